This design comes from an exercise in tuning for small area, a short achievable clock period and few clock cycles per item on the open sky130 flow, not from production work. Only simulation tests tie the RTL to the original design; equivalence was not proved. The runs stand in the order in which they began. Some may have run side by side, so a run need not build on the results above it, and the first need not be the original design. The series may have gaps, and a smaller design here may also do less where the tests do not look.

**design.v**
```verilog
package iir_pkg;
  localparam int DEF_MAN = 23;
  localparam int DEF_EXP = 8;
  localparam int FW = DEF_MAN + DEF_EXP + 1;
  typedef enum logic [2:0] {
    S_IDLE,
    S_MUL0,
    S_MAC1,
    S_MAC2,
    S_MAC3,
    S_MAC4,
    S_ACC_LAST,
    S_OUT
  } state_t;
  localparam logic [2:0] C_B0  = 3'd0;
  localparam logic [2:0] C_B1  = 3'd1;
  localparam logic [2:0] C_B2  = 3'd2;
  localparam logic [2:0] C_NA1 = 3'd3;
  localparam logic [2:0] C_NA2 = 3'd4;
  localparam logic [FW-1:0] FLOAT_ZERO = '0;
  localparam logic [FW-1:0] FLOAT_ONE  = {2'b00, {(DEF_EXP-1){1'b1}}, {DEF_MAN{1'b0}}};
endpackage
module int2float #(
  parameter int MAN = 23,
  parameter int EXP = 8
) (
  input  logic [MAN-1:0]   a,
  output logic [MAN+EXP:0] f
);
  localparam int BIAS = (1 << (EXP - 1)) - 1;
  logic [MAN-1:0] mag;
  logic [MAN:0]   norm;
  int             msb;
  always_comb begin
    mag = a[MAN-1] ? (~a + 1'b1) : a;
    msb = 0;
    for (int i = 0; i < MAN; i++)
      if (mag[i]) msb = i;
    norm = {1'b0, mag} << (MAN - msb);
    f = '0;
    if (mag != '0) f = {a[MAN-1], EXP'(BIAS + msb), norm[MAN-1:0]};
  end
endmodule
module mult #(
  parameter int MAN = 23,
  parameter int EXP = 8
) (
  input  logic [MAN+EXP:0] a,
  input  logic [MAN+EXP:0] b,
  output logic [MAN+EXP:0] p
);
  localparam logic signed [EXP+1:0] BIAS_S = (EXP+2)'((1 << (EXP - 1)) - 1);
  localparam logic signed [EXP+1:0] EMAX   = (EXP+2)'((1 << EXP) - 1);
  localparam logic signed [EXP+1:0] EONE   = (EXP+2)'(1);
  logic [2*MAN+1:0]     prod;
  logic [MAN-1:0]       man;
  logic signed [EXP+1:0] e;
  always_comb begin
    prod = {1'b1, a[MAN-1:0]} * {1'b1, b[MAN-1:0]};
    e = $signed({2'b00, a[MAN+EXP-1:MAN]}) + $signed({2'b00, b[MAN+EXP-1:MAN]}) - BIAS_S;
    man = prod[2*MAN+1] ? prod[2*MAN:MAN+1] : prod[2*MAN-1:MAN];
    if (prod[2*MAN+1]) e = e + EONE;
    p = '0;
    if (a[MAN+EXP-1:MAN] != '0 && b[MAN+EXP-1:MAN] != '0 && e > 0) begin
      if (e >= EMAX) p = {a[MAN+EXP] ^ b[MAN+EXP], {(EXP-1){1'b1}}, 1'b0, {MAN{1'b1}}};
      else           p = {a[MAN+EXP] ^ b[MAN+EXP], e[EXP-1:0], man};
    end
  end
endmodule
module soma #(
  parameter int MAN = 23,
  parameter int EXP = 8
) (
  input  logic [MAN+EXP:0] a,
  input  logic [MAN+EXP:0] b,
  output logic [MAN+EXP:0] s
);
  localparam int MW = MAN + 3;
  localparam logic [EXP-1:0] MW_E = EXP'(MW);
  localparam logic signed [EXP+1:0] EONE = (EXP+2)'(1);
  logic [MAN+EXP:0]      big, sml;
  logic [EXP-1:0]        eb, es, dsh;
  logic [MW-1:0]         mb, ms;
  logic [MW:0]           sum, norm;
  logic signed [EXP+1:0] e;
  int                    lead;
  always_comb begin
    if (a[MAN+EXP-1:0] >= b[MAN+EXP-1:0]) begin
      big = a;
      sml = b;
    end else begin
      big = b;
      sml = a;
    end
    eb  = big[MAN+EXP-1:MAN];
    es  = sml[MAN+EXP-1:MAN];
    mb  = {1'b1, big[MAN-1:0], 2'b00};
    ms  = (es == '0) ? '0 : {1'b1, sml[MAN-1:0], 2'b00};
    dsh = eb - es;
    ms  = (dsh >= MW_E) ? '0 : (ms >> dsh);
    sum = (big[MAN+EXP] == sml[MAN+EXP]) ? ({1'b0, mb} + {1'b0, ms}) : ({1'b0, mb} - {1'b0, ms});
    lead = 0;
    for (int i = 0; i <= MW; i++)
      if (sum[i]) lead = i;
    e = $signed({2'b00, eb});
    if (lead == MW) begin
      norm = sum >> 1;
      e = e + EONE;
    end else begin
      norm = sum << (MW - 1 - lead);
      e = e - $signed((EXP+2)'(MW - 1 - lead));
    end
    s = '0;
    if (eb != '0 && sum != '0 && e > 0) s = {big[MAN+EXP], e[EXP-1:0], norm[MW-2:2]};
  end
endmodule
module float2int #(
  parameter int MAN = 23,
  parameter int EXP = 8
) (
  input  logic [MAN+EXP:0] f,
  output logic [MAN+EXP:0] i
);
  localparam int W    = MAN + EXP + 1;
  localparam int BIAS = (1 << (EXP - 1)) - 1;
  logic [W-1:0] mag;
  int           sh;
  always_comb begin
    sh  = int'(f[MAN+EXP-1:MAN]) - BIAS;
    mag = '0;
    if (sh >= W - 1)    mag = {1'b0, {(W-1){1'b1}}};
    else if (sh >= MAN) mag = W'({1'b1, f[MAN-1:0]}) << (sh - MAN);
    else if (sh >= 0)   mag = W'({1'b1, f[MAN-1:0]}) >> (MAN - sh);
    i = f[MAN+EXP] ? (~mag + 1'b1) : mag;
  end
endmodule
import iir_pkg::*;
module iir_coef_bank #(
  parameter int FWB = iir_pkg::FW
) (
  input  logic           clk,
  input  logic           rst_n,
  input  logic           we,
  input  logic [2:0]     addr,
  input  logic [FWB-1:0] wdata,
  input  logic           commit,
  input  iir_pkg::state_t state,
  output logic [FWB-1:0] coef
);
  logic [FWB-1:0] shadow [5];
  logic [FWB-1:0] active [5];
  always_ff @(posedge clk or negedge rst_n) begin
    if (!rst_n) begin
      for (int k = 0; k < 5; k++) begin
        shadow[k] <= '0;
        active[k] <= '0;
      end
    end else begin
      if (commit)
        for (int k = 0; k < 5; k++) active[k] <= shadow[k];
      if (we) begin
        case (addr)
          C_B0:    shadow[0] <= wdata;
          C_B1:    shadow[1] <= wdata;
          C_B2:    shadow[2] <= wdata;
          C_NA1:   shadow[3] <= wdata;
          C_NA2:   shadow[4] <= wdata;
          default: ;
        endcase
      end
    end
  end
  always_comb begin
    coef = '0;
    case (state)
      S_MUL0:  coef = active[C_B0];
      S_MAC1:  coef = active[C_B1];
      S_MAC2:  coef = active[C_B2];
      S_MAC3:  coef = active[C_NA1];
      S_MAC4:  coef = active[C_NA2];
      default: coef = '0;
    endcase
  end
endmodule
import iir_pkg::*;
module iir_biquad_seq #(
  parameter int MAN = iir_pkg::DEF_MAN,
  parameter int EXP = iir_pkg::DEF_EXP
) (
  input  logic             clk,
  input  logic             rst_n,
  input  logic             in_valid,
  output logic             in_ready,
  input  logic [MAN-1:0]   in_sample,
  output logic             out_valid,
  input  logic             out_ready,
  output logic [MAN+EXP:0] out_sample,
  input  logic             coef_we,
  input  logic [2:0]       coef_addr,
  input  logic [MAN+EXP:0] coef_data,
  input  logic             clr,
  output logic             busy
);
  localparam int W = MAN + EXP + 1;
  iir_pkg::state_t state, state_nxt;
  logic [W-1:0]   x0, x1, x2, y1, y2, prod, acc, out_q;
  logic [W-1:0]   x_flt, mul_res, sum_res, int_res, coef, operand;
  logic           in_rdy, accept, ld_prod, acc_byp, acc_add, ld_out, shift;
  iir_coef_bank #(.FWB(W)) u_coef (
    .clk    (clk),
    .rst_n  (rst_n),
    .we     (coef_we),
    .addr   (coef_addr),
    .wdata  (coef_data),
    .commit (accept),
    .state  (state),
    .coef   (coef)
  );
  int2float #(.MAN(MAN), .EXP(EXP)) u_i2f (.a(in_sample), .f(x_flt));
  mult      #(.MAN(MAN), .EXP(EXP)) u_mul (.a(coef), .b(operand), .p(mul_res));
  soma      #(.MAN(MAN), .EXP(EXP)) u_add (.a(acc), .b(prod), .s(sum_res));
  float2int #(.MAN(MAN), .EXP(EXP)) u_f2i (.f(sum_res), .i(int_res));
  always_ff @(posedge clk or negedge rst_n) begin
    if (!rst_n) state <= S_IDLE;
    else        state <= state_nxt;
  end
  always_comb begin
    state_nxt = state;
    case (state)
      S_IDLE:     if (accept) state_nxt = S_MUL0;
      S_MUL0:     state_nxt = S_MAC1;
      S_MAC1:     state_nxt = S_MAC2;
      S_MAC2:     state_nxt = S_MAC3;
      S_MAC3:     state_nxt = S_MAC4;
      S_MAC4:     state_nxt = S_ACC_LAST;
      S_ACC_LAST: state_nxt = S_OUT;
      S_OUT:      if (out_ready) state_nxt = S_IDLE;
      default:    state_nxt = S_IDLE;
    endcase
    if (clr) state_nxt = S_IDLE;
  end
  always_comb begin
    in_rdy   = (state == S_IDLE) && !clr;
    accept   = in_rdy && in_valid;
    ld_prod  = (state == S_MUL0) || (state == S_MAC1) || (state == S_MAC2) ||
               (state == S_MAC3) || (state == S_MAC4);
    acc_byp  = (state == S_MAC1);
    acc_add  = (state == S_MAC2) || (state == S_MAC3) || (state == S_MAC4) ||
               (state == S_ACC_LAST);
    ld_out   = (state == S_ACC_LAST);
    shift    = (state == S_OUT) && out_ready;
    operand  = '0;
    case (state)
      S_MUL0:  operand = x0;
      S_MAC1:  operand = x1;
      S_MAC2:  operand = x2;
      S_MAC3:  operand = y1;
      S_MAC4:  operand = y2;
      default: operand = '0;
    endcase
  end
  assign in_ready   = in_rdy;
  assign busy       = (state != S_IDLE);
  assign out_valid  = (state == S_OUT);
  assign out_sample = out_q;
  always_ff @(posedge clk or negedge rst_n) begin
    if (!rst_n) begin
      x0 <= '0; x1 <= '0; x2 <= '0; y1 <= '0; y2 <= '0;
      prod <= '0; acc <= '0; out_q <= '0;
    end else if (clr) begin
      x0 <= '0; x1 <= '0; x2 <= '0; y1 <= '0; y2 <= '0;
      prod <= '0; acc <= '0;
    end else begin
      if (accept)       x0 <= x_flt;
      if (ld_prod)      prod <= mul_res;
      if (acc_byp)      acc <= prod;
      else if (acc_add) acc <= sum_res;
      if (ld_out)       out_q <= int_res;
      if (shift) begin
        x2 <= x1;
        x1 <= x0;
        y2 <= y1;
        y1 <= acc;
      end
    end
  end
endmodule
```
**run.sh**
```bash
#!/bin/bash
# synth_recipe.tcl (not shown) runs the flow's synth.tcl, then flattens the netlist and writes it again
# the make line also repeats each setting of config.mk as NAME=value (left out here)
make -C /OpenROAD-flow-scripts/flow DESIGN_CONFIG=/design/flow/config.mk WORK_HOME=/design/flow/orfs CLKGATE_MAP_FILE= SYNTH_SCRIPT=/design/flow/synth_recipe.tcl finish
```
**config.mk**
```make
export PLATFORM = sky130hd
export DESIGN_NAME = iir_biquad_seq
export DESIGN_NICKNAME = iir_biquad_seq
export VERILOG_FILES = /design/flow/design.v
export SDC_FILE = /design/flow/constraint.sdc
export NUM_CORES = 4
export LEC_CHECK = 0
export CAP_MARGIN = 20
export CORE_MARGIN = 2
export CORE_UTILIZATION = 40
export SLEW_MARGIN = 20
```
**constraint.sdc**
```tcl
create_clock -name core_clock -period 18.0 [get_ports {clk}]
set_input_delay 3.6000 -clock core_clock [delete_from_list [all_inputs] [get_ports {clk}]]
set_output_delay 3.6000 -clock core_clock [all_outputs]
set_load 0.01 [all_outputs]
```
==> results.sh, run 1 <==
export IMPL_grt_antenna_before_repair=1
export IMPL_r2r_end="out_q[29]"
export IMPL_grt_setup_unrepaired="yes"
export IMPL_ios=99
export IMPL_min_from="u_coef.shadow[4][0]"
export IMPL_design_area_um2=65760
export IMPL_cp_max_fo=19
export IMPL_rr_worst_depth=75
export IMPL_yosysWarnings=8
export IMPL_cap_violations=0
export IMPL_synthCells=7227
export IMPL_grt_max_degree=145
export IMPL_root_buffer="clkbuf_16"
export IMPL_drt_pass1_iter_count=7
export IMPL_rows=141
export IMPL_htree_num_levels=3
export IMPL_synth_ff_type="dfrtp_1"
export IMPL_die_h_um=389.6
export IMPL_drc=0
export IMPL_ctsHoldBuffers=0
export IMPL_fin_nets=8038
export IMPL_drive_gt1_share_pct=10.41
export IMPL_endpoint_kind="flop"
export IMPL_start_kind="flop"
export IMPL_final_antenna_net_count=0
export IMPL_synth_seq_cells=579
export IMPL_viasPerCell=5.934
export IMPL_clk_pin_slew_ns=0.06
export IMPL_post_drt_wl_per_cell_um=23.24
export IMPL_hold_path_class="reg2reg"
export IMPL_clk_insertion_delay_late_ns=0.68
export IMPL_yosysUniqueCellTypes=124
export IMPL_gp_congestion=1.019
export IMPL_cts_buffers=67
export IMPL_synth_nets=8076
export IMPL_hold_viol=0
export IMPL_synthesis_area_um2=59470
export IMPL_grt_pass1_vias=54210
export IMPL_vias=54417
export IMPL_post_dp_cell_area_um2=63160
export IMPL_coreArea_um2=147700
export IMPL_async_flop_share_pct=100.0
export IMPL_ys_seq_area_share_pct=24.36
export IMPL_fmax_mhz=58.54
export IMPL_gr_usage_all_layers_pct=27.87
export IMPL_reg2reg_setup_slack_ns=0.92
export IMPL_criticalPathCategory="reg2reg"
export IMPL_holdPathEnd="u_coef.active[4][0]"
export IMPL_area_delta_synth_final_pct=10.58
export IMPL_avgSynthCellArea_um2=8.229
export IMPL_cts_buffer_depth=3
export IMPL_synth_edf_count=0
export IMPL_worstMarginPinSlew_ns=1.160
export IMPL_num_fill_cells=14601
export IMPL_cp_startpoint="prod[26]"
export IMPL_die_area_um2=151800
export IMPL_finalWirelength_mm=213.1
export IMPL_die_w_um=389.6
export IMPL_arrival_ns=17.60
export IMPL_port_buffers=98
export IMPL_cp_slowest_cell="or4_4"
export IMPL_dp_hpwl_mm=155.4
export IMPL_finish_utilization_pct=44.54
export IMPL_outcome="finished clean"
export IMPL_start_util_pct=40.28
export IMPL_slew_violations=0
export IMPL_worstPathRequired_ns=18.52
export IMPL_min_path_cells=2
export IMPL_max_slew_margin_pct=22.64
export IMPL_period_share_pct=94.91
export IMPL_drt_iter0_markers=4933
export IMPL_setup_violations=0
export IMPL_reg2reg_from="prod[26]"
export IMPL_post_route_min_period_ns=17.08
export IMPL_gr_total_overflow=0
export IMPL_cpPeakStageDelay_ns=0.62
export IMPL_skew_ns=0.04344
export IMPL_cts_tree="built"
export IMPL_grt_pass1_wl_mm=330.4
export IMPL_clock_sinks=579
critical path, delay by kind of cell, from the launching register on:
| family | cells | cell delay (ns) |
|---|---|---|
| compound gates | 30 | 6.17 |
| xor+xnor | 3 | 0.48 |
| fa+ha+maj | 7 | 2.04 |
| buf+inv | 6 | 0.90 |
| flops | 1 | 0.42 |
| mux | 2 | 0.56 |
| simple gates | 27 | 6.33 |
per-layer routing:
layer / up-vias / GRT usage, % / share of wire [%]
li1: 24494 / - / -
met1: 27020 / 36.99 / 42
met2: 2345 / 45.00 / 46
met3: 556 / 5.088 / 7.9
met4: 2 / 10.96 / 4.4
met5: - / 0 / 0.0052
state kept, by name, indices dropped and copies added (netlist names):
register / flops
y1: 32
y2: 32
x0: 32
prod: 32
acc: 32
out_q: 32
x1: 32
x2: 32
u_coef.active: 160
state: 3
u_coef.shadow: 160
synth_stat cells (all sizes together) (14+ instances only):
library cell | instances | area [um2]
nand2 | 1632 | 6126
inv | 679 | 2549
dfrtp | 579 | 14490
fa | 484 | 9689
nor2 | 442 | 1667
clkbuf | 384 | 1443
a21oi | 377 | 1917
ha | 301 | 3766
o21ai | 294 | 1486
mux2 | 194 | 2185
a22oi | 132 | 991.0
nand3 | 132 | 670.6
nor3 | 113 | 575.6
o211ai | 94 | 710.7
mux2i | 91 | 914.6
and2 | 90 | 563.0
xnor2 | 82 | 725.7
a211oi | 70 | 543.0
a22o | 61 | 534.3
buf | 59 | 296.5
a31oi | 58 | 362.9
o22ai | 53 | 331.6
xor2 | 51 | 446.7
a21o | 45 | 345.3
or3 | 45 | 281.5
nand2b | 44 | 275.3
nand4 | 44 | 287.8
nor4 | 38 | 295.3
o221ai | 37 | 336.6
nor2b | 36 | 232.7
or2 | 35 | 219.0
o31ai | 34 | 260.3
and3 | 33 | 206.5
o21a | 22 | 165.2
o21bai | 18 | 135.1
o311ai | 18 | 192.7
a311oi | 17 | 148.9
mux4 | 17 | 382.9
o211a | 17 | 170.2
a2111oi | 15 | 176.4
a41oi | 15 | 131.4
a221oi | 14 | 128.9
o2111ai | 14 | 128.9
how the worst max path moves through the flow:
stage | slack (ns) | end | depth (start not counted)
after floorplan | 0.17 | out_q[29] | 86
after global placement | 0.56 | out_q[29] | 75
after detailed placement | 0.22 | out_q[29] | 77
after CTS | 0.15 | out_q[29] | 78
after global routing | -0.09 | out_q[23] | 77
final | 0.92 | out_q[29] | 75
area by class of cell:
type	instances	area (um2)	area share [%]
multi-input combinational	5521	41210	62.67
timing repair buffer	336	2808	4.269
sequential	579	14490	22.04
tap	1930	2415	3.672
antenna	1	2.502	0.003805
inverter	684	2567	3.904
clock inverter	25	322.8	0.4909
clock buffer	95	1943	2.955
cell families (layout without fill, tap and decap cells):
kind of cell	count (synthesis)	count (layout)	synth area share [%]
AO/OA/AOI/OAI	1558	1558	17.89
XOR/XNOR	133	133	1.971
adder cells (fa/ha/maj)	785	785	22.62
buffers and inverters	1127	1140	7.241
flip-flops	579	579	24.36
multiplexers	302	302	5.855
other	0	1	0
AND/OR/NAND/NOR	2743	2743	20.06
repair_timing:
action,in CTS,in global routing
gates resized for setup,0,64
endpoints found under the setup margin,0,32
setup buffers,0,12
layout by cell type, fill, tap and decap left out, types with 18 or more instances in the layout:
| master | instances |
|---|---|
| clkdlybuf4s50_1 | 96 |
| and3_1 | 29 |
| a21oi_1 | 369 |
| or3_1 | 45 |
| o21ai_1 | 24 |
| nor4_1 | 30 |
| xor2_1 | 47 |
| nor2_1 | 428 |
| xnor2_1 | 74 |
| o31ai_1 | 33 |
| o21a_1 | 22 |
| mux2_2 | 191 |
| o211ai_1 | 93 |
| nand3_1 | 128 |
| mux2i_1 | 89 |
| o21bai_1 | 18 |
| o221ai_1 | 35 |
| a211oi_1 | 61 |
| and2_1 | 84 |
| or2_2 | 30 |
| nor2b_1 | 33 |
| buf_4 | 232 |
| fa_1 | 484 |
| a22o_1 | 61 |
| a22oi_1 | 132 |
| a31oi_1 | 56 |
| o21ai_0 | 252 |
| nor3_1 | 106 |
| inv_1 | 673 |
| nand2_1 | 1628 |
| nand4_1 | 42 |
| a21o_1 | 43 |
| dfrtp_1 | 576 |
| clkbuf_16 | 68 |
| o22ai_1 | 53 |
| ha_1 | 294 |
| nand2b_1 | 44 |
through the flow:
| step | std cells | worst slack (ns) | hold WS, ns | TNS (ns) |
|---|---|---|---|---|
| 6_report | 9171 | 0.9171 | 0.4433 | 0 |
| 5_1_grt | 9170 | -0.09267 | 0.4625 | -0.3365 |
| 4_1_cts | 9158 | 0.1463 | 0.4462 | 0 |
| 3_5_place_dp | 9038 | 0.2232 | 0.4470 | 0 |
| 3_3_place_gp | 9037 | 0.5551 | 0.4429 | 0 |
| 2_1_floorplan | 7227 | 0.1680 | 0.4331 | 0 |
Testbench counts, summed over its fixed seeds: cycles 16,384, items 2,048.
Power of run 1 is not shown: default switching activity piles up to over one toggle a cycle in this logic, so the estimate is an artifact.
==> run 2, diff against run 1 <==
==> design.v (replaced) <==
package iir_pkg;
  localparam int DEF_MAN = 23;
  localparam int DEF_EXP = 8;
  localparam int FW = DEF_MAN + DEF_EXP + 1;
endpackage
module int2float #(
  parameter int MAN = 23,
  parameter int EXP = 8
) (
  input  logic [MAN-1:0]   a,
  output logic [MAN+EXP:0] f
);
  localparam int BIAS = (1 << (EXP - 1)) - 1;
  logic [MAN-1:0] mag;
  logic [31:0]    v;
  logic [4:0]     lz;
  always_comb begin
    mag = a[MAN-1] ? (~a + 1'b1) : a;
    v   = {mag, {(32-MAN){1'b0}}};
    lz  = '0;
    if (v[31:16] == '0) begin lz[4] = 1'b1; v = {v[15:0], 16'd0}; end
    if (v[31:24] == '0) begin lz[3] = 1'b1; v = {v[23:0], 8'd0};  end
    if (v[31:28] == '0) begin lz[2] = 1'b1; v = {v[27:0], 4'd0};  end
    if (v[31:30] == '0) begin lz[1] = 1'b1; v = {v[29:0], 2'd0};  end
    if (v[31]    == 1'b0) begin lz[0] = 1'b1; v = {v[30:0], 1'd0}; end
    f = '0;
    if (mag != '0) f = {a[MAN-1], EXP'(BIAS + MAN - 1) - EXP'(lz), v[30:31-MAN]};
  end
endmodule
module mult #(
  parameter int MAN = 23,
  parameter int EXP = 8
) (
  input  logic [MAN+EXP:0] a,
  input  logic [MAN+EXP:0] b,
  output logic [MAN+EXP:0] p
);
  localparam logic [EXP+1:0] BIAS = (EXP+2)'((1 << (EXP - 1)) - 1);
  logic [2*MAN+1:0] prod;
  logic [EXP+1:0]   e0, e1, e;
  logic             nz;
  always_comb begin
    prod = {1'b1, a[MAN-1:0]} * {1'b1, b[MAN-1:0]};
    nz = (a[MAN+EXP-1:MAN] != '0) && (b[MAN+EXP-1:MAN] != '0);
    e0 = {2'b00, a[MAN+EXP-1:MAN]} + {2'b00, b[MAN+EXP-1:MAN]} - BIAS;
    e1 = {2'b00, a[MAN+EXP-1:MAN]} + {2'b00, b[MAN+EXP-1:MAN]} - BIAS + 1'b1;
    e  = prod[2*MAN+1] ? e1 : e0;
    p = '0;
    if (nz && !e[EXP+1] && e != '0) begin
      if (e >= (EXP+2)'((1 << EXP) - 1))
        p = {a[MAN+EXP] ^ b[MAN+EXP], {(EXP-1){1'b1}}, 1'b0, {MAN{1'b1}}};
      else
        p = {a[MAN+EXP] ^ b[MAN+EXP], e[EXP-1:0],
             prod[2*MAN+1] ? prod[2*MAN:MAN+1] : prod[2*MAN-1:MAN]};
    end
  end
endmodule
module soma #(
  parameter int MAN = 23,
  parameter int EXP = 8
) (
  input  logic [MAN+EXP:0] a,
  input  logic [MAN+EXP:0] b,
  output logic [MAN+EXP:0] s
);
  localparam int MW = MAN + 3;         
  logic              sub, eagb, near, zero, sf_s, sn_s, sgn;
  logic [EXP-1:0]    ea, eb, emax, es, d;
  logic [EXP:0]      dab, dba;
  logic [MAN+EXP:0]  fa, fs;
  logic [MW-1:0]     ma, mb, mfb, mfs, msf, d1, dn, v;
  logic [MW:0]       sf, dAB, dBA;
  logic [4:0]        lz;
  logic [EXP+1:0]    ef, en, e;
  logic [MAN-1:0]    mf, mn, m;
  always_comb begin
    ea   = a[MAN+EXP-1:MAN];
    eb   = b[MAN+EXP-1:MAN];
    sub  = a[MAN+EXP] ^ b[MAN+EXP];
    dab  = {1'b0, ea} - {1'b0, eb};
    dba  = {1'b0, eb} - {1'b0, ea};
    eagb = !dab[EXP];
    d    = eagb ? dab[EXP-1:0] : dba[EXP-1:0];
    emax = eagb ? ea : eb;
    fa   = eagb ? a : b;
    fs   = eagb ? b : a;
    es   = fs[MAN+EXP-1:MAN];
    mfb  = {1'b1, fa[MAN-1:0], 2'b00};
    mfs  = (es == '0) ? '0 : {1'b1, fs[MAN-1:0], 2'b00};
    near = sub && (d[EXP-1:1] == '0);
    msf = (d[EXP-1:5] != '0) ? '0 : (mfs >> d[4:0]);
    sf  = sub ? ({1'b0, mfb} - {1'b0, msf}) : ({1'b0, mfb} + {1'b0, msf});
    sf_s = fa[MAN+EXP];
    if (sf[MW]) begin
      mf = sf[MW-1:3];
      ef = {2'b00, emax} + 1'b1;
    end else if (sf[MW-1]) begin
      mf = sf[MW-2:2];
      ef = {2'b00, emax};
    end else begin
      mf = sf[MW-3:1];
      ef = {2'b00, emax} - 1'b1;
    end
    ma  = {1'b1, a[MAN-1:0], 2'b00};
    mb  = {1'b1, b[MAN-1:0], 2'b00};
    dAB = {1'b0, ma} - {1'b0, mb};
    dBA = {1'b0, mb} - {1'b0, ma};
    d1  = mfb - {1'b0, mfs[MW-1:1]};
    if (d[0]) begin
      dn = d1;             sn_s = fa[MAN+EXP];
    end else if (!dAB[MW]) begin
      dn = dAB[MW-1:0];    sn_s = a[MAN+EXP];
    end else begin
      dn = dBA[MW-1:0];    sn_s = b[MAN+EXP];
    end
    v   = dn;
    lz  = '0;
    if (v[MW-1:MW-16] == '0) begin lz[4] = 1'b1; v = {v[MW-17:0], 16'd0}; end
    if (v[MW-1:MW-8]  == '0) begin lz[3] = 1'b1; v = {v[MW-9:0],  8'd0};  end
    if (v[MW-1:MW-4]  == '0) begin lz[2] = 1'b1; v = {v[MW-5:0],  4'd0};  end
    if (v[MW-1:MW-2]  == '0) begin lz[1] = 1'b1; v = {v[MW-3:0],  2'd0};  end
    if (v[MW-1]       == 1'b0) begin lz[0] = 1'b1; v = {v[MW-2:0], 1'd0}; end
    mn  = v[MW-2:2];
    en  = {2'b00, emax} - {5'd0, lz};
    m    = near ? mn : mf;
    e    = near ? en : ef;
    sgn  = near ? sn_s : sf_s;
    zero = (emax == '0) || e[EXP+1] || (e == '0) || (near && dn == '0);
    s    = zero ? '0 : {sgn, e[EXP-1:0], m};
  end
endmodule
module float2int #(
  parameter int MAN = 23,
  parameter int EXP = 8
) (
  input  logic [MAN+EXP:0] f,
  output logic [MAN+EXP:0] i
);
  localparam int W    = MAN + EXP + 1;
  localparam int BIAS = (1 << (EXP - 1)) - 1;
  logic [W-1:0]   mag;
  logic [EXP-1:0] r;
  always_comb begin
    r   = EXP'(BIAS + W - 2) - f[MAN+EXP-1:MAN];
    mag = '0;
    if (f[MAN+EXP-1:MAN] >= EXP'(BIAS + W - 1))
      mag = {1'b0, {(W-1){1'b1}}};
    else if (f[MAN+EXP-1:MAN] >= EXP'(BIAS))
      mag = {1'b0, {1'b1, f[MAN-1:0], {(W-2-MAN){1'b0}}} >> r[4:0]};
    i = f[MAN+EXP] ? (~mag + 1'b1) : mag;
  end
endmodule
module iir_coef_bank #(
  parameter int FWB = 32,
  parameter int MAN = 23
) (
  input  logic           clk,
  input  logic           rst_n,
  input  logic           we,
  input  logic [2:0]     addr,
  input  logic [FWB-1:0] wdata,
  input  logic           hold,     
  output logic [FWB-1:0] coef
);
  logic [FWB-1:0] shadow [5];
  logic [4:0]     sz;              
  logic [FWB-1:0] cur [5];         
  logic [FWB-1:0] act [5];
  always_ff @(posedge clk or negedge rst_n) begin
    if (!rst_n) sz <= '1;
    else if (we && addr < 3'd5) sz[addr] <= 1'b0;
  end
  always_ff @(posedge clk) begin
    if (we) begin
      for (int k = 0; k < 5; k++)
        if (addr == 3'(k)) shadow[k] <= wdata;
    end
  end
  always_comb begin
    for (int k = 0; k < 5; k++) begin
      cur[k] = shadow[k];
      if (sz[k]) cur[k][FWB-2:MAN] = '0;
    end
  end
  always_ff @(posedge clk) begin
    if (!hold) begin
      act[0] <= cur[1];
      act[1] <= cur[0];
      act[2] <= cur[2];
      act[3] <= cur[3];
      act[4] <= cur[4];
    end else begin
      for (int k = 0; k < 4; k++) act[k] <= act[k+1];
    end
  end
  assign coef = act[0];
endmodule
module iir_biquad_seq #(
  parameter int MAN = iir_pkg::DEF_MAN,
  parameter int EXP = iir_pkg::DEF_EXP
) (
  input  logic             clk,
  input  logic             rst_n,
  input  logic             in_valid,
  output logic             in_ready,
  input  logic [MAN-1:0]   in_sample,
  output logic             out_valid,
  input  logic             out_ready,
  output logic [MAN+EXP:0] out_sample,
  input  logic             coef_we,
  input  logic [2:0]       coef_addr,
  input  logic [MAN+EXP:0] coef_data,
  input  logic             clr,
  output logic             busy
);
  localparam int W = MAN + EXP + 1;
  logic [MAN-1:0] x_in;
  logic [W-1:0]   x0, x1, x2, y1, y2, opb, p, acc, out_q;
  logic [2:0]     xnz;            
  logic [1:0]     ynz;            
  logic [5:0]     vld;            
  logic [1:0]     cnt;            
  logic           pend;           
  logic           oval;
  logic [W-1:0]   x_flt, coef, nb, mul_res, sum_res, int_res;
  logic           nbz, accept, take, load_out, hold;
  assign hold      = |vld[3:0];
  assign in_ready  = !hold && cnt != 2'd2;
  assign accept    = in_valid && in_ready && !clr;
  assign take      = oval && out_ready && !clr;
  assign load_out  = pend && !oval;
  assign out_valid = oval;
  assign out_sample = out_q;
  assign busy      = cnt != 2'd0;
  iir_coef_bank #(.FWB(W), .MAN(MAN)) u_coef (
    .clk   (clk),
    .rst_n (rst_n),
    .we    (coef_we),
    .addr  (coef_addr),
    .wdata (coef_data),
    .hold  (hold),
    .coef  (coef)
  );
  int2float #(.MAN(MAN), .EXP(EXP)) u_i2f (.a(x_in), .f(x_flt));
  mult      #(.MAN(MAN), .EXP(EXP)) u_mul (.a(coef), .b(opb), .p(mul_res));
  soma      #(.MAN(MAN), .EXP(EXP)) u_add (.a(acc), .b(p), .s(sum_res));
  float2int #(.MAN(MAN), .EXP(EXP)) u_f2i (.f(y1), .i(int_res));
  always_comb begin
    nb  = x0;
    nbz = !xnz[0];
    if (vld[0]) begin nb = x_flt; nbz = 1'b0;    end
    if (vld[1]) begin nb = x2;    nbz = !xnz[2]; end
    if (vld[2]) begin nb = y1;    nbz = !ynz[0]; end
    if (vld[3]) begin nb = y2;    nbz = !ynz[1]; end
    if (nbz) nb[W-2:MAN] = '0;
  end
  always_ff @(posedge clk or negedge rst_n) begin
    if (!rst_n) begin
      vld <= '0; cnt <= '0; pend <= 1'b0; oval <= 1'b0; xnz <= '0; ynz <= '0;
    end else if (clr) begin
      vld <= '0; cnt <= '0; pend <= 1'b0; oval <= 1'b0; xnz <= '0; ynz <= '0;
    end else begin
      vld <= {vld[4:0], accept};
      cnt <= cnt + 2'(accept) - 2'(take);
      if (vld[0]) xnz <= {xnz[1:0], 1'b1};
      if (vld[5]) ynz <= {ynz[0], 1'b1};
      if (vld[5])        pend <= 1'b1;
      else if (load_out) pend <= 1'b0;
      if (load_out)      oval <= 1'b1;
      else if (take)     oval <= 1'b0;
    end
  end
  always_ff @(posedge clk) begin
    if (!vld[0]) x_in <= in_sample;
    opb <= nb;
    p   <= mul_res;
    acc <= vld[0] ? '0 : sum_res;
    if (vld[0]) begin
      x0 <= x_flt;
      x1 <= x0;
      x2 <= x1;
    end
    if (vld[5]) begin
      y1 <= sum_res;
      y2 <= y1;
    end
    if (load_out) out_q <= int_res;
  end
endmodule
--- a/config.mk
+++ b/config.mk
@@ -7,5 +7,6 @@
 export LEC_CHECK = 0
 export CAP_MARGIN = 20
 export CORE_MARGIN = 2
-export CORE_UTILIZATION = 40
+export CORE_UTILIZATION = 60
+export SETUP_SLACK_MARGIN = 5
 export SLEW_MARGIN = 20
==> results.sh, run 2 <==
export IMPL_yosysMostFrequentCell="nand2_1"
export IMPL_ios=99
export IMPL_ys_top_cells_by_area="edfxtp_1 20%, fa_1 17%, dfxtp_1 9.0%, ha_1 7.3%, nand2_1 7.1%"
export IMPL_coreArea_um2=94590
export IMPL_worstPathRequired_ns=18.33
export IMPL_grt_max_degree=90
export IMPL_place_inst=7374
export IMPL_worstMarginPinSlew_ns=1.132
export IMPL_yosysUniqueCellTypes=118
export IMPL_synth_nets=7149
export IMPL_drive_gt1_share_pct=5.893
export IMPL_cp_slowest_cell="or4_1"
export IMPL_arrival_ns=12.67
export IMPL_synthesis_area_um2=56960
export IMPL_post_dp_cell_area_um2=58850
export IMPL_grt_pass1_wl_mm=269.5
export IMPL_ys_top_cells_by_count="1075 x nand2_1, 709 x inv_1, 489 x fa_1"
export IMPL_period_share_pct=68.54
export IMPL_avgSynthCellArea_um2=9.092
export IMPL_clock_sinks=651
export IMPL_design_area_um2=61350
export IMPL_tns_ns=0
export IMPL_viasPerCell=6.178
export IMPL_die_w_um=312.1
export IMPL_final_cell_mix="1074 x nand2_1, 706 x inv_1, 489 x fa_1"
export IMPL_num_fill_cells=7688
export IMPL_slew_violations=0
export IMPL_cp_startpoint="acc[23]"
export IMPL_post_route_min_period_ns=12.34
export IMPL_root_buffer="clkbuf_16"
export IMPL_outcome="finished clean"
export IMPL_grt_setup_unrepaired="no"
export IMPL_hold_path_class="reg2reg"
export IMPL_dp_hpwl_mm=133.1
export IMPL_start_util_pct=60.22
export IMPL_min_from="u_coef.act[3][4]"
export IMPL_fin_nets=7072
export IMPL_finalWirelength_mm=175.6
export IMPL_vias=46403
export IMPL_async_flop_share_pct=3.072
export IMPL_cap_violations=0
export IMPL_drt_iter0_markers=4749
export IMPL_cp_num_buf_inv=6
export IMPL_synth_edf_count=375
export IMPL_synth_seq_cells=651
export IMPL_htree_num_levels=3
export IMPL_die_area_um2=97410
export IMPL_timing_critical_path_mode_cell="a21oi_1"
export IMPL_reg2reg_from="acc[23]"
export IMPL_grt_antenna_before_repair=4
export IMPL_ys_seq_area_share_pct=29.66
export IMPL_drt_pass1_iter_count=6
export IMPL_gp_congestion=0.9930
export IMPL_cts_tree="built"
export IMPL_cpPeakStageDelay_ns=0.67
export IMPL_clk_insertion_delay_late_ns=0.65
export IMPL_synth_ff_type="edfxtp_1"
export IMPL_max_slew_margin_pct=23.74
export IMPL_drc=0
export IMPL_crit_family="simple AND/OR/NAND/NOR gates"
export IMPL_port_buffers=98
export IMPL_multi_input_comb_area_um2=36030
export IMPL_fmax_mhz=81.06
export IMPL_cp_max_fo=60
export IMPL_gr_usage_all_layers_pct=35.85
export IMPL_register_area_um2=16900
export IMPL_yosys_area_top_type="edfxtp_1"
export IMPL_layout_commonest_cell="nand2_1"
export IMPL_hold_viol=0
export IMPL_clk_pin_slew_ns=0.06
export IMPL_die_h_um=312.1
export IMPL_grt_pass1_vias=45990
export IMPL_area_delta_synth_final_pct=7.708
export IMPL_synthCells=6265
export IMPL_gr_total_overflow=0
export IMPL_fin_cells=7511
export IMPL_post_drt_wl_per_cell_um=23.38
export IMPL_ctsHoldBuffers=0
export IMPL_start_kind="flop"
export IMPL_netlist_area_leader_share_pct=19.77
export IMPL_skew_ns=0.05377
export IMPL_yosysWarnings=9
export IMPL_criticalPathCategory="reg2reg"
export IMPL_cts_buffers=69
export IMPL_cts_buffer_depth=3
export IMPL_rows=113
export IMPL_reg_top3="u_coef.act: 160 flops, u_coef.shadow: 160 flops"
export IMPL_final_antenna_net_count=0
export IMPL_endpoint_kind="flop"
export IMPL_reg2reg_setup_slack_ns=5.66
export IMPL_setup_violations=0
## run 2: changes by cell type in the layout (fill, tap and decap cells not counted), moves of 105 or more
cell,before,now
a22oi_1,132,12
and2_1,84,249
buf_4,232,97
dfrtp_1,576,12
dfxtp_1,0,256
edfxtp_1,0,375
mux2_2,191,21
nand2_1,1628,1074
nor2_1,428,323
## run 2: worst paths after layout
| kind | to | depth (start not counted) |
|---|---|---|
| worst max-delay path | y1[5] | 41 |
| worst min-delay path | u_coef.act[2][4] | 2 |
| worst max register to register | y1[5] | 41 |
| worst min register to register | u_coef.act[2][4] | 2 |
| max in group asynchronous | vld[0] | 1 |
| min in group asynchronous | cnt[1] | 1 |
## run 2: cell type report
class / count / area share (%)
timing repair buffer: 197 / 2.810
inverter: 715 / 4.385
sequential: 651 / 27.54
tap: 1265 / 2.580
clock inverter: 33 / 0.8015
clock buffer: 95 / 3.139
multi-input combinational: 4554 / 58.74
antenna: 1 / 0.004079
## run 2: layer usage
layer | vias up | track usage [%] | part of all wire [%]
met5 | - | 0 | 0.017
met4 | 4 | 16.53 | 5.1
met3 | 459 | 5.667 | 8.2
met2 | 2168 | 59.56 | 48
met1 | 22719 | 46.31 | 39
li1 | 21053 | - | -
## run 2: kinds of logic after synthesis
family	share of synthesized area (%)
mux	4.692
simple gates	17.85
fa+ha+maj	24.46
flops	29.66
buf+inv	7.258
compound gates	13.86
xor+xnor	2.230
## run 2: per-stage QoR
stage	setup WS (ns)	util, %	hold slack (ns)
after global routing	5.097	64.86	0.4020
after detailed placement	4.926	62.21	0.4045
after floorplan	7.615	-	0.3918
after global placement	4.911	62.21	0.4007
final	5.663	64.86	0.3980
after CTS	5.078	64.77	0.3929
## run 2: worst register-to-register path: cells and delay by family, from the launching register on
family / cells / cell delay (ns)
simple gates: 13 / 4.77
compound gates: 15 / 3.39
mux: 2 / 0.57
fa+ha+maj: 5 / 1.52
flops: 1 / 0.41
buf+inv: 6 / 1.35
## run 2: timing repair
item,in CTS,in global routing
setup endpoints to repair,4,54
hold endpoints to repair,0,0
setup buffers,0,7
pin swaps,0,2
resized for setup,1,3
Testbench counts for the RTL of run 2, summed over its fixed seeds: cycles 10,272, items 2,048.
Power of run 2 is left out for the same reason.
==> run 3, diff against run 2 <==
==> flow/run.sh (new file) <==
#!/bin/bash
set -euo pipefail
MARGIN=${REPAIR_SETUP_MARGIN:-9}
bash standard.sh synth > synth.log 2>&1
bash standard.sh SETUP_SLACK_MARGIN=$MARGIN finish > layout.log 2>&1
test -s out/final.def
==> standard.sh (new file) <==
#!/bin/bash
# synth_recipe.tcl (not shown) runs the flow's synth.tcl, then flattens the netlist and writes it again
# the make line also repeats each setting of config.mk as NAME=value (left out here)
make -C /OpenROAD-flow-scripts/flow DESIGN_CONFIG=/design/flow/config.mk WORK_HOME=/design/flow/orfs CLKGATE_MAP_FILE= SYNTH_SCRIPT=/design/flow/synth_recipe.tcl "${@:-finish}"
--- a/config.mk
+++ b/config.mk
@@ -8,5 +8,4 @@
 export CAP_MARGIN = 20
 export CORE_MARGIN = 2
 export CORE_UTILIZATION = 60
-export SETUP_SLACK_MARGIN = 5
 export SLEW_MARGIN = 20
removed: run.sh
==> results.sh, run 3 <==
export IMPL_outcome="finished clean"
export IMPL_ys_seq_area_share_pct=29.66
export IMPL_tns_ns=0
export IMPL_start_kind="flop"
export IMPL_grt_pass1_vias=46272
export IMPL_arrival_ns=9.35
export IMPL_hold_path_class="reg2reg"
export IMPL_cp_slowest_cell="or4_4"
export IMPL_endpoint_kind="flop"
export IMPL_async_flop_share_pct=3.072
export IMPL_synth_nets=7149
export IMPL_hold_viol=0
export IMPL_cp_max_fo=8
export IMPL_yosysMostFrequentCell="nand2_1"
export IMPL_die_w_um=312.1
export IMPL_synth_seq_cells=651
export IMPL_synthCells=6265
export IMPL_synth_edf_count=375
export IMPL_port_buffers=98
export IMPL_setup_violations=0
export IMPL_drt_pass1_iter_count=7
export IMPL_post_route_min_period_ns=9.005
export IMPL_cap_violations=0
export IMPL_die_h_um=312.1
export IMPL_cts_tree="built"
export IMPL_final_antenna_net_count=0
export IMPL_drc=0
export IMPL_skew_ns=0.04058
export IMPL_worstMarginPinSlew_ns=1.247
export IMPL_criticalPathCategory="reg2reg"
export IMPL_yosys_area_top_type="edfxtp_1"
export IMPL_grt_max_degree=85
export IMPL_period_share_pct=50.03
export IMPL_yosysUniqueCellTypes=118
export IMPL_num_fill_cells=7431
export IMPL_ios=99
export IMPL_gr_usage_all_layers_pct=37.39
export IMPL_finish_utilization_pct=66.97
export IMPL_fmax_mhz=111.0
export IMPL_final_cell_mix="1071 x nand2_1, 702 x inv_1, 486 x fa_1"
export IMPL_reg_top3="u_coef.act: 160 flops, u_coef.shadow: 160 flops"
export IMPL_synthesis_area_um2=56960
export IMPL_cts_buffers=69
export IMPL_holdPathEnd="u_coef.act[2][22]"
export IMPL_max_slew_margin_pct=16.31
export IMPL_r2r_end="y1[5]"
export IMPL_rr_worst_depth=40
export IMPL_fin_nets=7171
export IMPL_gp_congestion=1.019
export IMPL_die_area_um2=97410
export IMPL_grt_pass1_wl_mm=278.9
export IMPL_area_delta_synth_final_pct=11.22
export IMPL_vias=47500
export IMPL_ys_top_cells_by_area="edfxtp_1 20%, fa_1 17%, dfxtp_1 9.0%, ha_1 7.3%, nand2_1 7.1%"
export IMPL_grt_antenna_before_repair=7
export IMPL_finalWirelength_mm=184.6
export IMPL_dp_hpwl_mm=135.8
export IMPL_cts_buffer_depth=3
export IMPL_yosysWarnings=9
export IMPL_layout_commonest_cell="nand2_1"
export IMPL_rows=113
export IMPL_avgSynthCellArea_um2=9.092
export IMPL_gr_total_overflow=0
export IMPL_coreArea_um2=94590
export IMPL_htree_num_levels=3
export IMPL_start_util_pct=60.22
export IMPL_clk_pin_slew_ns=0.06
export IMPL_synth_ff_type="edfxtp_1"
export IMPL_clock_sinks=651
export IMPL_min_path_cells=2
export IMPL_reg2reg_setup_slack_ns=8.99
export IMPL_drt_iter0_markers=4940
export IMPL_min_from="u_coef.act[3][22]"
export IMPL_root_buffer="clkbuf_16"
export IMPL_viasPerCell=6.242
export IMPL_worstPathRequired_ns=18.35
export IMPL_slew_violations=0
export IMPL_post_drt_wl_per_cell_um=24.25
export IMPL_cpPeakStageDelay_ns=0.60
export IMPL_netlist_area_leader_share_pct=19.77
export IMPL_reg2reg_from="acc[23]"
export IMPL_grt_setup_unrepaired="yes"
export IMPL_drive_gt1_share_pct=9.869
export IMPL_clk_insertion_delay_late_ns=0.64
export IMPL_ys_top_cells_by_count="1075 x nand2_1, 709 x inv_1, 489 x fa_1"
## run 3: cell counts after synthesis
Identical to the previous run, type by type.
## run 3: timing repair
item                       in CTS  in global routing
gates resized for setup       149                112
setup endpoints to repair      96                 85
pin swaps                      34                 54
cloned                         12                  5
hold buffers                    0                  0
setup buffers                  52                 35
## run 3: critical path, delay by kind of cell (launching register included)
kind	cells	cell delay [ns]
buffers and inverters	5	0.40
and+or+nand+nor	12	3.32
DFF	1	0.35
AOI/OAI and AO/OA	17	2.89
adders and majority gates	5	1.35
muxes	1	0.38
## run 3: layout make-up
| class | instances | area (um2) | share of cell area, % |
|---|---|---|---|
| Clock buffer | 95 | 1916 | 3.024 |
| Sequential cell | 651 | 16910 | 26.69 |
| Clock inverter | 32 | 415.4 | 0.6557 |
| Timing Repair Buffer | 282 | 2589 | 4.087 |
| Multi-Input combinational cell | 4567 | 37210 | 58.75 |
| Antenna cell | 2 | 5.005 | 0.007900 |
| Timing Repair inverter | 1 | 6.256 | 0.009876 |
| Inverter | 715 | 2711 | 4.280 |
| Tap cell | 1265 | 1583 | 2.499 |
## run 3: routing by layer
layer | global-route usage [%] | vias to the layer above | routed length [um]
li1 | - | 21274 | -
met1 | 48.37 | 23315 | 71500
met2 | 61.07 | 2368 | 86610
met3 | 7.007 | 541 | 16210
met4 | 17.62 | 2 | 10230
met5 | 0 | - | 13
## run 3: worst max-delay path by stage
stage	startpoint	endpoint	slack [ns]	cells after the start
after floorplan	acc[23]	y1[7]	8.78	48
after global placement	acc[23]	y1[6]	6.24	40
after detailed placement	acc[23]	y1[5]	6.22	40
after CTS	acc[23]	y1[5]	8.99	39
after global routing	acc[23]	y1[5]	8.80	41
final	acc[23]	y1[5]	8.99	40
## run 3: logic make-up (layout without fill, tap and decap cells)
| logic type | Yosys count | after routing | synth area share [%] |
|---|---|---|---|
| and+or+nand+nor | 2184 | 2193 | 17.85 |
| other | 0 | 2 | 0 |
| DFF | 651 | 651 | 29.66 |
| adders and majority gates | 820 | 820 | 24.46 |
| muxes | 223 | 225 | 4.692 |
| buffers and inverters | 1060 | 1125 | 7.258 |
| xor gates and xnor gates | 145 | 145 | 2.230 |
| AOI/OAI and AO/OA | 1182 | 1184 | 13.86 |
## run 3: metrics by stage
stage / hold WS, ns / instances / area, um2 / worst slack [ns]
floorplan: 0.3918 / 6265 / 57210 / 8.775
global placement: 0.3989 / 7377 / 59000 / 6.241
detailed placement: 0.4020 / 7377 / 59000 / 6.220
CTS: 0.4046 / 7568 / 62490 / 8.988
global route: 0.4179 / 7609 / 63350 / 8.800
finish: 0.4077 / 7610 / 63350 / 8.995
Power of run 3 is left out for the same reason.
==> run 4, diff against run 3 <==
--- a/design.v
+++ b/design.v
@@ -27,6 +27,40 @@
     if (mag != '0) f = {a[MAN-1], EXP'(BIAS + MAN - 1) - EXP'(lz), v[30:31-MAN]};
   end
 endmodule
+module sigmul (
+  input  logic [23:0] a,
+  input  logic [23:0] b,
+  output logic [47:0] y
+);
+  localparam int NR = 13;                  
+  logic [26:0] bx;                         
+  logic [24:0] mag [NR];
+  logic [NR-1:0] neg;
+  logic [47:0] rows [NR];
+  logic [47:0] negs;
+  logic [47:0] kc;                        
+  always_comb begin
+    bx = {2'b00, b, 1'b0};
+    negs = '0;
+    kc = '0;
+    for (int i = 0; i < NR; i++) begin
+      logic [2:0] t;
+      t = bx[2*i +: 3];
+      case (t)
+        3'b001, 3'b010: begin mag[i] = {1'b0, a};   neg[i] = 1'b0; end
+        3'b011:         begin mag[i] = {a, 1'b0};   neg[i] = 1'b0; end
+        3'b100:         begin mag[i] = ~{a, 1'b0};  neg[i] = 1'b1; end
+        3'b101, 3'b110: begin mag[i] = ~{1'b0, a};  neg[i] = 1'b1; end
+        default:        begin mag[i] = '0;          neg[i] = 1'b0; end
+      endcase
+      rows[i] = 48'({~neg[i], mag[i]}) << (2 * i);
+      negs[2*i] = neg[i];
+      kc = kc - (48'd1 << (25 + 2 * i));
+    end
+    y = negs + kc;
+    for (int i = 0; i < NR; i++) y = y + rows[i];
+  end
+endmodule
 module mult #(
   parameter int MAN = 23,
   parameter int EXP = 8
@@ -39,8 +73,10 @@
   logic [2*MAN+1:0] prod;
   logic [EXP+1:0]   e0, e1, e;
   logic             nz;
+  logic [2*MAN+1:0] prod_b;
+  sigmul u_sm (.a({1'b1, a[MAN-1:0]}), .b({1'b1, b[MAN-1:0]}), .y(prod_b));
   always_comb begin
-    prod = {1'b1, a[MAN-1:0]} * {1'b1, b[MAN-1:0]};
+    prod = prod_b;
     nz = (a[MAN+EXP-1:MAN] != '0) && (b[MAN+EXP-1:MAN] != '0);
     e0 = {2'b00, a[MAN+EXP-1:MAN]} + {2'b00, b[MAN+EXP-1:MAN]} - BIAS;
     e1 = {2'b00, a[MAN+EXP-1:MAN]} + {2'b00, b[MAN+EXP-1:MAN]} - BIAS + 1'b1;
@@ -73,6 +109,7 @@
   logic [4:0]        lz;
   logic [EXP+1:0]    ef, en, e;
   logic [MAN-1:0]    mf, mn, m;
+  logic [MW-1:0]     nmask;
   always_comb begin
     ea   = a[MAN+EXP-1:MAN];
     eb   = b[MAN+EXP-1:MAN];
@@ -125,8 +162,10 @@
     m    = near ? mn : mf;
     e    = near ? en : ef;
     sgn  = near ? sn_s : sf_s;
-    zero = (emax == '0) || e[EXP+1] || (e == '0) || (near && dn == '0);
-    s    = zero ? '0 : {sgn, e[EXP-1:0], m};
+    for (int i = 0; i < MW; i++) nmask[i] = {1'b0, emax} >= (EXP+1)'(MW - i);
+    zero = near ? ((dn & nmask) == '0)
+                : (emax == '0) || (emax == EXP'(1) && sf[MW:MW-1] == 2'b00);
+    s    = {sgn, zero ? EXP'(0) : e[EXP-1:0], m};
   end
 endmodule
 module float2int #(
@@ -214,23 +253,22 @@
   output logic             busy
 );
   localparam int W = MAN + EXP + 1;
-  logic [MAN-1:0] x_in;
-  logic [W-1:0]   x0, x1, x2, y1, y2, opb, p, acc, out_q;
+  logic [MAN-1:0] x0, x1, x2;    
+  logic [W-1:0]   y1, y2, opb, p, acc;
   logic [2:0]     xnz;            
   logic [1:0]     ynz;            
   logic [5:0]     vld;            
   logic [1:0]     cnt;            
-  logic           pend;           
-  logic           oval;
+  logic [1:0]     pcnt;           
+  logic [MAN-1:0] xsel;
   logic [W-1:0]   x_flt, coef, nb, mul_res, sum_res, int_res;
-  logic           nbz, accept, take, load_out, hold;
+  logic           nbz, accept, take, hold;
   assign hold      = |vld[3:0];
   assign in_ready  = !hold && cnt != 2'd2;
   assign accept    = in_valid && in_ready && !clr;
-  assign take      = oval && out_ready && !clr;
-  assign load_out  = pend && !oval;
-  assign out_valid = oval;
-  assign out_sample = out_q;
+  assign take      = out_valid && out_ready && !clr;
+  assign out_valid = pcnt != 2'd0;
+  assign out_sample = int_res;
   assign busy      = cnt != 2'd0;
   iir_coef_bank #(.FWB(W), .MAN(MAN)) u_coef (
     .clk   (clk),
@@ -241,42 +279,37 @@
     .hold  (hold),
     .coef  (coef)
   );
-  int2float #(.MAN(MAN), .EXP(EXP)) u_i2f (.a(x_in), .f(x_flt));
+  int2float #(.MAN(MAN), .EXP(EXP)) u_i2f (.a(xsel), .f(x_flt));
   mult      #(.MAN(MAN), .EXP(EXP)) u_mul (.a(coef), .b(opb), .p(mul_res));
   soma      #(.MAN(MAN), .EXP(EXP)) u_add (.a(acc), .b(p), .s(sum_res));
-  float2int #(.MAN(MAN), .EXP(EXP)) u_f2i (.f(y1), .i(int_res));
+  float2int #(.MAN(MAN), .EXP(EXP)) u_f2i (.f(pcnt[1] ? y2 : y1), .i(int_res));
   always_comb begin
-    nb  = x0;
-    nbz = !xnz[0];
-    if (vld[0]) begin nb = x_flt; nbz = 1'b0;    end
-    if (vld[1]) begin nb = x2;    nbz = !xnz[2]; end
-    if (vld[2]) begin nb = y1;    nbz = !ynz[0]; end
-    if (vld[3]) begin nb = y2;    nbz = !ynz[1]; end
+    xsel = vld[1] ? x2 : x0;
+    nb   = x_flt;
+    nbz  = vld[1] ? !xnz[2] : !xnz[0];
+    if (vld[2]) begin nb = y1; nbz = !ynz[0]; end
+    if (vld[3]) begin nb = y2; nbz = !ynz[1]; end
     if (nbz) nb[W-2:MAN] = '0;
   end
   always_ff @(posedge clk or negedge rst_n) begin
     if (!rst_n) begin
-      vld <= '0; cnt <= '0; pend <= 1'b0; oval <= 1'b0; xnz <= '0; ynz <= '0;
+      vld <= '0; cnt <= '0; pcnt <= '0; xnz <= '0; ynz <= '0;
     end else if (clr) begin
-      vld <= '0; cnt <= '0; pend <= 1'b0; oval <= 1'b0; xnz <= '0; ynz <= '0;
+      vld <= '0; cnt <= '0; pcnt <= '0; xnz <= '0; ynz <= '0;
     end else begin
       vld <= {vld[4:0], accept};
       cnt <= cnt + 2'(accept) - 2'(take);
-      if (vld[0]) xnz <= {xnz[1:0], 1'b1};
+      if (accept) xnz <= {xnz[1:0], 1'b1};
       if (vld[5]) ynz <= {ynz[0], 1'b1};
-      if (vld[5])        pend <= 1'b1;
-      else if (load_out) pend <= 1'b0;
-      if (load_out)      oval <= 1'b1;
-      else if (take)     oval <= 1'b0;
+      pcnt <= pcnt + 2'(vld[5]) - 2'(take);
     end
   end
   always_ff @(posedge clk) begin
-    if (!vld[0]) x_in <= in_sample;
     opb <= nb;
     p   <= mul_res;
     acc <= vld[0] ? '0 : sum_res;
-    if (vld[0]) begin
-      x0 <= x_flt;
+    if (accept) begin
+      x0 <= in_sample;
       x1 <= x0;
       x2 <= x1;
     end
@@ -284,6 +317,5 @@
       y1 <= sum_res;
       y2 <= y1;
     end
-    if (load_out) out_q <= int_res;
   end
 endmodule
==> flow/run.sh (replaced) <==
#!/bin/bash
set -euo pipefail
MARGIN=10
bash standard.sh synth > synth.log 2>&1
bash standard.sh SETUP_SLACK_MARGIN=$MARGIN finish > layout.log 2>&1
test -s out/final.def
==> results.sh, run 4 <==
export IMPL_endpoint_kind="primary output"
export IMPL_endpoint="out_sample[30]"
export IMPL_start_kind="flop"
export IMPL_clk_insertion_delay_late_ns=0.66
export IMPL_cts_buffers=56
export IMPL_cp_num_buf_inv=6
export IMPL_drt_pass1_iter_count=9
export IMPL_cp_max_fo=8
export IMPL_grt_setup_unrepaired="yes"
export IMPL_synthCells=6149
export IMPL_max_slew_margin_pct=24.23
export IMPL_yosysWarnings=12
export IMPL_gp_congestion=1.052
export IMPL_area_delta_synth_final_pct=16.48
export IMPL_setup_violations=0
export IMPL_reg_top3="u_coef.act: 160 flops, u_coef.shadow: 160 flops"
export IMPL_finalWirelength_mm=191.9
export IMPL_synth_seq_cells=569
export IMPL_grt_pass1_wl_mm=277.7
export IMPL_yosys_area_top_type="edfxtp_1"
export IMPL_viasPerCell=6.641
export IMPL_arrival_ns=5.02
export IMPL_die_h_um=303.5
export IMPL_netlist_area_leader_share_pct=18.13
export IMPL_post_route_min_period_ns=8.615
export IMPL_slew_violations=0
export IMPL_grt_max_degree=99
export IMPL_clock_sinks=569
export IMPL_ys_seq_area_share_pct=27.41
export IMPL_grt_antenna_before_repair=11
export IMPL_period_share_pct=47.86
export IMPL_grt_pass1_vias=45425
export IMPL_final_cell_mix="727 x nand2_1, 504 x nor2_1, 424 x inv_1"
export IMPL_hold_path_class="reg2reg"
export IMPL_crit_family="multiplexers"
export IMPL_drc=0
export IMPL_drt_iter0_markers=6199
export IMPL_rr_worst_depth=36
export IMPL_yosysMostFrequentCell="nand2_1"
export IMPL_dp_hpwl_mm=132.3
export IMPL_async_flop_share_pct=3.515
export IMPL_cts_tree="built"
export IMPL_reg2reg_setup_slack_ns=9.96
export IMPL_gr_usage_all_layers_pct=39.54
export IMPL_fin_cells=7449
export IMPL_cp_slowest_cell="dfrtp_2"
export IMPL_cap_violations=0
export IMPL_worstPathRequired_ns=14.40
export IMPL_ios=99
export IMPL_worstMarginPinSlew_ns=1.125
export IMPL_final_antenna_net_count=0
export IMPL_tns_ns=0
export IMPL_crit_chain="buf_12 > mux2i_4 > buf_12 > mux2i_2 > mux4_2 > mux2i_2 > mux2i_1 > o221ai_2 > inv_1 > ha_2 > inv_2 > or3_4 > nor3_4 > nand3_2 > nor2_4 > nand2_4 > nor3_4 > a41oi_2 > buf_4 > a21oi_2 > xnor2_1 > buf_2"
export IMPL_drive_gt1_share_pct=16.32
export IMPL_avgSynthCellArea_um2=8.753
export IMPL_clk_pin_slew_ns=0.07
export IMPL_outcome="finished clean"
export IMPL_port_buffers=98
export IMPL_synth_nets=6814
export IMPL_ys_top_cells_by_area="edfxtp_1 18%, fa_1 9.7%, dfxtp_1 8.3%, ha_1 7.9%, nand2_1 5.2%"
export IMPL_reg2reg_from="opb[21]"
export IMPL_design_area_um2=62690
export IMPL_root_buffer="clkbuf_16"
export IMPL_coreArea_um2=88650
export IMPL_synth_ff_type="edfxtp_1"
export IMPL_yosysUniqueCellTypes=125
export IMPL_synth_edf_count=325
export IMPL_fmax_mhz=116.1
export IMPL_skew_ns=0.07970
export IMPL_start_util_pct=60.72
export IMPL_hold_viol=0
export IMPL_synthesis_area_um2=53820
export IMPL_die_w_um=303.5
export IMPL_r2r_end="p[0]"
export IMPL_criticalPathCategory="reg2out"
export IMPL_place_inst=7074
export IMPL_post_dp_cell_area_um2=55390
export IMPL_htree_num_levels=2
export IMPL_layout_commonest_cell="nand2_1"
export IMPL_cp_depth=22
export IMPL_die_area_um2=92120
export IMPL_gr_total_overflow=0
export IMPL_fin_nets=6897
export IMPL_post_drt_wl_per_cell_um=25.76
export IMPL_cts_buffer_depth=3
export IMPL_ys_top_cells_by_count="741 x nand2_1, 524 x nor2_1, 445 x inv_1"
export IMPL_rows=109
export IMPL_cpPeakStageDelay_ns=0.41
export IMPL_vias=49468
export IMPL_cp_startpoint="pcnt[1]"
export IMPL_timing_hold_ws_ns=0.4070
## run 4: changes by cell type after synthesis, moves of 86 or more
cell and change:
and2_1 -213, nor2_1 +201, xor2_1 +176, a22oi_1 +94
inv_1 -264, nand2_1 -334, a221oi_1 +86, fa_1 -228
## run 4: timing repair
action	4_1_cts	5_1_grt
setup buffers	126	97
cloned	25	17
hold buffers	0	0
resized for setup	355	370
pin swaps	53	133
endpoints found under the setup margin	126	127
## run 4: kinds of logic after synthesis
group	share of synthesized area (%)
AO/OA/AOI/OAI	19.01
XOR/XNOR	6.574
adder cells (fa/ha/maj)	17.63
buffers and inverters	6.546
flip-flops	27.41
multiplexers	7.120
AND/OR/NAND/NOR	15.72
## run 4: through the flow
step                worst slack, ns  utilization [%]
CTS                           9.475            67.63
detailed placement            8.003            62.48
finish                        9.385            70.72
global placement              8.159            62.47
global route                  9.227            70.72
floorplan                     10.00                -
## run 4: metal layers
metal	track usage [%]	vias to the layer above	part of all wire, %
met2	60.43	3092	43
met5	0	-	0.014
li1	-	21926	-
met4	20.88	4	7.0
met3	7.603	670	11
met1	53.37	23776	39
## run 4: worst min path at each step
stage                         from           endpoint  slack (ns)  depth (start not counted)
2_1_floorplan    u_coef.act[1][23]  u_coef.act[0][23]        0.39                          2
3_3_place_gp     u_coef.act[3][24]  u_coef.act[2][24]        0.40                          2
3_5_place_dp     u_coef.act[1][25]  u_coef.act[0][25]        0.40                          2
4_1_cts        u_coef.shadow[4][0]   u_coef.act[4][0]        0.39                          0
5_1_grt        u_coef.shadow[4][0]   u_coef.act[4][0]        0.40                          0
6_report       u_coef.shadow[4][0]   u_coef.act[4][0]        0.41                          0
## run 4: cell type report
class,instances,area [um2]
Tap cell,1165,1458
Timing Repair Buffer,449,4671
Timing Repair inverter,4,27.53
Clock buffer,82,1600
Fill cell,6661,25950
Antenna cell,4,10.01
Inverter,451,1737
Multi-Input combinational cell,4701,38110
Sequential cell,569,14840
Clock inverter,24,239.0
Testbench counts for the RTL of run 4, summed over its fixed seeds: cycles 10,264, items 2,048.
Power of run 4 is left out for the same reason.
==> run 5, diff against run 4 <==
==> design.v (replaced) <==
package iir_pkg;
  localparam int DEF_MAN = 23;
  localparam int DEF_EXP = 8;
  localparam int FW = DEF_MAN + DEF_EXP + 1;
endpackage
module cneg #(
  parameter int N = 32
) (
  input  logic [N-1:0] x,
  input  logic         neg,
  output logic [N-1:0] y
);
  logic [N-1:0] o;
  always_comb begin
    o = x;
    for (int span = 1; span < N; span *= 2)
      for (int i = 0; i < N; i++)
        if ((i / span) % 2 == 1) o[i] = o[i] | o[(i / span) * span - 1];
    y = x ^ ({N{neg}} & {o[N-2:0], 1'b0});
  end
endmodule
module int2float #(
  parameter int MAN = 23,
  parameter int EXP = 8
) (
  input  logic [MAN-1:0]   a,
  output logic [MAN+EXP:0] f
);
  localparam int BIAS = (1 << (EXP - 1)) - 1;
  logic [MAN-1:0] mag;
  logic [31:0]    v, u;
  logic [4:0]     lz, zl;
  cneg #(.N(MAN)) u_abs (.x(a), .neg(a[MAN-1]), .y(mag));
  always_comb begin
    v   = {mag, {(32-MAN){1'b0}}};
    lz  = '0;
    if (v[31:16] == '0) begin lz[4] = 1'b1; v = {v[15:0], 16'd0}; end
    if (v[31:24] == '0) begin lz[3] = 1'b1; v = {v[23:0], 8'd0};  end
    if (v[31:28] == '0) begin lz[2] = 1'b1; v = {v[27:0], 4'd0};  end
    if (v[31:30] == '0) begin lz[1] = 1'b1; v = {v[29:0], 2'd0};  end
    if (v[31]    == 1'b0) begin lz[0] = 1'b1; v = {v[30:0], 1'd0}; end
    u     = {mag, {(32-MAN){1'b0}}};
    zl[4] = u[31:16] == '0;
    zl[3] = zl[4] ? (u[15:8] == '0) : (u[31:24] == '0);
    zl[2] = u[31 - 8 * zl[4:3] -: 4] == '0;
    zl[1] = u[31 - 4 * zl[4:2] -: 2] == '0;
    zl[0] = !u[31 - 2 * zl[4:1]];
    f = '0;
    if (mag != '0) f = {a[MAN-1], EXP'(BIAS + MAN - 1) - EXP'(zl), v[30:31-MAN]};
  end
endmodule
module sigmul (
  input  logic [23:0] a,
  input  logic [23:0] b,
  output logic [47:0] y
);
  logic [26:0] bx;
  logic [12:0] one, two, neg;
  logic [24:0] pp0;
  logic [24:0] pp1;
  logic [24:0] pp2;
  logic [24:0] pp3;
  logic [24:0] pp4;
  logic [24:0] pp5;
  logic [24:0] pp6;
  logic [24:0] pp7;
  logic [24:0] pp8;
  logic [24:0] pp9;
  logic [24:0] pp10;
  logic [24:0] pp11;
  logic [24:0] pp12;
  logic t1, t2, t3, t4, t5, t6, t7, t8, t9, t10, t11, t12, t13, t14, t15, t16, t17, t18, t19, t20, t21, t22, t23, t24, t25, t26, t27, t28, t29, t30, t31, t32, t33, t34, t35, t36, t37, t38, t39, t40, t41, t42, t43, t44, t45, t46, t47, t48, t49, t50, t51, t52, t53, t54, t55, t56, t57, t58, t59, t60, t61, t62, t63, t64, t65, t66, t67, t68, t69, t70, t71, t72, t73, t74, t75, t76, t77, t78, t79, t80, t81, t82, t83, t84, t85, t86, t87, t88, t89, t90, t91, t92, t93, t94, t95, t96, t97, t98, t99, t100, t101, t102, t103, t104, t105, t106, t107, t108, t109, t110, t111, t112, t113, t114, t115, t116, t117, t118, t119, t120, t121, t122, t123, t124, t125, t126, t127, t128, t129, t130, t131, t132, t133, t134, t135, t136, t137, t138, t139, t140, t141, t142, t143, t144, t145, t146, t147, t148, t149, t150, t151, t152, t153, t154, t155, t156, t157, t158, t159, t160, t161, t162, t163, t164, t165, t166, t167, t168, t169, t170, t171, t172, t173, t174, t175, t176, t177, t178, t179, t180, t181, t182, t183, t184, t185, t186, t187, t188, t189, t190, t191, t192, t193, t194, t195, t196, t197, t198, t199, t200, t201, t202, t203, t204, t205, t206, t207, t208, t209, t210, t211, t212, t213, t214, t215, t216, t217, t218, t219, t220, t221, t222, t223, t224, t225, t226, t227, t228, t229, t230, t231, t232, t233, t234, t235, t236, t237, t238, t239, t240, t241, t242, t243, t244, t245, t246, t247, t248, t249, t250, t251, t252, t253, t254, t255, t256, t257, t258, t259, t260, t261, t262, t263, t264, t265, t266, t267, t268, t269, t270, t271, t272, t273, t274, t275, t276, t277, t278, t279, t280, t281, t282, t283, t284, t285, t286, t287, t288, t289, t290, t291, t292, t293, t294, t295, t296, t297, t298, t299, t300, t301, t302, t303, t304, t305, t306, t307, t308, t309, t310, t311, t312, t313, t314, t315, t316, t317, t318, t319, t320, t321, t322, t323, t324, t325, t326, t327, t328, t329, t330, t331, t332, t333, t334, t335, t336, t337, t338, t339, t340, t341, t342, t343, t344, t345, t346, t347, t348, t349, t350, t351, t352, t353, t354, t355, t356, t357, t358, t359, t360, t361, t362, t363, t364, t365, t366, t367, t368, t369, t370, t371, t372, t373, t374, t375, t376, t377, t378, t379, t380, t381, t382, t383, t384, t385, t386, t387, t388, t389, t390, t391, t392, t393, t394, t395, t396, t397, t398, t399, t400, t401, t402, t403, t404, t405, t406, t407, t408, t409, t410, t411, t412, t413, t414, t415, t416, t417, t418, t419, t420, t421, t422, t423, t424, t425, t426, t427, t428, t429, t430, t431, t432, t433, t434, t435, t436, t437, t438, t439, t440, t441, t442, t443, t444, t445, t446, t447, t448, t449, t450, t451, t452, t453, t454, t455, t456, t457, t458, t459, t460, t461, t462, t463, t464, t465, t466, t467, t468, t469, t470, t471, t472, t473, t474, t475, t476, t477, t478, t479, t480, t481, t482, t483, t484, t485, t486, t487, t488, t489, t490, t491, t492, t493, t494, t495, t496, t497, t498, t499, t500, t501, t502, t503, t504, t505, t506, t507, t508, t509, t510, t511, t512, t513, t514, t515, t516, t517, t518, t519, t520, t521, t522, t523, t524, t525, t526, t527, t528, t529, t530, t531, t532, t533, t534, t535, t536, t537, t538, t539, t540, t541, t542, t543, t544, t545, t546, t547, t548, t549, t550, t551, t552, t553, t554, t555, t556, t557, t558, t559, t560, t561, t562, t563, t564, t565, t566, t567, t568, t569, t570, t571, t572, t573, t574, t575, t576, t577, t578, t579, t580, t581, t582, t583, t584, t585, t586, t587, t588, t589, t590, t591, t592, t593, t594, t595, t596, t597, t598, t599, t600, t601, t602, t603, t604, t605, t606, t607, t608, t609, t610, t611, t612, t613, t614, t615, t616, t617, t618, t619, t620, t621, t622, t623, t624, t625, t626, t627, t628, t629, t630, t631, t632, t633, t634, t635, t636, t637, t638, t639, t640, t641, t642, t643, t644, t645, t646, t647, t648, t649, t650, t651, t652, t653, t654, t655, t656, t657, t658, t659, t660, t661, t662, t663, t664, t665, t666, t667, t668, t669, t670, t671, t672, t673, t674, t675, t676, t677, t678, t679, t680, t681, t682, t683, t684, t685, t686, t687, t688, t689, t690, t691, t692, t693, t694, t695, t696, t697, t698, t699, t700, t701, t702, t703, t704, t705, t706, t707, t708, t709, t710, t711, t712, t713, t714, t715, t716, t717, t718, t719, t720, t721, t722, t723, t724, t725, t726, t727, t728, t729, t730, t731, t732, t733, t734, t735, t736, t737, t738, t739, t740, t741, t742, t743, t744, t745, t746, t747, t748, t749, t750, t751, t752, t753, t754, t755, t756, t757, t758, t759, t760, t761, t762, t763, t764, t765, t766, t767, t768, t769, t770, t771, t772, t773, t774, t775, t776, t777, t778, t779, t780, t781, t782, t783, t784, t785, t786, t787, t788, t789, t790, t791, t792, t793, t794, t795, t796, t797, t798, t799, t800, t801, t802, t803, t804, t805, t806, t807, t808, t809, t810, t811, t812, t813, t814, t815, t816, t817, t818, t819, t820, t821, t822, t823, t824, t825, t826, t827, t828, t829, t830, t831, t832, t833, t834, t835, t836, t837, t838, t839, t840, t841, t842, t843, t844, t845, t846, t847, t848, t849, t850, t851, t852, t853, t854, t855, t856, t857, t858, t859, t860, t861, t862, t863, t864, t865, t866, t867, t868, t869, t870, t871, t872, t873, t874, t875, t876, t877, t878, t879, t880, t881, t882, t883, t884, t885, t886, t887, t888, t889, t890, t891, t892, t893, t894, t895, t896, t897, t898, t899, t900, t901, t902, t903, t904, t905, t906, t907, t908, t909, t910, t911, t912, t913, t914, t915, t916, t917, t918, t919, t920, t921, t922, t923, t924, t925, t926, t927, t928, t929, t930, t931, t932, t933, t934, t935, t936, t937, t938, t939, t940, t941, t942, t943, t944, t945, t946, t947, t948, t949, t950, t951, t952, t953, t954, t955, t956, t957, t958, t959, t960, t961, t962, t963, t964, t965, t966, t967, t968, t969, t970, t971, t972, t973, t974, t975, t976, t977, t978, t979, t980, t981, t982, t983, t984, t985, t986, t987, t988, t989, t990, t991, t992, t993, t994, t995, t996, t997;
  assign bx = {2'b00, b, 1'b0};
  always_comb begin
    for (int i = 0; i < 13; i++) begin
      one[i] = bx[2*i] ^ bx[2*i+1];
      two[i] = (bx[2*i+2] ^ bx[2*i+1]) & ~(bx[2*i+1] ^ bx[2*i]);
      neg[i] = bx[2*i+2] & ~(bx[2*i+1] & bx[2*i]);
    end
  end
  assign pp0 = (({25{one[0]}} & {1'b0, a}) | ({25{two[0]}} & {a, 1'b0})) ^ {25{neg[0]}};
  assign pp1 = (({25{one[1]}} & {1'b0, a}) | ({25{two[1]}} & {a, 1'b0})) ^ {25{neg[1]}};
  assign pp2 = (({25{one[2]}} & {1'b0, a}) | ({25{two[2]}} & {a, 1'b0})) ^ {25{neg[2]}};
  assign pp3 = (({25{one[3]}} & {1'b0, a}) | ({25{two[3]}} & {a, 1'b0})) ^ {25{neg[3]}};
  assign pp4 = (({25{one[4]}} & {1'b0, a}) | ({25{two[4]}} & {a, 1'b0})) ^ {25{neg[4]}};
  assign pp5 = (({25{one[5]}} & {1'b0, a}) | ({25{two[5]}} & {a, 1'b0})) ^ {25{neg[5]}};
  assign pp6 = (({25{one[6]}} & {1'b0, a}) | ({25{two[6]}} & {a, 1'b0})) ^ {25{neg[6]}};
  assign pp7 = (({25{one[7]}} & {1'b0, a}) | ({25{two[7]}} & {a, 1'b0})) ^ {25{neg[7]}};
  assign pp8 = (({25{one[8]}} & {1'b0, a}) | ({25{two[8]}} & {a, 1'b0})) ^ {25{neg[8]}};
  assign pp9 = (({25{one[9]}} & {1'b0, a}) | ({25{two[9]}} & {a, 1'b0})) ^ {25{neg[9]}};
  assign pp10 = (({25{one[10]}} & {1'b0, a}) | ({25{two[10]}} & {a, 1'b0})) ^ {25{neg[10]}};
  assign pp11 = (({25{one[11]}} & {1'b0, a}) | ({25{two[11]}} & {a, 1'b0})) ^ {25{neg[11]}};
  assign pp12 = (({25{one[12]}} & {1'b0, a}) | ({25{two[12]}} & {a, 1'b0})) ^ {25{neg[12]}};
  assign t1 = pp0[24] ^ pp1[22];
  assign t2 = pp0[24] & pp1[22];
  assign t3 = ~neg[0] ^ pp1[23] ^ pp2[21];
  assign t4 = (~neg[0] & pp1[23]) | (~neg[0] & pp2[21]) | (pp1[23] & pp2[21]);
  assign t5 = pp1[24] ^ pp2[22];
  assign t6 = pp1[24] & pp2[22];
  assign t7 = pp0[16] ^ pp1[14];
  assign t8 = pp0[16] & pp1[14];
  assign t9 = pp0[17] ^ pp1[15];
  assign t10 = pp0[17] & pp1[15];
  assign t11 = pp0[18] ^ pp1[16] ^ pp2[14];
  assign t12 = (pp0[18] & pp1[16]) | (pp0[18] & pp2[14]) | (pp1[16] & pp2[14]);
  assign t13 = pp3[12] ^ pp4[10];
  assign t14 = pp3[12] & pp4[10];
  assign t15 = pp0[19] ^ pp1[17] ^ pp2[15];
  assign t16 = (pp0[19] & pp1[17]) | (pp0[19] & pp2[15]) | (pp1[17] & pp2[15]);
  assign t17 = pp3[13] ^ pp4[11];
  assign t18 = pp3[13] & pp4[11];
  assign t19 = pp0[20] ^ pp1[18] ^ pp2[16];
  assign t20 = (pp0[20] & pp1[18]) | (pp0[20] & pp2[16]) | (pp1[18] & pp2[16]);
  assign t21 = pp3[14] ^ pp4[12] ^ pp5[10];
  assign t22 = (pp3[14] & pp4[12]) | (pp3[14] & pp5[10]) | (pp4[12] & pp5[10]);
  assign t23 = pp6[8] ^ pp7[6];
  assign t24 = pp6[8] & pp7[6];
  assign t25 = pp0[21] ^ pp1[19] ^ pp2[17];
  assign t26 = (pp0[21] & pp1[19]) | (pp0[21] & pp2[17]) | (pp1[19] & pp2[17]);
  assign t27 = pp3[15] ^ pp4[13] ^ pp5[11];
  assign t28 = (pp3[15] & pp4[13]) | (pp3[15] & pp5[11]) | (pp4[13] & pp5[11]);
  assign t29 = pp6[9] ^ pp7[7];
  assign t30 = pp6[9] & pp7[7];
  assign t31 = pp0[22] ^ pp1[20] ^ pp2[18];
  assign t32 = (pp0[22] & pp1[20]) | (pp0[22] & pp2[18]) | (pp1[20] & pp2[18]);
  assign t33 = pp3[16] ^ pp4[14] ^ pp5[12];
  assign t34 = (pp3[16] & pp4[14]) | (pp3[16] & pp5[12]) | (pp4[14] & pp5[12]);
  assign t35 = pp6[10] ^ pp7[8] ^ pp8[6];
  assign t36 = (pp6[10] & pp7[8]) | (pp6[10] & pp8[6]) | (pp7[8] & pp8[6]);
  assign t37 = pp9[4] ^ pp10[2];
  assign t38 = pp9[4] & pp10[2];
  assign t39 = pp0[23] ^ pp1[21] ^ pp2[19];
  assign t40 = (pp0[23] & pp1[21]) | (pp0[23] & pp2[19]) | (pp1[21] & pp2[19]);
  assign t41 = pp3[17] ^ pp4[15] ^ pp5[13];
  assign t42 = (pp3[17] & pp4[15]) | (pp3[17] & pp5[13]) | (pp4[15] & pp5[13]);
  assign t43 = pp6[11] ^ pp7[9] ^ pp8[7];
  assign t44 = (pp6[11] & pp7[9]) | (pp6[11] & pp8[7]) | (pp7[9] & pp8[7]);
  assign t45 = pp9[5] ^ pp10[3];
  assign t46 = pp9[5] & pp10[3];
  assign t47 = pp2[20] ^ pp3[18] ^ pp4[16];
  assign t48 = (pp2[20] & pp3[18]) | (pp2[20] & pp4[16]) | (pp3[18] & pp4[16]);
  assign t49 = pp5[14] ^ pp6[12] ^ pp7[10];
  assign t50 = (pp5[14] & pp6[12]) | (pp5[14] & pp7[10]) | (pp6[12] & pp7[10]);
  assign t51 = pp8[8] ^ pp9[6] ^ pp10[4];
  assign t52 = (pp8[8] & pp9[6]) | (pp8[8] & pp10[4]) | (pp9[6] & pp10[4]);
  assign t53 = pp11[2] ^ pp12[0] ^ neg[12];
  assign t54 = (pp11[2] & pp12[0]) | (pp11[2] & neg[12]) | (pp12[0] & neg[12]);
  assign t55 = pp3[19] ^ pp4[17] ^ pp5[15];
  assign t56 = (pp3[19] & pp4[17]) | (pp3[19] & pp5[15]) | (pp4[17] & pp5[15]);
  assign t57 = pp6[13] ^ pp7[11] ^ pp8[9];
  assign t58 = (pp6[13] & pp7[11]) | (pp6[13] & pp8[9]) | (pp7[11] & pp8[9]);
  assign t59 = pp9[7] ^ pp10[5] ^ pp11[3];
  assign t60 = (pp9[7] & pp10[5]) | (pp9[7] & pp11[3]) | (pp10[5] & pp11[3]);
  assign t61 = pp12[1] ^ 1'b1 ^ t3;
  assign t62 = (pp12[1] & 1'b1) | (pp12[1] & t3) | (1'b1 & t3);
  assign t63 = pp3[20] ^ pp4[18] ^ pp5[16];
  assign t64 = (pp3[20] & pp4[18]) | (pp3[20] & pp5[16]) | (pp4[18] & pp5[16]);
  assign t65 = pp6[14] ^ pp7[12] ^ pp8[10];
  assign t66 = (pp6[14] & pp7[12]) | (pp6[14] & pp8[10]) | (pp7[12] & pp8[10]);
  assign t67 = pp9[8] ^ pp10[6] ^ pp11[4];
  assign t68 = (pp9[8] & pp10[6]) | (pp9[8] & pp11[4]) | (pp10[6] & pp11[4]);
  assign t69 = pp12[2] ^ 1'b1 ^ t5;
  assign t70 = (pp12[2] & 1'b1) | (pp12[2] & t5) | (1'b1 & t5);
  assign t71 = ~neg[1] ^ pp2[23] ^ pp3[21];
  assign t72 = (~neg[1] & pp2[23]) | (~neg[1] & pp3[21]) | (pp2[23] & pp3[21]);
  assign t73 = pp4[19] ^ pp5[17] ^ pp6[15];
  assign t74 = (pp4[19] & pp5[17]) | (pp4[19] & pp6[15]) | (pp5[17] & pp6[15]);
  assign t75 = pp7[13] ^ pp8[11] ^ pp9[9];
  assign t76 = (pp7[13] & pp8[11]) | (pp7[13] & pp9[9]) | (pp8[11] & pp9[9]);
  assign t77 = pp10[7] ^ pp11[5] ^ pp12[3];
  assign t78 = (pp10[7] & pp11[5]) | (pp10[7] & pp12[3]) | (pp11[5] & pp12[3]);
  assign t79 = pp2[24] ^ pp3[22] ^ pp4[20];
  assign t80 = (pp2[24] & pp3[22]) | (pp2[24] & pp4[20]) | (pp3[22] & pp4[20]);
  assign t81 = pp5[18] ^ pp6[16] ^ pp7[14];
  assign t82 = (pp5[18] & pp6[16]) | (pp5[18] & pp7[14]) | (pp6[16] & pp7[14]);
  assign t83 = pp8[12] ^ pp9[10] ^ pp10[8];
  assign t84 = (pp8[12] & pp9[10]) | (pp8[12] & pp10[8]) | (pp9[10] & pp10[8]);
  assign t85 = pp11[6] ^ pp12[4];
  assign t86 = pp11[6] & pp12[4];
  assign t87 = ~neg[2] ^ pp3[23] ^ pp4[21];
  assign t88 = (~neg[2] & pp3[23]) | (~neg[2] & pp4[21]) | (pp3[23] & pp4[21]);
  assign t89 = pp5[19] ^ pp6[17] ^ pp7[15];
  assign t90 = (pp5[19] & pp6[17]) | (pp5[19] & pp7[15]) | (pp6[17] & pp7[15]);
  assign t91 = pp8[13] ^ pp9[11] ^ pp10[9];
  assign t92 = (pp8[13] & pp9[11]) | (pp8[13] & pp10[9]) | (pp9[11] & pp10[9]);
  assign t93 = pp3[24] ^ pp4[22] ^ pp5[20];
  assign t94 = (pp3[24] & pp4[22]) | (pp3[24] & pp5[20]) | (pp4[22] & pp5[20]);
  assign t95 = pp6[18] ^ pp7[16] ^ pp8[14];
  assign t96 = (pp6[18] & pp7[16]) | (pp6[18] & pp8[14]) | (pp7[16] & pp8[14]);
  assign t97 = pp9[12] ^ pp10[10];
  assign t98 = pp9[12] & pp10[10];
  assign t99 = ~neg[3] ^ pp4[23] ^ pp5[21];
  assign t100 = (~neg[3] & pp4[23]) | (~neg[3] & pp5[21]) | (pp4[23] & pp5[21]);
  assign t101 = pp6[19] ^ pp7[17] ^ pp8[15];
  assign t102 = (pp6[19] & pp7[17]) | (pp6[19] & pp8[15]) | (pp7[17] & pp8[15]);
  assign t103 = pp4[24] ^ pp5[22] ^ pp6[20];
  assign t104 = (pp4[24] & pp5[22]) | (pp4[24] & pp6[20]) | (pp5[22] & pp6[20]);
  assign t105 = pp7[18] ^ pp8[16];
  assign t106 = pp7[18] & pp8[16];
  assign t107 = ~neg[4] ^ pp5[23] ^ pp6[21];
  assign t108 = (~neg[4] & pp5[23]) | (~neg[4] & pp6[21]) | (pp5[23] & pp6[21]);
  assign t109 = pp5[24] ^ pp6[22];
  assign t110 = pp5[24] & pp6[22];
  assign t111 = pp0[10] ^ pp1[8];
  assign t112 = pp0[10] & pp1[8];
  assign t113 = pp0[11] ^ pp1[9];
  assign t114 = pp0[11] & pp1[9];
  assign t115 = pp0[12] ^ pp1[10] ^ pp2[8];
  assign t116 = (pp0[12] & pp1[10]) | (pp0[12] & pp2[8]) | (pp1[10] & pp2[8]);
  assign t117 = pp3[6] ^ pp4[4];
  assign t118 = pp3[6] & pp4[4];
  assign t119 = pp0[13] ^ pp1[11] ^ pp2[9];
  assign t120 = (pp0[13] & pp1[11]) | (pp0[13] & pp2[9]) | (pp1[11] & pp2[9]);
  assign t121 = pp3[7] ^ pp4[5];
  assign t122 = pp3[7] & pp4[5];
  assign t123 = pp0[14] ^ pp1[12] ^ pp2[10];
  assign t124 = (pp0[14] & pp1[12]) | (pp0[14] & pp2[10]) | (pp1[12] & pp2[10]);
  assign t125 = pp3[8] ^ pp4[6] ^ pp5[4];
  assign t126 = (pp3[8] & pp4[6]) | (pp3[8] & pp5[4]) | (pp4[6] & pp5[4]);
  assign t127 = pp6[2] ^ pp7[0];
  assign t128 = pp6[2] & pp7[0];
  assign t129 = pp0[15] ^ pp1[13] ^ pp2[11];
  assign t130 = (pp0[15] & pp1[13]) | (pp0[15] & pp2[11]) | (pp1[13] & pp2[11]);
  assign t131 = pp3[9] ^ pp4[7] ^ pp5[5];
  assign t132 = (pp3[9] & pp4[7]) | (pp3[9] & pp5[5]) | (pp4[7] & pp5[5]);
  assign t133 = pp6[3] ^ pp7[1];
  assign t134 = pp6[3] & pp7[1];
  assign t135 = pp2[12] ^ pp3[10] ^ pp4[8];
  assign t136 = (pp2[12] & pp3[10]) | (pp2[12] & pp4[8]) | (pp3[10] & pp4[8]);
  assign t137 = pp5[6] ^ pp6[4] ^ pp7[2];
  assign t138 = (pp5[6] & pp6[4]) | (pp5[6] & pp7[2]) | (pp6[4] & pp7[2]);
  assign t139 = pp8[0] ^ neg[8] ^ t7;
  assign t140 = (pp8[0] & neg[8]) | (pp8[0] & t7) | (neg[8] & t7);
  assign t141 = pp2[13] ^ pp3[11] ^ pp4[9];
  assign t142 = (pp2[13] & pp3[11]) | (pp2[13] & pp4[9]) | (pp3[11] & pp4[9]);
  assign t143 = pp5[7] ^ pp6[5] ^ pp7[3];
  assign t144 = (pp5[7] & pp6[5]) | (pp5[7] & pp7[3]) | (pp6[5] & pp7[3]);
  assign t145 = pp8[1] ^ t9 ^ t8;
  assign t146 = (pp8[1] & t9) | (pp8[1] & t8) | (t9 & t8);
  assign t147 = pp5[8] ^ pp6[6] ^ pp7[4];
  assign t148 = (pp5[8] & pp6[6]) | (pp5[8] & pp7[4]) | (pp6[6] & pp7[4]);
  assign t149 = pp8[2] ^ pp9[0] ^ neg[9];
  assign t150 = (pp8[2] & pp9[0]) | (pp8[2] & neg[9]) | (pp9[0] & neg[9]);
  assign t151 = t11 ^ t13 ^ t10;
  assign t152 = (t11 & t13) | (t11 & t10) | (t13 & t10);
  assign t153 = pp5[9] ^ pp6[7] ^ pp7[5];
  assign t154 = (pp5[9] & pp6[7]) | (pp5[9] & pp7[5]) | (pp6[7] & pp7[5]);
  assign t155 = pp8[3] ^ pp9[1] ^ t15;
  assign t156 = (pp8[3] & pp9[1]) | (pp8[3] & t15) | (pp9[1] & t15);
  assign t157 = t17 ^ t12 ^ t14;
  assign t158 = (t17 & t12) | (t17 & t14) | (t12 & t14);
  assign t159 = pp8[4] ^ pp9[2] ^ pp10[0];
  assign t160 = (pp8[4] & pp9[2]) | (pp8[4] & pp10[0]) | (pp9[2] & pp10[0]);
  assign t161 = neg[10] ^ t19 ^ t21;
  assign t162 = (neg[10] & t19) | (neg[10] & t21) | (t19 & t21);
  assign t163 = t23 ^ t16 ^ t18;
  assign t164 = (t23 & t16) | (t23 & t18) | (t16 & t18);
  assign t165 = pp8[5] ^ pp9[3] ^ pp10[1];
  assign t166 = (pp8[5] & pp9[3]) | (pp8[5] & pp10[1]) | (pp9[3] & pp10[1]);
  assign t167 = t25 ^ t27 ^ t29;
  assign t168 = (t25 & t27) | (t25 & t29) | (t27 & t29);
  assign t169 = t20 ^ t22 ^ t24;
  assign t170 = (t20 & t22) | (t20 & t24) | (t22 & t24);
  assign t171 = pp11[0] ^ neg[11] ^ t31;
  assign t172 = (pp11[0] & neg[11]) | (pp11[0] & t31) | (neg[11] & t31);
  assign t173 = t33 ^ t35 ^ t37;
  assign t174 = (t33 & t35) | (t33 & t37) | (t35 & t37);
  assign t175 = t26 ^ t28 ^ t30;
  assign t176 = (t26 & t28) | (t26 & t30) | (t28 & t30);
  assign t177 = pp11[1] ^ t39 ^ t41;
  assign t178 = (pp11[1] & t39) | (pp11[1] & t41) | (t39 & t41);
  assign t179 = t43 ^ t45 ^ t32;
  assign t180 = (t43 & t45) | (t43 & t32) | (t45 & t32);
  assign t181 = t34 ^ t36 ^ t38;
  assign t182 = (t34 & t36) | (t34 & t38) | (t36 & t38);
  assign t183 = t1 ^ t47 ^ t49;
  assign t184 = (t1 & t47) | (t1 & t49) | (t47 & t49);
  assign t185 = t51 ^ t53 ^ t40;
  assign t186 = (t51 & t53) | (t51 & t40) | (t53 & t40);
  assign t187 = t42 ^ t44 ^ t46;
  assign t188 = (t42 & t44) | (t42 & t46) | (t44 & t46);
  assign t189 = t2 ^ t55 ^ t57;
  assign t190 = (t2 & t55) | (t2 & t57) | (t55 & t57);
  assign t191 = t59 ^ t61 ^ t48;
  assign t192 = (t59 & t61) | (t59 & t48) | (t61 & t48);
  assign t193 = t50 ^ t52 ^ t54;
  assign t194 = (t50 & t52) | (t50 & t54) | (t52 & t54);
  assign t195 = t4 ^ t63 ^ t65;
  assign t196 = (t4 & t63) | (t4 & t65) | (t63 & t65);
  assign t197 = t67 ^ t69 ^ t56;
  assign t198 = (t67 & t69) | (t67 & t56) | (t69 & t56);
  assign t199 = t58 ^ t60 ^ t62;
  assign t200 = (t58 & t60) | (t58 & t62) | (t60 & t62);
  assign t201 = t6 ^ t71 ^ t73;
  assign t202 = (t6 & t71) | (t6 & t73) | (t71 & t73);
  assign t203 = t75 ^ t77 ^ t64;
  assign t204 = (t75 & t77) | (t75 & t64) | (t77 & t64);
  assign t205 = t66 ^ t68 ^ t70;
  assign t206 = (t66 & t68) | (t66 & t70) | (t68 & t70);
  assign t207 = 1'b1 ^ t79 ^ t81;
  assign t208 = (1'b1 & t79) | (1'b1 & t81) | (t79 & t81);
  assign t209 = t83 ^ t85 ^ t72;
  assign t210 = (t83 & t85) | (t83 & t72) | (t85 & t72);
  assign t211 = t74 ^ t76 ^ t78;
  assign t212 = (t74 & t76) | (t74 & t78) | (t76 & t78);
  assign t213 = pp11[7] ^ pp12[5] ^ t87;
  assign t214 = (pp11[7] & pp12[5]) | (pp11[7] & t87) | (pp12[5] & t87);
  assign t215 = t89 ^ t91 ^ t80;
  assign t216 = (t89 & t91) | (t89 & t80) | (t91 & t80);
  assign t217 = t82 ^ t84 ^ t86;
  assign t218 = (t82 & t84) | (t82 & t86) | (t84 & t86);
  assign t219 = pp11[8] ^ pp12[6] ^ 1'b1;
  assign t220 = (pp11[8] & pp12[6]) | (pp11[8] & 1'b1) | (pp12[6] & 1'b1);
  assign t221 = t93 ^ t95 ^ t97;
  assign t222 = (t93 & t95) | (t93 & t97) | (t95 & t97);
  assign t223 = t88 ^ t90 ^ t92;
  assign t224 = (t88 & t90) | (t88 & t92) | (t90 & t92);
  assign t225 = pp9[13] ^ pp10[11] ^ pp11[9];
  assign t226 = (pp9[13] & pp10[11]) | (pp9[13] & pp11[9]) | (pp10[11] & pp11[9]);
  assign t227 = pp12[7] ^ t99 ^ t101;
  assign t228 = (pp12[7] & t99) | (pp12[7] & t101) | (t99 & t101);
  assign t229 = t94 ^ t96 ^ t98;
  assign t230 = (t94 & t96) | (t94 & t98) | (t96 & t98);
  assign t231 = pp9[14] ^ pp10[12] ^ pp11[10];
  assign t232 = (pp9[14] & pp10[12]) | (pp9[14] & pp11[10]) | (pp10[12] & pp11[10]);
  assign t233 = pp12[8] ^ 1'b1 ^ t103;
  assign t234 = (pp12[8] & 1'b1) | (pp12[8] & t103) | (1'b1 & t103);
  assign t235 = t105 ^ t100 ^ t102;
  assign t236 = (t105 & t100) | (t105 & t102) | (t100 & t102);
  assign t237 = pp7[19] ^ pp8[17] ^ pp9[15];
  assign t238 = (pp7[19] & pp8[17]) | (pp7[19] & pp9[15]) | (pp8[17] & pp9[15]);
  assign t239 = pp10[13] ^ pp11[11] ^ pp12[9];
  assign t240 = (pp10[13] & pp11[11]) | (pp10[13] & pp12[9]) | (pp11[11] & pp12[9]);
  assign t241 = t107 ^ t104 ^ t106;
  assign t242 = (t107 & t104) | (t107 & t106) | (t104 & t106);
  assign t243 = pp7[20] ^ pp8[18] ^ pp9[16];
  assign t244 = (pp7[20] & pp8[18]) | (pp7[20] & pp9[16]) | (pp8[18] & pp9[16]);
  assign t245 = pp10[14] ^ pp11[12] ^ pp12[10];
  assign t246 = (pp10[14] & pp11[12]) | (pp10[14] & pp12[10]) | (pp11[12] & pp12[10]);
  assign t247 = 1'b1 ^ t109 ^ t108;
  assign t248 = (1'b1 & t109) | (1'b1 & t108) | (t109 & t108);
  assign t249 = ~neg[5] ^ pp6[23] ^ pp7[21];
  assign t250 = (~neg[5] & pp6[23]) | (~neg[5] & pp7[21]) | (pp6[23] & pp7[21]);
  assign t251 = pp8[19] ^ pp9[17] ^ pp10[15];
  assign t252 = (pp8[19] & pp9[17]) | (pp8[19] & pp10[15]) | (pp9[17] & pp10[15]);
  assign t253 = pp11[13] ^ pp12[11] ^ t110;
  assign t254 = (pp11[13] & pp12[11]) | (pp11[13] & t110) | (pp12[11] & t110);
  assign t255 = pp6[24] ^ pp7[22] ^ pp8[20];
  assign t256 = (pp6[24] & pp7[22]) | (pp6[24] & pp8[20]) | (pp7[22] & pp8[20]);
  assign t257 = pp9[18] ^ pp10[16] ^ pp11[14];
  assign t258 = (pp9[18] & pp10[16]) | (pp9[18] & pp11[14]) | (pp10[16] & pp11[14]);
  assign t259 = pp12[12] ^ 1'b1;
  assign t260 = pp12[12] & 1'b1;
  assign t261 = ~neg[6] ^ pp7[23] ^ pp8[21];
  assign t262 = (~neg[6] & pp7[23]) | (~neg[6] & pp8[21]) | (pp7[23] & pp8[21]);
  assign t263 = pp9[19] ^ pp10[17] ^ pp11[15];
  assign t264 = (pp9[19] & pp10[17]) | (pp9[19] & pp11[15]) | (pp10[17] & pp11[15]);
  assign t265 = pp7[24] ^ pp8[22] ^ pp9[20];
  assign t266 = (pp7[24] & pp8[22]) | (pp7[24] & pp9[20]) | (pp8[22] & pp9[20]);
  assign t267 = pp10[18] ^ pp11[16];
  assign t268 = pp10[18] & pp11[16];
  assign t269 = ~neg[7] ^ pp8[23] ^ pp9[21];
  assign t270 = (~neg[7] & pp8[23]) | (~neg[7] & pp9[21]) | (pp8[23] & pp9[21]);
  assign t271 = pp8[24] ^ pp9[22];
  assign t272 = pp8[24] & pp9[22];
  assign t273 = pp0[6] ^ pp1[4];
  assign t274 = pp0[6] & pp1[4];
  assign t275 = pp0[7] ^ pp1[5];
  assign t276 = pp0[7] & pp1[5];
  assign t277 = pp0[8] ^ pp1[6] ^ pp2[4];
  assign t278 = (pp0[8] & pp1[6]) | (pp0[8] & pp2[4]) | (pp1[6] & pp2[4]);
  assign t279 = pp3[2] ^ pp4[0];
  assign t280 = pp3[2] & pp4[0];
  assign t281 = pp0[9] ^ pp1[7] ^ pp2[5];
  assign t282 = (pp0[9] & pp1[7]) | (pp0[9] & pp2[5]) | (pp1[7] & pp2[5]);
  assign t283 = pp3[3] ^ pp4[1];
  assign t284 = pp3[3] & pp4[1];
  assign t285 = pp2[6] ^ pp3[4] ^ pp4[2];
  assign t286 = (pp2[6] & pp3[4]) | (pp2[6] & pp4[2]) | (pp3[4] & pp4[2]);
  assign t287 = pp5[0] ^ neg[5] ^ t111;
  assign t288 = (pp5[0] & neg[5]) | (pp5[0] & t111) | (neg[5] & t111);
  assign t289 = pp2[7] ^ pp3[5] ^ pp4[3];
  assign t290 = (pp2[7] & pp3[5]) | (pp2[7] & pp4[3]) | (pp3[5] & pp4[3]);
  assign t291 = pp5[1] ^ t113 ^ t112;
  assign t292 = (pp5[1] & t113) | (pp5[1] & t112) | (t113 & t112);
  assign t293 = pp5[2] ^ pp6[0] ^ neg[6];
  assign t294 = (pp5[2] & pp6[0]) | (pp5[2] & neg[6]) | (pp6[0] & neg[6]);
  assign t295 = t115 ^ t117 ^ t114;
  assign t296 = (t115 & t117) | (t115 & t114) | (t117 & t114);
  assign t297 = pp5[3] ^ pp6[1] ^ t119;
  assign t298 = (pp5[3] & pp6[1]) | (pp5[3] & t119) | (pp6[1] & t119);
  assign t299 = t121 ^ t116 ^ t118;
  assign t300 = (t121 & t116) | (t121 & t118) | (t116 & t118);
  assign t301 = neg[7] ^ t123 ^ t125;
  assign t302 = (neg[7] & t123) | (neg[7] & t125) | (t123 & t125);
  assign t303 = t127 ^ t120 ^ t122;
  assign t304 = (t127 & t120) | (t127 & t122) | (t120 & t122);
  assign t305 = t129 ^ t131 ^ t133;
  assign t306 = (t129 & t131) | (t129 & t133) | (t131 & t133);
  assign t307 = t124 ^ t126 ^ t128;
  assign t308 = (t124 & t126) | (t124 & t128) | (t126 & t128);
  assign t309 = t135 ^ t137 ^ t139;
  assign t310 = (t135 & t137) | (t135 & t139) | (t137 & t139);
  assign t311 = t130 ^ t132 ^ t134;
  assign t312 = (t130 & t132) | (t130 & t134) | (t132 & t134);
  assign t313 = t141 ^ t143 ^ t145;
  assign t314 = (t141 & t143) | (t141 & t145) | (t143 & t145);
  assign t315 = t136 ^ t138 ^ t140;
  assign t316 = (t136 & t138) | (t136 & t140) | (t138 & t140);
  assign t317 = t147 ^ t149 ^ t151;
  assign t318 = (t147 & t149) | (t147 & t151) | (t149 & t151);
  assign t319 = t142 ^ t144 ^ t146;
  assign t320 = (t142 & t144) | (t142 & t146) | (t144 & t146);
  assign t321 = t153 ^ t155 ^ t157;
  assign t322 = (t153 & t155) | (t153 & t157) | (t155 & t157);
  assign t323 = t148 ^ t150 ^ t152;
  assign t324 = (t148 & t150) | (t148 & t152) | (t150 & t152);
  assign t325 = t159 ^ t161 ^ t163;
  assign t326 = (t159 & t161) | (t159 & t163) | (t161 & t163);
  assign t327 = t154 ^ t156 ^ t158;
  assign t328 = (t154 & t156) | (t154 & t158) | (t156 & t158);
  assign t329 = t165 ^ t167 ^ t169;
  assign t330 = (t165 & t167) | (t165 & t169) | (t167 & t169);
  assign t331 = t160 ^ t162 ^ t164;
  assign t332 = (t160 & t162) | (t160 & t164) | (t162 & t164);
  assign t333 = t171 ^ t173 ^ t175;
  assign t334 = (t171 & t173) | (t171 & t175) | (t173 & t175);
  assign t335 = t166 ^ t168 ^ t170;
  assign t336 = (t166 & t168) | (t166 & t170) | (t168 & t170);
  assign t337 = t177 ^ t179 ^ t181;
  assign t338 = (t177 & t179) | (t177 & t181) | (t179 & t181);
  assign t339 = t172 ^ t174 ^ t176;
  assign t340 = (t172 & t174) | (t172 & t176) | (t174 & t176);
  assign t341 = t183 ^ t185 ^ t187;
  assign t342 = (t183 & t185) | (t183 & t187) | (t185 & t187);
  assign t343 = t178 ^ t180 ^ t182;
  assign t344 = (t178 & t180) | (t178 & t182) | (t180 & t182);
  assign t345 = t189 ^ t191 ^ t193;
  assign t346 = (t189 & t191) | (t189 & t193) | (t191 & t193);
  assign t347 = t184 ^ t186 ^ t188;
  assign t348 = (t184 & t186) | (t184 & t188) | (t186 & t188);
  assign t349 = t195 ^ t197 ^ t199;
  assign t350 = (t195 & t197) | (t195 & t199) | (t197 & t199);
  assign t351 = t190 ^ t192 ^ t194;
  assign t352 = (t190 & t192) | (t190 & t194) | (t192 & t194);
  assign t353 = t201 ^ t203 ^ t205;
  assign t354 = (t201 & t203) | (t201 & t205) | (t203 & t205);
  assign t355 = t196 ^ t198 ^ t200;
  assign t356 = (t196 & t198) | (t196 & t200) | (t198 & t200);
  assign t357 = t207 ^ t209 ^ t211;
  assign t358 = (t207 & t209) | (t207 & t211) | (t209 & t211);
  assign t359 = t202 ^ t204 ^ t206;
  assign t360 = (t202 & t204) | (t202 & t206) | (t204 & t206);
  assign t361 = t213 ^ t215 ^ t217;
  assign t362 = (t213 & t215) | (t213 & t217) | (t215 & t217);
  assign t363 = t208 ^ t210 ^ t212;
  assign t364 = (t208 & t210) | (t208 & t212) | (t210 & t212);
  assign t365 = t219 ^ t221 ^ t223;
  assign t366 = (t219 & t221) | (t219 & t223) | (t221 & t223);
  assign t367 = t214 ^ t216 ^ t218;
  assign t368 = (t214 & t216) | (t214 & t218) | (t216 & t218);
  assign t369 = t225 ^ t227 ^ t229;
  assign t370 = (t225 & t227) | (t225 & t229) | (t227 & t229);
  assign t371 = t220 ^ t222 ^ t224;
  assign t372 = (t220 & t222) | (t220 & t224) | (t222 & t224);
  assign t373 = t231 ^ t233 ^ t235;
  assign t374 = (t231 & t233) | (t231 & t235) | (t233 & t235);
  assign t375 = t226 ^ t228 ^ t230;
  assign t376 = (t226 & t228) | (t226 & t230) | (t228 & t230);
  assign t377 = t237 ^ t239 ^ t241;
  assign t378 = (t237 & t239) | (t237 & t241) | (t239 & t241);
  assign t379 = t232 ^ t234 ^ t236;
  assign t380 = (t232 & t234) | (t232 & t236) | (t234 & t236);
  assign t381 = t243 ^ t245 ^ t247;
  assign t382 = (t243 & t245) | (t243 & t247) | (t245 & t247);
  assign t383 = t238 ^ t240 ^ t242;
  assign t384 = (t238 & t240) | (t238 & t242) | (t240 & t242);
  assign t385 = t249 ^ t251 ^ t253;
  assign t386 = (t249 & t251) | (t249 & t253) | (t251 & t253);
  assign t387 = t244 ^ t246 ^ t248;
  assign t388 = (t244 & t246) | (t244 & t248) | (t246 & t248);
  assign t389 = t255 ^ t257 ^ t259;
  assign t390 = (t255 & t257) | (t255 & t259) | (t257 & t259);
  assign t391 = t250 ^ t252 ^ t254;
  assign t392 = (t250 & t252) | (t250 & t254) | (t252 & t254);
  assign t393 = pp12[13] ^ t261 ^ t263;
  assign t394 = (pp12[13] & t261) | (pp12[13] & t263) | (t261 & t263);
  assign t395 = t256 ^ t258 ^ t260;
  assign t396 = (t256 & t258) | (t256 & t260) | (t258 & t260);
  assign t397 = pp12[14] ^ 1'b1 ^ t265;
  assign t398 = (pp12[14] & 1'b1) | (pp12[14] & t265) | (1'b1 & t265);
  assign t399 = t267 ^ t262 ^ t264;
  assign t400 = (t267 & t262) | (t267 & t264) | (t262 & t264);
  assign t401 = pp10[19] ^ pp11[17] ^ pp12[15];
  assign t402 = (pp10[19] & pp11[17]) | (pp10[19] & pp12[15]) | (pp11[17] & pp12[15]);
  assign t403 = t269 ^ t266 ^ t268;
  assign t404 = (t269 & t266) | (t269 & t268) | (t266 & t268);
  assign t405 = pp10[20] ^ pp11[18] ^ pp12[16];
  assign t406 = (pp10[20] & pp11[18]) | (pp10[20] & pp12[16]) | (pp11[18] & pp12[16]);
  assign t407 = 1'b1 ^ t271 ^ t270;
  assign t408 = (1'b1 & t271) | (1'b1 & t270) | (t271 & t270);
  assign t409 = ~neg[8] ^ pp9[23] ^ pp10[21];
  assign t410 = (~neg[8] & pp9[23]) | (~neg[8] & pp10[21]) | (pp9[23] & pp10[21]);
  assign t411 = pp11[19] ^ pp12[17] ^ t272;
  assign t412 = (pp11[19] & pp12[17]) | (pp11[19] & t272) | (pp12[17] & t272);
  assign t413 = pp9[24] ^ pp10[22] ^ pp11[20];
  assign t414 = (pp9[24] & pp10[22]) | (pp9[24] & pp11[20]) | (pp10[22] & pp11[20]);
  assign t415 = pp12[18] ^ 1'b1;
  assign t416 = pp12[18] & 1'b1;
  assign t417 = ~neg[9] ^ pp10[23] ^ pp11[21];
  assign t418 = (~neg[9] & pp10[23]) | (~neg[9] & pp11[21]) | (pp10[23] & pp11[21]);
  assign t419 = pp10[24] ^ pp11[22];
  assign t420 = pp10[24] & pp11[22];
  assign t421 = pp0[4] ^ pp1[2];
  assign t422 = pp0[4] & pp1[2];
  assign t423 = pp0[5] ^ pp1[3];
  assign t424 = pp0[5] & pp1[3];
  assign t425 = pp2[2] ^ pp3[0] ^ neg[3];
  assign t426 = (pp2[2] & pp3[0]) | (pp2[2] & neg[3]) | (pp3[0] & neg[3]);
  assign t427 = pp2[3] ^ pp3[1] ^ t275;
  assign t428 = (pp2[3] & pp3[1]) | (pp2[3] & t275) | (pp3[1] & t275);
  assign t429 = neg[4] ^ t277 ^ t279;
  assign t430 = (neg[4] & t277) | (neg[4] & t279) | (t277 & t279);
  assign t431 = t281 ^ t283 ^ t278;
  assign t432 = (t281 & t283) | (t281 & t278) | (t283 & t278);
  assign t433 = t285 ^ t287 ^ t282;
  assign t434 = (t285 & t287) | (t285 & t282) | (t287 & t282);
  assign t435 = t289 ^ t291 ^ t286;
  assign t436 = (t289 & t291) | (t289 & t286) | (t291 & t286);
  assign t437 = t293 ^ t295 ^ t290;
  assign t438 = (t293 & t295) | (t293 & t290) | (t295 & t290);
  assign t439 = t297 ^ t299 ^ t294;
  assign t440 = (t297 & t299) | (t297 & t294) | (t299 & t294);
  assign t441 = t301 ^ t303 ^ t298;
  assign t442 = (t301 & t303) | (t301 & t298) | (t303 & t298);
  assign t443 = t305 ^ t307 ^ t302;
  assign t444 = (t305 & t307) | (t305 & t302) | (t307 & t302);
  assign t445 = t309 ^ t311 ^ t306;
  assign t446 = (t309 & t311) | (t309 & t306) | (t311 & t306);
  assign t447 = t313 ^ t315 ^ t310;
  assign t448 = (t313 & t315) | (t313 & t310) | (t315 & t310);
  assign t449 = t317 ^ t319 ^ t314;
  assign t450 = (t317 & t319) | (t317 & t314) | (t319 & t314);
  assign t451 = t321 ^ t323 ^ t318;
  assign t452 = (t321 & t323) | (t321 & t318) | (t323 & t318);
  assign t453 = t325 ^ t327 ^ t322;
  assign t454 = (t325 & t327) | (t325 & t322) | (t327 & t322);
  assign t455 = t329 ^ t331 ^ t326;
  assign t456 = (t329 & t331) | (t329 & t326) | (t331 & t326);
  assign t457 = t333 ^ t335 ^ t330;
  assign t458 = (t333 & t335) | (t333 & t330) | (t335 & t330);
  assign t459 = t337 ^ t339 ^ t334;
  assign t460 = (t337 & t339) | (t337 & t334) | (t339 & t334);
  assign t461 = t341 ^ t343 ^ t338;
  assign t462 = (t341 & t343) | (t341 & t338) | (t343 & t338);
  assign t463 = t345 ^ t347 ^ t342;
  assign t464 = (t345 & t347) | (t345 & t342) | (t347 & t342);
  assign t465 = t349 ^ t351 ^ t346;
  assign t466 = (t349 & t351) | (t349 & t346) | (t351 & t346);
  assign t467 = t353 ^ t355 ^ t350;
  assign t468 = (t353 & t355) | (t353 & t350) | (t355 & t350);
  assign t469 = t357 ^ t359 ^ t354;
  assign t470 = (t357 & t359) | (t357 & t354) | (t359 & t354);
  assign t471 = t361 ^ t363 ^ t358;
  assign t472 = (t361 & t363) | (t361 & t358) | (t363 & t358);
  assign t473 = t365 ^ t367 ^ t362;
  assign t474 = (t365 & t367) | (t365 & t362) | (t367 & t362);
  assign t475 = t369 ^ t371 ^ t366;
  assign t476 = (t369 & t371) | (t369 & t366) | (t371 & t366);
  assign t477 = t373 ^ t375 ^ t370;
  assign t478 = (t373 & t375) | (t373 & t370) | (t375 & t370);
  assign t479 = t377 ^ t379 ^ t374;
  assign t480 = (t377 & t379) | (t377 & t374) | (t379 & t374);
  assign t481 = t381 ^ t383 ^ t378;
  assign t482 = (t381 & t383) | (t381 & t378) | (t383 & t378);
  assign t483 = t385 ^ t387 ^ t382;
  assign t484 = (t385 & t387) | (t385 & t382) | (t387 & t382);
  assign t485 = t389 ^ t391 ^ t386;
  assign t486 = (t389 & t391) | (t389 & t386) | (t391 & t386);
  assign t487 = t393 ^ t395 ^ t390;
  assign t488 = (t393 & t395) | (t393 & t390) | (t395 & t390);
  assign t489 = t397 ^ t399 ^ t394;
  assign t490 = (t397 & t399) | (t397 & t394) | (t399 & t394);
  assign t491 = t401 ^ t403 ^ t398;
  assign t492 = (t401 & t403) | (t401 & t398) | (t403 & t398);
  assign t493 = t405 ^ t407 ^ t402;
  assign t494 = (t405 & t407) | (t405 & t402) | (t407 & t402);
  assign t495 = t409 ^ t411 ^ t406;
  assign t496 = (t409 & t411) | (t409 & t406) | (t411 & t406);
  assign t497 = t413 ^ t415 ^ t410;
  assign t498 = (t413 & t415) | (t413 & t410) | (t415 & t410);
  assign t499 = pp12[19] ^ t417 ^ t414;
  assign t500 = (pp12[19] & t417) | (pp12[19] & t414) | (t417 & t414);
  assign t501 = pp12[20] ^ 1'b1 ^ t419;
  assign t502 = (pp12[20] & 1'b1) | (pp12[20] & t419) | (1'b1 & t419);
  assign t503 = ~neg[10] ^ pp11[23] ^ pp12[21];
  assign t504 = (~neg[10] & pp11[23]) | (~neg[10] & pp12[21]) | (pp11[23] & pp12[21]);
  assign t505 = pp11[24] ^ pp12[22];
  assign t506 = pp11[24] & pp12[22];
  assign t507 = pp0[2] ^ pp1[0];
  assign t508 = pp0[2] & pp1[0];
  assign t509 = pp0[3] ^ pp1[1];
  assign t510 = pp0[3] & pp1[1];
  assign t511 = pp2[0] ^ neg[2] ^ t421;
  assign t512 = (pp2[0] & neg[2]) | (pp2[0] & t421) | (neg[2] & t421);
  assign t513 = pp2[1] ^ t423 ^ t422;
  assign t514 = (pp2[1] & t423) | (pp2[1] & t422) | (t423 & t422);
  assign t515 = t273 ^ t425 ^ t424;
  assign t516 = (t273 & t425) | (t273 & t424) | (t425 & t424);
  assign t517 = t274 ^ t427 ^ t426;
  assign t518 = (t274 & t427) | (t274 & t426) | (t427 & t426);
  assign t519 = t276 ^ t429 ^ t428;
  assign t520 = (t276 & t429) | (t276 & t428) | (t429 & t428);
  assign t521 = t280 ^ t431 ^ t430;
  assign t522 = (t280 & t431) | (t280 & t430) | (t431 & t430);
  assign t523 = t284 ^ t433 ^ t432;
  assign t524 = (t284 & t433) | (t284 & t432) | (t433 & t432);
  assign t525 = t288 ^ t435 ^ t434;
  assign t526 = (t288 & t435) | (t288 & t434) | (t435 & t434);
  assign t527 = t292 ^ t437 ^ t436;
  assign t528 = (t292 & t437) | (t292 & t436) | (t437 & t436);
  assign t529 = t296 ^ t439 ^ t438;
  assign t530 = (t296 & t439) | (t296 & t438) | (t439 & t438);
  assign t531 = t300 ^ t441 ^ t440;
  assign t532 = (t300 & t441) | (t300 & t440) | (t441 & t440);
  assign t533 = t304 ^ t443 ^ t442;
  assign t534 = (t304 & t443) | (t304 & t442) | (t443 & t442);
  assign t535 = t308 ^ t445 ^ t444;
  assign t536 = (t308 & t445) | (t308 & t444) | (t445 & t444);
  assign t537 = t312 ^ t447 ^ t446;
  assign t538 = (t312 & t447) | (t312 & t446) | (t447 & t446);
  assign t539 = t316 ^ t449 ^ t448;
  assign t540 = (t316 & t449) | (t316 & t448) | (t449 & t448);
  assign t541 = t320 ^ t451 ^ t450;
  assign t542 = (t320 & t451) | (t320 & t450) | (t451 & t450);
  assign t543 = t324 ^ t453 ^ t452;
  assign t544 = (t324 & t453) | (t324 & t452) | (t453 & t452);
  assign t545 = t328 ^ t455 ^ t454;
  assign t546 = (t328 & t455) | (t328 & t454) | (t455 & t454);
  assign t547 = t332 ^ t457 ^ t456;
  assign t548 = (t332 & t457) | (t332 & t456) | (t457 & t456);
  assign t549 = t336 ^ t459 ^ t458;
  assign t550 = (t336 & t459) | (t336 & t458) | (t459 & t458);
  assign t551 = t340 ^ t461 ^ t460;
  assign t552 = (t340 & t461) | (t340 & t460) | (t461 & t460);
  assign t553 = t344 ^ t463 ^ t462;
  assign t554 = (t344 & t463) | (t344 & t462) | (t463 & t462);
  assign t555 = t348 ^ t465 ^ t464;
  assign t556 = (t348 & t465) | (t348 & t464) | (t465 & t464);
  assign t557 = t352 ^ t467 ^ t466;
  assign t558 = (t352 & t467) | (t352 & t466) | (t467 & t466);
  assign t559 = t356 ^ t469 ^ t468;
  assign t560 = (t356 & t469) | (t356 & t468) | (t469 & t468);
  assign t561 = t360 ^ t471 ^ t470;
  assign t562 = (t360 & t471) | (t360 & t470) | (t471 & t470);
  assign t563 = t364 ^ t473 ^ t472;
  assign t564 = (t364 & t473) | (t364 & t472) | (t473 & t472);
  assign t565 = t368 ^ t475 ^ t474;
  assign t566 = (t368 & t475) | (t368 & t474) | (t475 & t474);
  assign t567 = t372 ^ t477 ^ t476;
  assign t568 = (t372 & t477) | (t372 & t476) | (t477 & t476);
  assign t569 = t376 ^ t479 ^ t478;
  assign t570 = (t376 & t479) | (t376 & t478) | (t479 & t478);
  assign t571 = t380 ^ t481 ^ t480;
  assign t572 = (t380 & t481) | (t380 & t480) | (t481 & t480);
  assign t573 = t384 ^ t483 ^ t482;
  assign t574 = (t384 & t483) | (t384 & t482) | (t483 & t482);
  assign t575 = t388 ^ t485 ^ t484;
  assign t576 = (t388 & t485) | (t388 & t484) | (t485 & t484);
  assign t577 = t392 ^ t487 ^ t486;
  assign t578 = (t392 & t487) | (t392 & t486) | (t487 & t486);
  assign t579 = t396 ^ t489 ^ t488;
  assign t580 = (t396 & t489) | (t396 & t488) | (t489 & t488);
  assign t581 = t400 ^ t491 ^ t490;
  assign t582 = (t400 & t491) | (t400 & t490) | (t491 & t490);
  assign t583 = t404 ^ t493 ^ t492;
  assign t584 = (t404 & t493) | (t404 & t492) | (t493 & t492);
  assign t585 = t408 ^ t495 ^ t494;
  assign t586 = (t408 & t495) | (t408 & t494) | (t495 & t494);
  assign t587 = t412 ^ t497 ^ t496;
  assign t588 = (t412 & t497) | (t412 & t496) | (t497 & t496);
  assign t589 = t416 ^ t499 ^ t498;
  assign t590 = (t416 & t499) | (t416 & t498) | (t499 & t498);
  assign t591 = t418 ^ t501 ^ t500;
  assign t592 = (t418 & t501) | (t418 & t500) | (t501 & t500);
  assign t593 = t420 ^ t503 ^ t502;
  assign t594 = (t420 & t503) | (t420 & t502) | (t503 & t502);
  assign t595 = 1'b1 ^ t505 ^ t504;
  assign t596 = (1'b1 & t505) | (1'b1 & t504) | (t505 & t504);
  assign t597 = ~neg[11] ^ pp12[23] ^ t506;
  assign t598 = (~neg[11] & pp12[23]) | (~neg[11] & t506) | (pp12[23] & t506);
  assign t599 = pp0[0] & neg[0];
  assign t600 = pp0[1] & 1'b0;
  assign t601 = neg[1] & t507;
  assign t602 = t509 & t508;
  assign t603 = t511 & t510;
  assign t604 = t513 & t512;
  assign t605 = t515 & t514;
  assign t606 = t517 & t516;
  assign t607 = t519 & t518;
  assign t608 = t521 & t520;
  assign t609 = t523 & t522;
  assign t610 = t525 & t524;
  assign t611 = t527 & t526;
  assign t612 = t529 & t528;
  assign t613 = t531 & t530;
  assign t614 = t533 & t532;
  assign t615 = t535 & t534;
  assign t616 = t537 & t536;
  assign t617 = t539 & t538;
  assign t618 = t541 & t540;
  assign t619 = t543 & t542;
  assign t620 = t545 & t544;
  assign t621 = t547 & t546;
  assign t622 = t549 & t548;
  assign t623 = t551 & t550;
  assign t624 = t553 & t552;
  assign t625 = t555 & t554;
  assign t626 = t557 & t556;
  assign t627 = t559 & t558;
  assign t628 = t561 & t560;
  assign t629 = t563 & t562;
  assign t630 = t565 & t564;
  assign t631 = t567 & t566;
  assign t632 = t569 & t568;
  assign t633 = t571 & t570;
  assign t634 = t573 & t572;
  assign t635 = t575 & t574;
  assign t636 = t577 & t576;
  assign t637 = t579 & t578;
  assign t638 = t581 & t580;
  assign t639 = t583 & t582;
  assign t640 = t585 & t584;
  assign t641 = t587 & t586;
  assign t642 = t589 & t588;
  assign t643 = t591 & t590;
  assign t644 = t593 & t592;
  assign t645 = t595 & t594;
  assign t646 = t597 & t596;
  assign t647 = pp0[0] ^ neg[0];
  assign t648 = pp0[1] ^ 1'b0;
  assign t649 = neg[1] ^ t507;
  assign t650 = t509 ^ t508;
  assign t651 = t511 ^ t510;
  assign t652 = t513 ^ t512;
  assign t653 = t515 ^ t514;
  assign t654 = t517 ^ t516;
  assign t655 = t519 ^ t518;
  assign t656 = t521 ^ t520;
  assign t657 = t523 ^ t522;
  assign t658 = t525 ^ t524;
  assign t659 = t527 ^ t526;
  assign t660 = t529 ^ t528;
  assign t661 = t531 ^ t530;
  assign t662 = t533 ^ t532;
  assign t663 = t535 ^ t534;
  assign t664 = t537 ^ t536;
  assign t665 = t539 ^ t538;
  assign t666 = t541 ^ t540;
  assign t667 = t543 ^ t542;
  assign t668 = t545 ^ t544;
  assign t669 = t547 ^ t546;
  assign t670 = t549 ^ t548;
  assign t671 = t551 ^ t550;
  assign t672 = t553 ^ t552;
  assign t673 = t555 ^ t554;
  assign t674 = t557 ^ t556;
  assign t675 = t559 ^ t558;
  assign t676 = t561 ^ t560;
  assign t677 = t563 ^ t562;
  assign t678 = t565 ^ t564;
  assign t679 = t567 ^ t566;
  assign t680 = t569 ^ t568;
  assign t681 = t571 ^ t570;
  assign t682 = t573 ^ t572;
  assign t683 = t575 ^ t574;
  assign t684 = t577 ^ t576;
  assign t685 = t579 ^ t578;
  assign t686 = t581 ^ t580;
  assign t687 = t583 ^ t582;
  assign t688 = t585 ^ t584;
  assign t689 = t587 ^ t586;
  assign t690 = t589 ^ t588;
  assign t691 = t591 ^ t590;
  assign t692 = t593 ^ t592;
  assign t693 = t595 ^ t594;
  assign t694 = t597 ^ t596;
  assign t695 = t600 | (t648 & t599);
  assign t696 = t648 & t647;
  assign t697 = t602 | (t650 & t601);
  assign t698 = t650 & t649;
  assign t699 = t604 | (t652 & t603);
  assign t700 = t652 & t651;
  assign t701 = t606 | (t654 & t605);
  assign t702 = t654 & t653;
  assign t703 = t608 | (t656 & t607);
  assign t704 = t656 & t655;
  assign t705 = t610 | (t658 & t609);
  assign t706 = t658 & t657;
  assign t707 = t612 | (t660 & t611);
  assign t708 = t660 & t659;
  assign t709 = t614 | (t662 & t613);
  assign t710 = t662 & t661;
  assign t711 = t616 | (t664 & t615);
  assign t712 = t664 & t663;
  assign t713 = t618 | (t666 & t617);
  assign t714 = t666 & t665;
  assign t715 = t620 | (t668 & t619);
  assign t716 = t668 & t667;
  assign t717 = t622 | (t670 & t621);
  assign t718 = t670 & t669;
  assign t719 = t624 | (t672 & t623);
  assign t720 = t672 & t671;
  assign t721 = t626 | (t674 & t625);
  assign t722 = t674 & t673;
  assign t723 = t628 | (t676 & t627);
  assign t724 = t676 & t675;
  assign t725 = t630 | (t678 & t629);
  assign t726 = t678 & t677;
  assign t727 = t632 | (t680 & t631);
  assign t728 = t680 & t679;
  assign t729 = t634 | (t682 & t633);
  assign t730 = t682 & t681;
  assign t731 = t636 | (t684 & t635);
  assign t732 = t684 & t683;
  assign t733 = t638 | (t686 & t637);
  assign t734 = t686 & t685;
  assign t735 = t640 | (t688 & t639);
  assign t736 = t688 & t687;
  assign t737 = t642 | (t690 & t641);
  assign t738 = t690 & t689;
  assign t739 = t644 | (t692 & t643);
  assign t740 = t692 & t691;
  assign t741 = t646 | (t694 & t645);
  assign t742 = t694 & t693;
  assign t743 = t601 | (t649 & t695);
  assign t744 = t649 & t696;
  assign t745 = t697 | (t698 & t695);
  assign t746 = t698 & t696;
  assign t747 = t605 | (t653 & t699);
  assign t748 = t653 & t700;
  assign t749 = t701 | (t702 & t699);
  assign t750 = t702 & t700;
  assign t751 = t609 | (t657 & t703);
  assign t752 = t657 & t704;
  assign t753 = t705 | (t706 & t703);
  assign t754 = t706 & t704;
  assign t755 = t613 | (t661 & t707);
  assign t756 = t661 & t708;
  assign t757 = t709 | (t710 & t707);
  assign t758 = t710 & t708;
  assign t759 = t617 | (t665 & t711);
  assign t760 = t665 & t712;
  assign t761 = t713 | (t714 & t711);
  assign t762 = t714 & t712;
  assign t763 = t621 | (t669 & t715);
  assign t764 = t669 & t716;
  assign t765 = t717 | (t718 & t715);
  assign t766 = t718 & t716;
  assign t767 = t625 | (t673 & t719);
  assign t768 = t673 & t720;
  assign t769 = t721 | (t722 & t719);
  assign t770 = t722 & t720;
  assign t771 = t629 | (t677 & t723);
  assign t772 = t677 & t724;
  assign t773 = t725 | (t726 & t723);
  assign t774 = t726 & t724;
  assign t775 = t633 | (t681 & t727);
  assign t776 = t681 & t728;
  assign t777 = t729 | (t730 & t727);
  assign t778 = t730 & t728;
  assign t779 = t637 | (t685 & t731);
  assign t780 = t685 & t732;
  assign t781 = t733 | (t734 & t731);
  assign t782 = t734 & t732;
  assign t783 = t641 | (t689 & t735);
  assign t784 = t689 & t736;
  assign t785 = t737 | (t738 & t735);
  assign t786 = t738 & t736;
  assign t787 = t645 | (t693 & t739);
  assign t788 = t693 & t740;
  assign t789 = t741 | (t742 & t739);
  assign t790 = t742 & t740;
  assign t791 = t603 | (t651 & t745);
  assign t792 = t651 & t746;
  assign t793 = t699 | (t700 & t745);
  assign t794 = t700 & t746;
  assign t795 = t747 | (t748 & t745);
  assign t796 = t748 & t746;
  assign t797 = t749 | (t750 & t745);
  assign t798 = t750 & t746;
  assign t799 = t611 | (t659 & t753);
  assign t800 = t659 & t754;
  assign t801 = t707 | (t708 & t753);
  assign t802 = t708 & t754;
  assign t803 = t755 | (t756 & t753);
  assign t804 = t756 & t754;
  assign t805 = t757 | (t758 & t753);
  assign t806 = t758 & t754;
  assign t807 = t619 | (t667 & t761);
  assign t808 = t667 & t762;
  assign t809 = t715 | (t716 & t761);
  assign t810 = t716 & t762;
  assign t811 = t763 | (t764 & t761);
  assign t812 = t764 & t762;
  assign t813 = t765 | (t766 & t761);
  assign t814 = t766 & t762;
  assign t815 = t627 | (t675 & t769);
  assign t816 = t675 & t770;
  assign t817 = t723 | (t724 & t769);
  assign t818 = t724 & t770;
  assign t819 = t771 | (t772 & t769);
  assign t820 = t772 & t770;
  assign t821 = t773 | (t774 & t769);
  assign t822 = t774 & t770;
  assign t823 = t635 | (t683 & t777);
  assign t824 = t683 & t778;
  assign t825 = t731 | (t732 & t777);
  assign t826 = t732 & t778;
  assign t827 = t779 | (t780 & t777);
  assign t828 = t780 & t778;
  assign t829 = t781 | (t782 & t777);
  assign t830 = t782 & t778;
  assign t831 = t643 | (t691 & t785);
  assign t832 = t691 & t786;
  assign t833 = t739 | (t740 & t785);
  assign t834 = t740 & t786;
  assign t835 = t787 | (t788 & t785);
  assign t836 = t788 & t786;
  assign t837 = t789 | (t790 & t785);
  assign t838 = t790 & t786;
  assign t839 = t607 | (t655 & t797);
  assign t840 = t655 & t798;
  assign t841 = t703 | (t704 & t797);
  assign t842 = t704 & t798;
  assign t843 = t751 | (t752 & t797);
  assign t844 = t752 & t798;
  assign t845 = t753 | (t754 & t797);
  assign t846 = t754 & t798;
  assign t847 = t799 | (t800 & t797);
  assign t848 = t800 & t798;
  assign t849 = t801 | (t802 & t797);
  assign t850 = t802 & t798;
  assign t851 = t803 | (t804 & t797);
  assign t852 = t804 & t798;
  assign t853 = t805 | (t806 & t797);
  assign t854 = t806 & t798;
  assign t855 = t623 | (t671 & t813);
  assign t856 = t671 & t814;
  assign t857 = t719 | (t720 & t813);
  assign t858 = t720 & t814;
  assign t859 = t767 | (t768 & t813);
  assign t860 = t768 & t814;
  assign t861 = t769 | (t770 & t813);
  assign t862 = t770 & t814;
  assign t863 = t815 | (t816 & t813);
  assign t864 = t816 & t814;
  assign t865 = t817 | (t818 & t813);
  assign t866 = t818 & t814;
  assign t867 = t819 | (t820 & t813);
  assign t868 = t820 & t814;
  assign t869 = t821 | (t822 & t813);
  assign t870 = t822 & t814;
  assign t871 = t639 | (t687 & t829);
  assign t872 = t687 & t830;
  assign t873 = t735 | (t736 & t829);
  assign t874 = t736 & t830;
  assign t875 = t783 | (t784 & t829);
  assign t876 = t784 & t830;
  assign t877 = t785 | (t786 & t829);
  assign t878 = t786 & t830;
  assign t879 = t831 | (t832 & t829);
  assign t880 = t832 & t830;
  assign t881 = t833 | (t834 & t829);
  assign t882 = t834 & t830;
  assign t883 = t835 | (t836 & t829);
  assign t884 = t836 & t830;
  assign t885 = t837 | (t838 & t829);
  assign t886 = t838 & t830;
  assign t887 = t615 | (t663 & t853);
  assign t888 = t663 & t854;
  assign t889 = t711 | (t712 & t853);
  assign t890 = t712 & t854;
  assign t891 = t759 | (t760 & t853);
  assign t892 = t760 & t854;
  assign t893 = t761 | (t762 & t853);
  assign t894 = t762 & t854;
  assign t895 = t807 | (t808 & t853);
  assign t896 = t808 & t854;
  assign t897 = t809 | (t810 & t853);
  assign t898 = t810 & t854;
  assign t899 = t811 | (t812 & t853);
  assign t900 = t812 & t854;
  assign t901 = t813 | (t814 & t853);
  assign t902 = t814 & t854;
  assign t903 = t855 | (t856 & t853);
  assign t904 = t856 & t854;
  assign t905 = t857 | (t858 & t853);
  assign t906 = t858 & t854;
  assign t907 = t859 | (t860 & t853);
  assign t908 = t860 & t854;
  assign t909 = t861 | (t862 & t853);
  assign t910 = t862 & t854;
  assign t911 = t863 | (t864 & t853);
  assign t912 = t864 & t854;
  assign t913 = t865 | (t866 & t853);
  assign t914 = t866 & t854;
  assign t915 = t867 | (t868 & t853);
  assign t916 = t868 & t854;
  assign t917 = t869 | (t870 & t853);
  assign t918 = t870 & t854;
  assign t919 = t631 | (t679 & t917);
  assign t920 = t679 & t918;
  assign t921 = t727 | (t728 & t917);
  assign t922 = t728 & t918;
  assign t923 = t775 | (t776 & t917);
  assign t924 = t776 & t918;
  assign t925 = t777 | (t778 & t917);
  assign t926 = t778 & t918;
  assign t927 = t823 | (t824 & t917);
  assign t928 = t824 & t918;
  assign t929 = t825 | (t826 & t917);
  assign t930 = t826 & t918;
  assign t931 = t827 | (t828 & t917);
  assign t932 = t828 & t918;
  assign t933 = t829 | (t830 & t917);
  assign t934 = t830 & t918;
  assign t935 = t871 | (t872 & t917);
  assign t936 = t872 & t918;
  assign t937 = t873 | (t874 & t917);
  assign t938 = t874 & t918;
  assign t939 = t875 | (t876 & t917);
  assign t940 = t876 & t918;
  assign t941 = t877 | (t878 & t917);
  assign t942 = t878 & t918;
  assign t943 = t879 | (t880 & t917);
  assign t944 = t880 & t918;
  assign t945 = t881 | (t882 & t917);
  assign t946 = t882 & t918;
  assign t947 = t883 | (t884 & t917);
  assign t948 = t884 & t918;
  assign t949 = t885 | (t886 & t917);
  assign t950 = t886 & t918;
  assign t951 = t648 ^ t599;
  assign t952 = t649 ^ t695;
  assign t953 = t650 ^ t743;
  assign t954 = t651 ^ t745;
  assign t955 = t652 ^ t791;
  assign t956 = t653 ^ t793;
  assign t957 = t654 ^ t795;
  assign t958 = t655 ^ t797;
  assign t959 = t656 ^ t839;
  assign t960 = t657 ^ t841;
  assign t961 = t658 ^ t843;
  assign t962 = t659 ^ t845;
  assign t963 = t660 ^ t847;
  assign t964 = t661 ^ t849;
  assign t965 = t662 ^ t851;
  assign t966 = t663 ^ t853;
  assign t967 = t664 ^ t887;
  assign t968 = t665 ^ t889;
  assign t969 = t666 ^ t891;
  assign t970 = t667 ^ t893;
  assign t971 = t668 ^ t895;
  assign t972 = t669 ^ t897;
  assign t973 = t670 ^ t899;
  assign t974 = t671 ^ t901;
  assign t975 = t672 ^ t903;
  assign t976 = t673 ^ t905;
  assign t977 = t674 ^ t907;
  assign t978 = t675 ^ t909;
  assign t979 = t676 ^ t911;
  assign t980 = t677 ^ t913;
  assign t981 = t678 ^ t915;
  assign t982 = t679 ^ t917;
  assign t983 = t680 ^ t919;
  assign t984 = t681 ^ t921;
  assign t985 = t682 ^ t923;
  assign t986 = t683 ^ t925;
  assign t987 = t684 ^ t927;
  assign t988 = t685 ^ t929;
  assign t989 = t686 ^ t931;
  assign t990 = t687 ^ t933;
  assign t991 = t688 ^ t935;
  assign t992 = t689 ^ t937;
  assign t993 = t690 ^ t939;
  assign t994 = t691 ^ t941;
  assign t995 = t692 ^ t943;
  assign t996 = t693 ^ t945;
  assign t997 = t694 ^ t947;
  assign y = {t997, t996, t995, t994, t993, t992, t991, t990, t989, t988, t987, t986, t985, t984, t983, t982, t981, t980, t979, t978, t977, t976, t975, t974, t973, t972, t971, t970, t969, t968, t967, t966, t965, t964, t963, t962, t961, t960, t959, t958, t957, t956, t955, t954, t953, t952, t951, t647};
endmodule
module mult #(
  parameter int MAN = 23,
  parameter int EXP = 8
) (
  input  logic [MAN+EXP:0] a,
  input  logic [MAN+EXP:0] b,
  output logic [MAN+EXP:0] p
);
  localparam logic [EXP+1:0] BIAS = (EXP+2)'((1 << (EXP - 1)) - 1);
  logic [2*MAN+1:0] prod;
  logic [EXP+1:0]   e0, e1;
  logic             nz, sg, z0, z1, sat0, sat1, cy;
  logic [MAN+EXP:0] p0, p1;
  sigmul u_sm (.a({1'b1, a[MAN-1:0]}), .b({1'b1, b[MAN-1:0]}), .y(prod));
  always_comb begin
    nz   = (a[MAN+EXP-1:MAN] != '0) && (b[MAN+EXP-1:MAN] != '0);
    sg   = a[MAN+EXP] ^ b[MAN+EXP];
    e0   = {2'b00, a[MAN+EXP-1:MAN]} + {2'b00, b[MAN+EXP-1:MAN]} - BIAS;
    cy = 1'b1;                            
    for (int i = 0; i < EXP + 2; i++) begin
      e1[i] = e0[i] ^ cy;
      cy    = cy & e0[i];
    end
    z0   = !nz || e0[EXP+1] || e0 == '0;
    z1   = !nz || e1[EXP+1] || e1 == '0;
    sat0 = e0 >= (EXP+2)'((1 << EXP) - 1);
    sat1 = e1 >= (EXP+2)'((1 << EXP) - 1);
    p0   = z0 ? '0 : sat0 ? {sg, {(EXP-1){1'b1}}, 1'b0, {MAN{1'b1}}}
                         : {sg, e0[EXP-1:0], prod[2*MAN-1:MAN]};
    p1   = z1 ? '0 : sat1 ? {sg, {(EXP-1){1'b1}}, 1'b0, {MAN{1'b1}}}
                         : {sg, e1[EXP-1:0], prod[2*MAN:MAN+1]};
    p    = prod[2*MAN+1] ? p1 : p0;
  end
endmodule
module pfxadd #(
  parameter int N = 27
) (
  input  logic [N-1:0] x,
  input  logic [N-1:0] y,
  input  logic         cin,
  output logic [N-1:0] s,
  output logic         cout
);
  logic [N-1:0] g, p, gg, pp;
  logic [N:0]   c;
  always_comb begin
    g  = x & y;
    p  = x ^ y;
    gg = g;
    pp = p;
    for (int span = 1; span < N; span *= 2)
      for (int i = 0; i < N; i++)
        if ((i / span) % 2 == 1) begin
          gg[i] = gg[i] | (pp[i] & gg[(i / span) * span - 1]);
          pp[i] = pp[i] & pp[(i / span) * span - 1];
        end
    c[0] = cin;
    for (int i = 0; i < N; i++) c[i+1] = gg[i] | (pp[i] & cin);
    s    = p ^ c[N-1:0];
    cout = c[N];
  end
endmodule
module soma #(
  parameter int MAN = 23,
  parameter int EXP = 8
) (
  input  logic [MAN+EXP:0] a,
  input  logic [MAN+EXP:0] b,
  output logic [MAN+EXP:0] s
);
  localparam int MW = MAN + 3;         
  logic              sub, eagb, near, zero, sf_s, sn_s, sgn;
  logic [EXP-1:0]    ea, eb, emax, es, d;
  logic [EXP:0]      dab, dba;
  logic [MAN+EXP:0]  fa, fs;
  logic [MW-1:0]     ma, mb, mfb, mfs, msf, d1, dn, v;
  logic [MW:0]       sf, dAB, dBA;
  logic [4:0]        lz;
  logic [EXP-1:0]    ep1, em1, ef, en, e;
  logic              cp, cm;
  logic [MAN-1:0]    mf, mn, m;
  logic [MW-1:0]     nmask;
  logic [MW:0]       sf_r, dAB_r, dBA_r;
  logic [31:0]       u;
  logic [4:0]        zl;                
  logic [EXP-1:0]    en_r;
  logic              c_unused4;
  logic [MW-1:0]     d1_r;
  logic              c_unused0, c_unused1, c_unused2, c_unused3;
  pfxadd #(.N(MW+1)) u_sf  (.x({1'b0, mfb}), .y(sub ? ~{1'b0, msf} : {1'b0, msf}), .cin(sub),
                            .s(sf_r), .cout(c_unused0));
  pfxadd #(.N(MW+1)) u_dab (.x({1'b0, ma}), .y(~{1'b0, mb}), .cin(1'b1), .s(dAB_r), .cout(c_unused1));
  pfxadd #(.N(MW+1)) u_dba (.x({1'b0, mb}), .y(~{1'b0, ma}), .cin(1'b1), .s(dBA_r), .cout(c_unused2));
  pfxadd #(.N(MW))   u_d1  (.x(mfb), .y(~{1'b0, mfs[MW-1:1]}), .cin(1'b1), .s(d1_r), .cout(c_unused3));
  pfxadd #(.N(EXP))  u_en  (.x(emax), .y(~{3'd0, zl}), .cin(1'b1), .s(en_r), .cout(c_unused4));
  always_comb begin
    ea   = a[MAN+EXP-1:MAN];
    eb   = b[MAN+EXP-1:MAN];
    sub  = a[MAN+EXP] ^ b[MAN+EXP];
    dab  = {1'b0, ea} - {1'b0, eb};
    dba  = {1'b0, eb} - {1'b0, ea};
    eagb = !dab[EXP];
    d    = eagb ? dab[EXP-1:0] : dba[EXP-1:0];
    emax = eagb ? ea : eb;
    fa   = eagb ? a : b;
    fs   = eagb ? b : a;
    es   = fs[MAN+EXP-1:MAN];
    mfb  = {1'b1, fa[MAN-1:0], 2'b00};
    mfs  = (es == '0) ? '0 : {1'b1, fs[MAN-1:0], 2'b00};
    near = sub && (d[EXP-1:1] == '0);
    msf = (d[EXP-1:5] != '0) ? '0 : (mfs >> d[4:0]);
    sf  = sf_r;
    sf_s = fa[MAN+EXP];
    cp = 1'b1;
    cm = 1'b1;
    for (int i = 0; i < EXP; i++) begin
      ep1[i] = emax[i] ^ cp;
      em1[i] = emax[i] ^ cm;
      cp     = cp & emax[i];
      cm     = cm & ~emax[i];
    end
    if (sf[MW]) begin
      mf = sf[MW-1:3];
      ef = ep1;
    end else if (sf[MW-1]) begin
      mf = sf[MW-2:2];
      ef = emax;
    end else begin
      mf = sf[MW-3:1];
      ef = em1;
    end
    ma  = {1'b1, a[MAN-1:0], 2'b00};
    mb  = {1'b1, b[MAN-1:0], 2'b00};
    dAB = dAB_r;
    dBA = dBA_r;
    d1  = d1_r;
    if (d[0]) begin
      dn = d1;             sn_s = fa[MAN+EXP];
    end else if (!dAB[MW]) begin
      dn = dAB[MW-1:0];    sn_s = a[MAN+EXP];
    end else begin
      dn = dBA[MW-1:0];    sn_s = b[MAN+EXP];
    end
    v   = dn;
    lz  = '0;
    if (v[MW-1:MW-16] == '0) begin lz[4] = 1'b1; v = {v[MW-17:0], 16'd0}; end
    if (v[MW-1:MW-8]  == '0) begin lz[3] = 1'b1; v = {v[MW-9:0],  8'd0};  end
    if (v[MW-1:MW-4]  == '0) begin lz[2] = 1'b1; v = {v[MW-5:0],  4'd0};  end
    if (v[MW-1:MW-2]  == '0) begin lz[1] = 1'b1; v = {v[MW-3:0],  2'd0};  end
    if (v[MW-1]       == 1'b0) begin lz[0] = 1'b1; v = {v[MW-2:0], 1'd0}; end
    mn  = v[MW-2:2];
    u     = {dn, {(32-MW){1'b0}}};
    zl[4] = u[31:16] == '0;
    zl[3] = zl[4] ? (u[15:8] == '0) : (u[31:24] == '0);
    zl[2] = u[31 - 8 * zl[4:3] -: 4] == '0;
    zl[1] = u[31 - 4 * zl[4:2] -: 2] == '0;
    zl[0] = !u[31 - 2 * zl[4:1]];
    en  = en_r;
    m    = near ? mn : mf;
    e    = near ? en : ef;
    sgn  = near ? sn_s : sf_s;
    for (int i = 0; i < MW; i++) nmask[i] = {1'b0, emax} >= (EXP+1)'(MW - i);
    zero = near ? ((dn & nmask) == '0)
                : (emax == '0) || (emax == EXP'(1) && sf[MW:MW-1] == 2'b00);
    s    = {sgn, zero ? EXP'(0) : e, m};
  end
endmodule
module float2int #(
  parameter int MAN = 23,
  parameter int EXP = 8
) (
  input  logic [MAN+EXP:0] f,
  output logic [MAN+EXP:0] i
);
  localparam int W    = MAN + EXP + 1;
  localparam int BIAS = (1 << (EXP - 1)) - 1;
  logic [W-1:0]   mag;
  logic [EXP-1:0] r;
  cneg #(.N(W)) u_neg (.x(mag), .neg(f[MAN+EXP]), .y(i));
  always_comb begin
    r   = EXP'(BIAS + W - 2) - f[MAN+EXP-1:MAN];
    mag = '0;
    if (f[MAN+EXP-1:MAN] >= EXP'(BIAS + W - 1))
      mag = {1'b0, {(W-1){1'b1}}};
    else if (f[MAN+EXP-1:MAN] >= EXP'(BIAS))
      mag = {1'b0, {1'b1, f[MAN-1:0], {(W-2-MAN){1'b0}}} >> r[4:0]};
  end
endmodule
module iir_coef_bank #(
  parameter int FWB = 32,
  parameter int MAN = 23
) (
  input  logic           clk,
  input  logic           rst_n,
  input  logic           we,
  input  logic [2:0]     addr,
  input  logic [FWB-1:0] wdata,
  input  logic           hold,     
  output logic [FWB-1:0] coef
);
  logic [FWB-1:0] shadow [5];
  logic [4:0]     sz;              
  logic [FWB-1:0] cur [5];         
  logic [FWB-1:0] act [5];
  always_ff @(posedge clk or negedge rst_n) begin
    if (!rst_n) sz <= '1;
    else if (we && addr < 3'd5) sz[addr] <= 1'b0;
  end
  always_ff @(posedge clk) begin
    if (we) begin
      for (int k = 0; k < 5; k++)
        if (addr == 3'(k)) shadow[k] <= wdata;
    end
  end
  always_comb begin
    for (int k = 0; k < 5; k++) begin
      cur[k] = shadow[k];
      if (sz[k]) cur[k][FWB-2:MAN] = '0;
    end
  end
  always_ff @(posedge clk) begin
    if (!hold) begin
      act[0] <= cur[1];
      act[1] <= cur[0];
      act[2] <= cur[2];
      act[3] <= cur[3];
      act[4] <= cur[4];
    end else begin
      for (int k = 0; k < 4; k++) act[k] <= act[k+1];
    end
  end
  assign coef = act[0];
endmodule
module iir_biquad_seq #(
  parameter int MAN = iir_pkg::DEF_MAN,
  parameter int EXP = iir_pkg::DEF_EXP
) (
  input  logic             clk,
  input  logic             rst_n,
  input  logic             in_valid,
  output logic             in_ready,
  input  logic [MAN-1:0]   in_sample,
  output logic             out_valid,
  input  logic             out_ready,
  output logic [MAN+EXP:0] out_sample,
  input  logic             coef_we,
  input  logic [2:0]       coef_addr,
  input  logic [MAN+EXP:0] coef_data,
  input  logic             clr,
  output logic             busy
);
  localparam int W = MAN + EXP + 1;
  logic [MAN-1:0] x0, x1, x2;    
  logic [W-1:0]   y1, y2, opb, p, acc, out_q;
  logic [2:0]     xnz;            
  logic [1:0]     ynz;            
  logic [5:0]     vld;            
  logic [1:0]     cnt;            
  logic           pend;           
  logic           oval;
  logic [MAN-1:0] xsel;
  logic [W-1:0]   x_flt, coef, nb, mul_res, sum_res, int_res;
  logic           nbz, accept, take, load_out, hold;
  assign hold      = |vld[3:0];
  assign in_ready  = !hold && cnt != 2'd2;
  assign accept    = in_valid && in_ready && !clr;
  assign take      = oval && out_ready && !clr;
  assign load_out  = pend && !oval;
  assign out_valid = oval;
  assign out_sample = out_q;
  assign busy      = cnt != 2'd0;
  iir_coef_bank #(.FWB(W), .MAN(MAN)) u_coef (
    .clk   (clk),
    .rst_n (rst_n),
    .we    (coef_we),
    .addr  (coef_addr),
    .wdata (coef_data),
    .hold  (hold),
    .coef  (coef)
  );
  int2float #(.MAN(MAN), .EXP(EXP)) u_i2f (.a(xsel), .f(x_flt));
  mult      #(.MAN(MAN), .EXP(EXP)) u_mul (.a(coef), .b(opb), .p(mul_res));
  soma      #(.MAN(MAN), .EXP(EXP)) u_add (.a(acc), .b(p), .s(sum_res));
  float2int #(.MAN(MAN), .EXP(EXP)) u_f2i (.f(y1), .i(int_res));
  always_comb begin
    xsel = vld[1] ? x2 : x0;
    nb   = x_flt;
    nbz  = vld[1] ? !xnz[2] : !xnz[0];
    if (vld[2]) begin nb = y1; nbz = !ynz[0]; end
    if (vld[3]) begin nb = y2; nbz = !ynz[1]; end
    if (nbz) nb[W-2:MAN] = '0;
  end
  always_ff @(posedge clk or negedge rst_n) begin
    if (!rst_n) begin
      vld <= '0; cnt <= '0; pend <= 1'b0; oval <= 1'b0; xnz <= '0; ynz <= '0;
    end else if (clr) begin
      vld <= '0; cnt <= '0; pend <= 1'b0; oval <= 1'b0; xnz <= '0; ynz <= '0;
    end else begin
      vld <= {vld[4:0], accept};
      cnt <= cnt + 2'(accept) - 2'(take);
      if (accept) xnz <= {xnz[1:0], 1'b1};
      if (vld[5]) ynz <= {ynz[0], 1'b1};
      if (vld[5])        pend <= 1'b1;
      else if (load_out) pend <= 1'b0;
      if (load_out)      oval <= 1'b1;
      else if (take)     oval <= 1'b0;
    end
  end
  always_ff @(posedge clk) begin
    opb <= nb;
    p   <= mul_res;
    acc <= vld[0] ? '0 : sum_res;
    if (accept) begin
      x0 <= in_sample;
      x1 <= x0;
      x2 <= x1;
    end
    if (vld[5]) begin
      y1 <= sum_res;
      y2 <= y1;
    end
    if (load_out) out_q <= int_res;
  end
endmodule
==> flow/run.sh (replaced) <==
#!/bin/bash
set -euo pipefail
MARGIN=10.5
bash standard.sh synth > synth.log 2>&1
bash standard.sh SETUP_SLACK_MARGIN=$MARGIN finish > layout.log 2>&1
test -s out/final.def
==> results.sh, run 5 <==
export IMPL_die_area_um2=83840
export IMPL_clock_sinks=601
export IMPL_post_drt_wl_per_cell_um=24.76
export IMPL_yosysMostFrequentCell="nand2_1"
export IMPL_clk_insertion_delay_late_ns=0.67
export IMPL_ys_top_cells_by_area="edfxtp_1 22%, fa_1 10%, dfxtp_1 9.2%, xnor2_1 6.7%, ha_1 6.6%"
export IMPL_synth_nets=5913
export IMPL_drt_iter0_markers=5484
export IMPL_synthesis_area_um2=48930
export IMPL_hold_path_class="reg2reg"
export IMPL_grt_antenna_before_repair=3
export IMPL_grt_setup_unrepaired="yes"
export IMPL_reg_top3="u_coef.act: 160 flops, u_coef.shadow: 160 flops"
export IMPL_tns_ns=0
export IMPL_vias=42236
export IMPL_grt_pass1_wl_mm=239.2
export IMPL_root_buffer="clkbuf_16"
export IMPL_wl_met2_mm=68.81
export IMPL_viasPerCell=6.467
export IMPL_yosysUniqueCellTypes=105
export IMPL_worstPathRequired_ns=18.51
export IMPL_ios=99
export IMPL_cts_tree="built"
export IMPL_async_flop_share_pct=3.328
export IMPL_dp_slack_ns=7.425
export IMPL_multi_input_comb_area_um2=31690
export IMPL_drc=0
export IMPL_arrival_ns=8.48
export IMPL_grt_pass1_vias=40325
export IMPL_avgSynthCellArea_um2=9.164
export IMPL_slew_violations=4
export IMPL_cp_startpoint="opb[5]"
export IMPL_finalWirelength_mm=161.7
export IMPL_met1_length_mm=65.03
export IMPL_rows=104
export IMPL_start_kind="flop"
export IMPL_register_area_um2=15770
export IMPL_skew_ns=0.07785
export IMPL_so_faults="capacitance limit, slew limit"
export IMPL_die_w_um=289.6
export IMPL_clk_pin_slew_ns=0.06
export IMPL_netlist_area_leader_share_pct=21.91
export IMPL_place_inst=6256
export IMPL_port_buffers=98
export IMPL_synth_edf_count=357
export IMPL_final_cell_mix="670 x nand2_1, 425 x inv_1, 364 x xnor2_1"
export IMPL_post_route_min_period_ns=7.965
export IMPL_cap_violations=1
export IMPL_period_share_pct=44.25
export IMPL_setup_slack_ns=10.03
export IMPL_gr_total_overflow=0
export IMPL_layout_commonest_cell="nand2_1"
export IMPL_dp_hpwl_mm=109.8
export IMPL_ctsHoldBuffers=0
export IMPL_reg2reg_from="opb[5]"
export IMPL_area_delta_synth_final_pct=15.03
export IMPL_timing_hold_ws_ns=0.4106
export IMPL_synthCells=5339
export IMPL_max_slew_margin_pct=-10.86
export IMPL_start_util_pct=60.64
export IMPL_num_fill_cells=6238
export IMPL_min_from="u_coef.act[3][0]"
export IMPL_cp_slowest_cell="a2111o_2"
export IMPL_cp_max_fo=17
export IMPL_yosys_area_top_type="edfxtp_1"
export IMPL_drive_gt1_share_pct=13.60
export IMPL_cpPeakStageDelay_ns=0.60
export IMPL_die_h_um=289.6
export IMPL_grt_max_degree=93
export IMPL_gp_congestion=1.040
export IMPL_gr_usage_all_layers_pct=37.44
export IMPL_met3_length_mm=20.57
export IMPL_diodes=0
export IMPL_outcome="complete, but fails checks"
export IMPL_timing_critical_path_mode_cell="fa_1"
export IMPL_cp_num_buf_inv=6
export IMPL_crit_family="adder cells"
export IMPL_final_antenna_net_count=0
export IMPL_ys_top_cells_by_count="677 x nand2_1, 438 x inv_1, 374 x xnor2_1"
export IMPL_cts_buffers=60
export IMPL_htree_num_levels=2
export IMPL_fin_cells=6531
export IMPL_worstMarginPinSlew_ns=1.653
export IMPL_ys_seq_area_share_pct=32.11
export IMPL_setup_violations=0
export IMPL_fin_nets=5993
export IMPL_cts_buffer_depth=3
export IMPL_yosysWarnings=15
export IMPL_routed_top_layer="met5"
export IMPL_endpoint_kind="flop"
export IMPL_synth_seq_cells=601
export IMPL_synth_ff_type="edfxtp_1"
export IMPL_criticalPathCategory="reg2reg"
export IMPL_coreArea_um2=80680
export IMPL_hold_viol=0
export IMPL_drt_pass1_iter_count=7
export IMPL_fmax_mhz=125.5
[run 5: area by class of cell]
| cell class | count | share of cell area, % |
|---|---|---|
| Inverter | 449 | 3.119 |
| Tap cell | 1060 | 2.356 |
| Multi-Input combinational cell | 3950 | 56.30 |
| Clock inverter | 29 | 0.5891 |
| Clock buffer | 85 | 2.997 |
| Sequential cell | 601 | 28.02 |
| Timing Repair Buffer | 357 | 6.623 |
[run 5: worst register-to-register path, delay by kind of cell, from the launching register on]
kind,cells,cell delay [ns]
buf+inv,6,0.83
simple gates,1,0.16
flops,1,0.39
fa+ha+maj,7,3.07
compound gates,13,3.04
xor+xnor,2,0.34
[run 5: final timing paths]
| check | slack (ns) | to | cells after the start |
|---|---|---|---|
| worst min register to register | 0.41 | u_coef.act[2][0] | 2 |
| worst min-delay path | 0.41 | u_coef.act[2][0] | 2 |
| worst max register to register | 10.03 | p[9] | 29 |
| worst max-delay path | 10.03 | p[9] | 29 |
| min in group asynchronous | 3.48 | cnt[0] | 1 |
| max in group asynchronous | 13.88 | vld[1] | 1 |
[run 5: metrics by stage]
stage          util [%]  area [um2]
3_5_place_dp      63.10       50910
4_1_cts           68.42       55200
3_3_place_gp      63.10       50910
6_report          69.76       56280
5_1_grt           69.76       56280
2_1_floorplan         -       49290
[run 5: what timing repair did]
action	in CTS	in global routing
cloned	23	9
pin swaps	96	92
setup endpoints to repair	94	111
gates resized for setup	263	127
setup buffers	90	39
[run 5: layer usage]
layer  up-vias  track usage [%]
li1      18837                -
met1     20324            51.07
met2      2554            56.37
met3       519            11.46
met4         2            13.71
met5         -                0
[run 5: kinds of logic (layout without fill, tap and decap cells)]
family	after synthesis	count (layout)	synth area share [%]
flops	601	601	32.11
mux	231	232	5.547
fa+ha+maj	510	510	16.92
buf+inv	796	920	6.245
xor+xnor	469	469	8.396
simple gates	1479	1484	13.78
compound gates	1253	1255	16.99
Testbench counts for the RTL of run 5, summed over its fixed seeds: cycles 10,272, items 2,048.
Power of run 5 is left out for the same reason.
==> run 6, diff against run 5 <==
--- a/design.v
+++ b/design.v
@@ -49,13 +49,29 @@
     if (mag != '0) f = {a[MAN-1], EXP'(BIAS + MAN - 1) - EXP'(zl), v[30:31-MAN]};
   end
 endmodule
+module booth_rec (
+  input  logic [23:0] b,
+  output logic [12:0] one,
+  output logic [12:0] two,
+  output logic [12:0] neg
+);
+  logic [26:0] bx;
+  always_comb begin
+    bx = {2'b00, b, 1'b0};
+    for (int i = 0; i < 13; i++) begin
+      one[i] = bx[2*i] ^ bx[2*i+1];
+      two[i] = (bx[2*i+2] ^ bx[2*i+1]) & ~(bx[2*i+1] ^ bx[2*i]);
+      neg[i] = bx[2*i+2] & ~(bx[2*i+1] & bx[2*i]);
+    end
+  end
+endmodule
 module sigmul (
   input  logic [23:0] a,
-  input  logic [23:0] b,
+  input  logic [12:0] one,
+  input  logic [12:0] two,
+  input  logic [12:0] neg,
   output logic [47:0] y
 );
-  logic [26:0] bx;
-  logic [12:0] one, two, neg;
   logic [24:0] pp0;
   logic [24:0] pp1;
   logic [24:0] pp2;
@@ -70,14 +86,6 @@
   logic [24:0] pp11;
   logic [24:0] pp12;
   logic t1, t2, t3, t4, t5, t6, t7, t8, t9, t10, t11, t12, t13, t14, t15, t16, t17, t18, t19, t20, t21, t22, t23, t24, t25, t26, t27, t28, t29, t30, t31, t32, t33, t34, t35, t36, t37, t38, t39, t40, t41, t42, t43, t44, t45, t46, t47, t48, t49, t50, t51, t52, t53, t54, t55, t56, t57, t58, t59, t60, t61, t62, t63, t64, t65, t66, t67, t68, t69, t70, t71, t72, t73, t74, t75, t76, t77, t78, t79, t80, t81, t82, t83, t84, t85, t86, t87, t88, t89, t90, t91, t92, t93, t94, t95, t96, t97, t98, t99, t100, t101, t102, t103, t104, t105, t106, t107, t108, t109, t110, t111, t112, t113, t114, t115, t116, t117, t118, t119, t120, t121, t122, t123, t124, t125, t126, t127, t128, t129, t130, t131, t132, t133, t134, t135, t136, t137, t138, t139, t140, t141, t142, t143, t144, t145, t146, t147, t148, t149, t150, t151, t152, t153, t154, t155, t156, t157, t158, t159, t160, t161, t162, t163, t164, t165, t166, t167, t168, t169, t170, t171, t172, t173, t174, t175, t176, t177, t178, t179, t180, t181, t182, t183, t184, t185, t186, t187, t188, t189, t190, t191, t192, t193, t194, t195, t196, t197, t198, t199, t200, t201, t202, t203, t204, t205, t206, t207, t208, t209, t210, t211, t212, t213, t214, t215, t216, t217, t218, t219, t220, t221, t222, t223, t224, t225, t226, t227, t228, t229, t230, t231, t232, t233, t234, t235, t236, t237, t238, t239, t240, t241, t242, t243, t244, t245, t246, t247, t248, t249, t250, t251, t252, t253, t254, t255, t256, t257, t258, t259, t260, t261, t262, t263, t264, t265, t266, t267, t268, t269, t270, t271, t272, t273, t274, t275, t276, t277, t278, t279, t280, t281, t282, t283, t284, t285, t286, t287, t288, t289, t290, t291, t292, t293, t294, t295, t296, t297, t298, t299, t300, t301, t302, t303, t304, t305, t306, t307, t308, t309, t310, t311, t312, t313, t314, t315, t316, t317, t318, t319, t320, t321, t322, t323, t324, t325, t326, t327, t328, t329, t330, t331, t332, t333, t334, t335, t336, t337, t338, t339, t340, t341, t342, t343, t344, t345, t346, t347, t348, t349, t350, t351, t352, t353, t354, t355, t356, t357, t358, t359, t360, t361, t362, t363, t364, t365, t366, t367, t368, t369, t370, t371, t372, t373, t374, t375, t376, t377, t378, t379, t380, t381, t382, t383, t384, t385, t386, t387, t388, t389, t390, t391, t392, t393, t394, t395, t396, t397, t398, t399, t400, t401, t402, t403, t404, t405, t406, t407, t408, t409, t410, t411, t412, t413, t414, t415, t416, t417, t418, t419, t420, t421, t422, t423, t424, t425, t426, t427, t428, t429, t430, t431, t432, t433, t434, t435, t436, t437, t438, t439, t440, t441, t442, t443, t444, t445, t446, t447, t448, t449, t450, t451, t452, t453, t454, t455, t456, t457, t458, t459, t460, t461, t462, t463, t464, t465, t466, t467, t468, t469, t470, t471, t472, t473, t474, t475, t476, t477, t478, t479, t480, t481, t482, t483, t484, t485, t486, t487, t488, t489, t490, t491, t492, t493, t494, t495, t496, t497, t498, t499, t500, t501, t502, t503, t504, t505, t506, t507, t508, t509, t510, t511, t512, t513, t514, t515, t516, t517, t518, t519, t520, t521, t522, t523, t524, t525, t526, t527, t528, t529, t530, t531, t532, t533, t534, t535, t536, t537, t538, t539, t540, t541, t542, t543, t544, t545, t546, t547, t548, t549, t550, t551, t552, t553, t554, t555, t556, t557, t558, t559, t560, t561, t562, t563, t564, t565, t566, t567, t568, t569, t570, t571, t572, t573, t574, t575, t576, t577, t578, t579, t580, t581, t582, t583, t584, t585, t586, t587, t588, t589, t590, t591, t592, t593, t594, t595, t596, t597, t598, t599, t600, t601, t602, t603, t604, t605, t606, t607, t608, t609, t610, t611, t612, t613, t614, t615, t616, t617, t618, t619, t620, t621, t622, t623, t624, t625, t626, t627, t628, t629, t630, t631, t632, t633, t634, t635, t636, t637, t638, t639, t640, t641, t642, t643, t644, t645, t646, t647, t648, t649, t650, t651, t652, t653, t654, t655, t656, t657, t658, t659, t660, t661, t662, t663, t664, t665, t666, t667, t668, t669, t670, t671, t672, t673, t674, t675, t676, t677, t678, t679, t680, t681, t682, t683, t684, t685, t686, t687, t688, t689, t690, t691, t692, t693, t694, t695, t696, t697, t698, t699, t700, t701, t702, t703, t704, t705, t706, t707, t708, t709, t710, t711, t712, t713, t714, t715, t716, t717, t718, t719, t720, t721, t722, t723, t724, t725, t726, t727, t728, t729, t730, t731, t732, t733, t734, t735, t736, t737, t738, t739, t740, t741, t742, t743, t744, t745, t746, t747, t748, t749, t750, t751, t752, t753, t754, t755, t756, t757, t758, t759, t760, t761, t762, t763, t764, t765, t766, t767, t768, t769, t770, t771, t772, t773, t774, t775, t776, t777, t778, t779, t780, t781, t782, t783, t784, t785, t786, t787, t788, t789, t790, t791, t792, t793, t794, t795, t796, t797, t798, t799, t800, t801, t802, t803, t804, t805, t806, t807, t808, t809, t810, t811, t812, t813, t814, t815, t816, t817, t818, t819, t820, t821, t822, t823, t824, t825, t826, t827, t828, t829, t830, t831, t832, t833, t834, t835, t836, t837, t838, t839, t840, t841, t842, t843, t844, t845, t846, t847, t848, t849, t850, t851, t852, t853, t854, t855, t856, t857, t858, t859, t860, t861, t862, t863, t864, t865, t866, t867, t868, t869, t870, t871, t872, t873, t874, t875, t876, t877, t878, t879, t880, t881, t882, t883, t884, t885, t886, t887, t888, t889, t890, t891, t892, t893, t894, t895, t896, t897, t898, t899, t900, t901, t902, t903, t904, t905, t906, t907, t908, t909, t910, t911, t912, t913, t914, t915, t916, t917, t918, t919, t920, t921, t922, t923, t924, t925, t926, t927, t928, t929, t930, t931, t932, t933, t934, t935, t936, t937, t938, t939, t940, t941, t942, t943, t944, t945, t946, t947, t948, t949, t950, t951, t952, t953, t954, t955, t956, t957, t958, t959, t960, t961, t962, t963, t964, t965, t966, t967, t968, t969, t970, t971, t972, t973, t974, t975, t976, t977, t978, t979, t980, t981, t982, t983, t984, t985, t986, t987, t988, t989, t990, t991, t992, t993, t994, t995, t996, t997;
-  assign bx = {2'b00, b, 1'b0};
-  always_comb begin
-    for (int i = 0; i < 13; i++) begin
-      one[i] = bx[2*i] ^ bx[2*i+1];
-      two[i] = (bx[2*i+2] ^ bx[2*i+1]) & ~(bx[2*i+1] ^ bx[2*i]);
-      neg[i] = bx[2*i+2] & ~(bx[2*i+1] & bx[2*i]);
-    end
-  end
   assign pp0 = (({25{one[0]}} & {1'b0, a}) | ({25{two[0]}} & {a, 1'b0})) ^ {25{neg[0]}};
   assign pp1 = (({25{one[1]}} & {1'b0, a}) | ({25{two[1]}} & {a, 1'b0})) ^ {25{neg[1]}};
   assign pp2 = (({25{one[2]}} & {1'b0, a}) | ({25{two[2]}} & {a, 1'b0})) ^ {25{neg[2]}};
@@ -1095,7 +1103,10 @@
   parameter int EXP = 8
 ) (
   input  logic [MAN+EXP:0] a,
-  input  logic [MAN+EXP:0] b,
+  input  logic [EXP:0]     bse,     
+  input  logic [12:0]      bone,    
+  input  logic [12:0]      btwo,
+  input  logic [12:0]      bneg,
   output logic [MAN+EXP:0] p
 );
   localparam logic [EXP+1:0] BIAS = (EXP+2)'((1 << (EXP - 1)) - 1);
@@ -1103,11 +1114,11 @@
   logic [EXP+1:0]   e0, e1;
   logic             nz, sg, z0, z1, sat0, sat1, cy;
   logic [MAN+EXP:0] p0, p1;
-  sigmul u_sm (.a({1'b1, a[MAN-1:0]}), .b({1'b1, b[MAN-1:0]}), .y(prod));
+  sigmul u_sm (.a({1'b1, a[MAN-1:0]}), .one(bone), .two(btwo), .neg(bneg), .y(prod));
   always_comb begin
-    nz   = (a[MAN+EXP-1:MAN] != '0) && (b[MAN+EXP-1:MAN] != '0);
-    sg   = a[MAN+EXP] ^ b[MAN+EXP];
-    e0   = {2'b00, a[MAN+EXP-1:MAN]} + {2'b00, b[MAN+EXP-1:MAN]} - BIAS;
+    nz   = (a[MAN+EXP-1:MAN] != '0) && (bse[EXP-1:0] != '0);
+    sg   = a[MAN+EXP] ^ bse[EXP];
+    e0   = {2'b00, a[MAN+EXP-1:MAN]} + {2'b00, bse[EXP-1:0]} - BIAS;
     cy = 1'b1;                            
     for (int i = 0; i < EXP + 2; i++) begin
       e1[i] = e0[i] ^ cy;
@@ -1343,7 +1354,10 @@
 );
   localparam int W = MAN + EXP + 1;
   logic [MAN-1:0] x0, x1, x2;    
-  logic [W-1:0]   y1, y2, opb, p, acc, out_q;
+  logic [W-1:0]   y1, y2, p, acc, out_q;
+  logic [EXP:0]   opb_se;         
+  logic [12:0]    opb_one, opb_two, opb_neg;    
+  logic [12:0]    nb_one, nb_two, nb_neg;
   logic [2:0]     xnz;            
   logic [1:0]     ynz;            
   logic [5:0]     vld;            
@@ -1371,7 +1385,9 @@
     .coef  (coef)
   );
   int2float #(.MAN(MAN), .EXP(EXP)) u_i2f (.a(xsel), .f(x_flt));
-  mult      #(.MAN(MAN), .EXP(EXP)) u_mul (.a(coef), .b(opb), .p(mul_res));
+  booth_rec u_rec (.b({1'b1, nb[MAN-1:0]}), .one(nb_one), .two(nb_two), .neg(nb_neg));
+  mult      #(.MAN(MAN), .EXP(EXP)) u_mul (.a(coef), .bse(opb_se), .bone(opb_one),
+                                           .btwo(opb_two), .bneg(opb_neg), .p(mul_res));
   soma      #(.MAN(MAN), .EXP(EXP)) u_add (.a(acc), .b(p), .s(sum_res));
   float2int #(.MAN(MAN), .EXP(EXP)) u_f2i (.f(y1), .i(int_res));
   always_comb begin
@@ -1399,7 +1415,10 @@
     end
   end
   always_ff @(posedge clk) begin
-    opb <= nb;
+    opb_se  <= nb[W-1:MAN];
+    opb_one <= nb_one;
+    opb_two <= nb_two;
+    opb_neg <= nb_neg;
     p   <= mul_res;
     acc <= vld[0] ? '0 : sum_res;
     if (accept) begin
==> results.sh, run 6 <==
export IMPL_outcome="finished clean"
export IMPL_routed_top_layer="met4"
export IMPL_grt_max_degree=93
export IMPL_synthesis_area_um2=49240
export IMPL_rr_worst_depth=36
export IMPL_cts_buffer_depth=3
export IMPL_arrival_ns=8.16
export IMPL_yosysWarnings=15
export IMPL_synth_seq_cells=614
export IMPL_yosys_area_top_type="edfxtp_1"
export IMPL_clk_insertion_delay_late_ns=0.63
export IMPL_muxShareOfSynthArea_pct=4.790
export IMPL_slew_violations=0
export IMPL_min_path_cells=0
export IMPL_final_antenna_net_count=0
export IMPL_criticalPathCategory="reg2reg"
export IMPL_yosys_area_share_simple_pct=13.25
export IMPL_area_delta_synth_final_pct=12.45
export IMPL_hold_path_class="reg2reg"
export IMPL_rows=105
export IMPL_gr_total_overflow=0
export IMPL_synthAdderAreaFrac_pct=16.79
export IMPL_gr_usage_all_layers_pct=36.71
export IMPL_async_flop_share_pct=3.257
export IMPL_timing_hold_ws_ns=0.3926
export IMPL_finalWirelength_mm=158.6
export IMPL_drt_pass1_iter_count=10
export IMPL_synth_xor_area_share_pct=8.751
export IMPL_cp_startpoint="acc[27]"
export IMPL_worstPathRequired_ns=18.56
export IMPL_synth_comb_area_leader="compound AO/OA/AOI/OAI gates"
export IMPL_period_share_pct=42.21
export IMPL_skew_ns=0.05486
export IMPL_drive_gt1_share_pct=11.70
export IMPL_reg2reg_setup_slack_ns=10.40
export IMPL_ios=99
export IMPL_met3_length_mm=15.61
export IMPL_reg2reg_from="acc[27]"
export IMPL_dp_hpwl_mm=112.2
export IMPL_ys_top_cells_by_count="690 x nand2_1, 440 x inv_1, 357 x edfxtp_1"
export IMPL_endpoint="acc[29]"
export IMPL_grt_setup_unrepaired="yes"
export IMPL_synth_nets=5873
export IMPL_start_kind="flop"
export IMPL_diodes=0
export IMPL_hold_viol=0
export IMPL_die_area_um2=84380
export IMPL_wl_met2_mm=72.27
export IMPL_setup_slack_ns=10.40
export IMPL_yosysUniqueCellTypes=119
export IMPL_post_drt_wl_per_cell_um=24.60
export IMPL_root_buffer="clkbuf_16"
export IMPL_drt_iter0_markers=4675
export IMPL_vias=41216
export IMPL_reg_top3="u_coef.act: 160 flops, u_coef.shadow: 160 flops"
export IMPL_grt_pass1_vias=39955
export IMPL_clock_sinks=614
export IMPL_viasPerCell=6.392
export IMPL_coreArea_um2=81720
export IMPL_synth_edf_count=357
export IMPL_fmax_mhz=131.6
export IMPL_ys_seq_area_share_pct=32.43
export IMPL_cts_buffers=67
export IMPL_layout_commonest_cell="nand2_1"
export IMPL_setup_violations=0
export IMPL_cts_tree="built"
export IMPL_tns_ns=0
export IMPL_htree_num_levels=3
export IMPL_drc=0
export IMPL_cp_max_fo=8
export IMPL_grt_pass1_wl_mm=239.5
export IMPL_grt_antenna_before_repair=2
export IMPL_start_util_pct=60.26
export IMPL_dp_slack_ns=8.441
export IMPL_endpoint_kind="flop"
export IMPL_die_w_um=290.5
export IMPL_cpPeakStageDelay_ns=0.40
export IMPL_post_route_min_period_ns=7.598
export IMPL_finish_utilization_pct=67.76
export IMPL_gp_congestion=1.015
export IMPL_cp_slowest_cell="mux2_8"
export IMPL_fin_nets=5897
export IMPL_synth_ff_type="edfxtp_1"
export IMPL_netlist_area_leader_share_pct=21.77
export IMPL_ys_top_cells_by_area="edfxtp_1 22%, fa_1 10%, dfxtp_1 9.6%, ha_1 6.5%, xnor2_1 5.6%"
export IMPL_max_slew_margin_pct=28.47
export IMPL_cap_violations=0
export IMPL_yosysMostFrequentCell="nand2_1"
export IMPL_die_h_um=290.5
export IMPL_final_cell_mix="684 x nand2_1, 432 x inv_1, 357 x edfxtp_1"
export IMPL_port_buffers=98
export IMPL_r2r_end="acc[29]"
export IMPL_timing_critical_path_mode_cell="a21o_1"
export IMPL_worstMarginPinSlew_ns=1.073
export IMPL_synth_compound_area_share_pct=17.64
export IMPL_met1_length_mm=62.66
export IMPL_avgSynthCellArea_um2=9.291
export IMPL_synthCells=5300
export IMPL_clk_pin_slew_ns=0.06
[run 6: timing repair]
item,in CTS,in global routing
hold buffers,0,0
setup endpoints to repair,94,97
resized for setup,140,116
gates cloned,6,5
setup buffers,55,22
pin swaps,38,37
[run 6: logic make-up after synthesis]
family / after synthesis
xor gates and xnor gates: 492
adders and majority gates: 509
muxes: 193
buffers and inverters: 788
AOI/OAI and AO/OA: 1266
DFF: 614
and+or+nand+nor: 1438
[run 6: worst max-delay path, delay by kind of cell, from the launching register on]
family / cells / cell delay (ns)
compound gates: 17 / 3.73
xor+xnor: 1 / 0.15
fa+ha+maj: 3 / 0.76
buf+inv: 4 / 0.60
flops: 1 / 0.38
mux: 1 / 0.40
simple gates: 10 / 1.50
[run 6: routing by layer]
metal | global-route usage (%) | vias to the layer above
li1 | - | 18608
met1 | 49.14 | 19994
met2 | 58.03 | 2166
met3 | 7.411 | 448
met4 | 16.07 | 0
met5 | 0.1702 | -
[run 6: through the flow]
stage | instances | cell area, um2
finish | 6448 | 55370
global route | 6448 | 55370
CTS | 6421 | 54630
detailed placement | 6237 | 51130
global placement | 6236 | 51130
floorplan | 5300 | 49410
[run 6: layout make-up]
cell class | count | area (um2)
multi-input cells | 3903 | 31180
fillers | 6656 | 26340
flip-flops and latches | 614 | 16010
repair buffers | 287 | 2710
clock buffers | 95 | 2019
inverters | 451 | 1734
well taps | 1070 | 1339
clock inverters | 28 | 386.6
[run 6: worst min-delay path by stage]
| stage | slack [ns] | startpoint | endpoint |
|---|---|---|---|
| after floorplan | 0.39 | u_coef.act[1][23] | u_coef.act[0][23] |
| after global placement | 0.40 | u_coef.shadow[4][15] | u_coef.act[4][15] |
| after detailed placement | 0.40 | u_coef.act[3][28] | u_coef.act[2][28] |
| after CTS | 0.40 | u_coef.shadow[4][3] | u_coef.act[4][3] |
| after global routing | 0.40 | x1[17] | x2[17] |
| final | 0.39 | u_coef.shadow[4][3] | u_coef.act[4][3] |
Testbench counts for the RTL of run 6, summed over its fixed seeds: cycles 10,272, items 2,048.
Power of run 6 is left out for the same reason.

what the ideal ports hide:
No port has a modelled driver above. Below, the same layouts with a new extraction and two added sets of constraints. Step 1 (the two cells are an assumption about what drives the block):
set clk [get_ports {clk}]
set_driving_cell -lib_cell sky130_fd_sc_hd__clkbuf_16 $clk
set_driving_cell -lib_cell sky130_fd_sc_hd__buf_2 [delete_from_list [all_inputs] $clk]
Step 2 also shifts input and output timing later by t, the mid clock arrival at the registers, as if the neighbouring blocks saw the same clock. a / b / c = no drivers / after step 1 / after step 2; a / b = the first two.
run | shift t [ns] | setup slack, ns | worst setup path after step 2
run 1 | 0.729 | 0.917 / 0.917 / 0.917 | register to register
run 2 | 0.702 | 5.663 / 5.663 / 5.663 | register to register
run 3 | 0.698 | 8.995 / 8.995 / 8.995 | register to register
run 4 | 0.706 | 9.385 / 9.302 / 9.956 | register to register
run 5 | 0.701 | 10.035 / 10.035 / 10.035 | register to register
run 6 | 0.671 | 10.402 / 10.402 / 10.402 | register to register
